Source: an optimization exercise on an open RTL-to-GDS flow (aim: small area, a short achievable clock period and few clock cycles per item). Production flows keep margins and buffers that such runs may drop.
Function was checked by simulation only, so behaviour that the tests miss may differ from the original.
Order is by start time. A run may have started before the one above it ended, and the first run may already hold edits.
Some runs may be left out. An edit can pass the tests and still lose a function that they never use.
Power is estimated from default activity; no workload was simulated.

===== config.mk =====
export PLATFORM = sky130hd
export DESIGN_NAME = sfu_stream
export DESIGN_NICKNAME = sfu_stream
export VERILOG_FILES = /design/flow/design.v
export SDC_FILE = /design/flow/constraint.sdc
export NUM_CORES = 4
export LEC_CHECK = 0
export CAP_MARGIN = 20
export CORE_AREA = 5 5 445 445
export DIE_AREA = 0 0 450 450
export SLEW_MARGIN = 20

===== constraint.sdc =====
create_clock -name core_clock -period 8.0 [get_ports {clk}]
set_input_delay 1.6000 -clock core_clock [delete_from_list [all_inputs] [get_ports {clk}]]
set_output_delay 1.6000 -clock core_clock [all_outputs]
set_load 0.01 [all_outputs]

===== design.v =====
module sfu_stream #(
  parameter int LANES      = 16,
  parameter int IN_W       = 8,
  parameter int DATA_W     = 16,
  parameter int FRAC_SHIFT = 4,
  parameter int CNT_W      = 16
) (
  input  logic                    clk,
  input  logic                    rst_n,
  input  logic                    in_valid,
  output logic                    in_ready,
  input  logic [LANES*IN_W-1:0]   in_q,
  input  logic [LANES-1:0]        in_obm,
  input  logic [LANES*DATA_W-1:0] in_odelta,
  input  logic [LANES-1:0]        in_sign,
  input  logic [LANES*DATA_W-1:0] in_xprev,
  input  logic                    in_last,
  input  logic                    cfg_relu_en,
  output logic                    out_valid,
  input  logic                    out_ready,
  output logic [LANES*DATA_W-1:0] out_x,
  output logic [LANES*DATA_W-1:0] out_relu,
  output logic [LANES-1:0]        out_ovf,
  output logic [LANES-1:0]        out_sat,
  output logic                    out_last,
  output logic                    tile_done,
  input  logic                    stat_clr,
  output logic [CNT_W-1:0]        stat_outliers,
  output logic [CNT_W-1:0]        stat_err,
  output logic [CNT_W-1:0]        stat_sat
);
  localparam int XW   = LANES * DATA_W;
  localparam int PC_W = $clog2(LANES + 1);
  localparam logic [IN_W-1:0]   SENTINEL = {1'b1, {(IN_W-1){1'b0}}};
  localparam logic [DATA_W-1:0] POS_MAX  = {1'b0, {(DATA_W-1){1'b1}}};
  localparam logic [DATA_W-1:0] NEG_MIN  = {1'b1, {(DATA_W-1){1'b0}}};
  logic             en, inFire, s1Adv;
  logic             s1Valid_q, s1Last_q;
  logic [XW-1:0]    s1Delta_q, s1Xprev_q;
  logic [LANES-1:0] s1Ovf_q, s1Err_q, s1Sign_q;
  logic             outValid_q, outLast_q, tileDone_q;
  logic [XW-1:0]    outX_q, outRelu_q;
  logic [LANES-1:0] outOvf_q, outSat_q;
  logic [CNT_W-1:0] statOutliers_q, statErr_q, statSat_q;
  logic [XW-1:0]    decDelta_d, relu_d, sum_d;
  logic [LANES-1:0] decOvf_d, decErr_d, sat_d;
  function automatic logic [PC_W-1:0] popcount(input logic [LANES-1:0] v);
    logic [PC_W-1:0] c;
    c = '0;
    for (int i = 0; i < LANES; i++) c = c + PC_W'(v[i]);
    popcount = c;
  endfunction
  function automatic logic [CNT_W-1:0] satAdd(input logic [CNT_W-1:0] a, input logic [PC_W-1:0] b);
    logic [CNT_W:0] s;
    s = {1'b0, a} + (CNT_W+1)'(b);
    satAdd = s[CNT_W] ? '1 : s[CNT_W-1:0];
  endfunction
  assign en     = ~outValid_q | out_ready;
  assign inFire = in_valid & en;
  assign s1Adv  = s1Valid_q & en;
  always_comb begin
    decDelta_d = '0;
    decOvf_d   = '0;
    decErr_d   = '0;
    for (int i = 0; i < LANES; i++) begin
      decOvf_d[i] = (in_q[i*IN_W +: IN_W] == SENTINEL);
      decErr_d[i] = decOvf_d[i] & ~in_obm[i];
      if (in_obm[i])
        decDelta_d[i*DATA_W +: DATA_W] = in_odelta[i*DATA_W +: DATA_W];
      else if (!decOvf_d[i])
        decDelta_d[i*DATA_W +: DATA_W] = DATA_W'($signed(in_q[i*IN_W +: IN_W])) << FRAC_SHIFT;
    end
  end
  always_comb begin
    logic [DATA_W-1:0] xp, r;
    logic [DATA_W:0]   wide;
    relu_d = '0;
    sum_d  = '0;
    sat_d  = '0;
    xp     = '0;
    r      = '0;
    wide   = '0;
    for (int i = 0; i < LANES; i++) begin
      xp   = s1Xprev_q[i*DATA_W +: DATA_W];
      r    = (~cfg_relu_en | s1Sign_q[i]) ? s1Delta_q[i*DATA_W +: DATA_W] : '0;
      wide = {xp[DATA_W-1], xp} + {r[DATA_W-1], r};
      sat_d[i] = wide[DATA_W] ^ wide[DATA_W-1];
      relu_d[i*DATA_W +: DATA_W] = r;
      if (sat_d[i])
        sum_d[i*DATA_W +: DATA_W] = wide[DATA_W] ? NEG_MIN : POS_MAX;
      else
        sum_d[i*DATA_W +: DATA_W] = wide[DATA_W-1:0];
    end
  end
  always_ff @(posedge clk or negedge rst_n) begin
    if (!rst_n) begin
      s1Valid_q  <= 1'b0;
      s1Last_q   <= 1'b0;
      s1Delta_q  <= '0;
      s1Xprev_q  <= '0;
      s1Ovf_q    <= '0;
      s1Err_q    <= '0;
      s1Sign_q   <= '0;
      outValid_q <= 1'b0;
      outLast_q  <= 1'b0;
      outX_q     <= '0;
      outRelu_q  <= '0;
      outOvf_q   <= '0;
      outSat_q   <= '0;
    end else if (en) begin
      s1Valid_q  <= in_valid;
      outValid_q <= s1Valid_q;
      if (in_valid) begin
        s1Delta_q <= decDelta_d;
        s1Xprev_q <= in_xprev;
        s1Ovf_q   <= decOvf_d;
        s1Err_q   <= decErr_d;
        s1Sign_q  <= in_sign;
        s1Last_q  <= in_last;
      end
      if (s1Valid_q) begin
        outX_q    <= sum_d;
        outRelu_q <= relu_d;
        outOvf_q  <= s1Ovf_q;
        outSat_q  <= sat_d;
        outLast_q <= s1Last_q;
      end
    end
  end
  always_ff @(posedge clk or negedge rst_n) begin
    if (!rst_n) tileDone_q <= 1'b0;
    else        tileDone_q <= outValid_q & out_ready & outLast_q;
  end
  always_ff @(posedge clk or negedge rst_n) begin
    if (!rst_n) begin
      statOutliers_q <= '0;
      statErr_q      <= '0;
      statSat_q      <= '0;
    end else if (stat_clr) begin
      statOutliers_q <= '0;
      statErr_q      <= '0;
      statSat_q      <= '0;
    end else begin
      if (inFire) statOutliers_q <= satAdd(statOutliers_q, popcount(in_obm));
      if (s1Adv) begin
        statErr_q <= satAdd(statErr_q, popcount(s1Err_q));
        statSat_q <= satAdd(statSat_q, popcount(sat_d));
      end
    end
  end
  assign in_ready      = en;
  assign out_valid     = outValid_q;
  assign out_x         = outX_q;
  assign out_relu      = outRelu_q;
  assign out_ovf       = outOvf_q;
  assign out_sat       = outSat_q;
  assign out_last      = outLast_q;
  assign tile_done     = tileDone_q;
  assign stat_outliers = statOutliers_q;
  assign stat_err      = statErr_q;
  assign stat_sat      = statSat_q;
endmodule

===== run.sh =====
#!/bin/bash
# synth_recipe.tcl (not shown) runs the flow's synth.tcl, then flattens the netlist and writes it again
# the make line also repeats each setting of config.mk as NAME=value (left out here)
make -C /OpenROAD-flow-scripts/flow DESIGN_CONFIG=/design/flow/config.mk WORK_HOME=/design/flow/orfs CLKGATE_MAP_FILE= SYNTH_SCRIPT=/design/flow/synth_recipe.tcl finish

==> notes.md, run 1 <==
Adding up every negative setup slack in the final design gives 0 ns. The run gives 1157 as the CTS sink count. Of all flip-flops after synthesis, the portion carrying an async set or reset was 100%.

The number of fill cells is 18700. The required time of the worst setup path is 8.68 ns. Across the run, the number of max-cap violations was 0. In this run the static leakage power is 40.2 nW. After floorplanning, the core was sized to cover 193000 um^2. The run finished with no timing, DRC or antenna violations. Setup violations remaining at the end of the flow were counted as 0. The routed layout has 54800 vias.

The synthesized netlist contains 91 unique library cells. Summed over its instances, the top area cell type makes up 47.8% of the synthesized netlist area. The TritonCTS buffer count is 137, and the detailed-route wire length is 276000 um. Entering global routing, the biggest net connects 166 pins.

In this design, the stage delay of the slowest critical-path cell is 0.62 ns. The wire length of the first global-routing pass is 394000 um, and the worst hold path stage count is 2. By area the synthesized netlist is led by sky130_fd_sc_hd__dfrtp_1 48%, sky130_fd_sc_hd__nand2_1 10%, sky130_fd_sc_hd__ha_1 5.8%.

The number of antenna violations at the first check in global routing is 50, and the post-layout instance count excluding filler cells is 10900. For the number of global-route vias before repair, the log shows 55200. The mean area per synthesized cell came out at 9.34 um^2.

The path with the worst hold slack has its endpoint at s1Delta_q[114]. The nature of the critical path startpoint is an input port. For this block, the initial DRC count from the detailed router was 3928. The net count of the finished layout is 9245. The cell area that synthesis handed to floorplanning was 60500 um^2.

The floorplan die height works out to 450 um. Clock-pin slew was measured on the worst setup and hold paths at 0.06 ns. Overall power consumption after layout is estimated at 29.2 mW.

The number of warnings reported in the yosys synthesis log was 1; the remaining routing DRC violations was 0. Once layout is done, the placed cells without fillers occupy 85400 um^2. Input and output buffers added on the ports amount to 1274.

The post-synthesis to final-layout area growth was 41.0%; the detailed-router iteration count before antenna repair was 8. Derived from the worst setup path, the maximum achievable clock frequency is 128 MHz. The setup check on the worst reg-to-reg path leaves a slack of 0.89 ns.

The tools report the startpoint of the lowest-slack hold path as s1Delta_q[114]. The library cell used most frequently in the layout, excluding fill and tap cells, is sky130_fd_sc_hd__nand2_1. The clock period could shrink to 7.83 ns. The clock passes through at most 3 buffers.

IR analysis of the VDD net gives a maximum drop of 0.823 mV. The floorplan step defined a die boundary enclosing 203000 um^2. The worst setup path is captured at a flip-flop. The run gives 4 as the H-tree level count.

Setup repair after global routing could not meet its margin everywhere. The run gives 7489 as the net count of the mapped netlist. In this run the core area contains 161 standard-cell rows. The run gives 0 as the final number of max-transition violations.

For the worst-skew pair, the clock arrives at the later sink with an insertion delay of 0.80 ns. The starting utilization of the core area is 31.4%. The hold violation count in the final report is 0. The share of the cycle needed by the critical path after routing works out to 97.9%. The worst pin sits at a relative slew slack of 25.8%. For this design the top-level I/O count stands at 1275.

Yosys mapped a number of flops with a built-in enable equal to 0. Synthesis handed over a netlist of 6478 instances. Summing the sequential cell areas from Yosys gives 47.8% of the chip area.

The fraction of layout instances using a drive strength above 1 works out to 15.1%. The die is 450 um wide. Dividing the detail-routed via count by the number of cells gives 5.04. Of all nets on the critical path, the largest fanout is 7. Global routing finished with a remaining overflow of 0. Global routing used 26.4% of the available tracks across all layers. The tree is rooted in a sky130_fd_sc_hd__clkbuf_16. For this design, the slowest cell found on the critical path is sky130_fd_sc_hd__fa_2.

The synthesized design contains 1157 register bits. In this run the critical register-to-register path is launched from s1Sign_q[10]. The most used flip-flop cell after synthesis is sky130_fd_sc_hd__dfrtp_1.

The worst reg2reg path depth is 30, and the placed wire-length estimate after detailed placement is 221000 um. The actual slew at the worst max-slew pin is 1.11 ns, and the placer congestion estimate is 0.965. The worst setup path is of the input port to flip-flop kind. The tools report the capture point of the worst reg-to-reg path as statSat_q[9]. TritonCTS built the clock tree. The biggest area contributor in the post-synthesis netlist is sky130_fd_sc_hd__dfrtp_1. In this run, placement finished with an instance count of 10600.

Hold timing on the final database bottoms out at a slack of 0.458 ns. The path class of the tightest hold or removal check is flip-flop to flip-flop. Residual antenna-violating net count after detailed routing: 0.

The library cells used most frequently in the layout, excluding fill and tap cells, are 1619 x sky130_fd_sc_hd__nand2_1, 1271 x sky130_fd_sc_hd__clkdlybuf4s50_1, 1157 x sky130_fd_sc_hd__dfrtp_1, 614 x sky130_fd_sc_hd__buf_4, 433 x sky130_fd_sc_hd__nor2_1. After detailed placement, the total cell area comes to 80300 um^2. The clock arrives with 0.0287 ns of skew. For this design the ratio of total power to cell area is 342 nW/um^2. The arrival time at the worst endpoint was 8.51 ns; the average wire per cell in the routed design was 25.3 um.
[worst max-delay path by stage]
stage          depth (start not counted)  slack, ns             to        start
3_3_place_gp                          33      -0.97   statSat_q[9]  cfg_relu_en
6_report                              33       0.17   statSat_q[9]  cfg_relu_en
2_1_floorplan                         33      0.003   statSat_q[9]  cfg_relu_en
3_5_place_dp                          33      -0.96  statSat_q[13]  cfg_relu_en
4_1_cts                               34      0.005   statSat_q[9]  cfg_relu_en
5_1_grt                               33      -0.02   statSat_q[3]  cfg_relu_en
[flip-flops by register name, indices dropped and copies added (netlist names), 16 cells and up]
register / count
outRelu_q: 256
outX_q: 256
s1Delta_q: 256
s1Xprev_q: 256
outOvf_q: 16
outSat_q: 16
s1Err_q: 16
s1Ovf_q: 16
s1Sign_q: 16
statErr_q: 16
statOutliers_q: 16
statSat_q: 16
[metrics by stage]
stage	util (%)	worst slack, ns
after floorplan	-	0.00284
after global routing	44.3	-0.0221
after CTS	44.1	0.00539
after global placement	41.7	-0.972
after detailed placement	41.7	-0.962
final	44.3	0.167
[power by group]
group          internal (mW)  switching [mW]  total [mW]  leakage, nW
clock                   3.82            2.72        6.53         2.29
sequential              7.38            1.23        8.61         14.4
combinational           6.63            7.40        14.0         23.4
total                   17.8            11.4        29.2         40.2
[worst max-delay path, delay by kind of cell]
kind	cells	cell delay [ns]
xor+xnor	1	0.11
simple gates	10	1.54
compound gates	6	1.08
fa+ha+maj	8	3.28
buf+inv	8	0.81
[metal layers]
metal  part of all wire, %  global-route usage (%)  vias up
met2                    47                    43.5     1703
met4                   5.4                    12.6       10
met3                   6.4                    5.94      427
met5                 0.022                       0        -
met1                    41                    32.9    27200
li1                      -                       -    25500
[logic make-up (layout without fill, tap and decap cells)]
group / count (synthesis) / in the layout / share of synthesized area [%]
AO/OA/AOI/OAI: 1219 / 1219 / 12.5
XOR/XNOR: 189 / 189 / 2.75
adder cells (fa/ha/maj): 334 / 334 / 7.54
buffers and inverters: 461 / 2324 / 3.06
flip-flops: 1157 / 1157 / 47.8
multiplexers: 376 / 376 / 6.73
other: 0 / 26 / 0
AND/OR/NAND/NOR: 2742 / 2742 / 19.6
[cells in the mapped netlist, types with 20 or more instances]
master,number
sky130_fd_sc_hd__clkbuf_1,220
sky130_fd_sc_hd__nand2b_1,64
sky130_fd_sc_hd__a21oi_1,265
sky130_fd_sc_hd__inv_1,165
sky130_fd_sc_hd__and2_1,258
sky130_fd_sc_hd__nor2b_1,60
sky130_fd_sc_hd__o31ai_1,20
sky130_fd_sc_hd__xor2_1,63
sky130_fd_sc_hd__o211ai_1,21
sky130_fd_sc_hd__or3_1,21
sky130_fd_sc_hd__o21ai_0,425
sky130_fd_sc_hd__a21o_1,85
sky130_fd_sc_hd__and3_1,25
sky130_fd_sc_hd__o21a_1,35
sky130_fd_sc_hd__nor3_1,53
sky130_fd_sc_hd__nor4_1,22
sky130_fd_sc_hd__a31oi_1,51
sky130_fd_sc_hd__nand3_1,122
sky130_fd_sc_hd__nor2_1,437
sky130_fd_sc_hd__o21ai_1,65
sky130_fd_sc_hd__mux2_2,246
sky130_fd_sc_hd__fa_1,52
sky130_fd_sc_hd__xnor2_1,125
sky130_fd_sc_hd__dfrtp_1,1157
sky130_fd_sc_hd__a211oi_1,41
sky130_fd_sc_hd__ha_1,280
sky130_fd_sc_hd__o21bai_1,27
sky130_fd_sc_hd__buf_2,52
sky130_fd_sc_hd__nand2_1,1623
sky130_fd_sc_hd__mux2i_1,129
[layout make-up]
| class | instances | area (um^2) | area share, % |
|---|---|---|---|
| Antenna cell | 26 | 65.1 | 0.0762 |
| Clock buffer | 190 | 3930 | 4.60 |
| Clock inverter | 56 | 716 | 0.839 |
| Inverter | 165 | 619 | 0.726 |
| Multi-Input combinational cell | 4860 | 30100 | 35.2 |
| Sequential cell | 1157 | 29000 | 33.9 |
| Tap cell | 2526 | 3160 | 3.70 |
| Timing Repair Buffer | 1913 | 17800 | 20.9 |
[repair_timing]
action / CTS / global route
endpoints found under the hold margin: 0 / 0
setup endpoints to repair: 15 / 16
setup buffers: 3 / 9
hold buffers: 0 / 0
pin swaps: 4 / 27
gates cloned: 0 / 0
resized for setup: 7 / 57
Testbench counts, summed over its fixed seeds: cycles 9,632, items 9,600.
==> run 2, diff against run 1 <==
==> design.v (replaced) <==
module sfu_stream #(
  parameter int LANES      = 16,
  parameter int IN_W       = 8,
  parameter int DATA_W     = 16,
  parameter int FRAC_SHIFT = 4,
  parameter int CNT_W      = 16
) (
  input  logic                    clk,
  input  logic                    rst_n,
  input  logic                    in_valid,
  output logic                    in_ready,
  input  logic [LANES*IN_W-1:0]   in_q,
  input  logic [LANES-1:0]        in_obm,
  input  logic [LANES*DATA_W-1:0] in_odelta,
  input  logic [LANES-1:0]        in_sign,
  input  logic [LANES*DATA_W-1:0] in_xprev,
  input  logic                    in_last,
  input  logic                    cfg_relu_en,
  output logic                    out_valid,
  input  logic                    out_ready,
  output logic [LANES*DATA_W-1:0] out_x,
  output logic [LANES*DATA_W-1:0] out_relu,
  output logic [LANES-1:0]        out_ovf,
  output logic [LANES-1:0]        out_sat,
  output logic                    out_last,
  output logic                    tile_done,
  input  logic                    stat_clr,
  output logic [CNT_W-1:0]        stat_outliers,
  output logic [CNT_W-1:0]        stat_err,
  output logic [CNT_W-1:0]        stat_sat
);
  localparam int XW   = LANES * DATA_W;
  localparam int PC_W = $clog2(LANES + 1);
  localparam logic [IN_W-1:0] SENTINEL = {1'b1, {(IN_W-1){1'b0}}};
  logic             en, inFire, outFire;
  logic             valid_q, last_q, tileDone_q;
  logic [XW-1:0]    x_q, relu_q;
  logic [LANES-1:0] ovf_q, sat_q;
  logic [PC_W-1:0]  nOutl_q, nErr_q;
  logic [CNT_W-1:0] statOutliers_q, statErr_q, statSat_q;
  logic [XW-1:0]    x_d, relu_d;
  logic [LANES-1:0] ovf_d, err_d, sat_d;
  function automatic logic [PC_W-1:0] popcount(input logic [LANES-1:0] v);
    logic [PC_W-1:0] c;
    c = '0;
    for (int i = 0; i < LANES; i++) c = c + PC_W'(v[i]);
    popcount = c;
  endfunction
  function automatic logic [CNT_W-1:0] satAdd(input logic [CNT_W-1:0] a, input logic [PC_W-1:0] b);
    logic [CNT_W:0] s;
    s = {1'b0, a} + (CNT_W+1)'(b);
    satAdd = s[CNT_W] ? '1 : s[CNT_W-1:0];
  endfunction
  assign en      = ~valid_q | out_ready;
  assign inFire  = in_valid & en;
  assign outFire = valid_q & out_ready;
  always_comb begin
    logic [IN_W-1:0]   q;
    logic [DATA_W-1:0] xp, d, r;
    logic [DATA_W:0]   wide;
    x_d    = '0;
    relu_d = '0;
    ovf_d  = '0;
    err_d  = '0;
    sat_d  = '0;
    for (int i = 0; i < LANES; i++) begin
      q    = in_q[i*IN_W +: IN_W];
      xp   = in_xprev[i*DATA_W +: DATA_W];
      ovf_d[i] = (q == SENTINEL);
      err_d[i] = ovf_d[i] & ~in_obm[i];
      if (in_obm[i])   d = in_odelta[i*DATA_W +: DATA_W];
      else if (ovf_d[i]) d = '0;
      else             d = DATA_W'($signed(q)) << FRAC_SHIFT;
      r    = (~cfg_relu_en | in_sign[i]) ? d : '0;
      wide = {xp[DATA_W-1], xp} + {r[DATA_W-1], r};
      sat_d[i] = wide[DATA_W] ^ wide[DATA_W-1];
      relu_d[i*DATA_W +: DATA_W] = r;
      x_d[i*DATA_W +: DATA_W] = sat_d[i] ? {xp[DATA_W-1], {(DATA_W-1){~xp[DATA_W-1]}}}
                                         : wide[DATA_W-1:0];
    end
  end
  always_ff @(posedge clk) begin
    if (inFire) begin
      x_q     <= x_d;
      relu_q  <= relu_d;
      ovf_q   <= ovf_d;
      sat_q   <= sat_d;
      last_q  <= in_last;
      nOutl_q <= popcount(in_obm);
      nErr_q  <= popcount(err_d);
    end
  end
  always_ff @(posedge clk or negedge rst_n) begin
    if (!rst_n) begin
      valid_q    <= 1'b0;
      tileDone_q <= 1'b0;
    end else begin
      if (en) valid_q <= in_valid;
      tileDone_q <= outFire & last_q;
    end
  end
  always_ff @(posedge clk or negedge rst_n) begin
    if (!rst_n) begin
      statOutliers_q <= '0;
      statErr_q      <= '0;
      statSat_q      <= '0;
    end else if (stat_clr) begin
      statOutliers_q <= '0;
      statErr_q      <= '0;
      statSat_q      <= '0;
    end else if (outFire) begin
      statOutliers_q <= satAdd(statOutliers_q, nOutl_q);
      statErr_q      <= satAdd(statErr_q, nErr_q);
      statSat_q      <= satAdd(statSat_q, popcount(sat_q));
    end
  end
  assign in_ready      = en;
  assign out_valid     = valid_q;
  assign out_x         = x_q;
  assign out_relu      = relu_q;
  assign out_ovf       = ovf_q;
  assign out_sat       = sat_q;
  assign out_last      = last_q;
  assign tile_done     = tileDone_q;
  assign stat_outliers = statOutliers_q;
  assign stat_err      = statErr_q;
  assign stat_sat      = statSat_q;
endmodule
==> notes.md, run 2 <==
The power share of the sequential group is 33.5% (+4.0 points), and the number of buffers and inverters on the critical path is 4 (-4). The number of antenna violations at the first check in global routing was 50 (unchanged). Number of gates resized after CTS: 0 (-7). For the total of hold buffers inserted after clock tree synthesis, the log shows 0 (unchanged). In this run the worst hold path is classified as flip-flop to flip-flop. The placed wire-length estimate after detailed placement was 178000 um (-19%).

The run gives 34.8% (-13 points) as the part of the total power dissipated in combinational logic. The final-layout setup total negative slack is 0 ns (unchanged), and the pre-CTS setup slack is 1.27 ns (+2.23 ns). The fraction of layout instances using a drive strength above 1 was 4.77% (-10 points). By count the netlist is led by 555 x sky130_fd_sc_hd__edfxtp_1, 318 x sky130_fd_sc_hd__nor2_1, 303 x sky130_fd_sc_hd__a21oi_1. The tools report the clock latency reported for the late side of the worst-skew pair as 0.72 ns (-0.08 ns). The flow ran to the end and the layout has no timing, DRC or antenna violations. The placer congestion estimate is 0.943 (-2.2%). Number of global-route vias before repair: 35000 (-37%). The area growth from synthesis to layout is 47.5%. The tools report the worst setup slack for register-to-register paths as 2.59 ns (+1.70 ns).

The H-tree level count was 3 (-1). Maximum number of pins on one net before global-route repair: 139 (-16%). For the standard cell core area, the log shows 193000 um^2 (unchanged). The run gives 0.548 ns (+0.0904 ns) as the worst hold slack. The tools report the required time of the worst setup path as 8.46 ns (-0.22 ns). Actual slew at the worst max-slew pin: 1.08 ns (-0.0377 ns).

The detailed router's first-iteration violation count was 2552 (-35%); the post-route core utilization was 30.0% (-14 points). The tools report the count of pins on the block boundary as 1275 (unchanged). The slowest stage of the critical path is the sky130_fd_sc_hd__clkdlybuf4s50_1 cell. The run gives 8.27 mW (-54%) as the internal portion of total power. The arrival time at the worst endpoint was 6.35 ns (-2.16 ns).

The post-synthesis cell area was 39200 um^2 (-35%); the number of warnings reported in the yosys synthesis log was 1 (unchanged). By area the synthesized netlist is led by sky130_fd_sc_hd__edfxtp_1 43%, sky130_fd_sc_hd__ha_1 9.1%, sky130_fd_sc_hd__a21o_1 5.1%. The number of synthesized flops with an enable pin is 555 (+555), and the number of buffers added on ports is 1274 (unchanged). The worst hold path begins at statSat_q[8].

The worst hold path stage count was 1 (-1). The cell that appears most often on the critical path is sky130_fd_sc_hd__fa_1. The count of mapped cells out of synthesis was 3721 (-43%); the switching power as a share of total power was 34.1% (-4.8 points). The mean area per synthesized cell came out at 10.5 um^2 (+13%).

In this run the clock root is driven by a sky130_fd_sc_hd__clkbuf_16. The run gives 28.1% (+2.3 points) as the worst slew margin relative to its limit. The number of flip-flops and latches in the synthesized netlist was 605 (-48%). The logs give 19900 (+6.7%) for the number of fill cells and 3 (unchanged) for the number of buffers on the longest clock path. The tools report the proportion of power drawn by the clock network as 31.8% (+9.4 points). For the net count of the finished layout, the log shows 6016 (-35%).

The total number of vias is 35100 (-36%), and the power consumption is 12.5 mW (-57%). CTS clock-pin slew for the worst setup and hold paths: 0.06 ns (about the same). For this run, the leading register cell type out of synthesis is sky130_fd_sc_hd__edfxtp_1. The width of the die is 450 um (unchanged), and the worst supply voltage drop on vdd is 0.166 mV (-80%).

The total number of placement rows was 161 (unchanged); the upper clock frequency limit was 170 MHz (+33%). The top cell types in the final layout, fill and taps aside, are 1272 x sky130_fd_sc_hd__clkdlybuf4s50_1, 555 x sky130_fd_sc_hd__edfxtp_1, 318 x sky130_fd_sc_hd__nor2_1, 303 x sky130_fd_sc_hd__a21oi_1, 284 x sky130_fd_sc_hd__ha_1. Nature of the critical path startpoint: an input port.

The library cell with the largest summed area after synthesis was sky130_fd_sc_hd__edfxtp_1. The share of the synthesized area in the top cell type was 42.5% (-5.3 points); the total net switching power was 4.27 mW (-62%). The worst-case hold path end point is statSat_q[8]. Remaining routing DRC violations: 0 (unchanged).

Starting utilization of the core area: 20.4% (-11 points). For the residual antenna-violating net count after detailed routing, the log shows 0 (unchanged). The power density over cell area was 217 nW/um^2 (-37%).

The detailed-router iteration count before antenna repair was 5 (-3); the leakage power summed over all cells was 24.0 nW (-40%). The worst setup path category is input port to flip-flop. The critical path's largest stage delay came out at 0.97 ns (+0.35 ns).

The worst reg2reg path depth is 16 (-47%), and the global-route usage over all layers is 19.8% (-6.6 points). The average wire per cell in the routed design is 27.7 um (+9.3%). The async set or reset register ratio after synthesis works out to 8.26% (-92 points). The tools report the worst clock skew on the final layout as 0.0288 ns (+0.000114 ns).

The largest registers in the layout are relu_q: 256 flops, x_q: 256 flops. The CTS sink count was 605 (-48%); the floorplan die height was 450 um (unchanged). The detailed-route wire length is 211000 um (-24%), and the share of the yosys chip area belonging to registers is 45.7% (-2.1 points). The run gives 0 (unchanged) as the total overflow reported by the global router.

Setup repair after global routing left no endpoint under its margin. The tools report the area of the die as 203000 um^2 (unchanged). The worst register-to-register path ends at statSat_q[7]. Leaving out fill and tap cells, the most frequent cell in the layout is sky130_fd_sc_hd__clkdlybuf4s50_1. The run gives 85 (-6.6%) as the number of distinct library cell variants in the gate-level netlist after synthesis. Among all cell types in the netlist, the one instantiated most often is sky130_fd_sc_hd__edfxtp_1.

On the critical path the largest part of the delay comes from adder cells. TritonCTS built the clock tree. STA classifies the critical path endpoint as a flip-flop. The tools report the number of violations of the max-capacitance limit as 0 (unchanged).

The time the final worst path needs with I/O delays and setup was 5.89 ns (-1.94 ns); the highest net fanout along the worst path was 18 (+11). Walking the worst path, the cells encountered are clkdlybuf4s50_1, inv_1, fa_1, fa_1, fa_1, fa_1, inv_1, ha_1, inv_1, fa_1, xnor2_1. Hold violation count in the final report: 0 (unchanged). The TritonCTS buffer count is 85 (-38%), and the share of the cycle needed by the critical path after routing is 73.6% (-24 points). The run gives 2.11 ns (+1.94 ns) as the setup slack of the critical path after layout. Number of setup buffers added after CTS: 0 (-3). The setup-violating endpoint count in the final report is 0 (unchanged).

The net count of the mapped netlist was 4734 (-37%). The wire length of the first global-routing pass was 283000 um (-28%); the final number of max-transition violations was 0 (unchanged). In this run the critical register-to-register path is launched from sat_q[15]. Post-detailed-route via-to-cell ratio: 4.61 (-8.5%).
run 2: cell types whose count changed after synthesis, moves of 38 or more:
cell,change
sky130_fd_sc_hd__nand3_1,-59
sky130_fd_sc_hd__dfrtp_1,-1107
sky130_fd_sc_hd__nor2_1,-119
sky130_fd_sc_hd__o21ai_0,-324
sky130_fd_sc_hd__edfxtp_1,+555
sky130_fd_sc_hd__and3_1,+50
sky130_fd_sc_hd__inv_1,+117
sky130_fd_sc_hd__clkbuf_1,-134
sky130_fd_sc_hd__mux2_2,-243
sky130_fd_sc_hd__a21oi_1,+38
sky130_fd_sc_hd__a21o_1,+179
sky130_fd_sc_hd__and2_1,-237
sky130_fd_sc_hd__mux2i_1,+46
sky130_fd_sc_hd__nand2_1,-1398
run 2: worst register-to-register path: stages (launching register included):
cell	delay (ns)
sky130_fd_sc_hd__edfxtp_1	0.89
sky130_fd_sc_hd__fa_1	0.56
sky130_fd_sc_hd__inv_1	0.13
sky130_fd_sc_hd__fa_1	0.45
sky130_fd_sc_hd__fa_1	0.49
sky130_fd_sc_hd__fa_1	0.51
sky130_fd_sc_hd__fa_1	0.16
sky130_fd_sc_hd__inv_1	0.06
sky130_fd_sc_hd__fa_1	0.45
sky130_fd_sc_hd__a21o_1	0.17
sky130_fd_sc_hd__a21oi_1	0.22
sky130_fd_sc_hd__nor2b_1	0.10
sky130_fd_sc_hd__nor2_1	0.23
sky130_fd_sc_hd__or3_1	0.44
sky130_fd_sc_hd__o21ai_0	0.15
sky130_fd_sc_hd__a21oi_1	0.18
sky130_fd_sc_hd__a211oi_1	0.06
run 2: how the worst max path moves through the flow:
stage	start	to	slack [ns]	cells after the start
2_1_floorplan	out_ready	last_q	1.88	2
3_3_place_gp	in_obm[5]	nOutl_q[2]	1.30	11
3_5_place_dp	in_obm[5]	nOutl_q[2]	1.27	11
4_1_cts	in_obm[5]	nOutl_q[4]	2.11	12
5_1_grt	in_obm[5]	nOutl_q[4]	1.95	12
6_report	in_obm[5]	nOutl_q[2]	2.11	11
run 2: per-stage QoR:
| step | cell area (um^2) | cells |
|---|---|---|
| 2_1_floorplan | 39200 | 3721 |
| 3_3_place_gp | 54900 | 7441 |
| 3_5_place_dp | 54900 | 7441 |
| 4_1_cts | 57800 | 7600 |
| 5_1_grt | 57800 | 7610 |
| 6_report | 57800 | 7612 |
run 2: power by group through the flow:
stage,clock network (mW),logic [mW],registers (mW)
3_5_place_dp,0,4.37,4.26
6_report,3.99,4.36,4.20
3_3_place_gp,0,4.36,4.27
2_1_floorplan,0,2.22,4.33
4_1_cts,4.13,4.40,4.21
5_1_grt,4.24,4.74,4.23
run 2: cell families (layout without fill, tap and decap cells):
| kind of cell | Yosys count | after routing | share of synthesized area [%] |
|---|---|---|---|
| buffers and inverters | 407 | 1761 | 4.11 |
| other | 0 | 11 | 0 |
| multiplexers | 183 | 183 | 4.70 |
| XOR/XNOR | 203 | 203 | 4.78 |
| adder cells (fa/ha/maj) | 346 | 346 | 11.9 |
| AND/OR/NAND/NOR | 940 | 940 | 11.4 |
| flip-flops | 605 | 605 | 45.7 |
| AO/OA/AOI/OAI | 1037 | 1037 | 17.3 |
run 2: per-layer routing:
metal | global-route usage, % | share of wire (%) | vias to the layer above
met3 | 4.31 | 6.4 | 250
met1 | 23.0 | 39 | 17200
met5 | 0 | 0.019 | -
met2 | 35.8 | 51 | 1361
met4 | 6.72 | 3.4 | 6
li1 | - | - | 16300
run 2: area by class of cell:
class / count / area, um^2 / area share (%)
Timing Repair Buffer: 1308 / 13000 / 22.6
Sequential cell: 605 / 17900 / 31.0
Tap cell: 2526 / 3160 / 5.47
Antenna cell: 11 / 27.5 / 0.0476
Clock inverter: 56 / 681 / 1.18
Inverter: 294 / 1100 / 1.91
Clock buffer: 103 / 2200 / 3.81
Multi-Input combinational cell: 2709 / 19700 / 34.0
Testbench counts for the RTL of run 2, summed over its fixed seeds: cycles 9,616, items 9,600.
==> run 3, diff against run 2 <==
--- a/design.v
+++ b/design.v
@@ -29,27 +29,58 @@
   output logic [CNT_W-1:0]        stat_err,
   output logic [CNT_W-1:0]        stat_sat
 );
-  localparam int XW   = LANES * DATA_W;
-  localparam int PC_W = $clog2(LANES + 1);
+  localparam int XW = LANES * DATA_W;
+  localparam int HW = LANES / 2;                  
+  localparam int HC = $clog2(HW + 1);             
+  localparam int PC = $clog2(LANES + 1);          
   localparam logic [IN_W-1:0] SENTINEL = {1'b1, {(IN_W-1){1'b0}}};
   logic             en, inFire, outFire;
   logic             valid_q, last_q, tileDone_q;
   logic [XW-1:0]    x_q, relu_q;
   logic [LANES-1:0] ovf_q, sat_q;
-  logic [PC_W-1:0]  nOutl_q, nErr_q;
+  logic [HC-1:0]    nOutlLo_q, nOutlHi_q, nErrLo_q, nErrHi_q;
   logic [CNT_W-1:0] statOutliers_q, statErr_q, statSat_q;
   logic [XW-1:0]    x_d, relu_d;
   logic [LANES-1:0] ovf_d, err_d, sat_d;
-  function automatic logic [PC_W-1:0] popcount(input logic [LANES-1:0] v);
-    logic [PC_W-1:0] c;
-    c = '0;
-    for (int i = 0; i < LANES; i++) c = c + PC_W'(v[i]);
-    popcount = c;
+  function automatic logic [3:0] popcount8(input logic [7:0] v);
+    logic [1:0] a0, a1, a2, a3;
+    logic [2:0] b0, b1;
+    a0 = 2'(v[0]) + 2'(v[1]);
+    a1 = 2'(v[2]) + 2'(v[3]);
+    a2 = 2'(v[4]) + 2'(v[5]);
+    a3 = 2'(v[6]) + 2'(v[7]);
+    b0 = 3'(a0) + 3'(a1);
+    b1 = 3'(a2) + 3'(a3);
+    popcount8 = 4'(b0) + 4'(b1);
   endfunction
-  function automatic logic [CNT_W-1:0] satAdd(input logic [CNT_W-1:0] a, input logic [PC_W-1:0] b);
+  function automatic logic [CNT_W-1:0] satAdd(input logic [CNT_W-1:0] a, input logic [PC-1:0] b);
     logic [CNT_W:0] s;
     s = {1'b0, a} + (CNT_W+1)'(b);
     satAdd = s[CNT_W] ? '1 : s[CNT_W-1:0];
+  endfunction
+  function automatic logic [DATA_W:0] addPrefix(input logic [DATA_W-1:0] a, input logic [DATA_W-1:0] b);
+    logic [DATA_W-1:0] g, p, t, ng, np;
+    logic [DATA_W:0]   s;
+    int j;
+    g = a & b;
+    p = a ^ b;
+    t = p;
+    for (int l = 0; l < $clog2(DATA_W); l++) begin
+      ng = g;
+      np = p;
+      for (int i = 0; i < DATA_W; i++)
+        if ((i >> l) & 1) begin
+          j = ((i >> l) << l) - 1;
+          ng[i] = g[i] | (p[i] & g[j]);
+          np[i] = p[i] & p[j];
+        end
+      g = ng;
+      p = np;
+    end
+    s[0] = t[0];
+    for (int i = 1; i < DATA_W; i++) s[i] = t[i] ^ g[i-1];
+    s[DATA_W] = a[DATA_W-1] ^ b[DATA_W-1] ^ g[DATA_W-1];
+    addPrefix = s;
   endfunction
   assign en      = ~valid_q | out_ready;
   assign inFire  = in_valid & en;
@@ -68,11 +99,11 @@
       xp   = in_xprev[i*DATA_W +: DATA_W];
       ovf_d[i] = (q == SENTINEL);
       err_d[i] = ovf_d[i] & ~in_obm[i];
-      if (in_obm[i])   d = in_odelta[i*DATA_W +: DATA_W];
+      if (in_obm[i])     d = in_odelta[i*DATA_W +: DATA_W];
       else if (ovf_d[i]) d = '0;
-      else             d = DATA_W'($signed(q)) << FRAC_SHIFT;
+      else               d = DATA_W'($signed(q)) << FRAC_SHIFT;
       r    = (~cfg_relu_en | in_sign[i]) ? d : '0;
-      wide = {xp[DATA_W-1], xp} + {r[DATA_W-1], r};
+      wide = addPrefix(xp, r);
       sat_d[i] = wide[DATA_W] ^ wide[DATA_W-1];
       relu_d[i*DATA_W +: DATA_W] = r;
       x_d[i*DATA_W +: DATA_W] = sat_d[i] ? {xp[DATA_W-1], {(DATA_W-1){~xp[DATA_W-1]}}}
@@ -81,13 +112,15 @@
   end
   always_ff @(posedge clk) begin
     if (inFire) begin
-      x_q     <= x_d;
-      relu_q  <= relu_d;
-      ovf_q   <= ovf_d;
-      sat_q   <= sat_d;
-      last_q  <= in_last;
-      nOutl_q <= popcount(in_obm);
-      nErr_q  <= popcount(err_d);
+      x_q       <= x_d;
+      relu_q    <= relu_d;
+      ovf_q     <= ovf_d;
+      sat_q     <= sat_d;
+      last_q    <= in_last;
+      nOutlLo_q <= popcount8(in_obm[HW-1:0]);
+      nOutlHi_q <= popcount8(in_obm[LANES-1:HW]);
+      nErrLo_q  <= popcount8(err_d[HW-1:0]);
+      nErrHi_q  <= popcount8(err_d[LANES-1:HW]);
     end
   end
   always_ff @(posedge clk or negedge rst_n) begin
@@ -109,9 +142,9 @@
       statErr_q      <= '0;
       statSat_q      <= '0;
     end else if (outFire) begin
-      statOutliers_q <= satAdd(statOutliers_q, nOutl_q);
-      statErr_q      <= satAdd(statErr_q, nErr_q);
-      statSat_q      <= satAdd(statSat_q, popcount(sat_q));
+      statOutliers_q <= satAdd(statOutliers_q, PC'(nOutlLo_q) + PC'(nOutlHi_q));
+      statErr_q      <= satAdd(statErr_q, PC'(nErrLo_q) + PC'(nErrHi_q));
+      statSat_q      <= satAdd(statSat_q, PC'(popcount8(sat_q[HW-1:0])) + PC'(popcount8(sat_q[LANES-1:HW])));
     end
   end
   assign in_ready      = en;
--- a/config.mk
+++ b/config.mk
@@ -6,6 +6,7 @@
 export NUM_CORES = 4
 export LEC_CHECK = 0
 export CAP_MARGIN = 20
-export CORE_AREA = 5 5 445 445
-export DIE_AREA = 0 0 450 450
+export CORE_AREA = 5 5 395 395
+export DIE_AREA = 0 0 400 400
+export SETUP_SLACK_MARGIN = 4.3
 export SLEW_MARGIN = 20
==> notes.md, run 3 <==
The detailed-router iteration count before antenna repair is 6 (+1). The share of the yosys chip area belonging to registers is 49.0% (+3.3 points). The tools report the global-route usage over all layers as 21.8% (+2.0 points). The detailed router's first-iteration violation count was 2099 (-18%); the actual slew at the worst max-slew pin was 1.12 ns (+0.0497 ns). The complex-gate fraction of the synthesized area is 12.2% (-5.2 points), and the maximum number of pins on one net before global-route repair is 120 (-14%). The net count of the mapped netlist was 4281 (-9.6%). After synthesis, the most frequently instantiated cells are 561 x sky130_fd_sc_hd__edfxtp_1, 367 x sky130_fd_sc_hd__inv_1, 289 x sky130_fd_sc_hd__a21oi_1.

The largest family of logic cells by synthesized area was adder cells. The tools report the total number of vias as 33700 (-3.8%). Nature of the critical path startpoint: a flip-flop. TritonCTS built the clock tree. The run gives 0 (unchanged) as the total overflow reported by the global router. The dominant cell type by count on the critical path is sky130_fd_sc_hd__fa_1. The count of mapped cells out of synthesis was 3232 (-13%); the critical path's largest stage delay was 0.60 ns (-0.37 ns). The most common cell after layout, fill and taps aside is sky130_fd_sc_hd__clkdlybuf4s50_1. The power density over cell area is 193 nW/um^2 (-11%). The critical path is of the flip-flop to flip-flop type. The number of global-route vias before repair is 35000 (+0.21%). The final-layout setup total negative slack is 0 ns (unchanged). The area of the die is 160000 um^2 (-21%), and the average wire per cell in the routed design is 26.2 um (-5.5%). The run gives 143 (-11%) as the total number of placement rows. The signal on the critical path passes through fa_1, inv_2, fa_1, fa_1, fa_1, fa_2, inv_2, fa_2, a21o_1, a21o_1, a21oi_4, nor2_4, nand2_4, nand2_2, nor2_4, a311oi_1. The placed wire-length estimate after detailed placement is 143000 um (-20%). The most used flip-flop cell after synthesis is sky130_fd_sc_hd__edfxtp_1. For the post-synthesis cell area, the log shows 36900 um^2 (-5.7%). The clock latency reported for the late side of the worst-skew pair was 0.68 ns (-0.04 ns). The run gives 6058 (+0.70%) as the net count of the finished layout. The power consumption was 12.3 mW (-2.1%). The number of buffers on the longest clock path is 3 (unchanged), and the width of the die is 400 um (-11%).

Setup repair after global routing could not meet its margin everywhere. The tools report the flip-flop and latch area as 18100 um^2 (+1.0%). Async set or reset register ratio after synthesis: 8.18% (-0.081 points).

Required time of the worst setup path: 8.51 ns (+0.05 ns). The setup slack of the critical path after layout is 3.48 ns (+1.37 ns). Starting utilization of the core area: 24.4% (+4.0 points).

Cell with the most instances after synthesis: sky130_fd_sc_hd__edfxtp_1. The top cell types in the final layout, fill and taps aside, are 1088 x sky130_fd_sc_hd__clkdlybuf4s50_1, 561 x sky130_fd_sc_hd__edfxtp_1, 314 x sky130_fd_sc_hd__buf_4, 313 x sky130_fd_sc_hd__inv_1, 204 x sky130_fd_sc_hd__ha_1. The count of pins on the block boundary is 1275 (unchanged). The number of fill cells was 14200 (-29%); the highest net fanout along the worst path was 5 (-13). Share of the cycle needed by the critical path after routing: 56.5% (-17 points).

The run gives 0.155 mV (-6.8%) as the worst supply voltage drop on vdd. The mean area per synthesized cell came out at 11.4 um^2 (+8.5%). By area the synthesized netlist is led by sky130_fd_sc_hd__edfxtp_1 46%, sky130_fd_sc_hd__ha_1 9.1%, sky130_fd_sc_hd__fa_1 5.5%. The standard cell core area is 152000 um^2 (-21%), and the floorplan die height is 400 um (-11%). The flow ran to the end and the layout has no timing, DRC or antenna violations.

The post-synthesis share of cell area spent on xor and xnor gates came out at 3.67% (-1.1 points). The number of flip-flops and latches in the synthesized netlist came out at 611 (+0.99%). Cell with the largest stage delay on the worst path: sky130_fd_sc_hd__fa_1. The library cell with the largest summed area after synthesis was sky130_fd_sc_hd__edfxtp_1.

The time the final worst path needs with I/O delays and setup came out at 4.52 ns (-1.37 ns). The leakage power summed over all cells is 26.4 nW (+10%). The number of buffers added on ports works out to 1274 (unchanged).

The final number of max-transition violations is 0 (unchanged), and the fraction of layout instances using a drive strength above 1 is 29.5% (+25 points). The run gives 3 (unchanged) as the H-tree level count. The post-detailed-route via-to-cell ratio is 4.74 (+2.9%), and the TritonCTS buffer count is 80 (-5.9%).

The post-synthesis to final-layout area growth works out to 72.0%. The adder and majority gate portion of the synthesized area is 14.8% (+2.8 points), and the pre-CTS setup slack is 1.51 ns (+0.246 ns). The multi-input logic area is 21400 um^2 (+9.0%).

The worst slew margin relative to its limit was 25.0% (-3.1 points). The residual antenna-violating net count after detailed routing was 0 (unchanged); the number of violations of the max-capacitance limit was 0 (unchanged). The tools report the number of warnings reported in the yosys synthesis log as 1 (unchanged).

The remaining routing DRC violations came out at 0 (unchanged). The tools report the root buffer cell as sky130_fd_sc_hd__clkbuf_16. The arrival time at the worst endpoint was 5.03 ns (-1.32 ns). The logs give 21 (-58%) for the number of antenna violations at the first check in global routing and 0 (unchanged) for the hold violation count in the final report.

The number of distinct library cell variants in the gate-level netlist after synthesis was 81 (-4.7%); the worst clock skew on the final layout was 0.0438 ns (+0.0150 ns). The upper clock frequency limit came out at 221 MHz (+30%). The tools report the setup-violating endpoint count in the final report as 0 (unchanged). The multiplexer area fraction after synthesis is 5.74% (+1.0 points), and the CTS sink count is 611 (+0.99%).

In the final layout, the registers with the most flip-flops are relu_q: 256 flops, x_q: 256 flops. The CTS clock-pin slew for the worst setup and hold paths is 0.06 ns (about the same), and the wire length of the first global-routing pass is 250000 um (-11%). The detailed-route wire length is 186000 um (-12%), and the number of synthesized flops with an enable pin is 561 (+1.1%).

The path class of the tightest hold or removal check is flip-flop to flip-flop. The share of the synthesized area in the top cell type came out at 45.6% (+3.1 points). The simple-gate portion of the synthesized area works out to 9.86% (-1.6 points).

Endpoint kind of the worst setup timing path: a flip-flop. The placer congestion estimate came out at 0.919 (-2.6%).
[run 3: power breakdown]
| group | internal (mW) | switching, mW |
|---|---|---|
| Combinational | 2.25 | 2.25 |
| Clock | 2.12 | 1.57 |
| Sequential | 3.94 | 0.163 |
[run 3: final timing paths]
path | from | end | slack [ns] | depth (start not counted)
min in group asynchronous | rst_n | statErr_q[6] | 1.15 | 2
min reg2reg | statSat_q[8] | statSat_q[8] | 0.51 | 1
max | sat_q[3] | statSat_q[13] | 3.48 | 16
max reg2reg | sat_q[3] | statSat_q[13] | 3.48 | 16
min | statSat_q[8] | statSat_q[8] | 0.51 | 1
max in group asynchronous | rst_n | valid_q | 6.24 | 2
[run 3: worst max-delay path, delay by kind of cell, from the launching register on]
kind	cells	cell delay (ns)
compound gates	4	0.67
fa+ha+maj	6	2.63
buf+inv	2	0.10
flops	1	0.56
simple gates	4	0.37
[run 3: cell families (layout without fill, tap and decap cells)]
logic type	count (synthesis)	after routing
flip-flops	611	611
adder cells (fa/ha/maj)	376	376
multiplexers	195	197
AO/OA/AOI/OAI	703	703
AND/OR/NAND/NOR	740	746
other	0	13
buffers and inverters	452	2284
XOR/XNOR	155	155
[run 3: area by class of cell]
cell class / count / share of cell area [%]
clock buffer: 92 / 3.24
antenna: 13 / 0.0512
timing repair buffer: 1772 / 27.4
tap: 2030 / 4.00
multi-input combinational: 2177 / 33.7
inverter: 367 / 2.20
clock inverter: 53 / 0.864
sequential: 611 / 28.5
[run 3: through the flow]
stage               area, um^2  utilization (%)  hold WS (ns)  cells
floorplan                38300                -         0.523   3232
global placement         52900             34.9         0.510   6476
detailed placement       52900             34.9         0.503   6476
CTS                      61100             40.3         0.513   6999
global route             63500             41.9         0.570   7110
finish                   63600             41.9         0.509   7115
[run 3: layer usage]
layer	part of all wire, %	wire length, um	GRT usage [%]	vias up
met1	37	69300	24.8	16700
met2	49	91500	37.4	1435
met5	0.0059	11	0	-
met3	7.4	13900	5.25	353
li1	-	-	-	15200
met4	6.2	11600	12.2	2
[run 3: timing repair]
action,in CTS,in global routing
pin swaps,323,233
gates cloned,19,1
setup buffers,359,102
endpoints found under the setup margin,493,310
resized for setup,1124,432
hold buffers,0,0
Testbench counts for the RTL of run 3, summed over its fixed seeds: cycles 9,616, items 9,600.
==> run 4, diff against run 3 <==
==> flow/run.sh (new file) <==
#!/bin/bash
# The standard layout, with each port buffered by a minimum-size buffer (buf_1) instead of the
# delay buffer buffer_ports picks by default; timing repair still resizes any that need it.
set -euo pipefail
export BUFFER_PORTS_ARGS="-buffer_cell sky130_fd_sc_hd__buf_1"
bash standard.sh > standard.log 2>&1
==> standard.sh (new file) <==
#!/bin/bash
# synth_recipe.tcl (not shown) runs the flow's synth.tcl, then flattens the netlist and writes it again
# the make line also repeats each setting of config.mk as NAME=value (left out here)
make -C /OpenROAD-flow-scripts/flow DESIGN_CONFIG=/design/flow/config.mk WORK_HOME=/design/flow/orfs CLKGATE_MAP_FILE= SYNTH_SCRIPT=/design/flow/synth_recipe.tcl "${@:-finish}"
removed: run.sh
==> notes.md, run 4 <==
Traced cell by cell, the critical path runs through fa_2, inv_2, fa_1, fa_1, fa_1, fa_2, inv_2, fa_2, a21o_1, a21o_1, a21oi_4, nor2_4, nand2_4, and4_1, nor3_2. The time the final worst path needs with I/O delays and setup works out to 4.55 ns (+0.0329 ns). By count the netlist is led by 561 x sky130_fd_sc_hd__edfxtp_1, 367 x sky130_fd_sc_hd__inv_1, 289 x sky130_fd_sc_hd__a21oi_1.

The worst setup slack for register-to-register paths came out at 3.45 ns (-0.03 ns). The width of the die is 400 um (unchanged), and the number of violations of the max-capacitance limit is 0 (unchanged). The final number of max-transition violations is 0 (unchanged). The worst setup path category is flip-flop to flip-flop. The power density over cell area was 213 nW/um^2 (+10%); the count of pins on the block boundary was 1275 (unchanged). The kind of cell adding the most delay to the critical path was adder cells. The cell with the largest stage delay on the worst path was sky130_fd_sc_hd__fa_2. The post-synthesis cell area is 36900 um^2 (unchanged). Detailed-route wire length: 176000 um (-5.5%). The primary flip-flop cell chosen by synthesis mapping was sky130_fd_sc_hd__edfxtp_1. The upper clock frequency limit was 220 MHz (-0.72%); the number of buffers and inverters on the critical path was 2 (unchanged).

Number of distinct library cell variants in the gate-level netlist after synthesis: 81 (unchanged). The kind of path behind the tightest hold check was flip-flop to flip-flop. For the area of the die, the log shows 160000 um^2 (unchanged). Part of the total power dissipated in combinational logic: 33.1% (-3.5 points). The worst setup path is captured at a flip-flop.

The nature of the critical path startpoint is a flip-flop. The largest total area in the synthesized netlist belongs to sky130_fd_sc_hd__edfxtp_1. Compared with the post-synthesis result, the final layout area differs by 47.6%. The flow ran to the end and the layout has no timing, DRC or antenna violations.

The total net switching power is 3.88 mW (-2.5%), and the met2 routing resource usage after global routing is 35.5% (-1.9 points). The busiest metal layer after global routing is met2. Number of buffers added on ports: 1274 (unchanged).

The number of warnings reported in the yosys synthesis log is 1 (unchanged). The tools report the post-route standard cell area excluding fillers as 54500 um^2 (-14%). The total of hold buffers inserted after clock tree synthesis is 0 (unchanged). The detailed-router iteration count before antenna repair is 6 (unchanged). For the global-route usage over all layers, the log shows 20.4% (-1.3 points). Global-route track usage on met3: 4.63% (-0.63 points). Setup repair after global routing could not meet its margin everywhere.

The standard cell area after detailed placement was 45000 um^2 (-15%); the number of synthesized flops with an enable pin was 561 (unchanged). The placed cell count is 6476 (unchanged), and the post-layout instance count excluding filler cells is 6992 (-1.7%). Share of the cycle needed by the critical path after routing: 56.9% (+0.41 points).

Capture point of the worst reg-to-reg path: statSat_q[6]. The logs give 137000 um (-3.7%) for the placed wire-length estimate after detailed placement and 2197 (+4.7%) for the detailed router's first-iteration violation count. The number of flip-flops and latches in the synthesized netlist is 611 (unchanged), and the share of the yosys chip area belonging to registers is 49.0% (unchanged). Async set or reset register ratio after synthesis: 8.18% (unchanged). The proportion of power drawn by the clock network is 31.5% (+1.5 points), and the mean area per synthesized cell is 11.4 um^2 (unchanged).

The average wire per cell in the routed design was 25.2 um (-3.8%); the leakage power summed over all cells was 22.1 nW (-16%). The net count of the mapped netlist was 4281 (unchanged); the CTS clock-pin slew for the worst setup and hold paths was 0.06 ns (about the same). The tools report the H-tree level count as 3 (unchanged). The tools report the total overflow reported by the global router as 0 (unchanged). The routing usage on met1 was 23.9% (-0.85 points); the post-detailed-route via-to-cell ratio was 4.75 (+0.23%). The final-layout setup total negative slack was 0 ns (unchanged); the floorplan die height was 400 um (unchanged). The maximum number of pins on one net before global-route repair was 149 (+24%); the fraction of layout instances using a drive strength above 1 was 25.0% (-4.5 points). The logs give 7.73 mW (-7.0%) for the internal portion of total power and 0 (unchanged) for the hold violation count in the final report. The logs give 8.53 ns (+0.02 ns) for the required time of the worst setup path and 611 (unchanged) for the CTS sink count. By instance count, the leading cell after synthesis is sky130_fd_sc_hd__edfxtp_1. The highest net fanout along the worst path is 5 (unchanged). The tools report the worst slew margin relative to its limit as 18.8% (-6.2 points). The worst clock skew on the final layout is 0.0418 ns (-0.00204 ns). Switching power as a share of total power: 33.4% (+1.1 points). The clock latency reported for the late side of the worst-skew pair came out at 0.68 ns (about the same). The worst hold path stage count was 1 (unchanged). The arrival time at the worst endpoint came out at 5.08 ns (+0.05 ns). The tree is rooted in a sky130_fd_sc_hd__clkbuf_16. Sorting the synthesized cells by area gives the leading types as sky130_fd_sc_hd__edfxtp_1 46%, sky130_fd_sc_hd__ha_1 9.1%, sky130_fd_sc_hd__fa_1 5.5%.

The count of mapped cells out of synthesis is 3232 (unchanged), and the standard cell core area is 152000 um^2 (unchanged). The critical path's largest stage delay is 0.64 ns (+0.04 ns). The TritonCTS buffer count was 78 (-2.5%); the power share of the sequential group was 35.4% (+2.0 points). The tools report the setup-violating endpoint count in the final report as 0 (unchanged). In the layout the commonest cells are 1230 x sky130_fd_sc_hd__buf_1, 561 x sky130_fd_sc_hd__edfxtp_1, 316 x sky130_fd_sc_hd__inv_1, 226 x sky130_fd_sc_hd__buf_4, 218 x sky130_fd_sc_hd__ha_1. The share of the synthesized area in the top cell type was 45.6% (unchanged). Net count of the finished layout: 5939 (-2.0%). The worst hold path begins at statSat_q[8].

The run gives 33500 (-4.4%) as the number of global-route vias before repair. The worst register-to-register path begins at sat_q[3]. The most common cell after layout, fill and taps aside is sky130_fd_sc_hd__buf_1. The total number of vias is 33200 (-1.5%).

The worst supply voltage drop on vdd was 0.157 mV (+1.7%); the number of buffers on the longest clock path was 3 (unchanged). Worst-case hold path end point: statSat_q[8]. The wire length of the first global-routing pass was 235000 um (-5.9%); the worst reg2reg path depth was 15 (-1). TritonCTS built the clock tree.

The tools report the number of antenna violations at the first check in global routing as 17 (-19%). The actual slew at the worst max-slew pin was 1.22 ns (+0.0929 ns). The largest registers in the layout are relu_q: 256 flops, x_q: 256 flops.

The logs give 0 (unchanged) for the remaining routing DRC violations and 0.948 (+3.2%) for the placer congestion estimate. The residual antenna-violating net count after detailed routing came out at 0 (unchanged). Total number of placement rows: 143 (unchanged). The starting utilization of the core area is 24.4% (unchanged).
-- run 4: cell families (layout without fill, tap and decap cells) --
group	Yosys count	in the layout	synth area share (%)
fa+ha+maj	376	376	14.8
simple gates	740	747	9.86
xor+xnor	155	155	3.67
mux	195	197	5.74
flops	611	611	49.0
other cells	0	10	0
compound gates	703	703	12.2
buf+inv	452	2163	4.78
-- run 4: repair_timing --
action | in CTS | in global routing
cloned | 18 | 2
gates resized for setup | 547 | 396
setup endpoints to repair | 307 | 301
pin swaps | 184 | 203
setup buffers | 249 | 95
-- run 4: layout make-up --
type	instances	area (um^2)
Fill cell	15100	97000
Tap cell	2030	2540
Clock buffer	98	2130
Antenna cell	10	25.0
Inverter	367	1410
Clock inverter	44	475
Timing Repair Buffer	1654	8980
Sequential cell	611	18100
Multi-Input combinational cell	2178	20900
-- run 4: worst max path at each step --
stage / start / cells past startpoint / to / slack (ns)
6_report: sat_q[3] / 15 / statSat_q[6] / 3.45
2_1_floorplan: out_ready / 2 / last_q / 1.93
5_1_grt: sat_q[3] / 16 / statSat_q[13] / 3.28
3_3_place_gp: in_obm[7] / 14 / x_q[125] / 1.61
4_1_cts: sat_q[3] / 16 / statSat_q[13] / 3.42
3_5_place_dp: cfg_relu_en / 13 / x_q[156] / 1.71
-- run 4: per-layer routing --
layer  wire length (um)  part of all wire (%)
met5                 18                 0.010
met4               8580                   4.9
met3              13300                   7.5
met2              87800                    50
met1              66400                    38
-- run 4: worst register-to-register path, cell delays in order (launching register included) --
cell and delay [ns]:
sky130_fd_sc_hd__edfxtp_1 0.57, sky130_fd_sc_hd__fa_2 0.64, sky130_fd_sc_hd__inv_2 0.05, sky130_fd_sc_hd__fa_1 0.53, sky130_fd_sc_hd__fa_1 0.44, sky130_fd_sc_hd__fa_1 0.52, sky130_fd_sc_hd__fa_2 0.22, sky130_fd_sc_hd__inv_2 0.04
sky130_fd_sc_hd__fa_2 0.36, sky130_fd_sc_hd__a21o_1 0.16, sky130_fd_sc_hd__a21o_1 0.19, sky130_fd_sc_hd__a21oi_4 0.24, sky130_fd_sc_hd__nor2_4 0.08, sky130_fd_sc_hd__nand2_4 0.11, sky130_fd_sc_hd__and4_1 0.22, sky130_fd_sc_hd__nor3_2 0.05
-- run 4: stage by stage --
step                      utilization (%)  power, mW  hold WS [ns]  setup slack, ns
after detailed placement             29.7       7.17         0.497             1.71
after global placement               29.7       7.13         0.502             1.61
after CTS                            34.3       11.4         0.508             3.42
final                                36.0       11.6         0.507             3.45
after global routing                 36.0       12.1         0.565             3.28
after floorplan                         -       6.04         0.523             1.93
-- run 4: power by group through the flow --
stage	sequential (mW)	clock, mW	combinational (mW)
after global placement	4.18	0	2.95
after detailed placement	4.18	0	2.99
after CTS	4.12	3.75	3.53
after floorplan	4.27	0	1.77
after global routing	4.13	3.87	4.14
final	4.11	3.65	3.84
==> run 5, diff against run 4 <==
--- a/design.v
+++ b/design.v
@@ -32,16 +32,15 @@
   localparam int XW = LANES * DATA_W;
   localparam int HW = LANES / 2;                  
   localparam int HC = $clog2(HW + 1);             
-  localparam int PC = $clog2(LANES + 1);          
   localparam logic [IN_W-1:0] SENTINEL = {1'b1, {(IN_W-1){1'b0}}};
-  logic             en, inFire, outFire;
-  logic             valid_q, last_q, tileDone_q;
-  logic [XW-1:0]    x_q, relu_q;
-  logic [LANES-1:0] ovf_q, sat_q;
-  logic [HC-1:0]    nOutlLo_q, nOutlHi_q, nErrLo_q, nErrHi_q;
+  logic             inFire, outFire;
+  logic             valid_q, seen_q, fresh_q, counted_q, last_q, tileDone_q;
+  logic [XW-1:0]    sum_q, relu_q;
+  logic [LANES-1:0] ovf_q, sat_q, obm_q, errBits;
+  logic [HC-1:0]    outlLo_q, outlHi_q, errLo_q, errHi_q, satLo_q, satHi_q;
   logic [CNT_W-1:0] statOutliers_q, statErr_q, statSat_q;
-  logic [XW-1:0]    x_d, relu_d;
-  logic [LANES-1:0] ovf_d, err_d, sat_d;
+  logic [XW-1:0]    sum_d, relu_d, x_o;
+  logic [LANES-1:0] ovf_d, sat_d;
   function automatic logic [3:0] popcount8(input logic [7:0] v);
     logic [1:0] a0, a1, a2, a3;
     logic [2:0] b0, b1;
@@ -53,9 +52,10 @@
     b1 = 3'(a2) + 3'(a3);
     popcount8 = 4'(b0) + 4'(b1);
   endfunction
-  function automatic logic [CNT_W-1:0] satAdd(input logic [CNT_W-1:0] a, input logic [PC-1:0] b);
+  function automatic logic [CNT_W-1:0] satAdd(input logic [CNT_W-1:0] a, input logic [HC-1:0] b,
+                                              input logic [HC-1:0] c);
     logic [CNT_W:0] s;
-    s = {1'b0, a} + (CNT_W+1)'(b);
+    s = {1'b0, a} + (CNT_W+1)'(b) + (CNT_W+1)'(c);
     satAdd = s[CNT_W] ? '1 : s[CNT_W-1:0];
   endfunction
   function automatic logic [DATA_W:0] addPrefix(input logic [DATA_W-1:0] a, input logic [DATA_W-1:0] b);
@@ -82,53 +82,70 @@
     s[DATA_W] = a[DATA_W-1] ^ b[DATA_W-1] ^ g[DATA_W-1];
     addPrefix = s;
   endfunction
-  assign en      = ~valid_q | out_ready;
-  assign inFire  = in_valid & en;
-  assign outFire = valid_q & out_ready;
+  assign outFire  = valid_q & out_ready & (seen_q | in_valid);
+  assign in_ready = ~valid_q | out_ready;
+  assign inFire   = in_valid & in_ready;
   always_comb begin
     logic [IN_W-1:0]   q;
-    logic [DATA_W-1:0] xp, d, r;
+    logic [DATA_W-1:0] xp, d;
     logic [DATA_W:0]   wide;
-    x_d    = '0;
+    logic              pass;
+    sum_d  = '0;
     relu_d = '0;
     ovf_d  = '0;
-    err_d  = '0;
     sat_d  = '0;
     for (int i = 0; i < LANES; i++) begin
       q    = in_q[i*IN_W +: IN_W];
       xp   = in_xprev[i*DATA_W +: DATA_W];
       ovf_d[i] = (q == SENTINEL);
-      err_d[i] = ovf_d[i] & ~in_obm[i];
       if (in_obm[i])     d = in_odelta[i*DATA_W +: DATA_W];
       else if (ovf_d[i]) d = '0;
       else               d = DATA_W'($signed(q)) << FRAC_SHIFT;
-      r    = (~cfg_relu_en | in_sign[i]) ? d : '0;
-      wide = addPrefix(xp, r);
-      sat_d[i] = wide[DATA_W] ^ wide[DATA_W-1];
-      relu_d[i*DATA_W +: DATA_W] = r;
-      x_d[i*DATA_W +: DATA_W] = sat_d[i] ? {xp[DATA_W-1], {(DATA_W-1){~xp[DATA_W-1]}}}
-                                         : wide[DATA_W-1:0];
+      pass = ~cfg_relu_en | in_sign[i];
+      wide = addPrefix(xp, d);
+      sat_d[i] = pass & (wide[DATA_W] ^ wide[DATA_W-1]);
+      relu_d[i*DATA_W +: DATA_W] = pass ? d : '0;
+      sum_d[i*DATA_W +: DATA_W]  = pass ? wide[DATA_W-1:0] : xp;
+    end
+  end
+  always_comb begin
+    logic [DATA_W-1:0] s;
+    for (int i = 0; i < LANES; i++) begin
+      s = sum_q[i*DATA_W +: DATA_W];
+      x_o[i*DATA_W +: DATA_W] = sat_q[i] ? {~s[DATA_W-1], {(DATA_W-1){s[DATA_W-1]}}} : s;
     end
   end
   always_ff @(posedge clk) begin
     if (inFire) begin
-      x_q       <= x_d;
+      sum_q     <= sum_d;
       relu_q    <= relu_d;
       ovf_q     <= ovf_d;
       sat_q     <= sat_d;
       last_q    <= in_last;
-      nOutlLo_q <= popcount8(in_obm[HW-1:0]);
-      nOutlHi_q <= popcount8(in_obm[LANES-1:HW]);
-      nErrLo_q  <= popcount8(err_d[HW-1:0]);
-      nErrHi_q  <= popcount8(err_d[LANES-1:HW]);
+      obm_q     <= in_obm;
     end
+  end
+  assign errBits = ovf_q & ~obm_q;
+  always_ff @(posedge clk) begin
+    outlLo_q <= popcount8(obm_q[HW-1:0]);
+    outlHi_q <= popcount8(obm_q[LANES-1:HW]);
+    errLo_q  <= popcount8(errBits[HW-1:0]);
+    errHi_q  <= popcount8(errBits[LANES-1:HW]);
+    satLo_q  <= popcount8(sat_q[HW-1:0]);
+    satHi_q  <= popcount8(sat_q[LANES-1:HW]);
   end
   always_ff @(posedge clk or negedge rst_n) begin
     if (!rst_n) begin
       valid_q    <= 1'b0;
+      seen_q     <= 1'b0;
+      fresh_q    <= 1'b0;
+      counted_q  <= 1'b0;
       tileDone_q <= 1'b0;
     end else begin
-      if (en) valid_q <= in_valid;
+      valid_q    <= inFire | (valid_q & ~outFire);
+      seen_q     <= valid_q & ~outFire;
+      fresh_q    <= inFire;
+      counted_q  <= fresh_q;
       tileDone_q <= outFire & last_q;
     end
   end
@@ -141,15 +158,14 @@
       statOutliers_q <= '0;
       statErr_q      <= '0;
       statSat_q      <= '0;
-    end else if (outFire) begin
-      statOutliers_q <= satAdd(statOutliers_q, PC'(nOutlLo_q) + PC'(nOutlHi_q));
-      statErr_q      <= satAdd(statErr_q, PC'(nErrLo_q) + PC'(nErrHi_q));
-      statSat_q      <= satAdd(statSat_q, PC'(popcount8(sat_q[HW-1:0])) + PC'(popcount8(sat_q[LANES-1:HW])));
+    end else if (counted_q) begin
+      statOutliers_q <= satAdd(statOutliers_q, outlLo_q, outlHi_q);
+      statErr_q      <= satAdd(statErr_q, errLo_q, errHi_q);
+      statSat_q      <= satAdd(statSat_q, satLo_q, satHi_q);
     end
   end
-  assign in_ready      = en;
-  assign out_valid     = valid_q;
-  assign out_x         = x_q;
+  assign out_valid     = valid_q & (seen_q | in_valid);
+  assign out_x         = x_o;
   assign out_relu      = relu_q;
   assign out_ovf       = ovf_q;
   assign out_sat       = sat_q;
--- a/config.mk
+++ b/config.mk
@@ -6,7 +6,7 @@
 export NUM_CORES = 4
 export LEC_CHECK = 0
 export CAP_MARGIN = 20
-export CORE_AREA = 5 5 395 395
-export DIE_AREA = 0 0 400 400
+export CORE_AREA = 5 5 365 365
+export DIE_AREA = 0 0 370 370
 export SETUP_SLACK_MARGIN = 4.3
 export SLEW_MARGIN = 20
==> notes.md, run 5 <==
The tools report the CTS sink count as 638 (+4.4%). The number of buffers on the longest clock path was 3 (unchanged); the number of fill cells was 13100 (-13%). The number of flip-flops and latches in the synthesized netlist came out at 638 (+4.4%). The upper clock frequency limit came out at 272 MHz (+24%). The tools report the power share of the sequential group as 37.9% (+2.5 points). The kind of path behind the tightest hold check was flip-flop to flip-flop. The flip-flop and latch area was 18700 um^2 (+3.1%). For the placed wire-length estimate after detailed placement, the log shows 144000 um (+5.1%).

Leaving out fill and tap cells, the most frequent cell in the layout is sky130_fd_sc_hd__buf_1. The internal portion of total power was 7.43 mW (-3.9%). The final-layout setup total negative slack came out at 0 ns (unchanged).

Worst reg2reg path depth: 10 (-5). For the worst clock skew on the final layout, the log shows 0.0438 ns (+0.00202 ns). The number of warnings reported in the yosys synthesis log came out at 1 (unchanged).

The leakage power summed over all cells came out at 20.7 nW (-6.6%). The number of antenna violations at the first check in global routing is 40 (+23). The count of pins on the block boundary was 1275 (unchanged); the post-synthesis to final-layout area growth was 26.6%. The post-detailed-route via-to-cell ratio was 5.07 (+6.6%). The total of hold buffers inserted after clock tree synthesis is 0 (unchanged). The worst hold path stage count is 0 (-1). sky130_fd_sc_hd__edfxtp_1 takes more of the synthesized area than any other cell. The tools report the placer congestion estimate as 0.969 (+2.2%). Number of distinct library cell variants in the gate-level netlist after synthesis: 71 (-12%).

The share of the yosys chip area belonging to registers was 45.9% (-3.1 points). The share of the synthesized area in the top cell type is 41.4% (-4.2 points). The mean area per synthesized cell came out at 9.96 um^2 (-13%). The run gives 28.6% (+9.8 points) as the worst slew margin relative to its limit. The detailed-router iteration count before antenna repair came out at 6 (unchanged). The logs give 137000 um^2 (-14%) for the area of the die and 0 (unchanged) for the residual antenna-violating net count after detailed routing. The actual slew at the worst max-slew pin was 1.07 ns (-0.147 ns). The starting utilization of the core area came out at 31.5% (+7.1 points). The tools report the clock latency reported for the late side of the worst-skew pair as 0.69 ns (about the same). Net count of the mapped netlist: 5133 (+20%). The time the final worst path needs with I/O delays and setup is 3.68 ns (-0.876 ns), and the floorplan die height is 370 um (-7.5%). The total net switching power is 3.63 mW (-6.3%), and the required time of the worst setup path is 8.49 ns (-0.04 ns). The total number of placement rows is 132 (-7.7%). The flow ran to the end and the layout has no timing, DRC or antenna violations.

The average wire per cell in the routed design was 24.5 um (-2.8%); the highest net fanout along the worst path was 6 (+1). The number of synthesized flops with an enable pin was 561 (unchanged); the async set or reset register ratio after synthesis was 8.31% (+0.12 points). The net count of the finished layout was 6402 (+7.8%); the power density over cell area was 215 nW/um^2 (+0.96%).

The count of mapped cells out of synthesis was 4081 (+26%). The TritonCTS buffer count was 83 (+6.4%). The most used flip-flop cell after synthesis is sky130_fd_sc_hd__edfxtp_1. Total number of vias: 36400 (+9.4%). The run gives 149 (unchanged) as the maximum number of pins on one net before global-route repair.

The wire length of the first global-routing pass was 244000 um (+3.6%). The tree is rooted in a sky130_fd_sc_hd__clkbuf_16. In the layout the commonest cells are 1239 x sky130_fd_sc_hd__buf_1, 561 x sky130_fd_sc_hd__edfxtp_1, 461 x sky130_fd_sc_hd__inv_1, 433 x sky130_fd_sc_hd__nor2_1, 320 x sky130_fd_sc_hd__o21ai_0. The detailed router's first-iteration violation count is 3094 (+41%), and the detailed-route wire length is 176000 um (-0.18%).

The post-synthesis cell area was 40700 um^2 (+10%). The worst supply voltage drop on vdd is 0.160 mV (+1.8%). For the multi-input logic area, the log shows 20500 um^2 (-1.7%). The number of global-route vias before repair is 34900 (+4.2%), and the remaining routing DRC violations is 0 (unchanged). Final number of max-transition violations: 0 (unchanged).

The cell with the most instances after synthesis is sky130_fd_sc_hd__edfxtp_1. For the proportion of power drawn by the clock network, the log shows 34.7% (+3.2 points). By count the netlist is led by 561 x sky130_fd_sc_hd__edfxtp_1, 462 x sky130_fd_sc_hd__inv_1, 436 x sky130_fd_sc_hd__nor2_1. The critical path is of the input port to flip-flop type. For the standard cell core area, the log shows 129000 um^2 (-15%). The arrival time at the worst endpoint was 4.16 ns (-0.92 ns). The post-layout instance count excluding filler cells was 7178 (+2.7%). Setup repair after global routing could not meet its margin everywhere. The tools report the placed cell count as 6968 (+7.6%). The fraction of layout instances using a drive strength above 1 works out to 9.96% (-15 points).

The part of the total power dissipated in combinational logic is 27.3% (-5.8 points). CTS clock-pin slew for the worst setup and hold paths: 0.06 ns (about the same). Hold violation count in the final report: 0 (unchanged). The tools report the total overflow reported by the global router as 0 (unchanged). The global-route usage over all layers was 24.4% (+4.0 points).

The worst setup path is launched from an input port. The tools report the number of violations of the max-capacitance limit as 0 (unchanged). H-tree level count: 3 (unchanged). Switching power as a share of total power: 32.8% (-0.56 points).

The largest registers in the layout are relu_q: 256 flops, sum_q: 256 flops. The number of buffers added on ports was 1274 (unchanged). The width of the die came out at 370 um (-7.5%).

TritonCTS built the clock tree. The share of the cycle needed by the critical path after routing works out to 46.0% (-11 points). The setup-violating endpoint count in the final report is 0 (unchanged). Endpoint kind of the worst setup timing path: a flip-flop. Power consumption: 11.1 mW (-4.7%).

After synthesis, the cell types taking the most area are sky130_fd_sc_hd__edfxtp_1 41%, sky130_fd_sc_hd__ha_1 8.3%, sky130_fd_sc_hd__fa_1 5.1%.
[run 5: cell types whose count changed in the layout (fill, tap and decap cells not counted), sizes merged, moves of 49 or more]
| cell | before | now |
|---|---|---|
| o21ai | 96 | 354 |
| and2 | 8 | 187 |
| inv | 370 | 463 |
| nor2b | 57 | 113 |
| buf | 1642 | 1338 |
| nand2 | 183 | 291 |
| a21o | 135 | 66 |
| mux2 | 34 | 83 |
| mux2i | 163 | 42 |
| xor2 | 60 | 117 |
| nor2 | 236 | 436 |
[run 5: path summary, 6_finish.rpt]
kind / start / endpoint / slack (ns)
worst max-delay path: in_q[19] / sum_q[47] / 4.32
worst min-delay path: fresh_q / counted_q / 0.36
worst max register to register: sat_q[0] / satLo_q[2] / 4.62
worst min register to register: fresh_q / counted_q / 0.36
max in group asynchronous: rst_n / statSat_q[13] / 6.44
min in group asynchronous: rst_n / statOutliers_q[10] / 1.09
[run 5: power groups by stage]
stage | registers, mW | logic, mW | clock network (mW)
finish | 4.20 | 3.02 | 3.84
global route | 4.22 | 3.34 | 4.06
CTS | 4.19 | 3.00 | 3.92
detailed placement | 4.29 | 2.91 | 0
global placement | 4.28 | 2.86 | 0
floorplan | 4.29 | 1.78 | 0
[run 5: timing repair]
action,4_1_cts,5_1_grt
endpoints found under the setup margin,335,105
gates resized for setup,105,77
pin swaps,2,16
setup buffers,18,20
[run 5: area by class of cell]
type                       count  area share (%)
antenna                       22           0.107
clock buffer                 102            4.40
clock inverter                47           0.992
inverter                     462            3.37
multi-input combinational   2813            39.9
sequential                   638            36.2
tap                         1742            4.23
timing repair buffer        1352            10.8
[run 5: stage by stage]
step | area, um^2 | hold slack (ns) | setup WS, ns | util (%)
global placement | 47900 | 0.332 | 2.72 | 37.1
finish | 51500 | 0.360 | 4.32 | 39.9
detailed placement | 47900 | 0.344 | 2.77 | 37.1
CTS | 51000 | 0.364 | 4.15 | 39.5
floorplan | 41700 | 0.331 | 1.93 | -
global route | 51500 | 0.368 | 4.28 | 39.8
[run 5: cells by family after synthesis]
logic type | after synthesis | share of synthesized area (%)
adders and majority gates | 373 | 13.4
xor gates and xnor gates | 171 | 3.68
DFF | 638 | 45.9
and+or+nand+nor | 1253 | 14.8
buffers and inverters | 630 | 5.96
AOI/OAI and AO/OA | 891 | 13.0
muxes | 125 | 3.33
[run 5: routing by layer]
metal	global-route usage [%]	vias up	share of wire, %
met5	0	-	0.053
met4	9.92	16	4.4
met3	5.66	288	8.9
met2	38.9	1608	45
met1	32.2	17800	41
li1	-	16700	-
[run 5: worst max-delay path: stages]
cell                      delay [ns]
sky130_fd_sc_hd__buf_1          0.11
sky130_fd_sc_hd__nor4_1         0.35
sky130_fd_sc_hd__nand2_1        0.11
sky130_fd_sc_hd__a21oi_2        0.41
sky130_fd_sc_hd__nor2_1         0.13
sky130_fd_sc_hd__ha_1           0.38
sky130_fd_sc_hd__nand2_1        0.07
sky130_fd_sc_hd__o21ai_1        0.29
sky130_fd_sc_hd__nor4_2         0.11
sky130_fd_sc_hd__or3_1          0.39
sky130_fd_sc_hd__a31oi_1        0.20
Testbench counts for the RTL of run 5, summed over its fixed seeds: cycles 9,632, items 9,600.
==> run 6, diff against run 5 <==
--- a/config.mk
+++ b/config.mk
@@ -10,3 +10,4 @@
 export DIE_AREA = 0 0 370 370
 export SETUP_SLACK_MARGIN = 4.3
 export SLEW_MARGIN = 20
+export TNS_END_PERCENT = 0
==> notes.md, run 6 <==
The required time of the worst setup path came out at 8.41 ns (-0.08 ns). The path with the worst hold slack has its endpoint at counted_q. The library cells used most frequently in the layout, excluding fill and tap cells, are 1264 x sky130_fd_sc_hd__buf_1, 561 x sky130_fd_sc_hd__edfxtp_1, 462 x sky130_fd_sc_hd__inv_1, 436 x sky130_fd_sc_hd__nor2_1, 352 x sky130_fd_sc_hd__o21ai_0. The dominant cell type by count on the critical path was sky130_fd_sc_hd__o211ai_1.

For the wire length of the first global-routing pass, the log shows 250000 um (+2.5%). The number of buffers added on ports works out to 1274 (unchanged). The final-layout setup total negative slack is 0 ns (unchanged).

The total number of vias was 36200 (-0.48%). The actual slew at the worst max-slew pin is 1.29 ns (+0.219 ns). The highest net fanout along the worst path is 18 (+12), and the complex-gate fraction of the synthesized area is 13.0% (unchanged). The hold violation count in the final report is 0 (unchanged). Total net switching power: 3.67 mW (+1.2%). The critical path goes through buf_1, buf_4, and2_1, ha_1, fa_1, a21o_1, a21oi_1, o211ai_1, a211oi_1, o211ai_1, mux2i_1, nor2_1. The worst setup path is launched from an input port.

The number of global-route vias before repair was 34800 (-0.14%). The tools report the endpoint kind of the worst setup timing path as a flip-flop. The part of the total power dissipated in combinational logic was 26.9% (-0.4 points); the post-synthesis to final-layout area growth was 23.5%. Of all cell types, the one taking the most synthesized area is sky130_fd_sc_hd__edfxtp_1. The remaining routing DRC violations was 0 (unchanged).

The power consumption is 10.9 mW (-1.3%). Capture point of the worst reg-to-reg path: satLo_q[2]. For the number of violations of the max-capacitance limit, the log shows 0 (unchanged).

The CTS clock-pin slew for the worst setup and hold paths works out to 0.06 ns (about the same). The CTS sink count is 638 (unchanged), and the adder and majority gate portion of the synthesized area is 13.4% (unchanged). The worst reg2reg path depth works out to 9 (-1).

The number of antenna violations at the first check in global routing came out at 51 (+28%). The run gives 3506 (+13%) as the detailed router's first-iteration violation count. The simple-gate portion of the synthesized area is 14.8% (unchanged), and the standard cell area after detailed placement is 47300 um^2 (-1.1%). Power density over cell area: 218 nW/um^2 (+1.3%).

Placed cell count: 6974 (+0.086%). The maximum number of pins on one net before global-route repair was 153 (+2.7%); the worst setup slack for register-to-register paths was 4.53 ns (-0.09 ns). The share of the cycle needed by the critical path after routing came out at 52.7% (+6.7 points). Yosys attributes the largest share of cell area to sky130_fd_sc_hd__edfxtp_1 41%, sky130_fd_sc_hd__ha_1 8.3%, sky130_fd_sc_hd__fa_1 5.1%. The detailed-route wire length came out at 184000 um (+4.5%). The placer congestion estimate was 0.976 (+0.73%); the time the final worst path needs with I/O delays and setup was 4.22 ns (+0.540 ns). The run gives 5133 (unchanged) as the net count of the mapped netlist.

The proportion of power drawn by the clock network is 34.6% (about the same), and the average wire per cell in the routed design is 25.6 um (+4.7%). The count of pins on the block boundary is 1275 (unchanged). The width of the die came out at 370 um (unchanged). The power share of the sequential group is 38.4% (+0.5 points).

The worst supply voltage drop on vdd is 0.170 mV (+5.9%), and the area of the die is 137000 um^2 (unchanged). Setup repair after global routing could not meet its margin everywhere. The worst setup path category is input port to flip-flop. The standard cell core area was 129000 um^2 (unchanged). The share of the synthesized area in the top cell type is 41.4% (unchanged).

The flow ran to the end and the layout has no timing, DRC or antenna violations. The logs give 84300 um (+5.4%) for the sum of met2 wire segment lengths after detailed routing and 7168 (-0.14%) for the post-layout instance count excluding filler cells. The worst hold path stage count was 0 (unchanged); the TritonCTS buffer count was 82 (-1.2%). The primary flip-flop cell chosen by synthesis mapping was sky130_fd_sc_hd__edfxtp_1. The post-synthesis cell area is 40700 um^2 (unchanged).

Uppermost layer routed: met5. H-tree level count: 3 (unchanged). The number of fill cells was 13200 (+0.95%); the detailed-router iteration count before antenna repair was 7 (+1). Counting instances in the post-synthesis netlist gives the leading cell types as 561 x sky130_fd_sc_hd__edfxtp_1, 462 x sky130_fd_sc_hd__inv_1, 436 x sky130_fd_sc_hd__nor2_1. The run gives 1 (unchanged) as the number of warnings reported in the yosys synthesis log.

For the total of hold buffers inserted after clock tree synthesis, the log shows 0 (unchanged). Kind of path behind the tightest hold check: flip-flop to flip-flop. The number of distinct library cell variants in the gate-level netlist after synthesis is 71 (unchanged). The post-route standard cell area excluding fillers is 50200 um^2 (-2.5%). Residual antenna-violating net count after detailed routing: 0 (unchanged). In the final layout, the registers with the most flip-flops are relu_q: 256 flops, sum_q: 256 flops. TritonCTS built the clock tree. The setup-violating endpoint count in the final report was 0 (unchanged). Clock tree synthesis selected as its root buffer the cell sky130_fd_sc_hd__clkbuf_16. The count of mapped cells out of synthesis is 4081 (unchanged). The fraction of layout instances using a drive strength above 1 works out to 5.70% (-4.3 points). The placed wire-length estimate after detailed placement is 152000 um (+5.4%).

The multiplexer area fraction after synthesis came out at 3.33% (unchanged). The worst register-to-register path begins at sat_q[3]. For the net count of the finished layout, the log shows 6377 (-0.39%).

The run gives 14.0% (-15 points) as the worst slew margin relative to its limit. The post-route core utilization came out at 38.9% (-0.99 points). After synthesis, the largest family of logic cells by area is simple AND/OR/NAND/NOR gates.

For the worst clock skew on the final layout, the log shows 0.0460 ns (+0.00216 ns). The clock latency reported for the late side of the worst-skew pair is 0.70 ns (about the same). The global-route usage over all layers was 25.4% (+0.99 points); the arrival time at the worst endpoint was 4.63 ns (+0.47 ns). The leakage power summed over all cells was 20.3 nW (-1.7%); the total number of placement rows was 132 (unchanged). The switching power as a share of total power is 33.6% (+0.81 points). The most common cell after layout, fill and taps aside is sky130_fd_sc_hd__buf_1. For the share of the yosys chip area belonging to registers, the log shows 45.9% (unchanged). The tools report the number of buffers on the longest clock path as 3 (unchanged).

Total overflow reported by the global router: 0 (unchanged). The number of synthesized flops with an enable pin was 561 (unchanged); the number of flip-flops and latches in the synthesized netlist was 638 (unchanged). The post-detailed-route via-to-cell ratio was 5.05 (-0.34%); the critical path's largest stage delay was 0.62 ns (+0.21 ns).

The upper clock frequency limit came out at 237 MHz (-13%). The startpoint identified for the worst hold timing path is fresh_q. For the internal portion of total power, the log shows 7.25 mW (-2.5%). The async set or reset register ratio after synthesis was 8.31% (unchanged); the routed length on met1 was 71800 um (-0.63%). The floorplan die height was 370 um (unchanged); the post-synthesis share of cell area spent on xor and xnor gates was 3.68% (unchanged). The starting utilization of the core area is 31.5% (unchanged). Wire length on met3: 19700 um (+26%).

By instance count, the leading cell after synthesis is sky130_fd_sc_hd__edfxtp_1. The largest individual stage delay along the critical path comes from the cell sky130_fd_sc_hd__a211oi_1. The run gives 0 (unchanged) as the final number of max-transition violations.

Mean area per synthesized cell: 9.96 um^2 (unchanged).
run 6: cell counts after synthesis:
Identical to the previous run, type by type.
run 6: power by group through the flow:
stage               logic (mW)  clock network [mW]  registers (mW)
finish                    2.94                3.78            4.20
global route              3.25                4.00            4.22
CTS                       2.93                3.86            4.20
detailed placement        2.89                   0            4.28
global placement          2.84                   0            4.27
floorplan                 1.70                   0            4.29
run 6: worst max path at each step:
stage | endpoint | startpoint | slack (ns) | cells after the start
3_5_place_dp | sum_q[174] | in_obm[10] | 2.99 | 11
3_3_place_gp | sum_q[57] | in_obm[3] | 3.05 | 10
2_1_floorplan | last_q | out_ready | 1.93 | 2
4_1_cts | out_x[68] | sat_q[4] | 3.64 | 3
6_report | sat_q[11] | in_obm[11] | 3.78 | 12
5_1_grt | out_x[252] | sat_q[15] | 3.65 | 3
run 6: critical path, delay by kind of cell:
kind / cells / cell delay [ns]
AO/OA/AOI/OAI: 5 / 1.65
adder cells (fa/ha/maj): 2 / 0.63
buffers and inverters: 2 / 0.27
AND/OR/NAND/NOR: 2 / 0.24
multiplexers: 1 / 0.23
run 6: cell families after synthesis:
family / Yosys count
AND/OR/NAND/NOR: 1253
adder cells (fa/ha/maj): 373
multiplexers: 125
XOR/XNOR: 171
buffers and inverters: 630
AO/OA/AOI/OAI: 891
flip-flops: 638
run 6: area by class of cell:
| type | instances | area, um^2 | area share (%) |
|---|---|---|---|
| well taps | 1742 | 2180 | 4.34 |
| inverters | 462 | 1730 | 3.45 |
| multi-input cells | 2813 | 19600 | 39.1 |
| flip-flops and latches | 638 | 18700 | 37.2 |
| clock buffers | 107 | 2180 | 4.33 |
| repair buffers | 1328 | 5240 | 10.4 |
| clock inverters | 41 | 500 | 0.997 |
| diodes | 37 | 92.6 | 0.184 |
run 6: metal layers:
layer	vias up	track usage, %
met5	-	0
met4	26	10.3
met3	319	8.99
met2	1596	40.7
met1	17600	31.3
li1	16600	-
run 6: timing repair:
item,CTS,global route
setup buffers,5,4
endpoints found under the setup margin,353,364
resized for setup,2,11
hold endpoints to repair,0,0
pin swaps,0,0
run 6: per-stage QoR:
step	hold slack, ns	setup WS [ns]
detailed placement	0.343	2.99
finish	0.354	3.78
floorplan	0.331	1.93
global route	0.368	3.65
global placement	0.333	3.05
CTS	0.358	3.64
==> run 7, diff against run 6 <==
--- a/design.v
+++ b/design.v
@@ -87,7 +87,7 @@
   assign inFire   = in_valid & in_ready;
   always_comb begin
     logic [IN_W-1:0]   q;
-    logic [DATA_W-1:0] xp, d;
+    logic [DATA_W-1:0] xp, d, r;
     logic [DATA_W:0]   wide;
     logic              pass;
     sum_d  = '0;
@@ -102,10 +102,11 @@
       else if (ovf_d[i]) d = '0;
       else               d = DATA_W'($signed(q)) << FRAC_SHIFT;
       pass = ~cfg_relu_en | in_sign[i];
-      wide = addPrefix(xp, d);
-      sat_d[i] = pass & (wide[DATA_W] ^ wide[DATA_W-1]);
-      relu_d[i*DATA_W +: DATA_W] = pass ? d : '0;
-      sum_d[i*DATA_W +: DATA_W]  = pass ? wide[DATA_W-1:0] : xp;
+      r    = pass ? d : '0;
+      wide = addPrefix(xp, r);
+      sat_d[i] = wide[DATA_W] ^ wide[DATA_W-1];
+      relu_d[i*DATA_W +: DATA_W] = r;
+      sum_d[i*DATA_W +: DATA_W]  = wide[DATA_W-1:0];
     end
   end
   always_comb begin
--- a/config.mk
+++ b/config.mk
@@ -10,4 +10,3 @@
 export DIE_AREA = 0 0 370 370
 export SETUP_SLACK_MARGIN = 4.3
 export SLEW_MARGIN = 20
-export TNS_END_PERCENT = 0
==> notes.md, run 7 <==
The flow ran to the end and the layout has no timing, DRC or antenna violations. The post-layout instance count excluding filler cells came out at 6555 (-8.6%). Cell with the most instances after synthesis: sky130_fd_sc_hd__edfxtp_1. The time the final worst path needs with I/O delays and setup is 3.86 ns (-0.360 ns). The maximum number of pins on one net before global-route repair came out at 167 (+9.2%). The total number of vias is 32700 (-9.7%), and the detailed-route wire length is 173000 um (-6.1%).

The run gives 137000 um^2 (unchanged) as the area of the die. Highest net fanout along the worst path: 7 (-11). The worst setup path is launched from an input port.

The number of warnings reported in the yosys synthesis log is 1 (unchanged), and the mean area per synthesized cell is 11.1 um^2 (+11%). Summed over all instances, the cell type with the most area after synthesis is sky130_fd_sc_hd__edfxtp_1. The number of antenna violations at the first check in global routing is 30 (-41%), and the number of synthesized flops with an enable pin is 561 (unchanged). The run gives 129000 um^2 (unchanged) as the standard cell core area.

The number of flip-flops and latches in the synthesized netlist works out to 638 (unchanged). The number of distinct library cell variants in the gate-level netlist after synthesis was 68 (-4.2%). The tools report the root buffer cell as sky130_fd_sc_hd__clkbuf_16. The number of global-route vias before repair is 31600 (-9.3%), and the leakage power summed over all cells is 20.4 nW (+0.68%). For the number of fill cells, the log shows 13000 (-1.3%). The detailed router's first-iteration violation count was 2969 (-15%). The width of the die works out to 370 um (unchanged). The post-detailed-route via-to-cell ratio is 4.98 (-1.3%), and the placer congestion estimate is 0.969 (-0.73%). The run gives 23.8% (-1.7 points) as the global-route usage over all layers. For the placed cell count, the log shows 6288 (-9.8%).

The run gives 80 (-2.4%) as the TritonCTS buffer count. For the wire length of the first global-routing pass, the log shows 232000 um (-7.3%). The number of violations of the max-capacitance limit was 0 (unchanged). The primary flip-flop cell chosen by synthesis mapping was sky130_fd_sc_hd__edfxtp_1.

In this run the worst hold path is classified as flip-flop to flip-flop. Number of buffers added on ports: 1274 (unchanged). The share of the cycle needed by the critical path after routing was 48.2% (-4.5 points); the H-tree level count was 3 (unchanged). For the remaining routing DRC violations, the log shows 0 (unchanged).

The arrival time at the worst endpoint is 4.27 ns (-0.36 ns). The actual slew at the worst max-slew pin works out to 1.20 ns (-0.0911 ns). The count of pins on the block boundary came out at 1275 (unchanged).

For the residual antenna-violating net count after detailed routing, the log shows 0 (unchanged). The worst setup path category is input port to flip-flop. Sorting the synthesized cells by how often they occur yields 561 x sky130_fd_sc_hd__edfxtp_1, 512 x sky130_fd_sc_hd__inv_1, 308 x sky130_fd_sc_hd__o21ai_0. The top cell types in the final layout, fill and taps aside, are 1237 x sky130_fd_sc_hd__buf_1, 561 x sky130_fd_sc_hd__edfxtp_1, 510 x sky130_fd_sc_hd__inv_1, 249 x sky130_fd_sc_hd__ha_1, 248 x sky130_fd_sc_hd__o21ai_0.

The post-synthesis cell area was 37300 um^2 (-8.3%). The floorplan die height works out to 370 um (unchanged). The logs give 0.156 mV (-8.2%) for the worst supply voltage drop on vdd and 3 (unchanged) for the number of buffers on the longest clock path.

The worst clock skew on the final layout came out at 0.0243 ns (-0.0217 ns). Setup repair after global routing could not meet its margin everywhere. For the worst setup slack for register-to-register paths, the log shows 4.51 ns (-0.02 ns).

The run gives 4416 (-14%) as the net count of the mapped netlist. The async set or reset register ratio after synthesis works out to 8.31% (unchanged). The fraction of layout instances using a drive strength above 1 came out at 12.4% (+6.7 points).

The count of mapped cells out of synthesis was 3364 (-18%). The worst slew margin relative to its limit is 20.1% (+6.1 points), and the total of hold buffers inserted after clock tree synthesis is 0 (unchanged). The clock latency reported for the late side of the worst-skew pair is 0.68 ns (-0.02 ns). TritonCTS built the clock tree. The worst hold slack was 0.348 ns (-0.00622 ns); the starting utilization of the core area was 28.9% (-2.6 points).

The worst reg2reg path depth came out at 11 (+2). Startpoint of the lowest-slack hold path: fresh_q. The final number of max-transition violations came out at 0 (unchanged). The total overflow reported by the global router was 0 (unchanged).

For the upper clock frequency limit, the log shows 259 MHz (+9.3%). By area the synthesized netlist is led by sky130_fd_sc_hd__edfxtp_1 45%, sky130_fd_sc_hd__ha_1 9.1%, sky130_fd_sc_hd__fa_1 5.5%. The worst hold path stage count was 0 (unchanged).

The endpoint kind of the worst setup timing path is a flip-flop. The setup-violating endpoint count in the final report is 0 (unchanged), and the detailed-router iteration count before antenna repair is 7 (unchanged). Share of the synthesized area in the top cell type: 45.2% (+3.7 points). The endpoint identified for the worst register-to-register timing path is satLo_q[2]. The required time of the worst setup path is 8.41 ns (about the same), and the total number of placement rows is 132 (unchanged). The share of the yosys chip area belonging to registers is 50.0% (+4.1 points). The net count of the finished layout was 5789 (-9.2%); the CTS clock-pin slew for the worst setup and hold paths was 0.06 ns (about the same). The average wire per cell in the routed design works out to 26.3 um (+2.7%). For hold timing, the worst endpoint is counted_q. The startpoint of the worst-slack reg-to-reg timing path was sat_q[1].

The power consumption was 11.2 mW (+2.8%). From synthesis to final layout, the design area changed by 33.0%. The hold violation count in the final report came out at 0 (unchanged).

The placed wire-length estimate after detailed placement is 142000 um (-6.5%). In the final layout, the registers with the most flip-flops are relu_q: 256 flops, sum_q: 256 flops. For the CTS sink count, the log shows 638 (unchanged). The library cell used most frequently in the layout, excluding fill and tap cells, is sky130_fd_sc_hd__buf_1.

The power density over cell area was 226 nW/um^2 (+4.1%); the final-layout setup total negative slack was 0 ns (unchanged).
[run 7: changes by cell type after synthesis, sizes merged, moves of 49 or more]
cell	before	now
nor2	436	201
and3	37	90
nand2	291	73
mux2i	42	116
clkbuf	163	114
and2	187	5
nor2b	113	37
mux2	83	16
inv	462	512
a21oi	271	219
[run 7: cell families (layout without fill, tap and decap cells)]
kind of cell	after synthesis	count (layout)	share of synthesized area [%]
AO/OA/AOI/OAI	755	755	12.0
XOR/XNOR	180	180	4.23
adder cells (fa/ha/maj)	373	373	14.6
buffers and inverters	630	2066	6.37
flip-flops	638	638	50.0
multiplexers	132	132	3.60
other	0	13	0
AND/OR/NAND/NOR	656	656	9.20
[run 7: report_power, final]
group | leakage, nW | switching [mW] | internal (mW) | total (mW)
Sequential | 6.29 | 0.158 | 4.09 | 4.24
Clock | 1.35 | 1.52 | 2.40 | 3.92
Combinational | 12.8 | 1.98 | 1.09 | 3.07
Total | 20.4 | 3.66 | 7.57 | 11.2
[run 7: area by class of cell]
class | instances | area [um^2] | area share, %
Antenna cell | 13 | 32.5 | 0.0656
Sequential cell | 638 | 18700 | 37.6
Inverter | 512 | 1920 | 3.88
Multi-Input combinational cell | 2096 | 17900 | 36.1
Clock inverter | 45 | 622 | 1.25
Timing Repair Buffer | 1409 | 6100 | 12.3
Tap cell | 1742 | 2180 | 4.40
Clock buffer | 100 | 2160 | 4.36
[run 7: critical path, stage by stage]
cell	delay, ns
sky130_fd_sc_hd__clkbuf_16	0.14
sky130_fd_sc_hd__buf_12	0.13
sky130_fd_sc_hd__buf_16	0.14
sky130_fd_sc_hd__buf_12	0.11
sky130_fd_sc_hd__nand2b_4	0.06
sky130_fd_sc_hd__and3_4	0.18
sky130_fd_sc_hd__ha_4	0.16
sky130_fd_sc_hd__fa_2	0.37
sky130_fd_sc_hd__a21o_1	0.20
sky130_fd_sc_hd__nand4_1	0.15
sky130_fd_sc_hd__buf_4	0.14
sky130_fd_sc_hd__nand2_2	0.04
sky130_fd_sc_hd__a21o_1	0.17
sky130_fd_sc_hd__a21o_1	0.16
sky130_fd_sc_hd__fa_2	0.33
sky130_fd_sc_hd__xor2_1	0.17
[run 7: layer usage]
metal	vias up	wire length [um]	part of all wire (%)	global-route usage [%]
met5	-	85	0.049	0
met4	14	7670	4.4	9.75
li1	14700	-	-	-
met1	16100	71300	41	31.1
met3	303	16000	9.3	6.80
met2	1528	77400	45	37.0
[run 7: worst max-delay path by stage]
stage	startpoint	endpoint
6_report	cfg_relu_en	sum_q[233]
5_1_grt	cfg_relu_en	sum_q[233]
3_5_place_dp	cfg_relu_en	sat_q[14]
3_3_place_gp	cfg_relu_en	sat_q[14]
2_1_floorplan	out_ready	last_q
4_1_cts	sat_q[6]	out_x[96]
[run 7: what timing repair did]
| action | CTS | global route |
|---|---|---|
| gates cloned | 1 | 0 |
| gates resized for setup | 147 | 152 |
| pin swaps | 27 | 80 |
| setup buffers | 52 | 56 |
| endpoints found under the setup margin | 387 | 84 |
[run 7: through the flow]
stage	util [%]	cell area (um^2)	setup WS, ns
floorplan	-	38500	1.93
global placement	34.7	44800	2.77
detailed placement	34.7	44800	2.82
CTS	37.6	48500	4.19
global route	38.4	49600	4.13
finish	38.4	49600	4.14
Testbench counts for the RTL of run 7, summed over its fixed seeds: cycles 9,632, items 9,600.
==> run 8, diff against run 7 <==
--- a/design.v
+++ b/design.v
@@ -89,7 +89,7 @@
     logic [IN_W-1:0]   q;
     logic [DATA_W-1:0] xp, d, r;
     logic [DATA_W:0]   wide;
-    logic              pass;
+    logic              pass, qs;
     sum_d  = '0;
     relu_d = '0;
     ovf_d  = '0;
@@ -98,9 +98,9 @@
       q    = in_q[i*IN_W +: IN_W];
       xp   = in_xprev[i*DATA_W +: DATA_W];
       ovf_d[i] = (q == SENTINEL);
-      if (in_obm[i])     d = in_odelta[i*DATA_W +: DATA_W];
-      else if (ovf_d[i]) d = '0;
-      else               d = DATA_W'($signed(q)) << FRAC_SHIFT;
+      qs   = q[IN_W-1] & (|q[IN_W-2:0]);
+      d    = in_obm[i] ? in_odelta[i*DATA_W +: DATA_W]
+                       : {{(DATA_W-IN_W-FRAC_SHIFT+1){qs}}, q[IN_W-2:0], {FRAC_SHIFT{1'b0}}};
       pass = ~cfg_relu_en | in_sign[i];
       r    = pass ? d : '0;
       wide = addPrefix(xp, r);
==> notes.md, run 8 <==
The run finished with no timing, DRC or antenna violations. The run gives 5 (-2) as the detailed-router iteration count before antenna repair. Arrival time at the worst endpoint: 4.36 ns (+0.09 ns). The tools report the area of the die as 137000 um^2 (unchanged). The width of the die was 370 um (unchanged). Residual antenna-violating net count after detailed routing: 0 (unchanged). The cell sitting at the root of the clock tree is a sky130_fd_sc_hd__clkbuf_16. The post-route standard cell area excluding fillers is 49300 um^2 (-0.60%), and the setup-violating endpoint count in the final report is 0 (unchanged). The post-detailed-route via-to-cell ratio was 4.98 (about the same); the number of fill cells was 13100 (+0.023%).

Setup repair after global routing could not meet its margin everywhere. For the share of the yosys chip area belonging to registers, the log shows 50.1% (+0.11 points). The placed wire-length estimate after detailed placement is 145000 um (+2.1%), and the count of pins on the block boundary is 1275 (unchanged).

The logs give 28.3% (+1.0 points) for the part of the total power dissipated in combinational logic and 32.7% (-2.2 points) for the proportion of power drawn by the clock network. The number of buffers and inverters on the critical path was 4 (-1). The number of buffers on the longest clock path is 3 (unchanged), and the number of antenna violations at the first check in global routing is 20 (-33%). Among cell families on the critical path, the largest total delay comes from adder cells. Standard cell core area: 129000 um^2 (unchanged). The actual slew at the worst max-slew pin was 1.13 ns (-0.0731 ns); the CTS clock-pin slew for the worst setup and hold paths was 0.06 ns (about the same). The library cells used most frequently in the layout, excluding fill and tap cells, are 1224 x sky130_fd_sc_hd__buf_1, 561 x sky130_fd_sc_hd__edfxtp_1, 548 x sky130_fd_sc_hd__inv_1, 245 x sky130_fd_sc_hd__ha_1, 241 x sky130_fd_sc_hd__o21ai_0.

The total of hold buffers inserted after clock tree synthesis is 0 (unchanged). For the post-synthesis cell area, the log shows 37200 um^2 (-0.21%). The starting utilization of the core area was 28.8% (-0.062 points); the number of warnings reported in the yosys synthesis log was 1 (unchanged).

Critical path's largest stage delay: 0.42 ns (+0.05 ns). The cell with the most instances after synthesis is sky130_fd_sc_hd__edfxtp_1. Kind of path behind the tightest hold check: flip-flop to flip-flop. The run gives 3 (unchanged) as the H-tree level count.

The pre-CTS setup slack was 2.74 ns (-0.0787 ns); the total number of placement rows was 132 (unchanged). Relative to the synthesized area, the layout overhead comes to 32.5%. The clock latency reported for the late side of the worst-skew pair was 0.68 ns (about the same). By count the netlist is led by 561 x sky130_fd_sc_hd__edfxtp_1, 553 x sky130_fd_sc_hd__inv_1, 298 x sky130_fd_sc_hd__o21ai_0. The logs give 235000 um (+1.4%) for the wire length of the first global-routing pass and 7.27 mW (-4.0%) for the internal portion of total power. The switching power as a share of total power came out at 33.3% (+0.75 points). Leaving out fill and tap cells, the most frequent cell in the layout is sky130_fd_sc_hd__buf_1. The maximum number of pins on one net before global-route repair is 153 (-8.4%), and the count of mapped cells out of synthesis is 3389 (+0.74%). Among all stages on the critical path, the largest delay is contributed by sky130_fd_sc_hd__fa_1. The share of the cycle needed by the critical path after routing is 47.9% (-0.31 points). The number of distinct library cell variants in the gate-level netlist after synthesis came out at 68 (unchanged).

The total net switching power is 3.63 mW (-0.67%), and the detailed router's first-iteration violation count is 2681 (-9.7%). The final number of max-transition violations came out at 0 (unchanged). The total number of vias is 32800 (+0.36%), and the average wire per cell in the routed design is 26.6 um (+0.99%).

The power density over cell area is 221 nW/um^2 (-2.3%). The async set or reset register ratio after synthesis is 8.31% (unchanged), and the number of synthesized flops with an enable pin is 561 (unchanged). The leakage power summed over all cells came out at 20.3 nW (-0.88%).

The mean area per synthesized cell was 11.0 um^2 (-0.95%); the worst slew margin relative to its limit was 25.0% (+4.9 points). TritonCTS built the clock tree. The placer congestion estimate is 0.992 (+2.4%), and the hold violation count in the final report is 0 (unchanged). The number of flip-flops and latches in the synthesized netlist is 638 (unchanged). The largest registers in the layout are relu_q: 256 flops, sum_q: 256 flops. For the power share of the sequential group, the log shows 38.9% (+1.1 points). The final-layout setup total negative slack was 0 ns (unchanged). Net count of the finished layout: 5820 (+0.54%). Share of the synthesized area in the top cell type: 45.3% (+0.097 points). For the remaining routing DRC violations, the log shows 0 (unchanged). The required time of the worst setup path came out at 8.53 ns (+0.12 ns). The setup slack of the critical path after layout came out at 4.17 ns (+0.0252 ns). The signal on the critical path passes through clkbuf_16, buf_4, buf_8, nand2b_4, and3_4, ha_2, fa_2, a211oi_4, o21bai_1, a21oi_2, nor2b_1, o21a_1, nor2_1, fa_1, inv_1.

The fraction of layout instances using a drive strength above 1 is 12.7% (+0.27 points), and the worst supply voltage drop on vdd is 0.137 mV (-12%). The tools report the TritonCTS buffer count as 77 (-3.8%). The floorplan die height came out at 370 um (unchanged).

The number of buffers added on ports was 1274 (unchanged); the total overflow reported by the global router was 0 (unchanged). The run gives 31500 (-0.18%) as the number of global-route vias before repair. The power consumption is 10.9 mW (-2.9%), and the upper clock frequency limit is 261 MHz (+0.66%). The worst setup path is launched from an input port. The flip-flop and latch area was 18700 um^2 (about the same); the time the final worst path needs with I/O delays and setup was 3.83 ns (-0.0252 ns). In the synthesized netlist the dominant register cell turns out to be sky130_fd_sc_hd__edfxtp_1.

The tools report the standard cell area after detailed placement as 44900 um^2 (+0.25%). The library cell with the largest summed area after synthesis is sky130_fd_sc_hd__edfxtp_1. The run gives 4441 (+0.57%) as the net count of the mapped netlist.

STA classifies the critical path endpoint as a flip-flop. The worst clock skew on the final layout was 0.0279 ns (+0.00359 ns). The highest net fanout along the worst path is 7 (unchanged). The number of violations of the max-capacitance limit came out at 0 (unchanged).

For the detailed-route wire length, the log shows 175000 um (+1.4%). The multi-input logic area came out at 17800 um^2 (-0.52%). The CTS sink count is 638 (unchanged).

The worst setup path is of the input port to flip-flop kind. By area the synthesized netlist is led by sky130_fd_sc_hd__edfxtp_1 45%, sky130_fd_sc_hd__ha_1 9.1%, sky130_fd_sc_hd__inv_1 5.6%. The global-route usage over all layers came out at 24.1% (+0.38 points).
run 8: per-stage QoR:
step	util, %	hold WS, ns	instances
finish	38.2	0.353	6584
global route	38.2	0.361	6578
CTS	37.3	0.357	6520
detailed placement	34.8	0.345	6338
global placement	34.8	0.334	6338
floorplan	-	0.331	3389
run 8: logic make-up after synthesis:
family | count (synthesis) | synth area share, %
XOR/XNOR | 186 | 4.38
flip-flops | 638 | 50.1
AND/OR/NAND/NOR | 675 | 8.90
buffers and inverters | 650 | 6.58
adder cells (fa/ha/maj) | 373 | 14.6
multiplexers | 129 | 3.58
AO/OA/AOI/OAI | 738 | 11.8
run 8: cell type report:
class	instances	share of cell area (%)
Clock buffer	101	4.37
Sequential cell	638	37.8
Clock inverter	42	0.754
Multi-Input combinational cell	2101	36.2
Inverter	554	4.22
Antenna cell	10	0.0508
Timing Repair Buffer	1396	12.2
Tap cell	1742	4.42
run 8: final timing paths:
check | depth (start not counted) | startpoint | to | slack [ns]
worst max-delay path | 15 | cfg_relu_en | sum_q[136] | 4.17
worst min register to register | 0 | fresh_q | counted_q | 0.35
min in group asynchronous | 2 | rst_n | statErr_q[14] | 1.08
worst max register to register | 11 | sat_q[1] | satLo_q[2] | 4.65
max in group asynchronous | 2 | rst_n | statSat_q[1] | 6.46
worst min-delay path | 0 | fresh_q | counted_q | 0.35
run 8: layer usage:
metal | wire [um] | global-route usage, % | part of all wire [%]
met1 | 72700 | 32.2 | 42
met2 | 78700 | 37.7 | 45
met3 | 18500 | 7.71 | 11
met4 | 5040 | 6.91 | 2.9
met5 | 53 | 0 | 0.030
run 8: repair_timing:
| action | CTS | global route |
|---|---|---|
| setup buffers | 38 | 54 |
| gates cloned | 1 | 0 |
| setup endpoints to repair | 389 | 79 |
| resized for setup | 161 | 143 |
| pin swaps | 16 | 70 |
run 8: power groups by stage:
stage | Clock [mW] | Sequential [mW] | Combinational, mW
after detailed placement | 0 | 4.34 | 2.87
after global placement | 0 | 4.34 | 2.82
after floorplan | 0 | 4.33 | 1.65
after CTS | 3.65 | 4.24 | 2.99
final | 3.57 | 4.24 | 3.09
after global routing | 3.78 | 4.27 | 3.36
Testbench counts for the RTL of run 8, summed over its fixed seeds: cycles 9,632, items 9,600.
==> run 9, diff against run 8 <==
--- a/config.mk
+++ b/config.mk
@@ -7,6 +7,7 @@
 export LEC_CHECK = 0
 export CAP_MARGIN = 20
 export CORE_AREA = 5 5 365 365
+export CTS_BUF_LIST = sky130_fd_sc_hd__clkbuf_4 sky130_fd_sc_hd__clkbuf_8
 export DIE_AREA = 0 0 370 370
 export SETUP_SLACK_MARGIN = 4.3
 export SLEW_MARGIN = 20
==> notes.md, run 9 <==
The nature of the critical path startpoint was an input port. The tools report the worst clock skew on the final layout as 0.0697 ns (+0.0419 ns). The worst register-to-register path ends at satLo_q[2]. The logs give 2.74 ns (unchanged) for the pre-CTS setup slack and 37200 um^2 (unchanged) for the post-synthesis cell area.

In the layout the commonest cells are 1180 x sky130_fd_sc_hd__buf_1, 561 x sky130_fd_sc_hd__edfxtp_1, 549 x sky130_fd_sc_hd__inv_1, 253 x sky130_fd_sc_hd__ha_1, 225 x sky130_fd_sc_hd__nor2_1. Share of the cycle needed by the critical path after routing: 47.4% (-0.55 points). Maximum number of pins on one net before global-route repair: 153 (unchanged). The TritonCTS buffer count is 117 (+52%), and the net count of the mapped netlist is 4441 (unchanged). The tools report the starting utilization of the core area as 28.8% (unchanged).

The tools report the placed wire-length estimate after detailed placement as 145000 um (unchanged). The wire length of the first global-routing pass came out at 235000 um (-0.28%). The library cell used most frequently in the layout, excluding fill and tap cells, is sky130_fd_sc_hd__buf_1. The async set or reset register ratio after synthesis was 8.31% (unchanged). The logs give 31700 (+0.56%) for the number of global-route vias before repair and 4.21 ns (+0.0438 ns) for the setup slack of the critical path after layout.

Setup repair after global routing could not meet its margin everywhere. The kind of path behind the tightest hold check was flip-flop to flip-flop. The startpoint identified for the worst register-to-register timing path is sat_q[3].

The remaining routing DRC violations was 0 (unchanged); the worst supply voltage drop on vdd was 0.129 mV (-6.3%). In the post-synthesis netlist, the cell with the most instances is sky130_fd_sc_hd__edfxtp_1. The run gives 137000 um^2 (unchanged) as the area of the die. The logs give 264 MHz (+1.2%) for the upper clock frequency limit and 27.9% (+2.9 points) for the worst slew margin relative to its limit. The number of fill cells was 13200 (+0.83%); the power density over cell area was 216 nW/um^2 (-2.2%). The total overflow reported by the global router was 0 (unchanged); the number of synthesized flops with an enable pin was 561 (unchanged). Among all flip-flop cells after synthesis, the most frequent one is sky130_fd_sc_hd__edfxtp_1. The share of the yosys chip area belonging to registers was 50.1% (unchanged). The post-route core utilization was 37.6% (-0.61 points); the detailed router's first-iteration violation count was 2868 (+7.0%).

Final-layout setup total negative slack: 0 ns (unchanged). The library cell with the largest summed area after synthesis was sky130_fd_sc_hd__edfxtp_1. Counting instances in the post-synthesis netlist gives the leading cell types as 561 x sky130_fd_sc_hd__edfxtp_1, 553 x sky130_fd_sc_hd__inv_1, 298 x sky130_fd_sc_hd__o21ai_0. For the detailed-router iteration count before antenna repair, the log shows 6 (+1). The run gives 20.1 nW (-0.70%) as the leakage power summed over all cells. In the post-synthesis netlist, the biggest area contributors are sky130_fd_sc_hd__edfxtp_1 45%, sky130_fd_sc_hd__ha_1 9.1%, sky130_fd_sc_hd__inv_1 5.6%.

The setup-violating endpoint count in the final report is 0 (unchanged). The largest registers in the layout are relu_q: 256 flops, sum_q: 256 flops. The run gives 3 (unchanged) as the number of buffers on the longest clock path. The detailed-route wire length came out at 175000 um (-0.12%). The residual antenna-violating net count after detailed routing came out at 0 (unchanged). The floorplan die height was 370 um (unchanged); the number of flip-flops and latches in the synthesized netlist was 638 (unchanged). The logs give 8.60 ns (+0.07 ns) for the required time of the worst setup path and 638 (unchanged) for the CTS sink count.

The run gives 3389 (unchanged) as the count of mapped cells out of synthesis. The worst setup path category was input port to flip-flop. For the total number of vias, the log shows 32700 (-0.39%). For the final number of max-transition violations, the log shows 0 (unchanged). After global routing, the most crowded layer is met2. The run gives 21 (+5.0%) as the number of antenna violations at the first check in global routing. The clock latency reported for the late side of the worst-skew pair is 0.85 ns (+0.17 ns). The tools report the number of warnings reported in the yosys synthesis log as 1 (unchanged). For the placer congestion estimate, the log shows 0.992 (unchanged). The tree is rooted in a sky130_fd_sc_hd__clkbuf_8. The arrival time at the worst endpoint is 4.38 ns (+0.02 ns). The met2 routing resource usage after global routing came out at 37.1% (-0.58 points). For the total number of placement rows, the log shows 132 (unchanged).

The average wire per cell in the routed design was 26.5 um (-0.48%). Post-detailed-route via-to-cell ratio: 4.94 (-0.76%). The number of buffers added on ports is 1274 (unchanged), and the post-synthesis to final-layout area growth is 30.4%. In this run the most critical hold path is launched from fresh_q. The CTS clock-pin slew for the worst setup and hold paths was 0.06 ns (about the same). The mean area per synthesized cell came out at 11.0 um^2 (unchanged). For the count of pins on the block boundary, the log shows 1275 (unchanged). The worst hold path terminates at counted_q.

The tools report the number of distinct library cell variants in the gate-level netlist after synthesis as 68 (unchanged). STA classifies the critical path endpoint as a flip-flop. For the total of hold buffers inserted after clock tree synthesis, the log shows 0 (unchanged). The standard cell core area came out at 129000 um^2 (unchanged).

TritonCTS built the clock tree. The worst hold path stage count is 0 (unchanged), and the H-tree level count is 3 (unchanged). The highest net fanout along the worst path works out to 5 (-2).

The tools report the hold violation count in the final report as 0 (unchanged). The logs give 4.59 ns (-0.06 ns) for the worst setup slack for register-to-register paths and 7.56% (-0.16 points) for the global-route track usage on met3. The routing usage on met1 came out at 32.2% (-0.054 points). The share of the synthesized area in the top cell type is 45.3% (unchanged), and the net count of the finished layout is 5812 (-0.14%). The fraction of layout instances using a drive strength above 1 works out to 13.3% (+0.57 points).

The worst reg2reg path depth came out at 11 (unchanged). Number of violations of the max-capacitance limit: 0 (unchanged). Actual slew at the worst max-slew pin: 1.08 ns (-0.0432 ns). The time the final worst path needs with I/O delays and setup works out to 3.79 ns (-0.0438 ns). The placed cell count is 6338 (unchanged), and the width of the die is 370 um (unchanged). The run finished with no timing, DRC or antenna violations. The logs give 24.0% (-0.12 points) for the global-route usage over all layers and 6608 (+0.36%) for the post-layout instance count excluding filler cells.
-- run 9: area by class of cell --
type                    count  area (um^2)  area share (%)
flip-flops and latches    638        18700            38.5
multi-input cells        2101        17500            36.1
repair buffers           1348         5760            11.9
well taps                1742         2180            4.49
inverters                 554         2080            4.29
clock buffers             162         1990            4.09
clock inverters            55          327           0.673
diodes                      8         20.0          0.0413
-- run 9: cell families after synthesis --
| family | share of synthesized area [%] |
|---|---|
| xor gates and xnor gates | 4.38 |
| AOI/OAI and AO/OA | 11.8 |
| adders and majority gates | 14.6 |
| DFF | 50.1 |
| and+or+nand+nor | 8.90 |
| buffers and inverters | 6.58 |
| muxes | 3.58 |
-- run 9: power breakdown --
group | internal (mW) | switching (mW)
clock | 1.65 | 1.53
combinational | 1.09 | 1.98
sequential | 4.09 | 0.161
-- run 9: critical path: stages --
cell,delay (ns)
sky130_fd_sc_hd__buf_1,0.17
sky130_fd_sc_hd__nor4_2,0.50
sky130_fd_sc_hd__a21boi_0,0.20
sky130_fd_sc_hd__o21ai_2,0.29
sky130_fd_sc_hd__a21oi_1,0.14
sky130_fd_sc_hd__ha_1,0.37
sky130_fd_sc_hd__nand2_1,0.08
sky130_fd_sc_hd__nor2_1,0.11
sky130_fd_sc_hd__o2111ai_1,0.12
sky130_fd_sc_hd__o211ai_1,0.23
sky130_fd_sc_hd__a41oi_2,0.23
sky130_fd_sc_hd__mux2_4,0.34
-- run 9: metal layers --
| layer | routed length (um) | part of all wire (%) | vias up |
|---|---|---|---|
| li1 | - | - | 14700 |
| met1 | 73400 | 42 | 16100 |
| met2 | 77200 | 44 | 1563 |
| met3 | 18100 | 10 | 248 |
| met4 | 5970 | 3.4 | 6 |
| met5 | 44 | 0.025 | - |
-- run 9: how the worst max path moves through the flow --
stage	startpoint	slack (ns)	to
after global placement	cfg_relu_en	2.79	sum_q[248]
final	in_q[4]	4.21	sat_q[0]
after CTS	sum_q[31]	4.14	out_x[29]
after global routing	in_q[4]	4.21	sat_q[0]
after floorplan	out_ready	1.93	last_q
after detailed placement	cfg_relu_en	2.74	sum_q[248]
-- run 9: per-stage QoR --
| stage | power (mW) | hold slack (ns) | cell area (um^2) |
|---|---|---|---|
| 6_report | 10.5 | 0.351 | 48500 |
| 5_1_grt | 11.0 | 0.362 | 48500 |
| 4_1_cts | 10.5 | 0.358 | 48000 |
| 3_5_place_dp | 7.21 | 0.345 | 44900 |
| 3_3_place_gp | 7.16 | 0.334 | 44900 |
| 2_1_floorplan | 5.98 | 0.331 | 38500 |
-- run 9: repair_timing --
item	CTS	global route
setup buffers	25	17
endpoints found under the setup margin	340	96
gates cloned	0	3
gates resized for setup	259	99
pin swaps	2	15
endpoints found under the hold margin	0	0
==> run 10, diff against run 9 <==
==> config.mk (replaced) <==
export PLATFORM = sky130hd
export DESIGN_NAME = sfu_stream
export DESIGN_NICKNAME = sfu_stream
export VERILOG_FILES = /design/flow/design.v
export SDC_FILE = /design/flow/constraint.sdc
export NUM_CORES = 4
export LEC_CHECK = 0
export CAP_MARGIN = 20
export CORE_AREA = 5 5 355 355
export DIE_AREA = 0 0 360 360
export PLACE_DENSITY = 0.75
export SETUP_SLACK_MARGIN = 4.3
export SLEW_MARGIN = 20
==> notes.md, run 10 <==
The async set or reset register ratio after synthesis is 8.31% (unchanged). Yosys instantiated no cell more often than sky130_fd_sc_hd__edfxtp_1. For the worst clock skew on the final layout, the log shows 0.0293 ns (-0.0404 ns). The number of buffers added on ports was 1274 (unchanged); the global-route usage over all layers was 27.6% (+3.6 points). The worst supply voltage drop on vdd was 0.157 mV (+22%). In the layout the commonest cells are 1217 x sky130_fd_sc_hd__buf_1, 561 x sky130_fd_sc_hd__edfxtp_1, 548 x sky130_fd_sc_hd__inv_1, 248 x sky130_fd_sc_hd__ha_1, 223 x sky130_fd_sc_hd__o21ai_0.

In the synthesized netlist, the cells that appear most often are 561 x sky130_fd_sc_hd__edfxtp_1, 553 x sky130_fd_sc_hd__inv_1, 298 x sky130_fd_sc_hd__o21ai_0. The run gives 7.38 mW (+8.3%) as the internal portion of total power. The wire length of the first global-routing pass was 254000 um (+8.3%). The worst setup path is captured at a flip-flop. The count of pins on the block boundary is 1275 (unchanged). Time the final worst path needs with I/O delays and setup: 3.91 ns (+0.118 ns). The detailed-route wire length is 189000 um (+8.4%). The tools report the proportion of power drawn by the clock network as 33.2% (+2.9 points). The CTS clock-pin slew for the worst setup and hold paths was 0.05 ns (about the same); the standard cell area after detailed placement was 44800 um^2 (-0.24%).

The run gives 37200 um^2 (unchanged) as the post-synthesis cell area. The net count of the mapped netlist is 4441 (unchanged). The power share of the sequential group is 37.9% (-2.6 points), and the CTS sink count is 638 (unchanged). For the H-tree level count, the log shows 3 (unchanged).

The clock latency reported for the late side of the worst-skew pair was 0.68 ns (-0.17 ns); the required time of the worst setup path was 8.42 ns (-0.18 ns). The placer congestion estimate is 1.06 (+6.4%), and the detailed router's first-iteration violation count is 3757 (+31%). Setup repair after global routing could not meet its margin everywhere. The worst setup path is launched from an input port. The actual slew at the worst max-slew pin was 0.886 ns (-0.196 ns); the post-layout instance count excluding filler cells was 6531 (-1.2%). The run gives 130000 um^2 (-5.3%) as the area of the die. The tools report the standard cell core area as 122000 um^2 (-5.8%).

The busiest metal layer after global routing was met2. The remaining routing DRC violations is 0 (unchanged). For the residual antenna-violating net count after detailed routing, the log shows 0 (unchanged). The total of hold buffers inserted after clock tree synthesis is 0 (unchanged). The arrival time at the worst endpoint came out at 4.33 ns (-0.05 ns). The upper clock frequency limit came out at 256 MHz (-3.0%). The number of synthesized flops with an enable pin is 561 (unchanged), and the setup-violating endpoint count in the final report is 0 (unchanged). The number of flip-flops and latches in the synthesized netlist came out at 638 (unchanged). For this run, the leading register cell type out of synthesis is sky130_fd_sc_hd__edfxtp_1. The run gives 0 ns (unchanged) as the final-layout setup total negative slack. The share of the cycle needed by the critical path after routing came out at 48.8% (+1.5 points). Routing usage on met1: 36.4% (+4.2 points).

In the post-synthesis netlist, the biggest area contributors are sky130_fd_sc_hd__edfxtp_1 45%, sky130_fd_sc_hd__ha_1 9.1%, sky130_fd_sc_hd__inv_1 5.6%. Number of buffers on the longest clock path: 3 (unchanged). The run finished with no timing, DRC or antenna violations.

The part of the total power dissipated in combinational logic was 29.0% (-0.2 points); the total number of vias was 33900 (+3.9%). The number of warnings reported in the yosys synthesis log is 1 (unchanged), and the final number of max-transition violations is 0 (unchanged). The total number of placement rows is 128 (-3.0%). sky130_fd_sc_hd__edfxtp_1 takes more of the synthesized area than any other cell. For the net count of the finished layout, the log shows 5871 (+1.0%). The post-detailed-route via-to-cell ratio was 5.20 (+5.1%); the placed wire-length estimate after detailed placement was 158000 um (+8.7%).

The tools report the number of antenna violations at the first check in global routing as 40 (+90%). Average wire per cell in the routed design: 29.0 um (+9.7%). The worst setup path category was input port to flip-flop.

The count of mapped cells out of synthesis is 3389 (unchanged), and the starting utilization of the core area is 30.6% (+1.8 points). Leaving out fill and tap cells, the most frequent cell in the layout is sky130_fd_sc_hd__buf_1. Width of the die: 360 um (-2.7%). The run gives 68 (unchanged) as the number of distinct library cell variants in the gate-level netlist after synthesis.

Mean area per synthesized cell: 11.0 um^2 (unchanged). The largest registers in the layout are relu_q: 256 flops, sum_q: 256 flops. The total net switching power is 3.86 mW (+5.1%).

The cell sitting at the root of the clock tree is a sky130_fd_sc_hd__clkbuf_16. The share of the yosys chip area belonging to registers is 50.1% (unchanged), and the met2 routing resource usage after global routing is 40.3% (+3.2 points). The run gives 135 (-12%) as the maximum number of pins on one net before global-route repair.

The highest net fanout along the worst path was 12 (+7). The placed cell count was 6220 (-1.9%). The tightest min-delay check is of the flip-flop to flip-flop type. Leakage power summed over all cells: 20.7 nW (+2.7%).

The floorplan die height was 360 um (-2.7%); the fraction of layout instances using a drive strength above 1 was 14.2% (+0.89 points). The logs give 0 (unchanged) for the number of violations of the max-capacitance limit and 0 (unchanged) for the hold violation count in the final report. The logs give 0 (unchanged) for the total overflow reported by the global router and 32600 (+2.9%) for the number of global-route vias before repair. The tools report the number of fill cells as 11900 (-9.4%). The global-route track usage on met3 came out at 11.8% (+4.3 points). The power density over cell area is 225 nW/um^2 (+4.1%), and the post-route standard cell area excluding fillers is 49900 um^2 (+2.9%). The TritonCTS buffer count was 79 (-32%).

The run gives 6 (unchanged) as the detailed-router iteration count before antenna repair. From synthesis to final layout, the design area changed by 34.2%. Worst slew margin relative to its limit: 40.9% (+13 points). The switching power as a share of total power is 34.3% (-0.68 points), and the share of the synthesized area in the top cell type is 45.3% (unchanged).

TritonCTS built the clock tree.
-- run 10: cell counts after synthesis --
Identical to the previous run, type by type.
-- run 10: kinds of logic after synthesis --
kind of cell	count (synthesis)	synth area share [%]
AOI/OAI and AO/OA	738	11.8
and+or+nand+nor	675	8.90
buffers and inverters	650	6.58
DFF	638	50.1
adders and majority gates	373	14.6
xor gates and xnor gates	186	4.38
muxes	129	3.58
-- run 10: stage by stage --
step	hold WS [ns]	util [%]	setup WS [ns]	power (mW)
after floorplan	0.331	-	1.93	5.98
after global placement	0.332	36.8	2.61	7.22
after detailed placement	0.336	36.8	2.58	7.29
after CTS	0.348	39.8	4.20	11.1
after global routing	0.363	41.0	4.11	11.7
final	0.346	41.0	4.09	11.2
-- run 10: timing repair --
| item | 4_1_cts | 5_1_grt |
|---|---|---|
| cloned | 1 | 1 |
| pin swaps | 40 | 97 |
| endpoints found under the setup margin | 417 | 132 |
| gates resized for setup | 183 | 193 |
| setup buffers | 60 | 81 |
-- run 10: per-layer routing --
metal	wire length (um)	vias to the layer above
li1	-	14800
met1	76000	16700
met2	81000	1982
met3	24300	355
met4	8030	22
met5	146	-
-- run 10: final cells by class --
class                      count  area, um^2  share of cell area (%)
sequential                   638       18700                    37.4
multi-input combinational   2101       18000                    36.0
timing repair buffer        1445        6470                    13.0
inverter                     554        2080                    4.16
clock buffer                  95        2060                    4.12
tap                         1625        2030                    4.07
clock inverter                50         601                    1.20
antenna                       23        57.6                   0.115
-- run 10: power groups by stage --
stage | Combinational, mW | Clock [mW] | Sequential, mW
2_1_floorplan | 1.65 | 0 | 4.33
3_3_place_gp | 2.87 | 0 | 4.34
3_5_place_dp | 2.94 | 0 | 4.35
4_1_cts | 3.09 | 3.79 | 4.25
5_1_grt | 3.51 | 3.94 | 4.28
6_report | 3.26 | 3.73 | 4.25
-- run 10: worst paths after layout --
kind,from,to,slack [ns],depth (start not counted)
max in group asynchronous,rst_n,statSat_q[9],6.36,2
setup / recovery,in_obm[12],sat_q[12],4.09,13
min in group asynchronous,rst_n,statErr_q[15],1.08,2
hold reg to reg,fresh_q,counted_q,0.35,0
setup reg to reg,obm_q[11],errHi_q[2],4.62,8
hold / removal,fresh_q,counted_q,0.35,0
-- run 10: worst max-delay path: stages --
cell	delay, ns
sky130_fd_sc_hd__buf_6	0.15
sky130_fd_sc_hd__buf_12	0.17
sky130_fd_sc_hd__mux2_2	0.42
sky130_fd_sc_hd__nand2_2	0.11
sky130_fd_sc_hd__inv_1	0.08
sky130_fd_sc_hd__ha_1	0.23
sky130_fd_sc_hd__a211oi_2	0.23
sky130_fd_sc_hd__nor2_1	0.10
sky130_fd_sc_hd__o41ai_2	0.34
sky130_fd_sc_hd__buf_4	0.19
sky130_fd_sc_hd__a2bb2oi_4	0.20
sky130_fd_sc_hd__o221ai_4	0.15
sky130_fd_sc_hd__mux2_4	0.31
==> run 11, diff against run 10 <==
--- a/config.mk
+++ b/config.mk
@@ -6,8 +6,8 @@
 export NUM_CORES = 4
 export LEC_CHECK = 0
 export CAP_MARGIN = 20
-export CORE_AREA = 5 5 355 355
-export DIE_AREA = 0 0 360 360
-export PLACE_DENSITY = 0.75
+export CORE_AREA = 5 5 365 365
+export CTS_BUF_LIST = sky130_fd_sc_hd__clkbuf_2 sky130_fd_sc_hd__clkbuf_4
+export DIE_AREA = 0 0 370 370
 export SETUP_SLACK_MARGIN = 4.3
 export SLEW_MARGIN = 20
==> notes.md, run 11 <==
The setup-violating endpoint count in the final report is 0 (unchanged), and the setup slack of the critical path after layout is 4.07 ns (-0.0268 ns). The number of buffers added on ports was 1274 (unchanged); the CTS clock-pin slew for the worst setup and hold paths was 0.07 ns (+0.02 ns). The upper clock frequency limit came out at 254 MHz (-0.68%).

Setup repair after global routing could not meet its margin everywhere. The number of distinct library cell variants in the gate-level netlist after synthesis was 68 (unchanged); the detailed-route wire length was 179000 um (-5.5%). Number of synthesized flops with an enable pin: 561 (unchanged). The highest net fanout along the worst path is 8 (-4), and the depth of the critical timing path with buffers and inverters included is 4 (-9). The count of mapped cells out of synthesis was 3389 (unchanged). The critical path is of the flip-flop to primary output type.

The biggest area contributor in the post-synthesis netlist is sky130_fd_sc_hd__edfxtp_1. The logs give 0 (unchanged) for the remaining routing DRC violations and 6 (unchanged) for the detailed-router iteration count before antenna repair. The total of hold buffers inserted after clock tree synthesis was 0 (unchanged); the net count of the mapped netlist was 4441 (unchanged). The power density over cell area was 208 nW/um^2 (-7.5%); the clock latency reported for the late side of the worst-skew pair was 1.15 ns (+0.47 ns).

The kind of cell adding the most delay to the critical path is flip-flops. Number of buffers on the longest clock path: 3 (unchanged). sky130_fd_sc_hd__edfxtp_1 is the most common cell in the netlist.

The run gives 0 (unchanged) as the total overflow reported by the global router. The floorplan die height was 370 um (+2.8%). In this run the worst setup path begins at sat_q[11]. The tools report the hold violation count in the final report as 0 (unchanged). For the detailed router's first-iteration violation count, the log shows 2861 (-24%).

The post-route standard cell area excluding fillers is 53000 um^2 (+6.2%), and the post-synthesis to final-layout area growth is 42.6%. The library cell used most frequently in the layout, excluding fill and tap cells, is sky130_fd_sc_hd__buf_1. The fraction of layout instances using a drive strength above 1 is 23.7% (+9.5 points). The total number of vias was 33800 (-0.35%); the average wire per cell in the routed design was 26.1 um (-10%). The endpoint identified for the worst register-to-register timing path is satLo_q[2]. Actual slew at the worst max-slew pin: 1.14 ns (+0.257 ns). The total number of placement rows was 132 (+3.1%). The commonest cells after synthesis are 561 x sky130_fd_sc_hd__edfxtp_1, 553 x sky130_fd_sc_hd__inv_1, 298 x sky130_fd_sc_hd__o21ai_0. The placer congestion estimate was 0.992 (-6.0%). The run gives 4.34 ns (-0.28 ns) as the worst setup slack for register-to-register paths. Area of the die: 137000 um^2 (+5.6%).

The tools report the post-synthesis cell area as 37200 um^2 (unchanged). The largest registers in the layout are relu_q: 256 flops, sum_q: 256 flops. In the layout the commonest cells are 989 x sky130_fd_sc_hd__buf_1, 561 x sky130_fd_sc_hd__edfxtp_1, 548 x sky130_fd_sc_hd__inv_1, 272 x sky130_fd_sc_hd__clkbuf_4, 253 x sky130_fd_sc_hd__ha_1.

The net count of the finished layout was 6004 (+2.3%); the post-detailed-route via-to-cell ratio was 4.93 (-5.0%). The tools report the standard cell core area as 129000 um^2 (+6.1%). The tools report the critical path endpoint as out_x[188]. The time the final worst path needs with I/O delays and setup works out to 3.93 ns (+0.0268 ns). Sorting the synthesized cells by area gives the leading types as sky130_fd_sc_hd__edfxtp_1 45%, sky130_fd_sc_hd__ha_1 9.1%, sky130_fd_sc_hd__inv_1 5.6%.

The number of buffers and inverters on the critical path was 2 (-2); the starting utilization of the core area was 28.8% (-1.8 points). The tools report the CTS sink count as 638 (unchanged). The final number of max-transition violations is 0 (unchanged), and the worst slew margin relative to its limit is 23.1% (-18 points). In this run the critical register-to-register path is launched from sat_q[0]. Number of violations of the max-capacitance limit: 0 (unchanged).

Number of antenna violations at the first check in global routing: 23 (-43%). For this run, the leading register cell type out of synthesis is sky130_fd_sc_hd__edfxtp_1. The H-tree level count is 4 (+1), and the standard cell area after detailed placement is 44900 um^2 (+0.24%).

The flow ran to the end and the layout has no timing, DRC or antenna violations. The tools report the power consumption as 11.0 mW (-1.7%). The logs give 6.40 ns (-2.02 ns) for the required time of the worst setup path and 33200 (+1.6%) for the number of global-route vias before repair. Final-layout setup total negative slack: 0 ns (unchanged). The nature of the critical path startpoint is a flip-flop. The share of the cycle needed by the critical path after routing was 49.2% (+0.33 points); the maximum number of pins on one net before global-route repair was 153 (+13%). The async set or reset register ratio after synthesis is 8.31% (unchanged). The logs give 22.4 nW (+8.3%) for the leakage power summed over all cells and 1 (unchanged) for the number of warnings reported in the yosys synthesis log. The tools report the global-route usage over all layers as 24.8% (-2.8 points).

TritonCTS built the clock tree. The run gives 145000 um (-8.0%) as the placed wire-length estimate after detailed placement. The tools report the endpoint kind of the worst setup timing path as a primary output. The worst reg2reg path depth was 13 (+5); the width of the die was 370 um (+2.8%). Walking the worst path, the cells encountered are buf_6, nand2_8, o21ai_1, buf_4. The critical path's largest stage delay was 0.54 ns (+0.12 ns); the mean area per synthesized cell was 11.0 um^2 (unchanged).

The count of pins on the block boundary is 1275 (unchanged), and the share of the synthesized area in the top cell type is 45.3% (unchanged). The wire length of the first global-routing pass is 242000 um (-4.8%), and the number of flip-flops and latches in the synthesized netlist is 638 (unchanged). Pre-CTS setup slack: 2.74 ns (+0.159 ns). The arrival time at the worst endpoint was 2.33 ns (-2.00 ns). The worst supply voltage drop on vdd was 0.124 mV (-21%); the share of the yosys chip area belonging to registers was 50.1% (unchanged). The logs give 184 (+130%) for the TritonCTS buffer count and 0 (unchanged) for the residual antenna-violating net count after detailed routing.

Clock tree synthesis selected as its root buffer the cell sky130_fd_sc_hd__clkbuf_4. Kind of path behind the tightest hold check: flip-flop to flip-flop. The slowest stage of the critical path is the sky130_fd_sc_hd__edfxtp_1 cell. Worst clock skew on the final layout: 0.0918 ns (+0.0625 ns).
-- run 11: cell types whose count changed in the layout (fill, tap and decap cells not counted), sizes merged --
cell and change:
clkbuf +155, buf +33, nand2 +16, clkinv +15
bufinv -8, diode -4, clkinvlp -3, clkdlybuf4s15 +1
inv +1
-- run 11: kinds of logic after synthesis --
group                    Yosys count  share of synthesized area, %
AND/OR/NAND/NOR                  675                          8.90
AO/OA/AOI/OAI                    738                          11.8
XOR/XNOR                         186                          4.38
buffers and inverters            650                          6.58
adder cells (fa/ha/maj)          373                          14.6
flip-flops                       638                          50.1
multiplexers                     129                          3.58
-- run 11: what timing repair did --
| action | 4_1_cts | 5_1_grt |
|---|---|---|
| setup buffers | 106 | 25 |
| endpoints found under the setup margin | 293 | 281 |
| cloned | 29 | 10 |
| gates resized for setup | 1018 | 303 |
| pin swaps | 64 | 42 |
-- run 11: area by class of cell --
class	count	area [um^2]
inverter	554	2080
clock buffer	272	2040
fill	12700	76100
tap	1742	2180
timing repair buffer	1457	8580
clock inverter	55	268
multi-input combinational	2117	19200
sequential	638	18700
antenna	19	47.5
-- run 11: per-stage QoR --
stage,utilization (%),hold WS (ns),std cells
6_report,41.1,0.354,6854
5_1_grt,41.1,0.362,6850
4_1_cts,39.8,0.359,6800
3_5_place_dp,34.8,0.345,6338
3_3_place_gp,34.8,0.334,6338
2_1_floorplan,-,0.331,3389
-- run 11: where the power goes --
group	total (mW)	internal (mW)	switching [mW]	leakage (nW)
Combinational	3.70	1.50	2.20	14.7
Sequential	4.24	4.08	0.160	6.29
Clock	3.11	1.58	1.52	1.38
-- run 11: layer usage --
metal	track usage (%)	wire length (um)	part of all wire, %
met5	0	68	0.038
met4	7.20	5330	3.0
met3	9.24	19500	11
met2	38.9	81300	45
met1	32.1	72800	41
-- run 11: worst min path at each step --
stage,startpoint,to,slack (ns),depth (start not counted)
5_1_grt,fresh_q,counted_q,0.36,0
3_5_place_dp,fresh_q,counted_q,0.34,0
3_3_place_gp,fresh_q,counted_q,0.33,0
2_1_floorplan,fresh_q,counted_q,0.33,0
4_1_cts,fresh_q,counted_q,0.36,0
6_report,fresh_q,counted_q,0.35,0
==> run 12, diff against run 11 <==
--- a/config.mk
+++ b/config.mk
@@ -7,7 +7,7 @@
 export LEC_CHECK = 0
 export CAP_MARGIN = 20
 export CORE_AREA = 5 5 365 365
-export CTS_BUF_LIST = sky130_fd_sc_hd__clkbuf_2 sky130_fd_sc_hd__clkbuf_4
+export CTS_BUF_LIST = sky130_fd_sc_hd__clkbuf_4 sky130_fd_sc_hd__clkbuf_8
 export DIE_AREA = 0 0 370 370
-export SETUP_SLACK_MARGIN = 4.3
+export SETUP_SLACK_MARGIN = 4.5
 export SLEW_MARGIN = 20
==> notes.md, run 12 <==
The flow ran to the end and the layout has no timing, DRC or antenna violations. The logs give 0 (unchanged) for the final number of max-transition violations and 11.1 mW (+0.80%) for the power consumption. The average wire per cell in the routed design works out to 26.5 um (+1.5%).

For the residual antenna-violating net count after detailed routing, the log shows 0 (unchanged). The post-layout instance count excluding filler cells came out at 6788 (-0.96%). The worst supply voltage drop on vdd was 0.128 mV (+3.4%). In this run the worst hold path is classified as flip-flop to flip-flop. The run gives 24.7% (-0.12 points) as the global-route usage over all layers. The run gives 6 (unchanged) as the detailed-router iteration count before antenna repair. The primary flip-flop cell chosen by synthesis mapping is sky130_fd_sc_hd__edfxtp_1. The worst hold path stage count came out at 0 (unchanged). The endpoint kind of the worst setup timing path is a flip-flop. The run gives 2674 (-6.5%) as the detailed router's first-iteration violation count.

For hold timing, the worst endpoint is counted_q. The H-tree level count is 3 (-1). The tools report the remaining routing DRC violations as 0 (unchanged).

The async set or reset register ratio after synthesis was 8.31% (unchanged); the fraction of layout instances using a drive strength above 1 was 23.7% (+0.083 points). Setup repair after global routing could not meet its margin everywhere. The tools report the number of antenna violations at the first check in global routing as 24 (+4.3%).

The TritonCTS buffer count came out at 117 (-36%). The part of the total power dissipated in combinational logic was 33.2% (-0.3 points). The placer congestion estimate was 0.992 (unchanged). The placed cell count is 6338 (unchanged), and the post-route core utilization is 41.5% (+0.39 points).

The wire length of the first global-routing pass was 241000 um (-0.24%). The commonest cells after synthesis are 561 x sky130_fd_sc_hd__edfxtp_1, 553 x sky130_fd_sc_hd__inv_1, 298 x sky130_fd_sc_hd__o21ai_0. The number of buffers added on ports was 1274 (unchanged); the post-synthesis cell area was 37200 um^2 (unchanged). The largest registers in the layout are relu_q: 256 flops, sum_q: 256 flops. The number of fill cells is 12600 (-0.43%).

The run gives 153 (unchanged) as the maximum number of pins on one net before global-route repair. The worst hold slack was 0.351 ns (-0.00306 ns); the worst setup slack for register-to-register paths was 4.56 ns (+0.22 ns). For the number of buffers on the longest clock path, the log shows 3 (unchanged). Yosys instantiated no cell more often than sky130_fd_sc_hd__edfxtp_1. Arrival time at the worst endpoint: 4.20 ns (+1.87 ns). The tools report the detailed-route wire length as 180000 um (+0.51%). The post-synthesis to final-layout area growth is 43.9%, and the worst clock skew on the final layout is 0.0736 ns (-0.0182 ns). The upper clock frequency limit is 272 MHz (+7.1%), and the mean area per synthesized cell is 11.0 um^2 (unchanged). The leakage power summed over all cells came out at 22.4 nW (-0.11%).

STA classifies the critical path startpoint as an input port. The run gives 68 (unchanged) as the number of distinct library cell variants in the gate-level netlist after synthesis. The run gives 3.91 mW (+0.73%) as the total net switching power. The run gives 50.1% (unchanged) as the share of the yosys chip area belonging to registers. The tools report the startpoint of the lowest-slack hold path as fresh_q. Number of global-route vias before repair: 32600 (-1.8%). The critical path's largest stage delay works out to 0.36 ns (-0.18 ns). The CTS clock-pin slew for the worst setup and hold paths is 0.06 ns (about the same). Actual slew at the worst max-slew pin: 1.04 ns (-0.104 ns). The standard cell core area is 129000 um^2 (unchanged), and the worst reg2reg path depth is 11 (-2).

The critical path is of the input port to flip-flop type. The placed wire-length estimate after detailed placement was 145000 um (unchanged). The power density over cell area was 208 nW/um^2 (-0.14%). In the layout the commonest cells are 1018 x sky130_fd_sc_hd__buf_1, 561 x sky130_fd_sc_hd__edfxtp_1, 546 x sky130_fd_sc_hd__inv_1, 248 x sky130_fd_sc_hd__ha_1, 208 x sky130_fd_sc_hd__nor2_1.

The most common cell after layout, fill and taps aside is sky130_fd_sc_hd__buf_1. The tools report the net count of the mapped netlist as 4441 (unchanged). The final-layout setup total negative slack is 0 ns (unchanged), and the total of hold buffers inserted after clock tree synthesis is 0 (unchanged).

The tools report the internal portion of total power as 7.22 mW (+0.84%). The net count of the finished layout came out at 5987 (-0.28%). The total number of vias is 33800 (-0.0059%), and the proportion of power drawn by the clock network is 28.6% (+0.5 points).

The switching power as a share of total power was 35.1% (about the same). In this run the critical register-to-register path is launched from sat_q[9]. The setup-violating endpoint count in the final report is 0 (unchanged). The worst register-to-register path ends at satHi_q[2]. The time the final worst path needs with I/O delays and setup works out to 3.67 ns (-0.261 ns).

The root buffer cell is sky130_fd_sc_hd__clkbuf_8. The logs give 132 (unchanged) for the total number of placement rows and 3389 (unchanged) for the count of mapped cells out of synthesis. The worst slew margin relative to its limit is 30.7% (+7.6 points), and the required time of the worst setup path is 8.52 ns (+2.12 ns). The width of the die came out at 370 um (unchanged). The starting utilization of the core area was 28.8% (unchanged); the highest net fanout along the worst path was 7 (-1).

The number of synthesized flops with an enable pin came out at 561 (unchanged). The floorplan die height works out to 370 um (unchanged). Library cell with the largest summed area after synthesis: sky130_fd_sc_hd__edfxtp_1. Sorting the synthesized cells by area gives the leading types as sky130_fd_sc_hd__edfxtp_1 45%, sky130_fd_sc_hd__ha_1 9.1%, sky130_fd_sc_hd__inv_1 5.6%. The CTS sink count was 638 (unchanged); the number of warnings reported in the yosys synthesis log was 1 (unchanged). The run gives 0 (unchanged) as the hold violation count in the final report. Cell with the largest stage delay on the worst path: sky130_fd_sc_hd__ha_1.

Clock latency reported for the late side of the worst-skew pair: 0.85 ns (-0.30 ns). The logs give 0 (unchanged) for the number of violations of the max-capacitance limit and 137000 um^2 (unchanged) for the area of the die. The number of flip-flops and latches in the synthesized netlist is 638 (unchanged), and the share of the synthesized area in the top cell type is 45.3% (unchanged). The run gives 1275 (unchanged) as the count of pins on the block boundary. Walking the worst path, the cells encountered are clkbuf_16, buf_4, buf_12, nor2b_4, buf_4, nor2_1, ha_1, nor3_1, nor2_1, o41a_1, a311o_1, a21oi_2, mux2_4. The post-detailed-route via-to-cell ratio is 4.98 (+0.97%). TritonCTS built the clock tree. The share of the cycle needed by the critical path after routing is 45.9% (-3.3 points).

The total overflow reported by the global router came out at 0 (unchanged). The power share of the sequential group was 38.1% (-0.3 points).
## run 12: timing repair
action | 4_1_cts | 5_1_grt
gates cloned | 21 | 9
pin swaps | 54 | 129
setup buffers | 94 | 96
endpoints found under the hold margin | 0 | 0
resized for setup | 923 | 433
setup endpoints to repair | 433 | 264
## run 12: worst max path at each step
stage | to | cells after the start | slack, ns | startpoint
2_1_floorplan | last_q | 2 | 1.93 | out_ready
3_3_place_gp | sum_q[248] | 14 | 2.79 | cfg_relu_en
3_5_place_dp | sum_q[248] | 14 | 2.74 | cfg_relu_en
4_1_cts | out_x[24] | 3 | 4.32 | sat_q[1]
5_1_grt | out_x[27] | 4 | 4.23 | sat_q[1]
6_report | sat_q[13] | 13 | 4.33 | cfg_relu_en
## run 12: power by group through the flow
stage / Combinational (mW) / Clock (mW) / Sequential [mW]
after floorplan: 1.65 / 0 / 4.33
after global placement: 2.82 / 0 / 4.34
after detailed placement: 2.87 / 0 / 4.34
after CTS: 3.39 / 3.27 / 4.24
after global routing: 3.98 / 3.41 / 4.27
final: 3.70 / 3.19 / 4.25
## run 12: cells by family (layout without fill, tap and decap cells)
family / Yosys count / in the layout / synth area share [%]
compound gates: 738 / 738 / 11.8
xor+xnor: 186 / 186 / 4.38
fa+ha+maj: 373 / 373 / 14.6
buf+inv: 650 / 2281 / 6.58
flops: 638 / 638 / 50.1
mux: 129 / 129 / 3.58
other cells: 0 / 13 / 0
simple gates: 675 / 688 / 8.90
## run 12: layout make-up
| type | count | area (um^2) | area share (%) |
|---|---|---|---|
| clock buffers | 162 | 1990 | 3.71 |
| clock inverters | 55 | 327 | 0.610 |
| well taps | 1742 | 2180 | 4.07 |
| multi-input cells | 2114 | 19600 | 36.6 |
| inverters | 554 | 2080 | 3.88 |
| diodes | 13 | 32.5 | 0.0608 |
| repair buffers | 1510 | 8680 | 16.2 |
| flip-flops and latches | 638 | 18700 | 34.8 |
## run 12: layer usage
metal	vias up	wire [um]	GRT usage, %
met5	-	76	0
met2	1638	80000	38.1
met1	16700	75000	33.0
met3	298	17600	7.39
met4	12	7240	8.87
li1	15100	-	-
## run 12: per-stage QoR
| stage | instance area, um^2 | setup WS, ns |
|---|---|---|
| detailed placement | 44900 | 2.74 |
| floorplan | 38500 | 1.93 |
| CTS | 50800 | 4.32 |
| global route | 53500 | 4.23 |
| global placement | 44900 | 2.79 |
| finish | 53500 | 4.33 |
## run 12: worst max-delay path: cells and delay by family
kind	cells	cell delay [ns]
buffers and inverters	4	0.60
adders and majority gates	1	0.36
muxes	1	0.31
AOI/OAI and AO/OA	3	0.65
and+or+nand+nor	4	0.66
==> run 13, diff against run 12 <==
--- a/config.mk
+++ b/config.mk
@@ -9,5 +9,5 @@
 export CORE_AREA = 5 5 365 365
 export CTS_BUF_LIST = sky130_fd_sc_hd__clkbuf_4 sky130_fd_sc_hd__clkbuf_8
 export DIE_AREA = 0 0 370 370
-export SETUP_SLACK_MARGIN = 4.5
+export SETUP_SLACK_MARGIN = 4.1
 export SLEW_MARGIN = 20
==> notes.md, run 13 <==
The flow ran to the end and the layout has no timing, DRC or antenna violations. The detailed-router iteration count before antenna repair is 6 (unchanged). The total number of placement rows came out at 132 (unchanged). The run gives 163 (+6.5%) as the maximum number of pins on one net before global-route repair.

Ranked by total cell area, the synthesized netlist is headed by sky130_fd_sc_hd__edfxtp_1 45%, sky130_fd_sc_hd__ha_1 9.1%, sky130_fd_sc_hd__inv_1 5.6%. The setup-violating endpoint count in the final report came out at 0 (unchanged). The switching power as a share of total power was 34.4% (-0.70 points). The number of distinct library cell variants in the gate-level netlist after synthesis came out at 68 (unchanged).

The actual slew at the worst max-slew pin was 1.08 ns (+0.0376 ns). The worst setup slack for register-to-register paths was 4.69 ns (+0.13 ns); the floorplan die height was 370 um (unchanged). The average wire per cell in the routed design came out at 26.5 um (-0.13%). The run gives 119 (+1.7%) as the TritonCTS buffer count. For the total overflow reported by the global router, the log shows 0 (unchanged). The count of pins on the block boundary is 1275 (unchanged). The share of the yosys chip area belonging to registers came out at 50.1% (unchanged).

The logs give 8.61 ns (+0.09 ns) for the required time of the worst setup path and 37.0% (-4.5 points) for the post-route core utilization. H-tree level count: 3 (unchanged). The net count of the mapped netlist is 4441 (unchanged), and the number of warnings reported in the yosys synthesis log is 1 (unchanged). The run gives 0 (unchanged) as the hold violation count in the final report. The run gives 0 (unchanged) as the remaining routing DRC violations. The logs give 175000 um (-3.0%) for the detailed-route wire length and 40.1% (+2.0 points) for the power share of the sequential group. The library cells used most frequently in the layout, excluding fill and tap cells, are 1242 x sky130_fd_sc_hd__buf_1, 561 x sky130_fd_sc_hd__edfxtp_1, 552 x sky130_fd_sc_hd__inv_1, 254 x sky130_fd_sc_hd__ha_1, 247 x sky130_fd_sc_hd__o21ai_0. The nature of the critical path startpoint was an input port.

The clock latency reported for the late side of the worst-skew pair is 0.86 ns (about the same). The share of the synthesized area in the top cell type was 45.3% (unchanged); the global-route usage over all layers was 24.3% (-0.37 points). The worst reg2reg path depth works out to 9 (-2). In this run the critical register-to-register path is captured at errLo_q[2].

The number of synthesized flops with an enable pin came out at 561 (unchanged). The tools report the area of the die as 137000 um^2 (unchanged). The time the final worst path needs with I/O delays and setup is 3.90 ns (+0.233 ns).

The tools report the net count of the finished layout as 5792 (-3.3%). The run gives 4.10 ns (-0.233 ns) as the setup slack of the critical path after layout. The total number of vias is 32500 (-3.8%), and the worst hold path stage count is 0 (unchanged). The fraction of layout instances using a drive strength above 1 came out at 10.4% (-13 points). The worst supply voltage drop on vdd was 0.166 mV (+30%); the power density over cell area was 221 nW/um^2 (+6.3%). The CTS clock-pin slew for the worst setup and hold paths is 0.06 ns (about the same).

The run gives 0 (unchanged) as the total of hold buffers inserted after clock tree synthesis. Final-layout setup total negative slack: 0 ns (unchanged). The wire length of the first global-routing pass was 236000 um (-2.2%); the mean area per synthesized cell was 11.0 um^2 (unchanged).

The cell with the most instances after synthesis was sky130_fd_sc_hd__edfxtp_1. The count of mapped cells out of synthesis was 3389 (unchanged). In this run the worst hold path is classified as flip-flop to flip-flop. By count the netlist is led by 561 x sky130_fd_sc_hd__edfxtp_1, 553 x sky130_fd_sc_hd__inv_1, 298 x sky130_fd_sc_hd__o21ai_0.

The post-detailed-route via-to-cell ratio came out at 4.93 (-1.0%). The standard cell core area was 129000 um^2 (unchanged). The post-synthesis to final-layout area growth was 28.3%.

The primary flip-flop cell chosen by synthesis mapping was sky130_fd_sc_hd__edfxtp_1. Pre-CTS setup slack: 2.72 ns (-0.0200 ns). The startpoint of the lowest-slack hold path was fresh_q.

The largest registers in the layout are relu_q: 256 flops, sum_q: 256 flops. The width of the die came out at 370 um (unchanged). The worst setup path category was input port to flip-flop. The worst-case hold path end point is counted_q. The number of buffers added on ports works out to 1274 (unchanged). In this run the critical register-to-register path is launched from obm_q[1]. Of all cell types, the one taking the most synthesized area is sky130_fd_sc_hd__edfxtp_1.

The starting utilization of the core area was 28.8% (unchanged). The upper clock frequency limit was 256 MHz (-6.0%). Setup repair after global routing could not meet its margin everywhere. The number of violations of the max-capacitance limit was 0 (unchanged); the leakage power summed over all cells was 19.7 nW (-12%). The number of flip-flops and latches in the synthesized netlist was 638 (unchanged).

The most common cell after layout, fill and taps aside is sky130_fd_sc_hd__buf_1. Async set or reset register ratio after synthesis: 8.31% (unchanged). The proportion of power drawn by the clock network was 31.9% (+3.3 points). The final number of max-transition violations is 0 (unchanged). The placed wire-length estimate after detailed placement is 148000 um (+1.8%). STA classifies the critical path endpoint as a flip-flop. The share of the cycle needed by the critical path after routing came out at 48.8% (+2.9 points).

The cell sitting at the root of the clock tree is a sky130_fd_sc_hd__clkbuf_8. The arrival time at the worst endpoint came out at 4.52 ns (+0.32 ns). The worst slew margin relative to its limit is 28.2% (-2.5 points), and the number of antenna violations at the first check in global routing is 44 (+83%).

The residual antenna-violating net count after detailed routing is 0 (unchanged). The internal portion of total power was 6.92 mW (-4.2%). For the detailed router's first-iteration violation count, the log shows 2952 (+10%).

The placer congestion estimate came out at 1.02 (+2.5%). The total net switching power is 3.63 mW (-7.1%), and the worst clock skew on the final layout is 0.0773 ns (+0.00378 ns). The post-synthesis cell area is 37200 um^2 (unchanged). Number of buffers on the longest clock path: 3 (unchanged).

The CTS sink count came out at 638 (unchanged). TritonCTS built the clock tree. The part of the total power dissipated in combinational logic is 28.0% (-5.2 points), and the number of global-route vias before repair is 32000 (-1.8%). The highest net fanout along the worst path came out at 18 (+11).
run 13: cell types whose count changed in the layout (fill, tap and decap cells not counted), sizes merged, moves of 2 or more:
cell and change:
buf -180, bufinv +3, clkbuf +7, clkinv -9
clkinvlp -2, nand2 -13
run 13: cells by family after synthesis:
logic type / share of synthesized area [%]
XOR/XNOR: 4.38
adder cells (fa/ha/maj): 14.6
flip-flops: 50.1
AND/OR/NAND/NOR: 8.90
multiplexers: 3.58
buffers and inverters: 6.58
AO/OA/AOI/OAI: 11.8
run 13: power by group through the flow:
stage	clock network (mW)	registers, mW	logic, mW
global placement	0	4.33	2.83
floorplan	0	4.33	1.65
global route	3.62	4.26	3.23
CTS	3.47	4.24	2.95
finish	3.36	4.24	2.95
detailed placement	0	4.34	2.87
run 13: worst max-delay path, cell delays in order:
cell and delay [ns]:
sky130_fd_sc_hd__buf_1 0.08, sky130_fd_sc_hd__buf_4 0.35, sky130_fd_sc_hd__mux2i_1 0.64, sky130_fd_sc_hd__nor2_1 0.14
sky130_fd_sc_hd__ha_1 0.36, sky130_fd_sc_hd__a211oi_1 0.25, sky130_fd_sc_hd__nor2_1 0.10, sky130_fd_sc_hd__o41ai_2 0.30
sky130_fd_sc_hd__a2bb2oi_2 0.22, sky130_fd_sc_hd__o221ai_2 0.14, sky130_fd_sc_hd__mux2_2 0.29
run 13: how the worst max path moves through the flow:
| stage | from | to | slack [ns] | cells after the start |
|---|---|---|---|---|
| 6_report | in_obm[12] | sat_q[12] | 4.10 | 11 |
| 5_1_grt | in_obm[0] | sat_q[0] | 4.09 | 11 |
| 3_3_place_gp | in_q[100] | sat_q[12] | 2.01 | 12 |
| 4_1_cts | sat_q[11] | out_x[176] | 4.10 | 4 |
| 2_1_floorplan | out_ready | last_q | 1.93 | 2 |
| 3_5_place_dp | cfg_relu_en | sat_q[6] | 2.72 | 11 |
run 13: final cells by class:
cell class              instances  area, um^2
well taps                    1742        2180
fillers                     13300       81400
clock buffers                 173        2090
multi-input cells            2101       17000
diodes                         14        35.0
inverters                     554        2080
flip-flops and latches        638       18700
repair buffers               1326        5270
clock inverters                48         387
run 13: per-layer routing:
layer  wire length [um]  up-vias  GRT usage [%]
met5                181        -              0
met4               6680       28           8.64
met3              16300      301           7.24
met2              80400     1511           39.3
met1              71000    16000           31.0
li1                   -    14700              -
run 13: stage by stage:
step | power, mW | area (um^2) | instances | hold slack, ns
floorplan | 5.98 | 38400 | 3389 | 0.331
global placement | 7.17 | 44900 | 6337 | 0.332
detailed placement | 7.21 | 44900 | 6339 | 0.335
CTS | 10.7 | 47600 | 6578 | 0.347
global route | 11.1 | 47700 | 6588 | 0.354
finish | 10.6 | 47700 | 6596 | 0.345
run 13: repair_timing:
action	CTS	global route
setup buffers	18	4
pin swaps	0	2
gates resized for setup	58	31
endpoints found under the setup margin	289	52
==> run 14, diff against run 13 <==
--- a/config.mk
+++ b/config.mk
@@ -8,6 +8,8 @@
 export CAP_MARGIN = 20
 export CORE_AREA = 5 5 365 365
 export CTS_BUF_LIST = sky130_fd_sc_hd__clkbuf_4 sky130_fd_sc_hd__clkbuf_8
+export CTS_CLUSTER_DIAMETER = 40
+export CTS_CLUSTER_SIZE = 10
 export DIE_AREA = 0 0 370 370
-export SETUP_SLACK_MARGIN = 4.1
+export SETUP_SLACK_MARGIN = 4.3
 export SLEW_MARGIN = 20
==> notes.md, run 14 <==
The startpoint of the lowest-slack hold path is fresh_q. Yosys instantiated no cell more often than sky130_fd_sc_hd__edfxtp_1. The maximum number of pins on one net before global-route repair came out at 153 (-6.1%). The final-layout setup total negative slack is 0 ns (unchanged). For the final number of max-transition violations, the log shows 0 (unchanged). For hold timing, the worst endpoint is counted_q. Kind of path behind the tightest hold check: flip-flop to flip-flop. The tools report the total overflow reported by the global router as 0 (unchanged). TritonCTS built the clock tree. The number of global-route vias before repair is 31700 (-0.94%), and the H-tree level count is 3 (unchanged).

The floorplan die height is 370 um (unchanged). The switching power as a share of total power was 33.9% (-0.55 points); the area of the die was 137000 um^2 (unchanged). The run gives 234000 um (-0.72%) as the wire length of the first global-routing pass. Average wire per cell in the routed design: 26.3 um (-0.54%). The tools report the proportion of power drawn by the clock network as 35.0% (+3.1 points). The logs give 0.992 (-2.4%) for the placer congestion estimate and 0.0517 ns (-0.0256 ns) for the worst clock skew on the final layout. The count of pins on the block boundary was 1275 (unchanged); the power density over cell area was 229 nW/um^2 (+3.6%). The number of warnings reported in the yosys synthesis log was 1 (unchanged). The width of the die came out at 370 um (unchanged). The residual antenna-violating net count after detailed routing is 0 (unchanged). The upper clock frequency limit came out at 268 MHz (+4.6%). The run finished with no timing, DRC or antenna violations.

The TritonCTS buffer count is 120 (+0.84%), and the share of the cycle needed by the critical path after routing is 46.7% (-2.2 points). The post-synthesis cell area was 37200 um^2 (unchanged); the number of distinct library cell variants in the gate-level netlist after synthesis was 68 (unchanged). The CTS clock-pin slew for the worst setup and hold paths is 0.06 ns (about the same), and the required time of the worst setup path is 8.56 ns (-0.05 ns). Worst slew margin relative to its limit: 27.1% (-1.1 points). Setup repair after global routing could not meet its margin everywhere. The worst setup path category was input port to flip-flop.

Summed over all instances, the cell type with the most area after synthesis is sky130_fd_sc_hd__edfxtp_1. The async set or reset register ratio after synthesis was 8.31% (unchanged); the worst hold path stage count was 0 (unchanged). The number of antenna violations at the first check in global routing is 23 (-48%). The logs give 3.82 mW (+5.0%) for the total net switching power and 37.7% (-2.4 points) for the power share of the sequential group.

The tools report the root buffer cell as sky130_fd_sc_hd__clkbuf_8. The post-detailed-route via-to-cell ratio works out to 4.94 (+0.16%). The starting utilization of the core area was 28.8% (unchanged). The tools report the startpoint of the worst-slack reg-to-reg timing path as sat_q[3].

The number of violations of the max-capacitance limit is 0 (unchanged), and the mean area per synthesized cell is 11.0 um^2 (unchanged). Leaving out fill and tap cells, the most frequent cell in the layout is sky130_fd_sc_hd__buf_1. The detailed-route wire length is 174000 um (-0.17%).

The leakage power summed over all cells was 20.4 nW (+3.3%); the share of the synthesized area in the top cell type was 45.3% (unchanged). The number of buffers on the longest clock path was 3 (unchanged); the arrival time at the worst endpoint was 4.29 ns (-0.23 ns). The fraction of layout instances using a drive strength above 1 works out to 13.9% (+3.5 points).

Worst supply voltage drop on vdd: 0.193 mV (+16%). The detailed-router iteration count before antenna repair is 7 (+1), and the net count of the finished layout is 5815 (+0.40%). The number of synthesized flops with an enable pin was 561 (unchanged); the remaining routing DRC violations was 0 (unchanged).

The internal portion of total power was 7.44 mW (+7.6%). The total number of vias was 32700 (+0.54%). In the layout the commonest cells are 1169 x sky130_fd_sc_hd__buf_1, 561 x sky130_fd_sc_hd__edfxtp_1, 549 x sky130_fd_sc_hd__inv_1, 253 x sky130_fd_sc_hd__ha_1, 224 x sky130_fd_sc_hd__nor2_1.

The part of the total power dissipated in combinational logic is 27.3% (-0.7 points), and the actual slew at the worst max-slew pin is 1.09 ns (+0.0161 ns). In the synthesized netlist the dominant register cell turns out to be sky130_fd_sc_hd__edfxtp_1. After synthesis, the cell types taking the most area are sky130_fd_sc_hd__edfxtp_1 45%, sky130_fd_sc_hd__ha_1 9.1%, sky130_fd_sc_hd__inv_1 5.6%. The global-route usage over all layers was 24.0% (-0.35 points); the worst setup slack for register-to-register paths was 4.59 ns (-0.10 ns). In the final layout, the registers with the most flip-flops are relu_q: 256 flops, sum_q: 256 flops.

For the CTS sink count, the log shows 638 (unchanged). The time the final worst path needs with I/O delays and setup works out to 3.73 ns (-0.172 ns). The number of flip-flops and latches in the synthesized netlist is 638 (unchanged). The detailed router's first-iteration violation count was 2934 (-0.61%); the share of the yosys chip area belonging to registers was 50.1% (unchanged). The count of mapped cells out of synthesis was 3389 (unchanged); the total number of placement rows was 132 (unchanged).

The standard cell core area came out at 129000 um^2 (unchanged). Relative to the synthesized area, the layout overhead comes to 32.1%. The highest net fanout along the worst path was 18 (unchanged). The run gives 0.85 ns (about the same) as the clock latency reported for the late side of the worst-skew pair. The worst setup path is launched from an input port.

Ranked by instance count, the synthesized netlist is headed by 561 x sky130_fd_sc_hd__edfxtp_1, 553 x sky130_fd_sc_hd__inv_1, 298 x sky130_fd_sc_hd__o21ai_0. The setup-violating endpoint count in the final report came out at 0 (unchanged). The tools report the capture point of the worst reg-to-reg path as satLo_q[2]. The tools report the placed wire-length estimate after detailed placement as 145000 um (-1.7%). The hold violation count in the final report was 0 (unchanged); the number of buffers added on ports was 1274 (unchanged). The worst reg2reg path depth came out at 11 (+2).

The run gives 4441 (unchanged) as the net count of the mapped netlist. The power consumption was 11.3 mW (+6.7%). The worst setup path is captured at a flip-flop.
[run 14: cell counts after synthesis]
Identical to the previous run, type by type.
[run 14: cell families (layout without fill, tap and decap cells)]
group | Yosys count | in the layout | synth area share, %
compound gates | 738 | 738 | 11.8
xor+xnor | 186 | 186 | 4.38
fa+ha+maj | 373 | 373 | 14.6
buf+inv | 650 | 2128 | 6.58
flops | 638 | 638 | 50.1
mux | 129 | 129 | 3.58
other cells | 0 | 12 | 0
simple gates | 675 | 675 | 8.90
[run 14: worst max-delay path by stage]
stage,start,endpoint,slack [ns],cells after the start
floorplan,out_ready,last_q,1.93,2
global placement,cfg_relu_en,sum_q[248],2.79,14
detailed placement,cfg_relu_en,sum_q[248],2.74,14
CTS,cfg_relu_en,sum_q[248],4.17,14
global route,cfg_relu_en,sum_q[248],4.25,14
finish,in_obm[15],sum_q[249],4.27,13
[run 14: power groups by stage]
stage                     Clock, mW  Combinational, mW  Sequential [mW]
after CTS                      4.03               3.02             4.25
after detailed placement          0               2.87             4.34
after global placement            0               2.82             4.34
final                          3.94               3.07             4.24
after global routing           4.18               3.34             4.27
after floorplan                   0               1.65             4.33
[run 14: layout make-up]
class,instances,area (um^2)
clock inverters,87,1110
diodes,12,30.0
repair buffers,1348,5730
inverters,554,2080
fillers,13100,80000
clock buffers,139,1840
flip-flops and latches,638,18700
multi-input cells,2101,17500
well taps,1742,2180
[run 14: stage by stage]
step | cells | worst slack (ns) | cell area (um^2) | util [%] | hold WS, ns
after floorplan | 3389 | 1.93 | 38500 | - | 0.331
after global placement | 6338 | 2.79 | 44900 | 34.8 | 0.334
after global routing | 6617 | 4.25 | 49100 | 38.0 | 0.362
after detailed placement | 6338 | 2.74 | 44900 | 34.8 | 0.345
final | 6621 | 4.27 | 49200 | 38.1 | 0.354
after CTS | 6589 | 4.17 | 48700 | 37.7 | 0.358
[run 14: per-layer routing]
| layer | track usage, % | vias up | routed length (um) |
|---|---|---|---|
| met4 | 7.87 | 2 | 6240 |
| met5 | 0 | - | 12 |
| met1 | 32.4 | 16100 | 73300 |
| li1 | - | 14700 | - |
| met3 | 7.26 | 261 | 18200 |
| met2 | 36.8 | 1601 | 76600 |
[run 14: critical path: stages]
cell and delay (ns):
sky130_fd_sc_hd__buf_1 0.06, sky130_fd_sc_hd__buf_4 0.27, sky130_fd_sc_hd__mux2i_1 0.50, sky130_fd_sc_hd__nor2_1 0.18
sky130_fd_sc_hd__ha_1 0.34, sky130_fd_sc_hd__nand2_1 0.07, sky130_fd_sc_hd__o21ai_1 0.18, sky130_fd_sc_hd__a21oi_2 0.10
sky130_fd_sc_hd__nor2_1 0.17, sky130_fd_sc_hd__o21a_1 0.17, sky130_fd_sc_hd__nor2_2 0.06, sky130_fd_sc_hd__fa_1 0.44
sky130_fd_sc_hd__xnor2_1 0.15
[run 14: what timing repair did]
item                                    CTS  global route
pin swaps                                 4             9
hold buffers                              0             0
hold endpoints to repair                  0             0
setup buffers                            25            18
endpoints found under the setup margin  346            78
gates resized for setup                 289            77
gates cloned                              0             2
==> run 15, diff against run 14 <==
--- a/config.mk
+++ b/config.mk
@@ -8,8 +8,7 @@
 export CAP_MARGIN = 20
 export CORE_AREA = 5 5 365 365
 export CTS_BUF_LIST = sky130_fd_sc_hd__clkbuf_4 sky130_fd_sc_hd__clkbuf_8
-export CTS_CLUSTER_DIAMETER = 40
-export CTS_CLUSTER_SIZE = 10
 export DIE_AREA = 0 0 370 370
+export GPL_ROUTABILITY_DRIVEN = 0
 export SETUP_SLACK_MARGIN = 4.3
 export SLEW_MARGIN = 20
==> notes.md, run 15 <==
Clock tree synthesis selected as its root buffer the cell sky130_fd_sc_hd__clkbuf_8. The logs give 48400 um^2 (-1.4%) for the post-route standard cell area excluding fillers and 269 MHz (+0.45%) for the upper clock frequency limit. The most critical setup path has its endpoint at sum_q[104]. In this run the critical register-to-register path is launched from sat_q[11].

Number of warnings reported in the yosys synthesis log: 1 (unchanged). The run gives 10.5 mW (-7.0%) as the power consumption. The endpoint kind of the worst setup timing path is a flip-flop. The worst hold path stage count works out to 0 (unchanged). The setup-violating endpoint count in the final report is 0 (unchanged). Number of buffers on the longest clock path: 3 (unchanged). The number of synthesized flops with an enable pin was 561 (unchanged); the total of hold buffers inserted after clock tree synthesis was 0 (unchanged).

The placed wire-length estimate after detailed placement is 143000 um (-1.5%), and the worst slew margin relative to its limit is 33.4% (+6.3 points). The tools report the leakage power summed over all cells as 20.1 nW (-1.6%). Global-route usage over all layers: 23.5% (-0.44 points). The total number of placement rows was 132 (unchanged). The worst supply voltage drop on vdd came out at 0.109 mV (-43%). The number of distinct library cell variants in the gate-level netlist after synthesis is 68 (unchanged), and the flip-flop and latch area is 18700 um^2 (unchanged). By count the netlist is led by 561 x sky130_fd_sc_hd__edfxtp_1, 553 x sky130_fd_sc_hd__inv_1, 298 x sky130_fd_sc_hd__o21ai_0. Setup repair after global routing could not meet its margin everywhere. The capture point of the worst reg-to-reg path was satHi_q[2]. The tightest min-delay check is of the flip-flop to flip-flop type. The logs give 44900 um^2 (about the same) for the standard cell area after detailed placement and 0.349 ns (-0.00543 ns) for the worst hold slack.

The number of flip-flops and latches in the synthesized netlist is 638 (unchanged). The power density over cell area is 216 nW/um^2 (-5.7%). The number of antenna violations at the first check in global routing is 30 (+30%). Starting utilization of the core area: 28.8% (unchanged). The run gives 171000 um (-1.7%) as the detailed-route wire length.

The tools report the count of mapped cells out of synthesis as 3389 (unchanged). The final number of max-transition violations was 0 (unchanged). The worst clock skew on the final layout was 0.0521 ns (+0.000384 ns); the net count of the finished layout was 5816 (+0.017%). The logs give 13200 (+0.91%) for the number of fill cells and 3276 (+12%) for the detailed router's first-iteration violation count. The detailed-router iteration count before antenna repair is 6 (-1). The top cell types in the final layout, fill and taps aside, are 1198 x sky130_fd_sc_hd__buf_1, 561 x sky130_fd_sc_hd__edfxtp_1, 549 x sky130_fd_sc_hd__inv_1, 253 x sky130_fd_sc_hd__ha_1. The highest net fanout along the worst path is 12 (-6), and the worst setup slack for register-to-register paths is 4.54 ns (-0.05 ns). The standard cell core area came out at 129000 um^2 (unchanged).

The source of the critical timing path is cfg_relu_en. Leaving out fill and tap cells, the most frequent cell in the layout is sky130_fd_sc_hd__buf_1. The area growth from synthesis to layout is 30.2%. For the maximum number of pins on one net before global-route repair, the log shows 146 (-4.6%). The remaining routing DRC violations was 0 (unchanged). After synthesis, the cell types taking the most area are sky130_fd_sc_hd__edfxtp_1 45%, sky130_fd_sc_hd__ha_1 9.1%, sky130_fd_sc_hd__inv_1 5.6%. The tools report the TritonCTS buffer count as 114 (-5.0%).

The CTS clock-pin slew for the worst setup and hold paths works out to 0.06 ns (about the same). The required time of the worst setup path is 8.64 ns (+0.08 ns). The post-synthesis cell area is 37200 um^2 (unchanged), and the number of buffers added on ports is 1274 (unchanged). In the synthesized netlist the dominant register cell turns out to be sky130_fd_sc_hd__edfxtp_1.

Of all cell types, the one taking the most synthesized area is sky130_fd_sc_hd__edfxtp_1. The hold violation count in the final report was 0 (unchanged); the async set or reset register ratio after synthesis was 8.31% (unchanged). The run gives 137000 um^2 (unchanged) as the area of the die.

The average wire per cell in the routed design works out to 25.9 um (-1.5%). The run finished with no timing, DRC or antenna violations. The width of the die was 370 um (unchanged); the fraction of layout instances using a drive strength above 1 was 12.7% (-1.2 points). The time the final worst path needs with I/O delays and setup is 3.72 ns (-0.0169 ns). The actual slew at the worst max-slew pin is 0.999 ns (-0.0943 ns), and the mean area per synthesized cell is 11.0 um^2 (unchanged). The floorplan die height is 370 um (unchanged), and the share of the cycle needed by the critical path after routing is 46.4% (-0.21 points).

In the final layout, the registers with the most flip-flops are relu_q: 256 flops, sum_q: 256 flops. The nature of the critical path startpoint is an input port. The share of the yosys chip area belonging to registers is 50.1% (unchanged), and the number of global-route vias before repair is 32000 (+0.92%).

The run gives 3 (unchanged) as the H-tree level count. The total number of vias is 33200 (+1.7%), and the total overflow reported by the global router is 0 (unchanged). The critical path in this run is classified as input port to flip-flop. The final-layout setup total negative slack was 0 ns (unchanged); the multi-input logic area was 17500 um^2 (about the same). The post-detailed-route via-to-cell ratio was 5.03 (+1.9%); the number of violations of the max-capacitance limit was 0 (unchanged). The run gives 1275 (unchanged) as the count of pins on the block boundary. TritonCTS built the clock tree.

The tools report the arrival time at the worst endpoint as 4.36 ns (+0.07 ns). The net count of the mapped netlist was 4441 (unchanged). For the wire length of the first global-routing pass, the log shows 231000 um (-1.5%). Clock latency reported for the late side of the worst-skew pair: 0.81 ns (-0.04 ns). The worst reg2reg path depth is 10 (-1). The CTS sink count is 638 (unchanged). Residual antenna-violating net count after detailed routing: 0 (unchanged). The share of the synthesized area in the top cell type is 45.3% (unchanged). sky130_fd_sc_hd__edfxtp_1 is the most common cell in the netlist.
-- run 15: how the worst min path moves through the flow --
stage               startpoint        end  slack [ns]
global placement       fresh_q  counted_q        0.33
finish                 fresh_q  counted_q        0.35
floorplan              fresh_q  counted_q        0.33
CTS                    fresh_q  counted_q        0.35
detailed placement     fresh_q  counted_q        0.34
global route           fresh_q  counted_q        0.37
-- run 15: cell families (layout without fill, tap and decap cells) --
kind of cell / after synthesis / in the layout / synth area share, %
other: 0 / 11 / 0
xor gates and xnor gates: 186 / 186 / 4.38
AOI/OAI and AO/OA: 738 / 738 / 11.8
adders and majority gates: 373 / 373 / 14.6
buffers and inverters: 650 / 2115 / 6.58
muxes: 129 / 129 / 3.58
and+or+nand+nor: 675 / 675 / 8.90
DFF: 638 / 638 / 50.1
-- run 15: power breakdown --
part           total [mW]  switching [mW]  internal [mW]  leakage (nW)
clock network        3.15            1.48           1.67          1.20
logic                3.07            1.98           1.08          12.6
registers            4.25           0.162           4.09          6.29
-- run 15: layout make-up --
type / instances / area share [%]
sequential: 638 / 38.5
multi-input combinational: 2101 / 36.2
timing repair buffer: 1355 / 11.8
tap: 1742 / 4.50
inverter: 554 / 4.29
clock buffer: 158 / 4.02
clock inverter: 48 / 0.653
antenna: 11 / 0.0568
-- run 15: what timing repair did --
item | 4_1_cts | 5_1_grt
setup endpoints to repair | 371 | 102
pin swaps | 0 | 17
cloned | 0 | 1
setup buffers | 23 | 24
resized for setup | 222 | 88
-- run 15: routing by layer --
metal / vias up / GRT usage (%) / wire length [um]
met2: 1895 / 35.0 / 73900
li1: 14700 / - / -
met3: 288 / 8.85 / 20900
met5: - / 0 / 132
met1: 16300 / 31.1 / 69400
met4: 20 / 8.95 / 6940
-- run 15: critical path, stage by stage --
cell,delay (ns)
sky130_fd_sc_hd__buf_8,0.29
sky130_fd_sc_hd__nand2b_1,0.31
sky130_fd_sc_hd__and3_4,0.29
sky130_fd_sc_hd__ha_2,0.17
sky130_fd_sc_hd__fa_2,0.34
sky130_fd_sc_hd__nand3_1,0.08
sky130_fd_sc_hd__nand2_1,0.13
sky130_fd_sc_hd__a41o_1,0.29
sky130_fd_sc_hd__o21a_1,0.22
sky130_fd_sc_hd__nor2_1,0.13
sky130_fd_sc_hd__fa_1,0.44
sky130_fd_sc_hd__inv_1,0.06
-- run 15: stage by stage --
stage	util [%]	worst slack [ns]	cells
6_report	37.5	4.28	6607
5_1_grt	37.5	4.21	6601
4_1_cts	37.1	3.99	6571
3_5_place_dp	34.8	2.82	6342
3_3_place_gp	34.8	2.88	6342
2_1_floorplan	-	1.93	3389
==> run 16, diff against run 15 <==
--- a/config.mk
+++ b/config.mk
@@ -8,6 +8,8 @@
 export CAP_MARGIN = 20
 export CORE_AREA = 5 5 365 365
 export CTS_BUF_LIST = sky130_fd_sc_hd__clkbuf_4 sky130_fd_sc_hd__clkbuf_8
+export CTS_CLUSTER_DIAMETER = 40
+export CTS_CLUSTER_SIZE = 10
 export DIE_AREA = 0 0 370 370
 export GPL_ROUTABILITY_DRIVEN = 0
 export SETUP_SLACK_MARGIN = 4.3
==> notes.md, run 16 <==
The root buffer cell was sky130_fd_sc_hd__clkbuf_8. The share of the synthesized area in the top cell type is 45.3% (unchanged). The final-layout setup total negative slack is 0 ns (unchanged), and the actual slew at the worst max-slew pin is 0.996 ns (-0.00287 ns). The logs give 4.39 ns (+0.03 ns) for the arrival time at the worst endpoint and 4.62 ns (+0.08 ns) for the worst setup slack for register-to-register paths.

The library cells used most frequently in the layout, excluding fill and tap cells, are 1190 x sky130_fd_sc_hd__buf_1, 561 x sky130_fd_sc_hd__edfxtp_1, 549 x sky130_fd_sc_hd__inv_1, 253 x sky130_fd_sc_hd__ha_1, 224 x sky130_fd_sc_hd__nor2_1. The worst hold path stage count came out at 0 (unchanged). The count of mapped cells out of synthesis came out at 3389 (unchanged). The tools report the nature of the critical path startpoint as an input port. The post-layout instance count excluding filler cells came out at 6613 (+0.091%). The number of buffers added on ports was 1274 (unchanged); the post-detailed-route via-to-cell ratio was 5.01 (-0.52%).

The number of global-route vias before repair came out at 32100 (+0.34%). Maximum number of pins on one net before global-route repair: 146 (unchanged). Leakage power summed over all cells: 20.2 nW (+0.68%).

The TritonCTS buffer count was 119 (+4.4%); the post-route standard cell area excluding fillers was 48800 um^2 (+0.71%). The run gives 68 (unchanged) as the number of distinct library cell variants in the gate-level netlist after synthesis. The area of the die came out at 137000 um^2 (unchanged). The multi-input logic area is 17500 um^2 (-0.33%), and the number of violations of the max-capacitance limit is 0 (unchanged).

In the synthesized netlist the dominant register cell turns out to be sky130_fd_sc_hd__edfxtp_1. The library cell used most frequently in the layout, excluding fill and tap cells, is sky130_fd_sc_hd__buf_1. The highest net fanout along the worst path was 6 (-6). The tools report the startpoint of the lowest-slack hold path as fresh_q.

The run gives 0.351 ns (+0.00194 ns) as the worst hold slack. For the number of buffers on the longest clock path, the log shows 3 (unchanged). The share of the cycle needed by the critical path after routing was 46.5% (about the same); the flip-flop and latch area was 18700 um^2 (unchanged). The total number of placement rows was 132 (unchanged); the placed wire-length estimate after detailed placement was 143000 um (unchanged). The number of fill cells came out at 13100 (-0.33%). The worst register-to-register path ends at satLo_q[2].

The commonest cells after synthesis are 561 x sky130_fd_sc_hd__edfxtp_1, 553 x sky130_fd_sc_hd__inv_1, 298 x sky130_fd_sc_hd__o21ai_0. For the number of antenna violations at the first check in global routing, the log shows 27 (-10%). Startpoint of the worst-slack reg-to-reg timing path: sat_q[1]. The run gives 1 (unchanged) as the number of warnings reported in the yosys synthesis log.

The tools report the required time of the worst setup path as 8.67 ns (+0.03 ns). The area growth from synthesis to layout is 31.1%. Worst-case hold path end point: counted_q. The tools report the placed cell count as 6342 (unchanged). The run gives 0 (unchanged) as the remaining routing DRC violations. Net count of the mapped netlist: 4441 (unchanged). For the hold violation count in the final report, the log shows 0 (unchanged).

The run finished with no timing, DRC or antenna violations. The fraction of layout instances using a drive strength above 1 is 13.3% (+0.60 points), and the count of pins on the block boundary is 1275 (unchanged). The time the final worst path needs with I/O delays and setup came out at 3.72 ns (+0.00129 ns).

Total number of vias: 33100 (-0.43%). The tools report the global-route usage over all layers as 23.5% (about the same). The cell with the most instances after synthesis was sky130_fd_sc_hd__edfxtp_1. The worst reg2reg path depth came out at 11 (+1). The average wire per cell in the routed design was 25.9 um (about the same).

The logs give 11.0 mW (+5.3%) for the power consumption and 0 (unchanged) for the total of hold buffers inserted after clock tree synthesis. The clock latency reported for the late side of the worst-skew pair is 0.85 ns (+0.04 ns). In the post-synthesis netlist, the biggest area contributors are sky130_fd_sc_hd__edfxtp_1 45%, sky130_fd_sc_hd__ha_1 9.1%, sky130_fd_sc_hd__inv_1 5.6%. Starting utilization of the core area: 28.8% (unchanged). The run gives 0.0527 ns (+0.000581 ns) as the worst clock skew on the final layout.

The mean area per synthesized cell works out to 11.0 um^2 (unchanged). The share of the yosys chip area belonging to registers was 50.1% (unchanged). The worst slew margin relative to its limit is 33.6% (+0.19 points). The residual antenna-violating net count after detailed routing is 0 (unchanged). The detailed-route wire length was 171000 um (about the same). Worst setup path category: input port to flip-flop. The run gives 638 (unchanged) as the CTS sink count. The run gives 0 (unchanged) as the final number of max-transition violations.

The logs give 3311 (+1.1%) for the detailed router's first-iteration violation count and 3 (unchanged) for the H-tree level count. The tools report the setup-violating endpoint count in the final report as 0 (unchanged). The tools report the detailed-router iteration count before antenna repair as 5 (-1).

The number of synthesized flops with an enable pin works out to 561 (unchanged). The async set or reset register ratio after synthesis came out at 8.31% (unchanged). The net count of the finished layout is 5808 (-0.14%), and the post-synthesis cell area is 37200 um^2 (unchanged).

The floorplan die height came out at 370 um (unchanged). STA classifies the critical path endpoint as a flip-flop. The run gives 231000 um (about the same) as the wire length of the first global-routing pass. The critical path's largest stage delay came out at 0.40 ns (-0.04 ns). Summed over all instances, the cell type with the most area after synthesis is sky130_fd_sc_hd__edfxtp_1. The width of the die was 370 um (unchanged); the worst supply voltage drop on vdd was 0.195 mV (+79%).

Cell with the largest stage delay on the worst path: sky130_fd_sc_hd__fa_1. CTS clock-pin slew for the worst setup and hold paths: 0.06 ns (about the same). The run gives 44900 um^2 (unchanged) as the standard cell area after detailed placement. Setup repair after global routing could not meet its margin everywhere. TritonCTS built the clock tree.

The total overflow reported by the global router was 0 (unchanged); the number of flip-flops and latches in the synthesized netlist was 638 (unchanged). The logs give 269 MHz (about the same) for the upper clock frequency limit and 129000 um^2 (unchanged) for the standard cell core area. The power density over cell area was 226 nW/um^2 (+4.5%). Walking the worst path, the cells encountered are buf_1, nand2b_4, and3_4, ha_4, fa_2, a21oi_2, o21ai_1, a21oi_2, nor2_1, o21a_1, nor2_2, fa_1, inv_1. The most numerous cell type found on the critical path is sky130_fd_sc_hd__a21oi_2. Kind of path behind the tightest hold check: flip-flop to flip-flop. In the final layout, the registers with the most flip-flops are relu_q: 256 flops, sum_q: 256 flops.
[run 16: cell counts after synthesis]
No cell type changed its count.
[run 16: stage by stage]
stage	setup WS, ns	util, %
floorplan	1.93	-
global placement	2.88	34.8
detailed placement	2.82	34.8
CTS	4.15	37.4
global route	4.23	37.8
finish	4.28	37.8
[run 16: cell families after synthesis]
family | share of synthesized area (%)
compound gates | 11.8
simple gates | 8.90
buf+inv | 6.58
flops | 50.1
fa+ha+maj | 14.6
xor+xnor | 4.38
mux | 3.58
[run 16: repair_timing]
item	in CTS	in global routing
gates cloned	0	1
setup buffers	17	17
endpoints found under the setup margin	365	95
resized for setup	208	122
pin swaps	0	13
[run 16: worst max-delay path by stage]
| stage | from | to | slack, ns | depth (start not counted) |
|---|---|---|---|---|
| finish | in_sign[14] | sum_q[232] | 4.28 | 13 |
| global route | in_sign[14] | sum_q[232] | 4.23 | 13 |
| CTS | sat_q[1] | out_x[28] | 4.15 | 3 |
| detailed placement | cfg_relu_en | sum_q[168] | 2.82 | 14 |
| global placement | cfg_relu_en | sum_q[200] | 2.88 | 13 |
| floorplan | out_ready | last_q | 1.93 | 2 |
[run 16: critical path: cells and delay by family]
kind / cells / cell delay (ns)
AOI/OAI and AO/OA: 4 / 0.78
buffers and inverters: 2 / 0.32
adders and majority gates: 3 / 0.95
and+or+nand+nor: 4 / 0.75
[run 16: power breakdown]
group          switching, mW  total, mW  internal, mW
combinational           1.98       3.06          1.08
sequential             0.163       4.25          4.08
clock                   1.72       3.71          2.00
total                   3.86       11.0          7.16
[run 16: layout make-up]
class	instances	share of cell area, %
multi-input cells	2101	35.8
well taps	1742	4.47
diodes	12	0.0615
repair buffers	1342	11.5
inverters	554	4.26
flip-flops and latches	638	38.2
clock buffers	129	3.54
clock inverters	95	2.14
[run 16: layer usage]
metal  up-vias  part of all wire (%)  GRT usage [%]
li1      14700                     -              -
met1     16300                    41           31.0
met2      1753                    43           34.9
met3       300                    12           9.11
met4        14                   4.1           9.30
met5         -                 0.055              0
==> run 17, diff against run 16 <==
--- a/config.mk
+++ b/config.mk
@@ -8,9 +8,7 @@
 export CAP_MARGIN = 20
 export CORE_AREA = 5 5 365 365
 export CTS_BUF_LIST = sky130_fd_sc_hd__clkbuf_4 sky130_fd_sc_hd__clkbuf_8
-export CTS_CLUSTER_DIAMETER = 40
-export CTS_CLUSTER_SIZE = 10
 export DIE_AREA = 0 0 370 370
 export GPL_ROUTABILITY_DRIVEN = 0
-export SETUP_SLACK_MARGIN = 4.3
+export SETUP_SLACK_MARGIN = 4.4
 export SLEW_MARGIN = 20
==> notes.md, run 17 <==
The number of buffers added on ports came out at 1274 (unchanged). Leaving out fill and tap cells, the most frequent cells in the layout are 1119 x sky130_fd_sc_hd__buf_1, 561 x sky130_fd_sc_hd__edfxtp_1, 548 x sky130_fd_sc_hd__inv_1, 253 x sky130_fd_sc_hd__ha_1, 223 x sky130_fd_sc_hd__nor2_1. The tools report the global-route usage over all layers as 23.8% (+0.22 points). The largest individual stage delay along the critical path comes from the cell sky130_fd_sc_hd__mux2_2. The multi-input logic area is 18000 um^2 (+2.8%), and the leakage power summed over all cells is 20.7 nW (+2.4%). The flow ran to the end and the layout has no timing, DRC or antenna violations.

The logs give 38.4% (+0.59 points) for the post-route core utilization and 274 MHz (+1.7%) for the upper clock frequency limit. The remaining routing DRC violations was 0 (unchanged); the share of the synthesized area in the top cell type was 45.3% (unchanged). Relative to the synthesized area, the layout overhead comes to 33.2%. The detailed-route wire length is 173000 um (+1.1%), and the floorplan die height is 370 um (unchanged). For the internal portion of total power, the log shows 6.93 mW (-3.1%).

The critical path goes through buf_2, mux2_2, nand2_2, inv_1, ha_1, o21ai_1, nor2_1, o41a_1, a311o_1, a21oi_2, mux2_4. The post-synthesis cell area was 37200 um^2 (unchanged); the switching power as a share of total power was 34.7% (-0.38 points). The power share of the sequential group came out at 40.1% (+1.6 points).

Among all cell types in the netlist, the one instantiated most often is sky130_fd_sc_hd__edfxtp_1. The final-layout setup total negative slack was 0 ns (unchanged). The number of buffers on the longest clock path was 3 (unchanged). The complex-gate fraction of the synthesized area was 11.8% (unchanged). Library cell with the largest summed area after synthesis: sky130_fd_sc_hd__edfxtp_1.

The standard cell core area is 129000 um^2 (unchanged). The tools report the residual antenna-violating net count after detailed routing as 0 (unchanged). The adder and majority gate portion of the synthesized area was 14.6% (unchanged); the H-tree level count was 3 (unchanged). The root buffer cell chosen for the clock tree is sky130_fd_sc_hd__clkbuf_8.

The simple-gate portion of the synthesized area was 8.90% (unchanged); the total overflow reported by the global router was 0 (unchanged). The number of synthesized flops with an enable pin was 561 (unchanged); the worst slew margin relative to its limit was 32.2% (-1.4 points). For the hold violation count in the final report, the log shows 0 (unchanged).

The flip-flop and latch area is 18700 um^2 (unchanged). The worst setup path is launched from an input port. The post-synthesis share of cell area spent on xor and xnor gates works out to 4.38% (unchanged).

The tools report the worst clock skew on the final layout as 0.0541 ns (+0.00136 ns). Counting instances in the post-synthesis netlist gives the leading cell types as 561 x sky130_fd_sc_hd__edfxtp_1, 553 x sky130_fd_sc_hd__inv_1, 298 x sky130_fd_sc_hd__o21ai_0. The number of flip-flops and latches in the synthesized netlist was 638 (unchanged).

The path class of the tightest hold or removal check is flip-flop to flip-flop. The async set or reset register ratio after synthesis was 8.31% (unchanged); the number of buffers and inverters on the critical path was 2 (unchanged). The number of global-route vias before repair was 32100 (+0.13%). By area the synthesized netlist is led by sky130_fd_sc_hd__edfxtp_1 45%, sky130_fd_sc_hd__ha_1 9.1%, sky130_fd_sc_hd__inv_1 5.6%.

For the count of pins on the block boundary, the log shows 1275 (unchanged). The worst setup path category is input port to flip-flop. TritonCTS built the clock tree.

The post-detailed-route via-to-cell ratio came out at 5.01 (+0.14%). The average wire per cell in the routed design works out to 26.1 um (+0.68%). The CTS clock-pin slew for the worst setup and hold paths was 0.06 ns (about the same); the area of the die was 137000 um^2 (unchanged). Setup repair after global routing could not meet its margin everywhere. The actual slew at the worst max-slew pin came out at 1.02 ns (+0.0213 ns). For the worst supply voltage drop on vdd, the log shows 0.110 mV (-44%). The number of warnings reported in the yosys synthesis log came out at 1 (unchanged). The power density over cell area is 214 nW/um^2 (-5.1%). The run gives 13100 (-0.57%) as the number of fill cells. By area, the combinational part of the netlist is dominated by adder cells. The clock latency reported for the late side of the worst-skew pair is 0.82 ns (-0.03 ns). The time the final worst path needs with I/O delays and setup is 3.66 ns (-0.0605 ns), and the maximum number of pins on one net before global-route repair is 146 (unchanged).

The run gives 25 (-7.4%) as the number of antenna violations at the first check in global routing. The total net switching power is 3.68 mW (-4.7%), and the part of the total power dissipated in combinational logic is 30.3% (+2.6 points). The CTS sink count came out at 638 (unchanged). The tools report the wire length of the first global-routing pass as 233000 um (+0.80%). The logs give 6 (+1) for the detailed-router iteration count before antenna repair and 3340 (+0.88%) for the detailed router's first-iteration violation count. The tools report the endpoint kind of the worst setup timing path as a flip-flop. The primary flip-flop cell chosen by synthesis mapping is sky130_fd_sc_hd__edfxtp_1.

The number of distinct library cell variants in the gate-level netlist after synthesis is 68 (unchanged). The fraction of layout instances using a drive strength above 1 came out at 15.9% (+2.6 points). The largest registers in the layout are relu_q: 256 flops, sum_q: 256 flops. Placed wire-length estimate after detailed placement: 143000 um (unchanged). For the starting utilization of the core area, the log shows 28.8% (unchanged). The critical path's largest stage delay was 0.40 ns (about the same). Leaving out fill and tap cells, the most frequent cell in the layout is sky130_fd_sc_hd__buf_1. The total number of vias is 33300 (+0.59%), and the count of mapped cells out of synthesis is 3389 (unchanged). The net count of the finished layout was 5851 (+0.74%); the number of violations of the max-capacitance limit was 0 (unchanged). For the proportion of power drawn by the clock network, the log shows 29.7% (-4.0 points).

The arrival time at the worst endpoint is 4.23 ns (-0.16 ns), and the required time of the worst setup path is 8.57 ns (-0.10 ns). Multiplexer area fraction after synthesis: 3.58% (unchanged). Kind of cell adding the most delay to the critical path: compound AO/OA/AOI/OAI gates. The run gives 114 (-4.2%) as the TritonCTS buffer count.

The highest net fanout along the worst path is 18 (+12). Setup-violating endpoint count in the final report: 0 (unchanged). The net count of the mapped netlist was 4441 (unchanged); the width of the die was 370 um (unchanged).

The share of the cycle needed by the critical path after routing is 45.7% (-0.76 points), and the final number of max-transition violations is 0 (unchanged). The mean area per synthesized cell is 11.0 um^2 (unchanged). The share of the yosys chip area belonging to registers was 50.1% (unchanged). The logs give 0 (unchanged) for the total of hold buffers inserted after clock tree synthesis and 132 (unchanged) for the total number of placement rows.
-- run 17: cell counts after synthesis --
No cell type changed its count.
-- run 17: power groups by stage --
stage	registers (mW)	clock network [mW]	logic (mW)
global route	4.27	3.37	3.50
CTS	4.25	3.23	3.09
global placement	4.33	0	2.83
detailed placement	4.34	0	2.88
floorplan	4.33	0	1.65
finish	4.25	3.15	3.21
-- run 17: worst paths after layout --
path / startpoint / endpoint / slack [ns] / cells after the start
min: fresh_q / counted_q / 0.35 / 0
max reg2reg: sat_q[11] / satHi_q[2] / 4.54 / 11
min in group asynchronous: rst_n / statErr_q[14] / 0.96 / 2
max in group asynchronous: rst_n / statErr_q[2] / 6.58 / 2
min reg2reg: fresh_q / counted_q / 0.35 / 0
max: in_obm[13] / sat_q[13] / 4.34 / 11
-- run 17: metal layers --
metal / wire length, um / share of wire [%] / track usage (%)
met1: 70400 / 41 / 31.4
met2: 75300 / 43 / 35.3
met3: 20700 / 12 / 9.01
met4: 6790 / 3.9 / 9.14
met5: 114 / 0.066 / 0
-- run 17: area by class of cell --
cell class | count | area share, %
inverter | 554 | 4.20
clock buffer | 158 | 3.93
tap | 1742 | 4.40
clock inverter | 48 | 0.639
sequential | 638 | 37.6
multi-input combinational | 2105 | 36.3
antenna | 12 | 0.0606
timing repair buffer | 1386 | 12.9
-- run 17: worst register-to-register path: cells and delay by family, from the launching register on --
| family | cells | cell delay, ns |
|---|---|---|
| adder cells (fa/ha/maj) | 5 | 2.06 |
| buffers and inverters | 5 | 0.66 |
| flip-flops | 1 | 0.48 |
| XOR/XNOR | 1 | 0.15 |
-- run 17: cell families (layout without fill, tap and decap cells) --
group | count (synthesis) | count (layout)
AOI/OAI and AO/OA | 738 | 738
xor gates and xnor gates | 186 | 186
adders and majority gates | 373 | 373
buffers and inverters | 650 | 2146
DFF | 638 | 638
muxes | 129 | 129
other | 0 | 12
and+or+nand+nor | 675 | 679
-- run 17: what timing repair did --
item	4_1_cts	5_1_grt
setup buffers	38	35
cloned	6	4
resized for setup	418	211
pin swaps	6	36
endpoints found under the setup margin	419	155
-- run 17: stage by stage --
stage                     setup WS (ns)  hold slack [ns]  cells  total power [mW]  instance area, um^2
final                              4.34            0.349   6643              10.6                49500
after global routing               4.29            0.368   6636              11.1                49500
after CTS                          4.18            0.351   6592              10.6                48600
after detailed placement           2.82            0.338   6342              7.22                44900
after global placement             2.88            0.334   6342              7.16                44900
after floorplan                    1.93            0.331   3389              5.98                38500
==> run 18, diff against run 17 <==
--- a/design.v
+++ b/design.v
@@ -87,9 +87,9 @@
   assign inFire   = in_valid & in_ready;
   always_comb begin
     logic [IN_W-1:0]   q;
-    logic [DATA_W-1:0] xp, d, r;
+    logic [DATA_W-1:0] xp, d;
     logic [DATA_W:0]   wide;
-    logic              pass, qs;
+    logic              pass;
     sum_d  = '0;
     relu_d = '0;
     ovf_d  = '0;
@@ -98,15 +98,14 @@
       q    = in_q[i*IN_W +: IN_W];
       xp   = in_xprev[i*DATA_W +: DATA_W];
       ovf_d[i] = (q == SENTINEL);
-      qs   = q[IN_W-1] & (|q[IN_W-2:0]);
-      d    = in_obm[i] ? in_odelta[i*DATA_W +: DATA_W]
-                       : {{(DATA_W-IN_W-FRAC_SHIFT+1){qs}}, q[IN_W-2:0], {FRAC_SHIFT{1'b0}}};
+      if (in_obm[i])     d = in_odelta[i*DATA_W +: DATA_W];
+      else if (ovf_d[i]) d = '0;
+      else               d = DATA_W'($signed(q)) << FRAC_SHIFT;
       pass = ~cfg_relu_en | in_sign[i];
-      r    = pass ? d : '0;
-      wide = addPrefix(xp, r);
-      sat_d[i] = wide[DATA_W] ^ wide[DATA_W-1];
-      relu_d[i*DATA_W +: DATA_W] = r;
-      sum_d[i*DATA_W +: DATA_W]  = wide[DATA_W-1:0];
+      wide = addPrefix(xp, d);
+      sat_d[i] = pass & (wide[DATA_W] ^ wide[DATA_W-1]);
+      relu_d[i*DATA_W +: DATA_W] = pass ? d : '0;
+      sum_d[i*DATA_W +: DATA_W]  = pass ? wide[DATA_W-1:0] : xp;
     end
   end
   always_comb begin
--- a/config.mk
+++ b/config.mk
@@ -10,5 +10,5 @@
 export CTS_BUF_LIST = sky130_fd_sc_hd__clkbuf_4 sky130_fd_sc_hd__clkbuf_8
 export DIE_AREA = 0 0 370 370
 export GPL_ROUTABILITY_DRIVEN = 0
-export SETUP_SLACK_MARGIN = 4.4
+export SETUP_SLACK_MARGIN = 4.3
 export SLEW_MARGIN = 20
==> notes.md, run 18 <==
Total net switching power: 3.62 mW (-1.6%). The most common cell after layout, fill and taps aside was sky130_fd_sc_hd__buf_1. The detailed-route wire length came out at 174000 um (+0.62%). The tools report the residual antenna-violating net count after detailed routing as 0 (unchanged). The top cell types in the final layout, fill and taps aside, are 1180 x sky130_fd_sc_hd__buf_1, 561 x sky130_fd_sc_hd__edfxtp_1, 461 x sky130_fd_sc_hd__inv_1, 433 x sky130_fd_sc_hd__nor2_1, 280 x sky130_fd_sc_hd__o21ai_0.

The commonest cells after synthesis are 561 x sky130_fd_sc_hd__edfxtp_1, 462 x sky130_fd_sc_hd__inv_1, 436 x sky130_fd_sc_hd__nor2_1. The final number of max-transition violations was 0 (unchanged). Setup repair after global routing could not meet its margin everywhere. The worst clock skew on the final layout is 0.0746 ns (+0.0206 ns), and the starting utilization of the core area is 31.5% (+2.7 points).

The number of buffers on the longest clock path was 3 (unchanged); the power share of the sequential group was 39.4% (-0.7 points). The actual slew at the worst max-slew pin was 1.12 ns (+0.108 ns). The post-detailed-route via-to-cell ratio was 5.03 (+0.30%). Yosys attributes the largest share of cell area to sky130_fd_sc_hd__edfxtp_1 41%, sky130_fd_sc_hd__ha_1 8.3%, sky130_fd_sc_hd__fa_1 5.1%. Mean area per synthesized cell: 9.96 um^2 (-9.3%). The startpoint of the worst-slack reg-to-reg timing path is sat_q[0]. The tools report the clock latency reported for the late side of the worst-skew pair as 0.84 ns (+0.02 ns). The hold violation count in the final report came out at 0 (unchanged). The share of the synthesized area in the top cell type came out at 41.4% (-3.8 points). The setup-violating endpoint count in the final report was 0 (unchanged). The setup slack of the critical path after layout is 4.28 ns (-0.0622 ns). The fraction of layout instances using a drive strength above 1 works out to 11.6% (-4.3 points).

The H-tree level count came out at 3 (unchanged). The tools report the total number of placement rows as 132 (unchanged). The number of flip-flops and latches in the synthesized netlist came out at 638 (unchanged). The leakage power summed over all cells is 20.8 nW (+0.47%).

The run finished with no timing, DRC or antenna violations. The number of global-route vias before repair is 35300 (+9.9%), and the wire length of the first global-routing pass is 242000 um (+3.9%). TritonCTS built the clock tree. The tools report the placed cell count as 6969 (+9.9%).

Library cell with the largest summed area after synthesis: sky130_fd_sc_hd__edfxtp_1. The time the final worst path needs with I/O delays and setup was 3.72 ns (+0.0622 ns). The upper clock frequency limit was 269 MHz (-1.7%); the net count of the mapped netlist was 5133 (+16%).

The path with the worst hold slack has its endpoint at counted_q. For the total number of vias, the log shows 36400 (+9.2%). CTS clock-pin slew for the worst setup and hold paths: 0.07 ns (about the same).

In the final layout, the registers with the most flip-flops are relu_q: 256 flops, sum_q: 256 flops. The post-route standard cell area excluding fillers is 51200 um^2 (+3.3%), and the maximum number of pins on one net before global-route repair is 148 (+1.4%). STA classifies the critical path endpoint as a primary output. The post-layout instance count excluding filler cells was 7231 (+8.9%). For the total of hold buffers inserted after clock tree synthesis, the log shows 0 (unchanged). The proportion of power drawn by the clock network is 31.9% (+2.2 points). The root buffer cell was sky130_fd_sc_hd__clkbuf_8.

Worst setup path category: flip-flop to primary output. The cell with the most instances after synthesis is sky130_fd_sc_hd__edfxtp_1. Kind of path behind the tightest hold check: flip-flop to flip-flop.

The highest net fanout along the worst path was 3 (-15). Among all flip-flop cells after synthesis, the most frequent one is sky130_fd_sc_hd__edfxtp_1. The number of synthesized flops with an enable pin was 561 (unchanged); the arrival time at the worst endpoint was 2.12 ns (-2.11 ns).

The remaining routing DRC violations is 0 (unchanged). Share of the cycle needed by the critical path after routing: 46.5% (+0.78 points). In this run the most critical hold path is launched from fresh_q. The logs give 28.7% (-1.6 points) for the part of the total power dissipated in combinational logic and 0.124 mV (+13%) for the worst supply voltage drop on vdd. The final-layout setup total negative slack came out at 0 ns (unchanged). For the number of violations of the max-capacitance limit, the log shows 0 (unchanged). The placed wire-length estimate after detailed placement is 143000 um (-0.19%), and the global-route usage over all layers is 24.1% (+0.38 points). The detailed-router iteration count before antenna repair came out at 6 (unchanged). The worst setup slack for register-to-register paths was 4.56 ns (+0.02 ns).

The number of buffers added on ports is 1274 (unchanged), and the standard cell area after detailed placement is 47900 um^2 (+6.5%). The number of warnings reported in the yosys synthesis log was 1 (unchanged); the floorplan die height was 370 um (unchanged). The logs give 117 (+2.6%) for the TritonCTS buffer count and 3105 (-7.0%) for the detailed router's first-iteration violation count. Compared with the post-synthesis result, the final layout area differs by 25.9%. The count of pins on the block boundary was 1275 (unchanged); the switching power as a share of total power was 34.0% (-0.63 points).

The area of the die was 137000 um^2 (unchanged). The logs give 7.02 mW (+1.2%) for the internal portion of total power and 6.40 ns (-2.17 ns) for the required time of the worst setup path. Total overflow reported by the global router: 0 (unchanged).

The width of the die is 370 um (unchanged). The tools report the share of the yosys chip area belonging to registers as 45.9% (-4.3 points). The CTS sink count came out at 638 (unchanged).

The worst register-to-register path ends at satLo_q[2]. Average wire per cell in the routed design: 24.1 um (-7.6%). The async set or reset register ratio after synthesis works out to 8.31% (unchanged).

The number of antenna violations at the first check in global routing came out at 44 (+76%). The nature of the critical path startpoint was a flip-flop. The power density over cell area was 208 nW/um^2 (-3.0%). The number of distinct library cell variants in the gate-level netlist after synthesis is 71 (+4.4%), and the worst hold path stage count is 0 (unchanged).

The net count of the finished layout came out at 6427 (+9.8%). The count of mapped cells out of synthesis was 4081 (+20%). For the standard cell core area, the log shows 129000 um^2 (unchanged). The run gives 40700 um^2 (+9.3%) as the post-synthesis cell area.

The tools report the worst slew margin relative to its limit as 25.0% (-7.2 points). The worst reg2reg path depth came out at 11 (unchanged). The pre-CTS setup slack came out at 2.89 ns (+0.0705 ns).
-- run 18: cell types whose count changed after synthesis, moves of 56 or more --
cell                       change
sky130_fd_sc_hd__nor2_1      +203
sky130_fd_sc_hd__nor2b_1      +73
sky130_fd_sc_hd__and2_1      +182
sky130_fd_sc_hd__nand2_1     +184
sky130_fd_sc_hd__clkbuf_1     +65
sky130_fd_sc_hd__a21oi_1      +66
sky130_fd_sc_hd__xnor2_1      -56
sky130_fd_sc_hd__inv_1        -91
sky130_fd_sc_hd__o21ai_0      +56
-- run 18: worst max-delay path by stage --
stage	start	to	slack, ns	cells after the start
2_1_floorplan	out_ready	last_q	1.93	2
3_3_place_gp	in_obm[4]	sat_q[4]	2.92	11
3_5_place_dp	in_obm[4]	sat_q[4]	2.89	11
4_1_cts	sat_q[4]	out_x[69]	4.07	3
5_1_grt	sat_q[4]	out_x[69]	4.17	4
6_report	sat_q[4]	out_x[69]	4.28	4
-- run 18: layer usage --
| metal | global-route usage, % | routed length [um] | vias up |
|---|---|---|---|
| met3 | 7.57 | 18000 | 354 |
| met5 | 0 | 184 | - |
| li1 | - | - | 16700 |
| met2 | 38.1 | 78700 | 1656 |
| met4 | 9.87 | 7760 | 28 |
| met1 | 30.7 | 69700 | 17600 |
-- run 18: final cells by class --
cell class,count,area (um^2)
fillers,13100,78000
repair buffers,1343,5620
clock inverters,61,566
diodes,26,65.1
inverters,462,1730
multi-input cells,2813,20500
well taps,1742,2180
clock buffers,146,1850
flip-flops and latches,638,18700
-- run 18: cells by family after synthesis --
family	Yosys count	share of synthesized area [%]
AND/OR/NAND/NOR	1253	14.8
AO/OA/AOI/OAI	891	13.0
flip-flops	638	45.9
buffers and inverters	630	5.96
adder cells (fa/ha/maj)	373	13.4
XOR/XNOR	171	3.68
multiplexers	125	3.33
-- run 18: worst max-delay path, cell delays in order, from the launching register on --
cell and delay, ns:
sky130_fd_sc_hd__edfxtp_1 0.47, sky130_fd_sc_hd__buf_12 0.18, sky130_fd_sc_hd__buf_4 0.14, sky130_fd_sc_hd__o21ai_4 0.29
sky130_fd_sc_hd__buf_1 0.20
-- run 18: repair_timing --
item / CTS / global route
resized for setup: 189 / 117
setup buffers: 24 / 4
endpoints found under the setup margin: 291 / 114
pin swaps: 1 / 8
gates cloned: 0 / 0
-- run 18: stage by stage --
| step | hold WS, ns | util, % | power [mW] |
|---|---|---|---|
| final | 0.356 | 39.6 | 10.6 |
| after global routing | 0.372 | 39.6 | 11.2 |
| after CTS | 0.352 | 39.4 | 10.7 |
| after detailed placement | 0.337 | 37.1 | 7.19 |
| after global placement | 0.333 | 37.0 | 7.12 |
| after floorplan | 0.331 | - | 6.07 |
-- run 18: power by group through the flow --
| stage | combinational [mW] | sequential, mW | clock, mW |
|---|---|---|---|
| 2_1_floorplan | 1.78 | 4.29 | 0 |
| 3_3_place_gp | 2.84 | 4.28 | 0 |
| 3_5_place_dp | 2.90 | 4.29 | 0 |
| 4_1_cts | 3.01 | 4.20 | 3.47 |
| 5_1_grt | 3.36 | 4.22 | 3.62 |
| 6_report | 3.05 | 4.20 | 3.39 |
Testbench counts for the RTL of run 18, summed over its fixed seeds: cycles 9,632, items 9,600.
==> run 19, diff against run 18 <==
--- a/design.v
+++ b/design.v
@@ -87,9 +87,9 @@
   assign inFire   = in_valid & in_ready;
   always_comb begin
     logic [IN_W-1:0]   q;
-    logic [DATA_W-1:0] xp, d;
+    logic [DATA_W-1:0] xp, d, r;
     logic [DATA_W:0]   wide;
-    logic              pass;
+    logic              pass, qs;
     sum_d  = '0;
     relu_d = '0;
     ovf_d  = '0;
@@ -98,14 +98,15 @@
       q    = in_q[i*IN_W +: IN_W];
       xp   = in_xprev[i*DATA_W +: DATA_W];
       ovf_d[i] = (q == SENTINEL);
-      if (in_obm[i])     d = in_odelta[i*DATA_W +: DATA_W];
-      else if (ovf_d[i]) d = '0;
-      else               d = DATA_W'($signed(q)) << FRAC_SHIFT;
+      qs   = q[IN_W-1] & (|q[IN_W-2:0]);
+      d    = in_obm[i] ? in_odelta[i*DATA_W +: DATA_W]
+                       : {{(DATA_W-IN_W-FRAC_SHIFT+1){qs}}, q[IN_W-2:0], {FRAC_SHIFT{1'b0}}};
       pass = ~cfg_relu_en | in_sign[i];
-      wide = addPrefix(xp, d);
-      sat_d[i] = pass & (wide[DATA_W] ^ wide[DATA_W-1]);
-      relu_d[i*DATA_W +: DATA_W] = pass ? d : '0;
-      sum_d[i*DATA_W +: DATA_W]  = pass ? wide[DATA_W-1:0] : xp;
+      r    = pass ? d : '0;
+      wide = addPrefix(xp, r);
+      sat_d[i] = wide[DATA_W] ^ wide[DATA_W-1];
+      relu_d[i*DATA_W +: DATA_W] = r;
+      sum_d[i*DATA_W +: DATA_W]  = wide[DATA_W-1:0];
     end
   end
   always_comb begin
--- a/config.mk
+++ b/config.mk
@@ -10,5 +10,5 @@
 export CTS_BUF_LIST = sky130_fd_sc_hd__clkbuf_4 sky130_fd_sc_hd__clkbuf_8
 export DIE_AREA = 0 0 370 370
 export GPL_ROUTABILITY_DRIVEN = 0
-export SETUP_SLACK_MARGIN = 4.3
+export SETUP_SLACK_MARGIN = 4.2
 export SLEW_MARGIN = 20
==> notes.md, run 19 <==
The flow ran to the end and the layout has no timing, DRC or antenna violations. The time the final worst path needs with I/O delays and setup was 3.80 ns (+0.0853 ns). The floorplan die height was 370 um (unchanged); the total net switching power was 3.62 mW (+0.15%).

The actual slew at the worst max-slew pin came out at 1.09 ns (-0.0342 ns). For the count of mapped cells out of synthesis, the log shows 3389 (-17%). The total number of vias is 33000 (-9.3%), and the average wire per cell in the routed design is 26.0 um (+8.0%).

The logs give 68 (-4.2%) for the number of distinct library cell variants in the gate-level netlist after synthesis and 3 (unchanged) for the number of buffers on the longest clock path. The share of the synthesized area in the top cell type was 45.3% (+3.8 points); the hold violation count in the final report was 0 (unchanged). Cell with the most instances after synthesis: sky130_fd_sc_hd__edfxtp_1.

The total number of placement rows was 132 (unchanged). The tools report the final-layout setup total negative slack as 0 ns (unchanged). For the worst clock skew on the final layout, the log shows 0.0735 ns (-0.00111 ns). The required time of the worst setup path came out at 8.59 ns (+2.19 ns). Power share of the sequential group: 40.7% (+1.3 points).

The adder and majority gate portion of the synthesized area is 14.6% (+1.2 points), and the share of the cycle needed by the critical path after routing is 47.5% (+1.1 points). The clock latency reported for the late side of the worst-skew pair is 0.84 ns (about the same), and the setup-violating endpoint count in the final report is 0 (unchanged). The number of buffers added on ports is 1274 (unchanged).

TritonCTS built the clock tree. By startpoint and endpoint, the worst setup path is classified as input port to flip-flop. The number of synthesized flops with an enable pin is 561 (unchanged). Largest family of logic cells by synthesized area: adder cells. The detailed router's first-iteration violation count is 3203 (+3.2%), and the power consumption is 10.4 mW (-1.8%).

For the starting utilization of the core area, the log shows 28.8% (-2.7 points). By area the synthesized netlist is led by sky130_fd_sc_hd__edfxtp_1 45%, sky130_fd_sc_hd__ha_1 9.1%, sky130_fd_sc_hd__inv_1 5.6%. Net count of the mapped netlist: 4441 (-13%). The complex-gate fraction of the synthesized area came out at 11.8% (-1.2 points). The number of antenna violations at the first check in global routing is 37 (-16%), and the highest net fanout along the worst path is 6 (+3).

The tools report the detailed-router iteration count before antenna repair as 5 (-1). The logs give 31400 (-11%) for the number of global-route vias before repair and 1 (unchanged) for the number of warnings reported in the yosys synthesis log. STA classifies the critical path startpoint as an input port. The logs give 638 (unchanged) for the CTS sink count and 50.1% (+4.3 points) for the share of the yosys chip area belonging to registers.

The proportion of power drawn by the clock network was 31.0% (-0.9 points); the placed wire-length estimate after detailed placement was 142000 um (-0.22%). Setup repair after global routing could not meet its margin everywhere. In the synthesized netlist the dominant register cell turns out to be sky130_fd_sc_hd__edfxtp_1. Multiplexer area fraction after synthesis: 3.58% (+0.25 points). The net count of the finished layout is 5777 (-10%), and the width of the die is 370 um (unchanged). The detailed-route wire length was 171000 um (-1.9%); the number of buffers and inverters on the critical path was 1 (-2). The library cell with the largest summed area after synthesis was sky130_fd_sc_hd__edfxtp_1.

The area of the die was 137000 um^2 (unchanged). The path class of the tightest hold or removal check is flip-flop to flip-flop. The run gives 23.5% (-0.63 points) as the global-route usage over all layers. The power density over cell area was 219 nW/um^2 (+5.2%). The top cell types in the final layout, fill and taps aside, are 1215 x sky130_fd_sc_hd__buf_1, 561 x sky130_fd_sc_hd__edfxtp_1, 549 x sky130_fd_sc_hd__inv_1, 253 x sky130_fd_sc_hd__ha_1, 228 x sky130_fd_sc_hd__o21ai_0. The internal portion of total power is 6.82 mW (-2.8%), and the post-synthesis share of cell area spent on xor and xnor gates is 4.38% (+0.69 points).

For the number of violations of the max-capacitance limit, the log shows 0 (unchanged). Fraction of layout instances using a drive strength above 1: 11.1% (-0.50 points). The endpoint kind of the worst setup timing path was a flip-flop. The tools report the root buffer cell as sky130_fd_sc_hd__clkbuf_8.

From synthesis to final layout, the design area changed by 28.5%. The async set or reset register ratio after synthesis came out at 8.31% (unchanged). For the part of the total power dissipated in combinational logic, the log shows 28.4% (-0.3 points). The H-tree level count was 3 (unchanged); the number of flip-flops and latches in the synthesized netlist was 638 (unchanged).

For the final number of max-transition violations, the log shows 0 (unchanged). The largest registers in the layout are relu_q: 256 flops, sum_q: 256 flops. The standard cell core area came out at 129000 um^2 (unchanged).

In this run the critical register-to-register path is launched from sat_q[1]. The run gives 116 (-0.85%) as the TritonCTS buffer count. The signal on the critical path passes through buf_1, nand2b_2, and3_4, ha_4, fa_2, a21oi_4, o211ai_1, o2111ai_1, o211ai_1, a41oi_2, mux2_4. The arrival time at the worst endpoint was 4.39 ns (+2.27 ns); the simple-gate portion of the synthesized area was 8.90% (-5.9 points).

By count the netlist is led by 561 x sky130_fd_sc_hd__edfxtp_1, 553 x sky130_fd_sc_hd__inv_1, 298 x sky130_fd_sc_hd__o21ai_0. The residual antenna-violating net count after detailed routing was 0 (unchanged); the upper clock frequency limit was 263 MHz (-2.2%). The worst slew margin relative to its limit is 27.3% (+2.3 points).

The remaining routing DRC violations is 0 (unchanged). The tools report the startpoint of the lowest-slack hold path as fresh_q. The slowest stage of the critical path is the sky130_fd_sc_hd__fa_2 cell. The cell family contributing the most delay on the critical path is compound AO/OA/AOI/OAI gates. The switching power as a share of total power is 34.7% (+0.68 points), and the worst supply voltage drop on vdd is 0.126 mV (+1.9%). The critical path starts at in_sign[14]. Post-synthesis cell area: 37200 um^2 (-8.5%). The critical path's largest stage delay is 0.41 ns (-0.06 ns), and the maximum number of pins on one net before global-route repair is 166 (+12%). The wire length of the first global-routing pass was 230000 um (-4.6%). Counting stages on the worst path, the most repeated cell is sky130_fd_sc_hd__o211ai_1. The mean area per synthesized cell was 11.0 um^2 (+10%); the CTS clock-pin slew for the worst setup and hold paths was 0.06 ns (about the same). The run gives 19.7 nW (-5.0%) as the leakage power summed over all cells.

The post-detailed-route via-to-cell ratio works out to 5.01 (-0.27%). The count of pins on the block boundary was 1275 (unchanged); the total overflow reported by the global router was 0 (unchanged). The library cell used most frequently in the layout, excluding fill and tap cells, is sky130_fd_sc_hd__buf_1.
run 19: through the flow:
step	cell area (um^2)	setup WS [ns]	hold WS, ns	util (%)	instances
floorplan	38500	1.93	0.331	-	3389
detailed placement	44900	2.71	0.338	34.7	6330
global route	47800	4.06	0.365	37.0	6563
finish	47800	4.20	0.350	37.0	6574
global placement	44900	2.73	0.333	34.7	6330
CTS	47600	3.88	0.353	36.8	6555
run 19: kinds of logic after synthesis:
kind of cell | count (synthesis)
fa+ha+maj | 373
mux | 129
flops | 638
xor+xnor | 186
simple gates | 675
compound gates | 738
buf+inv | 650
run 19: final timing paths:
kind	slack, ns	cells past startpoint	endpoint
min in group asynchronous	0.94	2	statErr_q[7]
max	4.20	11	sat_q[14]
min	0.35	0	counted_q
max in group asynchronous	6.59	2	statSat_q[9]
max reg2reg	4.53	10	satLo_q[2]
min reg2reg	0.35	0	counted_q
run 19: power groups by stage:
stage               Clock, mW  Sequential, mW  Combinational [mW]
global placement            0            4.34                2.79
finish                   3.24            4.25                2.96
detailed placement          0            4.34                2.84
floorplan                   0            4.33                1.65
CTS                      3.32            4.25                2.93
global route             3.46            4.27                3.24
run 19: cell type report:
type | instances | area [um^2]
fill | 13200 | 81400
tap | 1742 | 2180
multi-input combinational | 2101 | 17300
antenna | 15 | 37.5
timing repair buffer | 1314 | 5250
clock buffer | 159 | 1950
inverter | 554 | 2080
clock inverter | 51 | 383
sequential | 638 | 18700
run 19: what timing repair did:
item	in CTS	in global routing
resized for setup	142	57
pin swaps	0	2
cloned	0	1
endpoints found under the setup margin	325	52
hold buffers	0	0
setup buffers	15	3
run 19: per-layer routing:
metal	vias to the layer above	routed length, um	global-route usage, %
met2	1735	74200	35.2
li1	14700	-	-
met1	16300	71200	32.0
met3	272	20300	8.42
met5	-	178	0
met4	26	5290	7.12
Testbench counts for the RTL of run 19, summed over its fixed seeds: cycles 9,632, items 9,600.

static timing again, ports no longer ideal:
In the flow no input, the clock included, has a driving cell. The finished layouts below were timed again as built, in two steps. Step 1 sets driving cells, clkbuf_16 on the clock port and buf_2 on the other inputs (assumed; they add their load-dependent delay and slew). Step 2 moves the port delays by t, midway between the first and last clock arrival at a register: inputs arrive t later, outputs are due t later. That takes back most of the time a late clock gives input paths. Three values: no drivers, after step 1, after step 2; two values: the first two.
run | shift t [ns] | slack for setup (ns) | worst hold slack (ns) | worst setup path after step 2
run 1 | 0.876 | 0.167 / 0.143 / -0.733 | 0.458 / 0.458 / 0.458 | input to register
run 2 | 0.778 | 2.109 / 2.167 / 1.389 | 0.548 / 0.548 / 0.548 | input to register
run 3 | 0.740 | 3.479 / 3.455 / 2.715 | 0.509 / 0.509 / 0.509 | input to register
run 4 | 0.736 | 3.446 / 3.446 / 2.787 | 0.507 / 0.507 / 0.507 | input to register
run 5 | 0.734 | 4.323 / 4.290 / 3.557 | 0.360 / 0.360 / 0.360 | input to register
run 6 | 0.754 | 3.783 / 3.725 / 3.086 | 0.354 / 0.354 / 0.354 | input to register
run 7 | 0.734 | 4.143 / 4.142 / 3.408 | 0.348 / 0.348 / 0.348 | input to register
run 8 | 0.730 | 4.168 / 3.985 / 3.255 | 0.353 / 0.353 / 0.353 | input to register
run 9 | 0.885 | 4.212 / 4.125 / 3.240 | 0.351 / 0.351 / 0.351 | input to register
run 10 | 0.740 | 4.094 / 3.964 / 3.224 | 0.346 / 0.346 / 0.346 | input to register
run 11 | 1.176 | 4.067 / 4.000 / 3.096 | 0.354 / 0.354 / 0.354 | input to register
run 12 | 0.881 | 4.329 / 4.155 / 3.274 | 0.351 / 0.351 / 0.351 | input to register
run 13 | 0.903 | 4.096 / 4.093 / 3.234 | 0.345 / 0.345 / 0.345 | input to register
run 14 | 0.883 | 4.268 / 4.123 / 3.240 | 0.354 / 0.354 / 0.354 | input to register
run 15 | 0.861 | 4.285 / 4.106 / 3.245 | 0.349 / 0.349 / 0.349 | input to register
run 16 | 0.891 | 4.283 / 4.078 / 3.187 | 0.351 / 0.351 / 0.351 | input to register
run 17 | 0.863 | 4.344 / 4.123 / 3.260 | 0.349 / 0.349 / 0.349 | input to register
run 18 | 0.863 | 4.282 / 4.212 / 3.475 | 0.356 / 0.356 / 0.356 | input to register
run 19 | 0.873 | 4.196 / 4.129 / 3.256 | 0.350 / 0.350 / 0.350 | input to register
With both steps, setup timing fails in run 1, where it was met with ideal ports. For run 16, which loses most, drivers alone change the setup slack by -0.205 ns; drivers and shift together by -1.096 ns.
